This design comes from an exercise in tuning for small area and a short achievable clock period on the open sky130 flow, not from production work. At most, simulation tests tie the RTL to the original design; equivalence was not proved. The runs stand in the order in which they began. Some may have run side by side, so a run need not build on the results above it, and the first need not be the original design. The series may have gaps, and a smaller design here may also do less where the tests do not look. For runs 1 to 4, 6, 7, 14, 15, 18 and 21, only the layout was checked, not whether the RTL still works. Power is estimated from default activity; no workload was simulated.

### design/flow/run.sh
#!/bin/bash
# synth_recipe.tcl (not shown) runs the flow's synth.tcl, then flattens the netlist and writes it again
# the make line also repeats each setting of config.mk as NAME=value (left out here)
make -C /OpenROAD-flow-scripts/flow DESIGN_CONFIG=/design/flow/config.mk WORK_HOME=/design/flow/orfs CLKGATE_MAP_FILE= SYNTH_SCRIPT=/design/flow/synth_recipe.tcl finish
### design/flow/config.mk
export PLATFORM = sky130hd
export DESIGN_NAME = txController
export DESIGN_NICKNAME = txController
export VERILOG_FILES = /design/flow/design.v
export SDC_FILE = /design/flow/constraint.sdc
export NUM_CORES = 4
export LEC_CHECK = 0
export CAP_MARGIN = 20
export CORE_MARGIN = 2
export CORE_UTILIZATION = 40
export SLEW_MARGIN = 20
### design/flow/constraint.sdc
create_clock -name core_clock -period 7.0 [get_ports {txCLK}]
set_input_delay 1.4000 -clock core_clock [delete_from_list [all_inputs] [get_ports {txCLK}]]
set_output_delay 1.4000 -clock core_clock [all_outputs]
set_load 0.01 [all_outputs]
### design/flow/design.v
`default_nettype none
package txProgramPkg;
	typedef logic [15:0] progAddrT;   
	typedef logic [3:0]  loopIdxT;    
	typedef logic [31:0] stepTimeT;   
	typedef logic [31:0] ctrlWordT;   
	typedef logic [15:0] pinWordT;    
	typedef logic [7:0]  channelMaskT;
	typedef logic [15:0] loopCountT;
	localparam int finishedBit     = 31;
	localparam int armInterruptBit = 30;
	localparam int waitTrigBit     = 29;
	localparam int loopEndBit      = 28;
	localparam int dmaRequestBit   = 27;
	localparam int dmaStartBit     = 26;
	localparam int beginAcqBit     = 25;
	localparam int activeBit       = 24;
	typedef struct packed
	{
		logic finished;       
		logic armInterrupt;   
		logic waitTrig;       
		logic loopEnd;        
		logic dmaRequest;
		logic dmaStart;       
		logic beginAcq;       
		logic active;         
	} ctrlFlagsT;
	typedef struct packed
	{
		ctrlFlagsT flags;
		pinWordT   pins;
		stepTimeT  duration;
	} stepT;
	typedef struct packed
	{
		progAddrT  startAddr;
		progAddrT  endAddr;
		loopCountT count;   
	} loopDescT;
endpackage
`default_nettype wire
`default_nettype none
package txSeqPkg;
	typedef enum logic [3:0]
	{
		seqIdle      = 4'd0,
		seqWaitTrig  = 4'd1,
		seqRunning   = 4'd2,
		seqLoadLoops = 4'd6,
		seqDone      = 4'd15
	} seqStateT;
	typedef struct packed
	{
		logic [15:0]           pins;
		logic                  adcTrig;   
		logic                  dmaReq;    
		logic [7:0]            leds;      
	} txOutT;
endpackage
`default_nettype wire
`timescale 1ns/1ps
`default_nettype none
module txController
#(
	parameter int loopDepth = 16
)
(
	input  wire                            txCLK,
	input  wire                            arstN,
	input  wire                            run,
	input  wire                            extTrig,
	input  wire txProgramPkg::channelMaskT userChannelMask,
	input  wire                            adcTriggerAck,
	input  wire txProgramPkg::ctrlWordT    outputControlReg,
	input  wire txProgramPkg::stepTimeT    timingReg,
	input  wire [31:0]                     loopAddressReg,
	input  wire [31:0]                     loopCounterReg,
	output txProgramPkg::progAddrT         readAddr,
	output txProgramPkg::loopIdxT          loopReadAddr,
	output txSeqPkg::txOutT                txOut
);
	logic [3:0] state;
	logic       isIdle, isWait, isRun, isLoad, isDone;
	assign isDone = state[3];
	assign isLoad = state[2] & ~state[3];
	assign isRun  = state[1] & ~state[2];
	assign isWait = state[0] & ~state[3];
	assign isIdle = ~state[1] & ~state[0];
	logic [15:0] pins;         
	logic        fFinished, fWaitTrig, fLoopEnd, fDmaRequest, fBeginAcq;
	logic [31:0] remain;       
	logic        stepEnd;      
	logic        notFirst;     
	logic        loadDone;
	logic        takeWord;
	logic        advance;
	logic        stepStart;
	assign advance   = stepEnd;
	assign loadDone  = isLoad & (loopReadAddr == 4'(loopDepth - 1));
	assign takeWord  = loadDone | advance;
	assign stepStart = isRun & ~notFirst;
	localparam int last = loopDepth - 1;
	logic [15:0] descStart [loopDepth];
	logic [15:0] descEnd   [loopDepth];
	logic [15:0] descCount [loopDepth];
	logic [15:0] remCount  [loopDepth];
	logic [loopDepth-1:0] shadowed;
	logic [loopDepth-1:0] grant;       
	logic [loopDepth-1:0] matchA, matchB, gt1, loaded, write, grantNext;
	logic [15:0] addrA, addrStep;
	logic [15:0] startSel, remSel, countSel, remNew;
	logic        repeatSel;
	logic        repeatLoop;
	logic        jump;
	logic        shadowIn;
	assign addrStep = advance ? readAddr + 16'd1 : readAddr;
	assign addrA    = addrStep | (loopAddressReg[31:16] & {16{isLoad}});
	always_comb
	begin
		startSel  = '0;
		remSel    = '0;
		countSel  = '0;
		repeatSel = 1'b0;
		for (int k = 0; k < loopDepth; k++)
		begin
			gt1[k]    = |remCount[k][15:1];
			startSel  = startSel  | (descStart[k] & {16{grant[k]}});
			remSel    = remSel    | (remCount[k]  & {16{grant[k]}});
			countSel  = countSel  | (descCount[k] & {16{grant[k]}});
			repeatSel = repeatSel | (grant[k] & gt1[k]);
		end
	end
	assign repeatLoop = fLoopEnd & repeatSel;
	assign jump       = advance & repeatLoop;
	assign remNew     = repeatSel ? remSel - 16'd1 : countSel;
	assign write      = grant & {loopDepth{advance & fLoopEnd}};
	always_comb
	begin
		for (int k = 0; k < loopDepth; k++)
		begin
			matchA[k]    = (descEnd[k] == addrA);
			matchB[k]    = (descEnd[k] == startSel);
			grantNext[k] = ~shadowed[k] & (jump ? matchB[k] : matchA[k]);
			loaded[k]    = (5'(k) + {1'b0, loopReadAddr}) >= 5'(loopDepth);
		end
	end
	assign shadowIn = |(matchA & loaded);
	always_ff @(posedge txCLK)
	begin
		for (int k = 0; k < last; k++)
		begin
			descStart[k] <= descStart[k+1];
			descEnd[k]   <= descEnd[k+1];
			descCount[k] <= descCount[k+1];
			shadowed[k]  <= shadowed[k+1];
			grant[k]     <= grantNext[k+1];
			remCount[k]  <= write[k+1] ? remNew : remCount[k+1];
		end
		grant[last] <= grantNext[0];
		if (isLoad)
		begin
			descStart[last] <= loopAddressReg[15:0];
			descEnd[last]   <= loopAddressReg[31:16];
			descCount[last] <= loopCounterReg[15:0];
			shadowed[last]  <= shadowIn;
			remCount[last]  <= loopCounterReg[15:0];
		end
		else
		begin
			descStart[last] <= descStart[0];
			descEnd[last]   <= descEnd[0];
			descCount[last] <= descCount[0];
			shadowed[last]  <= shadowed[0];
			remCount[last]  <= write[0] ? remNew : remCount[0];
		end
	end
	always_ff @(posedge txCLK)
	begin
		if (takeWord)
		begin
			pins        <= outputControlReg[15:0];
			fFinished   <= outputControlReg[txProgramPkg::finishedBit];
			fWaitTrig   <= outputControlReg[txProgramPkg::waitTrigBit];
			fLoopEnd    <= outputControlReg[txProgramPkg::loopEndBit];
			fDmaRequest <= outputControlReg[txProgramPkg::dmaRequestBit];
			fBeginAcq   <= outputControlReg[txProgramPkg::beginAcqBit];
			remain      <= timingReg;
		end
		else if (isRun)
		begin
			remain <= remain - 32'd1;
		end
	end
	logic [3:0] stateNext;
	logic       runNext;
	logic       zeroNext;
	always_comb
	begin
		stateNext = state;
		if (isIdle)
		begin
			if (run) stateNext = 4'd6;
		end
		else if (isLoad)
		begin
			if (loadDone) stateNext = 4'd1;
		end
		else if (isWait)
		begin
			if (extTrig) stateNext = 4'd2;
		end
		else if (isRun)
		begin
			if (advance)
			begin
				if (fFinished)      stateNext = 4'd15;
				else if (fWaitTrig) stateNext = 4'd1;
			end
		end
	end
	assign runNext  = (isWait & extTrig) | (isRun & ~(advance & (fFinished | fWaitTrig)));
	assign zeroNext = takeWord ? (timingReg == 32'd0)
	                : isRun    ? (remain == 32'd1)
	                :            (remain == 32'd0);
	always_ff @(posedge txCLK or negedge arstN)
	begin
		if (!arstN)
		begin
			state        <= 4'd0;
			stepEnd      <= 1'b0;
			notFirst     <= 1'b0;
			readAddr     <= '0;
			loopReadAddr <= '0;
			txOut        <= '0;
		end
		else
		begin
			state    <= stateNext;
			stepEnd  <= runNext & zeroNext;
			notFirst <= isRun & ~advance;
			if (isLoad)
			begin
				loopReadAddr <= loopReadAddr + 1'b1;
			end
			if (advance)
			begin
				readAddr <= repeatLoop ? startSel : addrStep;
			end
			if (isDone)
			begin
				txOut.pins <= '0;
			end
			else if (stepStart)
			begin
				txOut.pins <= {pins[15:8], pins[7:0] & userChannelMask};
			end
			if (advance && fBeginAcq)
			begin
				txOut.adcTrig <= 1'b1;
			end
			else if (adcTriggerAck)
			begin
				txOut.adcTrig <= 1'b0;
			end
			txOut.dmaReq <= advance & fDmaRequest;
			txOut.leds   <= {4'd0, state};
		end
	end
endmodule
`default_nettype wire
==> flow_metrics.env, run 1 <==
export IMPL_cts_inserted_buffers=110
export IMPL_hold_path_class="reg -> reg"
export IMPL_clock_latency_ps=700
export IMPL_track_usage_pct=25.1
export IMPL_synthSimpleGateAreaFrac_pct=13.0
export IMPL_drive_above_1_share_pct=8.37
export IMPL_synthMuxAreaShare_pct=0.883
export IMPL_synthArstFlopShare_pct=4.15
export IMPL_fp_dieW_microns=326
export IMPL_finalCritPeriodShare_pct=68.1
export IMPL_setup_viol=0
export IMPL_core_area_sq_um=103000
export IMPL_skew_ps=30.8
export IMPL_synth_adder_area_share_pct=0.211
export IMPL_worstSetupPathType="reg -> reg"
export IMPL_yosys_warnings=5
export IMPL_synth_comb_area_leader="compound AO/OA/AOI/OAI gates"
export IMPL_critPathLaunchType="flip-flop"
export IMPL_antenna_cells=0
export IMPL_initial_core_util_pct=40.2
export IMPL_whs_path_depth=0
export IMPL_p_per_area_nw_per_um2=481
export IMPL_crit_required_ps=7610
export IMPL_grt_max_degree=54
export IMPL_gp_congestion=0.952
export IMPL_cts_hold_buf=0
export IMPL_die_h_microns=326
export IMPL_rr_startpoint="readAddr[0]"
export IMPL_cap_violations=0
export IMPL_synth_area_per_cell_sq_um=10.5
export IMPL_detail_route_antenna_nets=0
export IMPL_arrival_ps=5380
export IMPL_status="complete, no violations"
export IMPL_slew_violations=0
export IMPL_cts_setup_buffers=0
export IMPL_cts_root_buf="clkbuf_16"
export IMPL_synth_edf_count=53
export IMPL_synth_distinct_cells=79
export IMPL_fmax_mhz=210
export IMPL_dr_pass1_iters=6
export IMPL_maxSlewHeadroom_pct=19.1
export IMPL_portBuffers=155
export IMPL_ys_seq_elements=1157
export IMPL_setup_tns_ps=0
export IMPL_ctsResizeCount=0
export IMPL_drc=0
export IMPL_cts_tree="built"
export IMPL_overflow=0
export IMPL_synth_xor_area_share_pct=10.8
export IMPL_drtIter0Drc=3392
export IMPL_grt_first_pass_wirelength_microns=203000
export IMPL_hold_viol_final=0
export IMPL_ff_latch_area_sq_um=24000
export IMPL_p_leak_nw=18.6
export IMPL_worstMarginPinSlew_ps=1210
export IMPL_power_total_mw=23.3
export IMPL_ff2ff_path_depth=11
export IMPL_antenna_found_initial=1
export IMPL_r2r_slack_ps=2230
export IMPL_cp_end_kind="flip-flop"
export IMPL_rows=118
export IMPL_drt_vias_per_instance=5.76
export IMPL_syn_to_final_growth_pct=16.6
export IMPL_htree_levels=3
export IMPL_ys_flop_type="dfxtp_1"
export IMPL_clock_sinks=1157
export IMPL_fin_crit_ps=4770
export IMPL_vias=31886
export IMPL_syn_area_sq_um=41500
export IMPL_rsz0062_at_grt="false"
export IMPL_min_to="descStart[6][3]"
export IMPL_wl_per_cell_microns=24.7
export IMPL_dpl_worst_slack_ps=1910
export IMPL_cp_max_fo=12
export IMPL_reg2reg_to="shadowed[15]"
export IMPL_clk_pin_slew_worst_paths_ps=70
export IMPL_yosysSeqAreaShare_pct=57.7
export IMPL_grt_pass1_vias=31001
export IMPL_multi_input_area_sq_um=16500
export IMPL_place_hpwl_microns=88500
export IMPL_synth_cells=3964
export IMPL_peakVddDrop_mv=0.281
export IMPL_fill_cells=9613
export IMPL_finalWorstSetupSlack_ps=2230
export IMPL_clockBufferDepth=3
export IMPL_wl_microns=137000
export IMPL_die_area_sq_um=106000
export IMPL_ioPinCount=187
export IMPL_fin_nets=4219
export IMPL_worstHoldStart="descStart[7][3]"
export IMPL_synth_compound_area_share_pct=14.7
critical path, stage by stage, from the launching register on:
cell and delay [ps]:
dfrtp_1 530, ha_1 370, nand4_2 300, xor2_1 680, nand2_1 810, xnor2_1 390, nand4_1 150, nor4_1 720
a221oi_2 130, a41oi_1 260, o41ai_1 120, a41oi_1 230
layout make-up:
type	count	area share [%]
clock buffer	150	6.54
tap	1380	3.57
timing repair buffer	238	4.50
sequential	1157	49.5
inverter	27	0.210
clock inverter	47	1.47
multi-input combinational	2537	34.2
worst max path at each step:
| stage | from | to | slack, ps | cells after the start |
|---|---|---|---|---|
| 6_report | readAddr[0] | shadowed[15] | 2230 | 11 |
| 5_1_grt | readAddr[0] | shadowed[15] | 1930 | 11 |
| 2_1_floorplan | loopAddressReg[23] | shadowed[15] | 3360 | 11 |
| 4_1_cts | readAddr[0] | shadowed[15] | 2240 | 11 |
| 3_3_place_gp | loopAddressReg[21] | shadowed[15] | 1970 | 11 |
| 3_5_place_dp | loopAddressReg[21] | shadowed[15] | 1910 | 11 |
layout by cell type (no fill, tap or decap), types with 8 or more instances in the layout:
cell type / n
dfxtp_1: 1040
nand2_1: 476
o21ai_0: 318
xor2_1: 309
xnor2_1: 202
a22oi_1: 158
clkdlybuf4s50_1: 154
a22o_1: 136
nand4_1: 134
a221oi_1: 117
clkbuf_16: 112
nor4_1: 110
buf_4: 82
nand3_1: 80
nor2_1: 76
a21oi_1: 66
nor3_1: 61
edfxtp_1: 53
dfrtp_1: 48
inv_1: 26
and3_1: 24
clkbuf_8: 22
mux2_2: 21
nor2_2: 18
clkinv_2: 18
and4_1: 17
bufinv_16: 16
clkbuf_1: 16
dfxtp_2: 16
or3_1: 15
nand3b_1: 14
a31oi_1: 14
mux2i_1: 11
nand2b_1: 11
a32o_1: 9
a21o_1: 8
state kept, by name, indices dropped and copies added, names as in the netlist, 4 cells and up:
| signal | cells |
|---|---|
| descCount | 256 |
| descEnd | 256 |
| descStart | 256 |
| remCount | 256 |
| remain | 32 |
| txOut | 22 |
| grant | 16 |
| pins | 16 |
| readAddr | 16 |
| shadowed | 16 |
| loopReadAddr | 4 |
| state | 4 |
power breakdown:
group / internal [mW] / switching [mW] / leakage [nW]
Sequential: 10.0 / 2.82 / 10.0
Combinational: 1.90 / 2.19 / 6.67
Clock: 3.76 / 2.60 / 1.91
Total: 15.7 / 7.61 / 18.6
per-stage QoR:
stage / instances / utilization, % / instance area (sq um) / hold WS [ps]
finish: 5536 / 46.9 / 48400 / 339
global route: 5536 / 46.9 / 48400 / 340
CTS: 5536 / 46.9 / 48400 / 336
detailed placement: 5339 / 43.1 / 44500 / 336
global placement: 5336 / 43.1 / 44400 / 332
floorplan: 3967 / - / 41500 / 331
metal layers:
metal	global-route usage, %	wire length, microns	up-vias	part of all wire, %
met5	0	0	-	0
met4	9.54	5460	0	4.0
met2	39.3	60700	1583	44
met1	34.5	59000	15492	43
met3	4.57	11300	364	8.3
li1	-	-	14447	-
kinds of logic (layout without fill, tap and decap cells):
kind of cell,after synthesis,count (layout)
DFF,1157,1157
and+or+nand+nor,1088,1088
AOI/OAI and AO/OA,892,892
xor gates and xnor gates,512,512
buffers and inverters,273,462
muxes,34,34
adders and majority gates,7,7
other,1,4
cells in the mapped netlist, types with 8 or more instances:
library cell | count | share of area, %
nand2b_1 | 12 | 0.18
buf_1 | 30 | 0.27
and4_1 | 17 | 0.36
or3_1 | 15 | 0.23
nand4_1 | 134 | 2.0
clkbuf_1 | 134 | 1.2
inv_1 | 26 | 0.24
and3_1 | 24 | 0.36
a31oi_1 | 14 | 0.21
nand2_1 | 478 | 4.3
xnor2_1 | 202 | 4.3
buf_2 | 72 | 0.87
dfrtp_1 | 48 | 2.9
dfxtp_1 | 1056 | 51
mux2i_1 | 13 | 0.31
nor3_1 | 61 | 0.74
mux2_2 | 21 | 0.57
a221oi_1 | 117 | 2.5
o21ai_0 | 319 | 3.8
nor2b_1 | 8 | 0.12
nand3b_1 | 14 | 0.25
a32o_1 | 9 | 0.22
a22oi_1 | 159 | 2.9
a22o_1 | 136 | 2.9
xor2_1 | 309 | 6.5
buf_4 | 9 | 0.16
nor4_1 | 110 | 1.7
nor2_1 | 92 | 0.83
a21o_1 | 8 | 0.14
nand3_1 | 80 | 0.96
edfxtp_1 | 53 | 3.8
a21oi_1 | 67 | 0.81
==> inputs of run 2 (changes only) <==
--- a/design/flow/design.v
+++ b/design/flow/design.v
@@ -59,4 +59,27 @@
 	} txOutT;
 endpackage
+`default_nettype wire
+`default_nettype none
+module txInc16
+(
+	input  wire  [15:0] a,
+	output logic [15:0] y
+);
+	assign y = a + 16'd1;
+endmodule
+module txDec16
+(
+	input  wire  [15:0] a,
+	output logic [15:0] y
+);
+	assign y = a - 16'd1;
+endmodule
+module txDec32
+(
+	input  wire  [31:0] a,
+	output logic [31:0] y
+);
+	assign y = a - 32'd1;
+endmodule
 `default_nettype wire
 `timescale 1ns/1ps
@@ -108,6 +131,8 @@
 	logic [loopDepth-1:0] shadowed;
 	logic [loopDepth-1:0] grant;       
-	logic [loopDepth-1:0] matchA, matchB, gt1, loaded, write, grantNext;
-	logic [15:0] addrA, addrStep;
+	logic [loopDepth-1:0] gt1;         
+	logic [loopDepth-1:0] match, loaded, write, grantNext;
+	logic [15:0] cmpAddr;
+	logic        gt1New;
 	logic [15:0] startSel, remSel, countSel, remNew;
 	logic        repeatSel;
@@ -115,6 +140,4 @@
 	logic        jump;
 	logic        shadowIn;
-	assign addrStep = advance ? readAddr + 16'd1 : readAddr;
-	assign addrA    = addrStep | (loopAddressReg[31:16] & {16{isLoad}});
 	always_comb
 	begin
@@ -125,5 +148,4 @@
 		for (int k = 0; k < loopDepth; k++)
 		begin
-			gt1[k]    = |remCount[k][15:1];
 			startSel  = startSel  | (descStart[k] & {16{grant[k]}});
 			remSel    = remSel    | (remCount[k]  & {16{grant[k]}});
@@ -132,7 +154,12 @@
 		end
 	end
+	logic [15:0] addrInc, remSelDec;
+	txInc16 incAddr_i  (.a(readAddr), .y(addrInc));
+	txDec16 decRem_i   (.a(remSel),   .y(remSelDec));
 	assign repeatLoop = fLoopEnd & repeatSel;
 	assign jump       = advance & repeatLoop;
-	assign remNew     = repeatSel ? remSel - 16'd1 : countSel;
+	assign remNew     = repeatSel ? remSelDec : countSel;
+	assign gt1New     = repeatSel ? (|remSel[15:2] | &remSel[1:0]) : |countSel[15:1];
+	assign cmpAddr    = jump ? startSel : isLoad ? loopAddressReg[31:16] : addrInc;
 	assign write      = grant & {loopDepth{advance & fLoopEnd}};
 	always_comb
@@ -140,11 +167,10 @@
 		for (int k = 0; k < loopDepth; k++)
 		begin
-			matchA[k]    = (descEnd[k] == addrA);
-			matchB[k]    = (descEnd[k] == startSel);
-			grantNext[k] = ~shadowed[k] & (jump ? matchB[k] : matchA[k]);
+			match[k]     = (descEnd[k] == cmpAddr);
+			grantNext[k] = !advance ? grant[k] : ~shadowed[k] & match[k];
 			loaded[k]    = (5'(k) + {1'b0, loopReadAddr}) >= 5'(loopDepth);
 		end
 	end
-	assign shadowIn = |(matchA & loaded);
+	assign shadowIn = |(match & loaded);
 	always_ff @(posedge txCLK)
 	begin
@@ -154,24 +180,28 @@
 			descEnd[k]   <= descEnd[k+1];
 			descCount[k] <= descCount[k+1];
+			remCount[k]  <= write[k+1] ? remNew : remCount[k+1];
+			gt1[k]       <= write[k+1] ? gt1New : gt1[k+1];
 			shadowed[k]  <= shadowed[k+1];
 			grant[k]     <= grantNext[k+1];
-			remCount[k]  <= write[k+1] ? remNew : remCount[k+1];
-		end
-		grant[last] <= grantNext[0];
+		end
 		if (isLoad)
 		begin
+			shadowed[last]  <= shadowIn;
+			grant[last]     <= ~shadowIn & (loopAddressReg[31:16] == 16'd0);
 			descStart[last] <= loopAddressReg[15:0];
 			descEnd[last]   <= loopAddressReg[31:16];
 			descCount[last] <= loopCounterReg[15:0];
-			shadowed[last]  <= shadowIn;
 			remCount[last]  <= loopCounterReg[15:0];
+			gt1[last]       <= |loopCounterReg[15:1];
 		end
 		else
 		begin
+			shadowed[last]  <= shadowed[0];
+			grant[last]     <= grantNext[0];
 			descStart[last] <= descStart[0];
 			descEnd[last]   <= descEnd[0];
 			descCount[last] <= descCount[0];
-			shadowed[last]  <= shadowed[0];
 			remCount[last]  <= write[0] ? remNew : remCount[0];
+			gt1[last]       <= write[0] ? gt1New : gt1[0];
 		end
 	end
@@ -190,7 +220,9 @@
 		else if (isRun)
 		begin
-			remain <= remain - 32'd1;
-		end
-	end
+			remain <= remainDec;
+		end
+	end
+	logic [31:0] remainDec;
+	txDec32 decRemain_i (.a(remain), .y(remainDec));
 	logic [3:0] stateNext;
 	logic       runNext;
@@ -246,5 +278,5 @@
 			if (advance)
 			begin
-				readAddr <= repeatLoop ? startSel : addrStep;
+				readAddr <= jump ? startSel : addrInc;
 			end
 			if (isDone)
--- a/design/flow/config.mk
+++ b/design/flow/config.mk
@@ -9,3 +9,5 @@
 export CORE_MARGIN = 2
 export CORE_UTILIZATION = 40
+export SETUP_SLACK_MARGIN = 4.2
 export SLEW_MARGIN = 20
+export SYNTH_HIERARCHICAL = 1
==> run 2 against run 1 <==
Net effect: total power up 28%; setup slack gained 1200 ps; register-to-register slack better by 1200 ps; first-iteration DRC count shrank 12%; global-route usage grew 0.31 points; via count shrank 3.6%; combinational power increased to 2.8 times the previous value; synthesized cell count fell by 9.8%; critical path depth increased by 6.
==> flow_metrics.env, run 2 <==
export IMPL_status="complete, no violations"
export IMPL_yosys_warnings=11
export IMPL_synth_distinct_cells=67
export IMPL_fin_nets=4212
export IMPL_finalCritPeriodShare_pct=51.0
export IMPL_p_per_area_nw_per_um2=565
export IMPL_slew_violations=0
export IMPL_final_cell_mix="dfxtp_1, nand2_1, buf_4, xnor2_1, o21ai_2"
export IMPL_arrival_ps=4130
export IMPL_synth_top_area_share_pct=54.8
export IMPL_rsz0062_at_grt="true"
export IMPL_grt_pass1_vias=29496
export IMPL_clockBufferDepth=3
export IMPL_clock_sinks=1173
export IMPL_finalWorstSetupSlack_ps=3430
export IMPL_drc=0
export IMPL_drtIter0Drc=2995
export IMPL_portBuffers=155
export IMPL_drive_above_1_share_pct=27.6
export IMPL_synth_cells=3574
export IMPL_syn_to_final_growth_pct=34.3
export IMPL_finalNonFillerCells=5440
export IMPL_fill_cells=7981
export IMPL_hold_viol_final=0
export IMPL_synth_area_per_cell_sq_um=11.0
export IMPL_hold_path_class="reg -> reg"
export IMPL_fmax_mhz=280
export IMPL_maxSlewHeadroom_pct=33.1
export IMPL_grt_first_pass_wirelength_microns=190000
export IMPL_antenna_found_initial=5
export IMPL_crit_required_ps=7560
export IMPL_hold_ws_ps=321
export IMPL_yosys_top_cells_area="dfxtp_1, nand2_1, xnor2_1"
export IMPL_yosysSeqAreaShare_pct=62.0
export IMPL_cp_max_fo=6
export IMPL_placed_area_sq_um=42200
export IMPL_grt_max_degree=60
export IMPL_layout_commonest_cell="dfxtp_1"
export IMPL_core_area_sq_um=96900
export IMPL_syn_area_sq_um=39100
export IMPL_cp_end_kind="flip-flop"
export IMPL_final_core_util_pct=54.3
export IMPL_synthArstFlopShare_pct=4.09
export IMPL_power_total_mw=29.7
export IMPL_yosysMostFrequentCell="dfxtp_1"
export IMPL_synth_edf_count=53
export IMPL_rows=114
export IMPL_clock_latency_ps=710
export IMPL_wl_per_cell_microns=24.6
export IMPL_cts_root_buf="clkbuf_16"
export IMPL_ys_seq_elements=1173
export IMPL_htree_levels=3
export IMPL_setup_viol=0
export IMPL_detail_route_antenna_nets=0
export IMPL_peakVddDrop_mv=0.225
export IMPL_ioPinCount=187
export IMPL_final_area_sq_um=52600
export IMPL_synthTopCellsByCount="dfxtp_1, nand2_1, o21ai_0"
export IMPL_dpl_worst_slack_ps=2000
export IMPL_gp_congestion=0.863
export IMPL_cts_inserted_buffers=113
export IMPL_clk_pin_slew_worst_paths_ps=60
export IMPL_die_area_sq_um=100000
export IMPL_cap_violations=0
export IMPL_wl_microns=134000
export IMPL_initial_core_util_pct=40.4
export IMPL_fp_dieW_microns=317
export IMPL_ys_flop_type="dfxtp_1"
export IMPL_overflow=0
export IMPL_place_hpwl_microns=74400
export IMPL_drt_vias_per_instance=5.65
export IMPL_dr_pass1_iters=5
export IMPL_setup_tns_ps=0
export IMPL_worstMarginPinSlew_ps=994
export IMPL_placed_cells=4842
export IMPL_p_leak_nw=21.2
export IMPL_synth_largest_area_cell="dfxtp_1"
export IMPL_fin_crit_ps=3570
export IMPL_skew_ps=45.3
export IMPL_cts_hold_buf=0
export IMPL_vias=30753
export IMPL_worstSetupPathType="reg -> reg"
export IMPL_cts_tree="built"
export IMPL_die_h_microns=317
export IMPL_critPathLaunchType="flip-flop"
export IMPL_track_usage_pct=25.4
run 2: path summary, 6_finish.rpt:
check	cells past startpoint	endpoint	slack [ps]	from
worst max-delay path	17	remCount[15][13]	3430	grant[0]
worst min-delay path	0	descStart[0][15]	320	descStart[1][15]
worst max register to register	17	remCount[15][13]	3430	grant[0]
worst min register to register	0	descStart[0][15]	320	descStart[1][15]
max in group asynchronous	2	state[2]	5650	arstN
min in group asynchronous	2	txOut[21]	840	arstN
run 2: critical path: stages, from the launching register on:
cell,delay [ps]
dfxtp_4,400
buf_16,150
buf_6,110
a22o_1,240
a221oi_2,170
and3_1,210
nand4_1,130
buf_6,170
nor4_4,390
buf_4,180
nand4b_1,120
buf_6,160
nor4_4,330
xor2_2,160
o21ai_4,210
nor2_1,60
a21oi_1,130
a21oi_1,80
run 2: cells by family (layout without fill, tap and decap cells):
kind of cell	count (synthesis)	after routing	synth area share [%]
flip-flops	1173	1173	62.0
AO/OA/AOI/OAI	831	833	14.7
AND/OR/NAND/NOR	877	880	10.6
other	1	5	0.00958
multiplexers	87	88	2.45
XOR/XNOR	320	320	7.18
buffers and inverters	279	859	2.92
adder cells (fa/ha/maj)	6	6	0.192
run 2: layout make-up:
cell class / count / area, sq um / share of cell area, %
sequential: 1173 / 24300 / 46.3
multi-input combinational: 2131 / 16200 / 30.8
timing repair buffer: 593 / 6240 / 11.9
clock buffer: 167 / 3390 / 6.44
tap: 1276 / 1600 / 3.04
clock inverter: 46 / 608 / 1.16
inverter: 52 / 199 / 0.378
timing repair inverter: 1 / 7.51 / 0.0143
antenna: 1 / 2.50 / 0.00476
run 2: what timing repair did:
action,CTS,global route
cloned,23,7
pin swaps,136,197
setup endpoints to repair,391,309
setup buffers,236,118
resized for setup,536,429
endpoints found under the hold margin,0,0
run 2: metal layers:
layer	GRT usage, %	wire length [microns]
met1	34.0	56300
met5	0	52
met4	9.55	5510
met3	4.33	10200
met2	41.2	61800
run 2: power by group:
part	switching, mW	total, mW	internal, mW	leakage [nW]
Sequential	2.09	12.0	9.87	10.1
Clock	2.65	6.45	3.80	1.97
Combinational	6.07	11.3	5.25	9.13
run 2: modules after synthesis, one instance, submodules excluded:
module / cells / flops+latches / area [sq um] / times used
txDec16: 40 / 0 / 270 / 1
txDec32: 93 / 0 / 658 / 1
txController: 3399 / 1173 / 37900 / 1
txInc16: 42 / 0 / 290 / 1
==> inputs of run 3 (changes only) <==
--- a/design/flow/design.v
+++ b/design/flow/design.v
@@ -131,4 +131,8 @@
 	logic [loopDepth-1:0] shadowed;
 	logic [loopDepth-1:0] grant;       
+	logic [loopDepth-1:0] grantW;      
+	logic [loopDepth-1:0] grantWNext;
+	logic        loading;              
+	logic        shadowLast;           
 	logic [loopDepth-1:0] gt1;         
 	logic [loopDepth-1:0] match, loaded, write, grantNext;
@@ -137,4 +141,5 @@
 	logic [15:0] startSel, remSel, countSel, remNew;
 	logic        repeatSel;
+	logic        repeatW;
 	logic        repeatLoop;
 	logic        jump;
@@ -149,6 +154,6 @@
 		begin
 			startSel  = startSel  | (descStart[k] & {16{grant[k]}});
-			remSel    = remSel    | (remCount[k]  & {16{grant[k]}});
-			countSel  = countSel  | (descCount[k] & {16{grant[k]}});
+			remSel    = remSel    | (remCount[k]  & {16{grantW[k]}});
+			countSel  = countSel  | (descCount[k] & {16{grantW[k]}});
 			repeatSel = repeatSel | (grant[k] & gt1[k]);
 		end
@@ -159,8 +164,9 @@
 	assign repeatLoop = fLoopEnd & repeatSel;
 	assign jump       = advance & repeatLoop;
-	assign remNew     = repeatSel ? remSelDec : countSel;
-	assign gt1New     = repeatSel ? (|remSel[15:2] | &remSel[1:0]) : |countSel[15:1];
+	assign repeatW    = |(grantW & gt1);
+	assign remNew     = repeatW ? remSelDec : countSel;
+	assign gt1New     = repeatW ? (|remSel[15:2] | &remSel[1:0]) : |countSel[15:1];
 	assign cmpAddr    = jump ? startSel : isLoad ? loopAddressReg[31:16] : addrInc;
-	assign write      = grant & {loopDepth{advance & fLoopEnd}};
+	assign write      = grantW & {loopDepth{advance & fLoopEnd}};
 	always_comb
 	begin
@@ -168,5 +174,6 @@
 		begin
 			match[k]     = (descEnd[k] == cmpAddr);
-			grantNext[k] = !advance ? grant[k] : ~shadowed[k] & match[k];
+			grantNext[k]  = !advance ? grant[k]  : ~shadowed[k] & match[k];
+			grantWNext[k] = !advance ? grantW[k] : ~shadowed[k] & match[k];
 			loaded[k]    = (5'(k) + {1'b0, loopReadAddr}) >= 5'(loopDepth);
 		end
@@ -184,9 +191,19 @@
 			shadowed[k]  <= shadowed[k+1];
 			grant[k]     <= grantNext[k+1];
+			grantW[k]    <= grantWNext[k+1];
+		end
+		shadowed[last] <= shadowed[0];
+		grant[last]    <= grantNext[0];
+		grantW[last]   <= grantWNext[0];
+		loading    <= isLoad;
+		shadowLast <= shadowIn;
+		if (loading)
+		begin
+			shadowed[last-1] <= shadowLast;
+			grant[last-1]    <= ~shadowLast & (descEnd[last] == 16'd0);
+			grantW[last-1]   <= ~shadowLast & (descEnd[last] == 16'd0);
 		end
 		if (isLoad)
 		begin
-			shadowed[last]  <= shadowIn;
-			grant[last]     <= ~shadowIn & (loopAddressReg[31:16] == 16'd0);
 			descStart[last] <= loopAddressReg[15:0];
 			descEnd[last]   <= loopAddressReg[31:16];
@@ -197,6 +214,4 @@
 		else
 		begin
-			shadowed[last]  <= shadowed[0];
-			grant[last]     <= grantNext[0];
 			descStart[last] <= descStart[0];
 			descEnd[last]   <= descEnd[0];
==> design/flow/flow/run.sh (new file) <==
#!/bin/bash
set -euo pipefail
bash standard.sh \
	'CTS_ARGS=-sink_clustering_enable -repair_clock_nets -dont_use_dummy_load' \
	'BUFFER_PORTS_ARGS=-buffer_cell sky130_fd_sc_hd__buf_2' \
	finish > flow_standard.log 2>&1
==> design/flow/standard.sh (new file) <==
#!/bin/bash
# synth_recipe.tcl (not shown) runs the flow's synth.tcl, then flattens the netlist and writes it again
# the make line also repeats each setting of config.mk as NAME=value (left out here)
make -C /OpenROAD-flow-scripts/flow DESIGN_CONFIG=/design/flow/config.mk WORK_HOME=/design/flow/orfs CLKGATE_MAP_FILE= SYNTH_SCRIPT=/design/flow/synth_recipe.tcl "${@:-finish}"
removed: design/flow/run.sh
==> run 3 against run 2 <==
Net effect: still clean on timing, DRC and antenna; critical path depth down 2; total power down 1.4%; clock-buffer cell count shrank 52; first-iteration DRC count increased by 11%; clock power shrank 18%; synthesized cell count grew 5.0%; sequential power barely moved; register-to-register slack lost 200 ps; clock skew grew 37 ps; via count increased by 3.9%; synthesized area rose by 3.0%; critical endpoint is now shadowLast; largest power group unchanged.
==> flow_metrics.env, run 3 <==
export IMPL_setup_viol=0
export IMPL_power_switching_mw=11.0
export IMPL_synthTopCellsByCount="dfxtp_1, nand2_1, o21ai_0"
export IMPL_multi_input_area_sq_um=16900
export IMPL_wl_microns=136000
export IMPL_p_per_area_nw_per_um2=564
export IMPL_grt_first_pass_wirelength_microns=198000
export IMPL_fp_dieW_microns=321
export IMPL_rsz0062_at_grt="true"
export IMPL_reg2reg_to="shadowLast"
export IMPL_core_area_sq_um=100000
export IMPL_cp_end_kind="flip-flop"
export IMPL_cts_root_buf="clkbuf_16"
export IMPL_worstMarginPinSlew_ps=1020
export IMPL_overflow=0
export IMPL_hold_ws_ps=299
export IMPL_setup_tns_ps=0
export IMPL_rows=116
export IMPL_fin_nets=4334
export IMPL_synth_cells=3754
export IMPL_critPathLaunchType="flip-flop"
export IMPL_maxSlewHeadroom_pct=31.5
export IMPL_layout_commonest_cell="dfxtp_1"
export IMPL_syn_to_final_growth_pct=28.7
export IMPL_ff_latch_area_sq_um=24700
export IMPL_drtIter0Drc=3324
export IMPL_ioPinCount=187
export IMPL_dr_pass1_iters=6
export IMPL_p_sw_share_pct=37.4
export IMPL_grt_pass1_vias=30622
export IMPL_cp_max_fo=7
export IMPL_wl_per_cell_microns=24.8
export IMPL_crit_path_top_delay_cell="or4_4"
export IMPL_portBuffers=155
export IMPL_grt_max_degree=53
export IMPL_worstSetupPathDepth=15
export IMPL_arrival_ps=4350
export IMPL_p_comb_share_pct=40.4
export IMPL_crit_required_ps=7580
export IMPL_hold_path_class="reg -> reg"
export IMPL_place_hpwl_microns=79200
export IMPL_ys_flop_type="dfxtp_1"
export IMPL_crit_family="simple AND/OR/NAND/NOR gates"
export IMPL_antenna_found_initial=5
export IMPL_peakVddDrop_mv=0.279
export IMPL_hold_viol_final=0
export IMPL_drt_vias_per_instance=5.83
export IMPL_ys_seq_elements=1191
export IMPL_slew_violations=0
export IMPL_cts_inserted_buffers=115
export IMPL_final_cell_mix="dfxtp_1, nand2_1, buf_4, a22oi_1, o21ai_0"
export IMPL_ff2ff_path_depth=15
export IMPL_r2r_slack_ps=3230
export IMPL_yosysSeqAreaShare_pct=61.0
export IMPL_synth_area_per_cell_sq_um=10.7
export IMPL_synth_top_area_share_pct=54.1
export IMPL_critPathBufInv=4
export IMPL_syn_area_sq_um=40300
export IMPL_skew_ps=82.7
export IMPL_synth_distinct_cells=72
export IMPL_yosys_warnings=11
export IMPL_clockBufferDepth=3
export IMPL_gp_congestion=0.917
export IMPL_p_leak_nw=21.0
export IMPL_cts_tree="built"
export IMPL_synth_edf_count=53
export IMPL_cap_violations=0
export IMPL_initial_core_util_pct=40.3
export IMPL_crit_path_frequent_cell="buf_12"
export IMPL_clk_pin_slew_worst_paths_ps=70
export IMPL_finalCritPeriodShare_pct=53.8
export IMPL_power_frac_seq_pct=41.6
export IMPL_fmax_mhz=265
export IMPL_cp_endpoint="shadowLast"
export IMPL_vias=31967
export IMPL_yosysMostFrequentCell="dfxtp_1"
export IMPL_cp_cell_sequence="buf_12, a22oi_2, nand2_2, buf_12, or4_4, buf_6, and3_4, a21oi_4, buf_12, xor2_1, nor4_4, a31o_4, a22oi_2, o2111ai_1, or4b_1"
export IMPL_startpoint="grant[1]"
export IMPL_rr_startpoint="grant[1]"
export IMPL_clock_latency_ps=720
export IMPL_cp_slowest_stage_delay_ps=570
export IMPL_worstSetupPathType="reg -> reg"
export IMPL_detail_route_antenna_nets=0
export IMPL_htree_levels=3
export IMPL_drc=0
export IMPL_fin_crit_ps=3770
export IMPL_clock_sinks=1191
export IMPL_synth_largest_area_cell="dfxtp_1"
export IMPL_p_clk_share_pct=18.0
export IMPL_synthArstFlopShare_pct=4.03
export IMPL_final_core_util_pct=51.9
export IMPL_status="complete, no violations"
export IMPL_drive_above_1_share_pct=28.3
export IMPL_fill_cells=8502
export IMPL_p_int_mw=18.3
export IMPL_die_area_sq_um=103000
export IMPL_track_usage_pct=25.4
export IMPL_yosys_top_cells_area="dfxtp_1, nand2_1, o21ai_0"
export IMPL_die_h_microns=321
run 3: cell count changes after synthesis, moves of 23 or more:
cell      previous run  this run
a21o_1               0        28
a22oi_1            151       180
buf_2               43        20
clkbuf_1           132       192
nand4_1             71       101
nor3_1              28        51
nor4_1              55        85
o21ai_0            321       345
xnor2_1            186       146
xor2_1             133       107
run 3: modules after synthesis (local to each module, per instance):
module / flops+latches / times used
txController: 1191 / 1
txDec32: 0 / 1
txInc16: 0 / 1
txDec16: 0 / 1
run 3: per-layer routing:
layer  track usage, %  part of all wire, %  vias to the layer above
li1                 -                    -                    14388
met1             34.8                   43                    15626
met2             39.4                   44                     1582
met3             4.80                  8.7                      365
met4             10.3                  4.3                        6
met5                0                0.030                        -
run 3: logic make-up after synthesis:
| logic type | Yosys count | share of synthesized area, % |
|---|---|---|
| xor gates and xnor gates | 254 | 5.54 |
| other | 1 | 0.00930 |
| adders and majority gates | 6 | 0.186 |
| and+or+nand+nor | 1012 | 12.7 |
| DFF | 1191 | 61.0 |
| muxes | 64 | 1.74 |
| AOI/OAI and AO/OA | 919 | 15.6 |
| buffers and inverters | 307 | 3.17 |
run 3: worst min path at each step:
stage,start,endpoint,slack (ps),cells past startpoint
floorplan,shadowed[8],shadowed[7],320,0
global placement,shadowed[10],shadowed[9],330,0
detailed placement,shadowed[10],shadowed[9],330,0
CTS,descEnd[12][9],descEnd[11][9],290,0
global route,descStart[14][14],descStart[13][14],300,0
finish,descStart[1][1],descStart[0][1],300,0
run 3: power by group through the flow:
stage	registers, mW	logic, mW	clock network, mW
finish	12.2	11.8	5.26
global route	12.5	12.4	5.60
floorplan	11.3	4.80	0
detailed placement	12.3	6.56	0
global placement	12.3	6.51	0
CTS	12.1	10.0	5.33
run 3: final cells by class:
| cell class | count | area share (%) |
|---|---|---|
| inverter | 51 | 0.386 |
| sequential | 1191 | 47.6 |
| timing repair inverter | 1 | 0.0145 |
| timing repair buffer | 563 | 10.8 |
| clock buffer | 115 | 5.54 |
| multi-input combinational | 2264 | 32.5 |
| antenna | 1 | 0.00482 |
| tap | 1298 | 3.13 |
run 3: through the flow:
step                      power, mW  setup WS [ps]  instances  instance area (sq um)
after floorplan                16.1           3600       3757                  40600
after global placement         18.8           1890       5029                  42500
after detailed placement       18.8           1870       5029                  42500
after CTS                      27.5           3300       5405                  50200
after global routing           30.5           3160       5483                  51900
final                          29.3           3230       5484                  51900
run 3: timing repair:
item	in CTS	in global routing
pin swaps	176	187
hold buffers	0	0
cloned	24	3
setup buffers	237	75
endpoints found under the setup margin	376	292
endpoints found under the hold margin	0	0
resized for setup	523	319
==> inputs of run 4 (changes only) <==
--- a/design/flow/design.v
+++ b/design/flow/design.v
@@ -129,20 +129,31 @@
 	logic [15:0] descCount [loopDepth];
 	logic [15:0] remCount  [loopDepth];
+	logic [loopDepth-1:0] gt1;         
 	logic [loopDepth-1:0] shadowed;
 	logic [loopDepth-1:0] grant;       
 	logic [loopDepth-1:0] grantW;      
-	logic [loopDepth-1:0] grantWNext;
-	logic        loading;              
-	logic        shadowLast;           
-	logic [loopDepth-1:0] gt1;         
-	logic [loopDepth-1:0] match, loaded, write, grantNext;
-	logic [15:0] cmpAddr;
-	logic        gt1New;
-	logic [15:0] startSel, remSel, countSel, remNew;
-	logic        repeatSel;
-	logic        repeatW;
+	logic [loopDepth-1:0] matchA, matchB, loaded, write, gt1Eff, grantNext, grantWNext;
+	logic [loopDepth-1:0] pendSlot;    
+	logic [15:0] pendValue;            
+	logic        pendDec;              
+	logic [15:0] pendNew;
+	logic        pendGt1;
+	logic        pendSame;
+	logic [15:0] addrInc, cmpAddrA;
+	logic [15:0] startSel, remSel, countSel, remEff;
+	logic        repeatSel, repeatW;
 	logic        repeatLoop;
 	logic        jump;
+	logic        loopStep;             
 	logic        shadowIn;
+	logic        loading;              
+	logic        shadowLast;           
+	txInc16 incAddr_i (.a(readAddr), .y(addrInc));
+	logic [15:0] pendDecValue;
+	txDec16 decPend_i (.a(pendValue), .y(pendDecValue));
+	assign pendNew  = pendDec ? pendDecValue : pendValue;
+	assign pendGt1  = pendDec ? (|pendValue[15:2] | &pendValue[1:0]) : |pendValue[15:1];
+	assign pendSame = |(pendSlot & grantW);
+	assign gt1Eff   = (gt1 & ~pendSlot) | (pendSlot & {loopDepth{pendGt1}});
 	always_comb
 	begin
@@ -151,4 +162,5 @@
 		countSel  = '0;
 		repeatSel = 1'b0;
+		repeatW   = 1'b0;
 		for (int k = 0; k < loopDepth; k++)
 		begin
@@ -156,30 +168,30 @@
 			remSel    = remSel    | (remCount[k]  & {16{grantW[k]}});
 			countSel  = countSel  | (descCount[k] & {16{grantW[k]}});
-			repeatSel = repeatSel | (grant[k] & gt1[k]);
+			repeatSel = repeatSel | (grant[k]  & gt1Eff[k]);
+			repeatW   = repeatW   | (grantW[k] & gt1Eff[k]);
 		end
 	end
-	logic [15:0] addrInc, remSelDec;
-	txInc16 incAddr_i  (.a(readAddr), .y(addrInc));
-	txDec16 decRem_i   (.a(remSel),   .y(remSelDec));
+	assign remEff     = pendSame ? pendNew : remSel;
+	assign loopStep   = advance & fLoopEnd;
 	assign repeatLoop = fLoopEnd & repeatSel;
 	assign jump       = advance & repeatLoop;
-	assign repeatW    = |(grantW & gt1);
-	assign remNew     = repeatW ? remSelDec : countSel;
-	assign gt1New     = repeatW ? (|remSel[15:2] | &remSel[1:0]) : |countSel[15:1];
-	assign cmpAddr    = jump ? startSel : isLoad ? loopAddressReg[31:16] : addrInc;
-	assign write      = grantW & {loopDepth{advance & fLoopEnd}};
+	assign write      = grantW & {loopDepth{loopStep}};
+	assign cmpAddrA   = isLoad ? loopAddressReg[31:16] : addrInc;
 	always_comb
 	begin
 		for (int k = 0; k < loopDepth; k++)
 		begin
-			match[k]     = (descEnd[k] == cmpAddr);
-			grantNext[k]  = !advance ? grant[k]  : ~shadowed[k] & match[k];
-			grantWNext[k] = !advance ? grantW[k] : ~shadowed[k] & match[k];
-			loaded[k]    = (5'(k) + {1'b0, loopReadAddr}) >= 5'(loopDepth);
+			matchA[k]     = (descEnd[k] == cmpAddrA);
+			matchB[k]     = (descEnd[k] == startSel);
+			grantNext[k]  = !advance ? grant[k]  : ~shadowed[k] & (jump ? matchB[k] : matchA[k]);
+			grantWNext[k] = !advance ? grantW[k] : ~shadowed[k] & (jump ? matchB[k] : matchA[k]);
+			loaded[k]     = (5'(k) + {1'b0, loopReadAddr}) >= 5'(loopDepth);
 		end
 	end
-	assign shadowIn = |(match & loaded);
+	assign shadowIn = |(matchA & loaded);
 	always_ff @(posedge txCLK)
 	begin
+		pendDec   <= repeatW;
+		pendValue <= repeatW ? remEff : countSel;
 		for (int k = 0; k < last; k++)
 		begin
@@ -187,13 +199,15 @@
 			descEnd[k]   <= descEnd[k+1];
 			descCount[k] <= descCount[k+1];
-			remCount[k]  <= write[k+1] ? remNew : remCount[k+1];
-			gt1[k]       <= write[k+1] ? gt1New : gt1[k+1];
+			remCount[k]  <= pendSlot[k+1] ? pendNew : remCount[k+1];
+			gt1[k]       <= pendSlot[k+1] ? pendGt1 : gt1[k+1];
 			shadowed[k]  <= shadowed[k+1];
 			grant[k]     <= grantNext[k+1];
 			grantW[k]    <= grantWNext[k+1];
+			pendSlot[k]  <= write[k+1];
 		end
 		shadowed[last] <= shadowed[0];
 		grant[last]    <= grantNext[0];
 		grantW[last]   <= grantWNext[0];
+		pendSlot[last] <= write[0];
 		loading    <= isLoad;
 		shadowLast <= shadowIn;
@@ -217,6 +231,6 @@
 			descEnd[last]   <= descEnd[0];
 			descCount[last] <= descCount[0];
-			remCount[last]  <= write[0] ? remNew : remCount[0];
-			gt1[last]       <= write[0] ? gt1New : gt1[0];
+			remCount[last]  <= pendSlot[0] ? pendNew : remCount[0];
+			gt1[last]       <= pendSlot[0] ? pendGt1 : gt1[0];
 		end
 	end
@@ -293,5 +307,5 @@
 			if (advance)
 			begin
-				readAddr <= jump ? startSel : addrInc;
+				readAddr <= repeatLoop ? startSel : addrInc;
 			end
 			if (isDone)
==> design/flow/run.sh (new file) <==
#!/bin/bash
# synth_recipe.tcl (not shown) runs the flow's synth.tcl, then flattens the netlist and writes it again
# the make line also repeats each setting of config.mk as NAME=value (left out here)
make -C /OpenROAD-flow-scripts/flow DESIGN_CONFIG=/design/flow/config.mk WORK_HOME=/design/flow/orfs CLKGATE_MAP_FILE= SYNTH_SCRIPT=/design/flow/synth_recipe.tcl finish
--- a/design/flow/config.mk
+++ b/design/flow/config.mk
@@ -12,2 +12,3 @@
 export SLEW_MARGIN = 20
 export SYNTH_HIERARCHICAL = 1
+export TNS_END_PERCENT = 0
removed: design/flow/flow/run.sh
removed: design/flow/standard.sh
==> run 4 against run 3 <==
Net effect: still clean on timing, DRC and antenna; maximum frequency up 8.9%; setup slack improved by 310 ps; sequential power is essentially flat; critical path depth is 5 lower; via count up 15%; die area rose by 13%; final cell count rose by 13%.
==> flow_metrics.env, run 4 <==
export IMPL_layout_commonest_cell="dfxtp_1"
export IMPL_peakVddDrop_mv=0.298
export IMPL_setup_tns_ps=0
export IMPL_dr_pass1_iters=6
export IMPL_top_usage_layer="met2"
export IMPL_dpl_worst_slack_ps=2150
export IMPL_htree_levels=3
export IMPL_cts_inserted_buffers=120
export IMPL_maxSlewHeadroom_pct=27.8
export IMPL_synth_largest_area_cell="dfxtp_1"
export IMPL_cp_end_kind="flip-flop"
export IMPL_yosysMostFrequentCell="dfxtp_1"
export IMPL_critPathLaunchType="input pin"
export IMPL_hold_viol_final=0
export IMPL_synthTopCellsByCount="dfxtp_1, xnor2_1, nor2_1"
export IMPL_clock_sinks=1224
export IMPL_syn_to_final_growth_pct=21.0
export IMPL_skew_ps=68.2
export IMPL_worstSetupPathType="in -> reg"
export IMPL_initial_core_util_pct=40.5
export IMPL_fp_dieW_microns=342
export IMPL_fin_nets=4759
export IMPL_finalWorstSetupSlack_ps=3540
export IMPL_drive_above_1_share_pct=15.2
export IMPL_drt_vias_per_instance=5.92
export IMPL_place_hpwl_microns=97100
export IMPL_startpoint="loopAddressReg[29]"
export IMPL_synth_area_per_cell_sq_um=10.4
export IMPL_wl_microns=165000
export IMPL_clockBufferDepth=3
export IMPL_synth_distinct_cells=86
export IMPL_fin_crit_ps=3460
export IMPL_rsz0062_at_grt="true"
export IMPL_use_met3_pct=6.63
export IMPL_synth_cells=4368
export IMPL_yosys_warnings=11
export IMPL_worstHoldStart="descCount[8][4]"
export IMPL_arrival_ps=4040
export IMPL_gp_congestion=0.968
export IMPL_die_area_sq_um=117000
export IMPL_ys_seq_elements=1224
export IMPL_portBuffers=155
export IMPL_cap_violations=0
export IMPL_antenna_found_initial=3
export IMPL_rr_startpoint="readAddr[1]"
export IMPL_status="complete, no violations"
export IMPL_track_usage_pct=27.5
export IMPL_grt_max_degree=58
export IMPL_cts_tree="built"
export IMPL_core_area_sq_um=113000
export IMPL_globalRouteMet2Util_pct=41.8
export IMPL_die_h_microns=342
export IMPL_final_core_util_pct=49.0
export IMPL_clock_latency_ps=750
export IMPL_yosysSeqAreaShare_pct=55.4
export IMPL_crit_required_ps=7580
export IMPL_syn_area_sq_um=45600
export IMPL_whs_path_depth=0
export IMPL_setup_viol=0
export IMPL_final_cell_mix="dfxtp_1, xnor2_1, nor2_1, a21oi_1, buf_4"
export IMPL_ff2ff_path_depth=15
export IMPL_detail_route_antenna_nets=0
export IMPL_fmax_mhz=289
export IMPL_yosys_top_cells_area="dfxtp_1, xnor2_1, xor2_1"
export IMPL_vias=36778
export IMPL_p_per_area_nw_per_um2=512
export IMPL_rows=123
export IMPL_drc=0
export IMPL_ioPinCount=187
export IMPL_synthArstFlopShare_pct=3.92
export IMPL_overflow=0
export IMPL_cts_hold_buf=0
export IMPL_hold_path_class="reg -> reg"
export IMPL_ys_flop_type="dfxtp_1"
export IMPL_grt_first_pass_wirelength_microns=240000
export IMPL_p_leak_nw=21.5
export IMPL_finalCritPeriodShare_pct=49.4
export IMPL_wl_per_cell_microns=26.6
export IMPL_cts_root_buf="clkbuf_16"
export IMPL_synth_edf_count=53
export IMPL_clk_pin_slew_worst_paths_ps=60
export IMPL_slew_violations=0
export IMPL_cp_max_fo=11
export IMPL_drtIter0Drc=4416
export IMPL_synth_top_area_share_pct=49.3
export IMPL_worstMarginPinSlew_ps=1080
export IMPL_grt_pass1_vias=36089
export IMPL_use_met1_pct=36.0
[run 4: cell type report]
type | instances | area [sq um]
fill | 10164 | 57600
sequential | 1224 | 25300
multi-input combinational | 2710 | 19300
timing repair buffer | 431 | 4080
clock buffer | 170 | 3500
tap | 1500 | 1880
clock inverter | 51 | 628
inverter | 124 | 546
timing repair inverter | 1 | 5.00
antenna | 2 | 5.00
[run 4: cells by family after synthesis]
logic type               count (synthesis)  share of synthesized area [%]
flip-flops                            1224                           55.4
buffers and inverters                  439                           3.98
multiplexers                           116                           2.92
AO/OA/AOI/OAI                         1074                           16.5
XOR/XNOR                               553                           10.6
AND/OR/NAND/NOR                        955                           10.4
other                                    1                        0.00822
adder cells (fa/ha/maj)                  6                          0.164
[run 4: modules after synthesis (local to each module, per instance)]
module / times used / flip-flops and latches / cells / area (sq um)
txController: 1 / 1224 / 4193 / 44400
txDec16: 1 / 0 / 40 / 270
txDec32: 1 / 0 / 93 / 658
txInc16: 1 / 0 / 42 / 283
[run 4: metrics by stage]
| stage | hold WS [ps] | total power [mW] | cell area, sq um | instances |
|---|---|---|---|---|
| after floorplan | 323 | 17.5 | 45900 | 4371 |
| after global placement | 333 | 20.9 | 48800 | 5830 |
| after detailed placement | 331 | 21.0 | 48800 | 5831 |
| after CTS | 299 | 28.1 | 55200 | 6207 |
| after global routing | 304 | 29.5 | 55200 | 6212 |
| final | 303 | 28.3 | 55200 | 6213 |
[run 4: report_power, final]
part	total, mW	switching [mW]	internal (mW)	leakage, nW
logic	9.37	5.44	3.93	9.05
clock network	6.67	2.85	3.82	2.03
registers	12.3	2.50	9.77	10.4
total	28.3	10.8	17.5	21.5
[run 4: timing repair]
item                                   CTS  global route
setup buffers                          151             4
resized for setup                      211             8
cloned                                   4             0
setup endpoints to repair              231           184
endpoints found under the hold margin    0             0
pin swaps                               39             7
[run 4: per-layer routing]
| metal | wire length (microns) | up-vias |
|---|---|---|
| met5 | 12 | - |
| met4 | 9820 | 2 |
| met3 | 17400 | 619 |
| met2 | 71400 | 2126 |
| met1 | 66400 | 17835 |
| li1 | - | 16196 |
[run 4: worst paths after layout]
| kind | endpoint | slack, ps |
|---|---|---|
| setup / recovery | shadowLast | 3540 |
| hold reg to reg | descCount[7][4] | 300 |
| setup reg to reg | grantW[7] | 3580 |
| max in group asynchronous | loopReadAddr[3] | 5700 |
| min in group asynchronous | readAddr[0] | 790 |
| hold / removal | descCount[7][4] | 300 |
[run 4: worst max-delay path, stage by stage]
cell and delay (ps):
clkdlybuf4s15_2 540, inv_1 410, o22ai_1 200, a2111oi_0 110, o2111a_1 200, o2111ai_4 290
nand3_1 170, a2111oi_4 200, nand3_1 120, a2111o_1 380
==> inputs of run 5 (changes only) <==
--- a/design/flow/design.v
+++ b/design/flow/design.v
@@ -60,27 +60,4 @@
 endpackage
 `default_nettype wire
-`default_nettype none
-module txInc16
-(
-	input  wire  [15:0] a,
-	output logic [15:0] y
-);
-	assign y = a + 16'd1;
-endmodule
-module txDec16
-(
-	input  wire  [15:0] a,
-	output logic [15:0] y
-);
-	assign y = a - 16'd1;
-endmodule
-module txDec32
-(
-	input  wire  [31:0] a,
-	output logic [31:0] y
-);
-	assign y = a - 32'd1;
-endmodule
-`default_nettype wire
 `timescale 1ns/1ps
 `default_nettype none
@@ -104,4 +81,16 @@
 	output txSeqPkg::txOutT                txOut
 );
+	function automatic logic [15:0] inc16(input logic [15:0] a);
+		for (int i = 0; i < 16; i++)
+			inc16[i] = a[i] ^ ((a & ((16'd1 << i) - 16'd1)) == ((16'd1 << i) - 16'd1));
+	endfunction
+	function automatic logic [15:0] dec16(input logic [15:0] a);
+		for (int i = 0; i < 16; i++)
+			dec16[i] = a[i] ^ ((a & ((16'd1 << i) - 16'd1)) == 16'd0);
+	endfunction
+	function automatic logic [31:0] dec32(input logic [31:0] a);
+		for (int i = 0; i < 32; i++)
+			dec32[i] = a[i] ^ ((a & ((32'd1 << i) - 32'd1)) == 32'd0);
+	endfunction
 	logic [3:0] state;
 	logic       isIdle, isWait, isRun, isLoad, isDone;
@@ -129,31 +118,17 @@
 	logic [15:0] descCount [loopDepth];
 	logic [15:0] remCount  [loopDepth];
-	logic [loopDepth-1:0] gt1;         
 	logic [loopDepth-1:0] shadowed;
 	logic [loopDepth-1:0] grant;       
-	logic [loopDepth-1:0] grantW;      
-	logic [loopDepth-1:0] matchA, matchB, loaded, write, gt1Eff, grantNext, grantWNext;
-	logic [loopDepth-1:0] pendSlot;    
-	logic [15:0] pendValue;            
-	logic        pendDec;              
-	logic [15:0] pendNew;
-	logic        pendGt1;
-	logic        pendSame;
-	logic [15:0] addrInc, cmpAddrA;
-	logic [15:0] startSel, remSel, countSel, remEff;
-	logic        repeatSel, repeatW;
+	logic [loopDepth-1:0] gt1;         
+	logic [loopDepth-1:0] matchA, matchB, loaded, write, grantNext;
+	logic        gt1New;
+	logic [15:0] nextAddr;             
+	logic [15:0] startSel, remSel, countSel, remNew;
+	logic        repeatSel;
 	logic        repeatLoop;
 	logic        jump;
-	logic        loopStep;             
 	logic        shadowIn;
 	logic        loading;              
-	logic        shadowLast;           
-	txInc16 incAddr_i (.a(readAddr), .y(addrInc));
-	logic [15:0] pendDecValue;
-	txDec16 decPend_i (.a(pendValue), .y(pendDecValue));
-	assign pendNew  = pendDec ? pendDecValue : pendValue;
-	assign pendGt1  = pendDec ? (|pendValue[15:2] | &pendValue[1:0]) : |pendValue[15:1];
-	assign pendSame = |(pendSlot & grantW);
-	assign gt1Eff   = (gt1 & ~pendSlot) | (pendSlot & {loopDepth{pendGt1}});
+	logic [3:0]  loadIdx;              
 	always_comb
 	begin
@@ -162,29 +137,25 @@
 		countSel  = '0;
 		repeatSel = 1'b0;
-		repeatW   = 1'b0;
 		for (int k = 0; k < loopDepth; k++)
 		begin
 			startSel  = startSel  | (descStart[k] & {16{grant[k]}});
-			remSel    = remSel    | (remCount[k]  & {16{grantW[k]}});
-			countSel  = countSel  | (descCount[k] & {16{grantW[k]}});
-			repeatSel = repeatSel | (grant[k]  & gt1Eff[k]);
-			repeatW   = repeatW   | (grantW[k] & gt1Eff[k]);
+			remSel    = remSel    | (remCount[k]  & {16{grant[k]}});
+			countSel  = countSel  | (descCount[k] & {16{grant[k]}});
+			repeatSel = repeatSel | (grant[k] & gt1[k]);
 		end
 	end
-	assign remEff     = pendSame ? pendNew : remSel;
-	assign loopStep   = advance & fLoopEnd;
 	assign repeatLoop = fLoopEnd & repeatSel;
 	assign jump       = advance & repeatLoop;
-	assign write      = grantW & {loopDepth{loopStep}};
-	assign cmpAddrA   = isLoad ? loopAddressReg[31:16] : addrInc;
+	assign remNew     = repeatSel ? dec16(remSel) : countSel;
+	assign gt1New     = repeatSel ? (|remSel[15:2] | &remSel[1:0]) : |countSel[15:1];
+	assign write      = grant & {loopDepth{advance & fLoopEnd}};
 	always_comb
 	begin
 		for (int k = 0; k < loopDepth; k++)
 		begin
-			matchA[k]     = (descEnd[k] == cmpAddrA);
-			matchB[k]     = (descEnd[k] == startSel);
-			grantNext[k]  = !advance ? grant[k]  : ~shadowed[k] & (jump ? matchB[k] : matchA[k]);
-			grantWNext[k] = !advance ? grantW[k] : ~shadowed[k] & (jump ? matchB[k] : matchA[k]);
-			loaded[k]     = (5'(k) + {1'b0, loopReadAddr}) >= 5'(loopDepth);
+			matchA[k]    = (descEnd[k] == nextAddr);
+			matchB[k]    = (descEnd[k] == startSel);
+			grantNext[k] = !advance ? grant[k] : ~shadowed[k] & (jump ? matchB[k] : matchA[k]);
+			loaded[k]    = (k != last) && (5'(k) + {1'b0, loadIdx} >= 5'(last));
 		end
 	end
@@ -192,6 +163,18 @@
 	always_ff @(posedge txCLK)
 	begin
-		pendDec   <= repeatW;
-		pendValue <= repeatW ? remEff : countSel;
+		loading <= isLoad;
+		loadIdx <= loopReadAddr;
+		if (isLoad)
+		begin
+			nextAddr <= loopAddressReg[31:16];
+		end
+		else if (loading)
+		begin
+			nextAddr <= 16'd1;
+		end
+		else if (advance)
+		begin
+			nextAddr <= jump ? inc16(startSel) : inc16(nextAddr);
+		end
 		for (int k = 0; k < last; k++)
 		begin
@@ -199,22 +182,15 @@
 			descEnd[k]   <= descEnd[k+1];
 			descCount[k] <= descCount[k+1];
-			remCount[k]  <= pendSlot[k+1] ? pendNew : remCount[k+1];
-			gt1[k]       <= pendSlot[k+1] ? pendGt1 : gt1[k+1];
+			remCount[k]  <= write[k+1] ? remNew : remCount[k+1];
+			gt1[k]       <= write[k+1] ? gt1New : gt1[k+1];
 			shadowed[k]  <= shadowed[k+1];
 			grant[k]     <= grantNext[k+1];
-			grantW[k]    <= grantWNext[k+1];
-			pendSlot[k]  <= write[k+1];
 		end
 		shadowed[last] <= shadowed[0];
 		grant[last]    <= grantNext[0];
-		grantW[last]   <= grantWNext[0];
-		pendSlot[last] <= write[0];
-		loading    <= isLoad;
-		shadowLast <= shadowIn;
 		if (loading)
 		begin
-			shadowed[last-1] <= shadowLast;
-			grant[last-1]    <= ~shadowLast & (descEnd[last] == 16'd0);
-			grantW[last-1]   <= ~shadowLast & (descEnd[last] == 16'd0);
+			shadowed[last-1] <= shadowIn;
+			grant[last-1]    <= ~shadowIn & (nextAddr == 16'd0);
 		end
 		if (isLoad)
@@ -231,6 +207,6 @@
 			descEnd[last]   <= descEnd[0];
 			descCount[last] <= descCount[0];
-			remCount[last]  <= pendSlot[0] ? pendNew : remCount[0];
-			gt1[last]       <= pendSlot[0] ? pendGt1 : gt1[0];
+			remCount[last]  <= write[0] ? remNew : remCount[0];
+			gt1[last]       <= write[0] ? gt1New : gt1[0];
 		end
 	end
@@ -249,9 +225,7 @@
 		else if (isRun)
 		begin
-			remain <= remainDec;
+			remain <= dec32(remain);
 		end
 	end
-	logic [31:0] remainDec;
-	txDec32 decRemain_i (.a(remain), .y(remainDec));
 	logic [3:0] stateNext;
 	logic       runNext;
@@ -307,5 +281,5 @@
 			if (advance)
 			begin
-				readAddr <= repeatLoop ? startSel : addrInc;
+				readAddr <= jump ? startSel : nextAddr;
 			end
 			if (isDone)
--- a/design/flow/config.mk
+++ b/design/flow/config.mk
@@ -11,4 +11,2 @@
 export SETUP_SLACK_MARGIN = 4.2
 export SLEW_MARGIN = 20
-export SYNTH_HIERARCHICAL = 1
-export TNS_END_PERCENT = 0
==> run 5 against run 4 <==
Net effect: synthesized area down 6.7%; global-route usage is 0.87 points lower; critical path depth increased by 1; clock-buffer cell count is 7 higher; largest cell class unchanged; highest routed layer is now met4.
==> flow_metrics.env, run 5 <==
export IMPL_ioPinCount=187
export IMPL_vias=33254
export IMPL_track_usage_pct=26.6
export IMPL_skew_ps=31.2
export IMPL_synth_largest_area_cell="dfxtp_1"
export IMPL_finalWorstSetupSlack_ps=3740
export IMPL_core_area_sq_um=105000
export IMPL_fp_dieW_microns=330
export IMPL_portBuffers=155
export IMPL_setup_tns_ps=0
export IMPL_dpl_worst_slack_ps=2890
export IMPL_hold_path_class="reg -> reg"
export IMPL_worstSetupPathDepth=11
export IMPL_crit_path_top_delay_cell="or4_4"
export IMPL_clockBufferDepth=3
export IMPL_fill_cells=9006
export IMPL_synth_top_area_share_pct=50.6
export IMPL_synth_distinct_cells=70
export IMPL_cp_cell_sequence="buf_6, a22o_1, a221oi_1, and4_4, buf_12, or4_4, or4_4, buf_6, or3_4, xnor2_2, o221ai_2"
export IMPL_cts_hold_buf=0
export IMPL_r2r_slack_ps=3740
export IMPL_fin_nets=4568
export IMPL_clock_latency_ps=730
export IMPL_hold_viol_final=0
export IMPL_status="complete, no violations"
export IMPL_die_area_sq_um=109000
export IMPL_cp_end_kind="flip-flop"
export IMPL_worstHoldStart="descStart[8][4]"
export IMPL_drive_above_1_share_pct=20.4
export IMPL_drtIter0Drc=3486
export IMPL_clk_pin_slew_worst_paths_ps=60
export IMPL_htree_levels=3
export IMPL_synth_area_per_cell_sq_um=10.7
export IMPL_rr_startpoint="grant[7]"
export IMPL_arrival_ps=3720
export IMPL_crit_family="simple AND/OR/NAND/NOR gates"
export IMPL_crit_required_ps=7460
export IMPL_whs_path_depth=0
export IMPL_cp_max_fo=4
export IMPL_synthTopCellsByCount="dfxtp_1, nand2_1, o21ai_0"
export IMPL_grt_max_degree=83
export IMPL_ys_flop_type="dfxtp_1"
export IMPL_worstSetupPathType="reg -> reg"
export IMPL_antenna_found_initial=5
export IMPL_p_per_area_nw_per_um2=455
export IMPL_critPathBufInv=3
export IMPL_final_cell_mix="dfxtp_1, nand2_1, xor2_1, o21ai_0, buf_4"
export IMPL_ff2ff_path_depth=11
export IMPL_ys_seq_elements=1194
export IMPL_dr_pass1_iters=19
export IMPL_fin_crit_ps=3260
export IMPL_cp_slowest_stage_delay_ps=560
export IMPL_drc=0
export IMPL_wl_microns=150000
export IMPL_cts_inserted_buffers=118
export IMPL_yosysSeqAreaShare_pct=58.3
export IMPL_worstMarginPinSlew_ps=1150
export IMPL_cts_tree="built"
export IMPL_rsz0062_at_grt="true"
export IMPL_grt_pass1_vias=32142
export IMPL_wl_per_cell_microns=25.6
export IMPL_multi_input_area_sq_um=17900
export IMPL_ff_latch_area_sq_um=24900
export IMPL_fmax_mhz=307
export IMPL_syn_to_final_growth_pct=29.7
export IMPL_cts_root_buf="clkbuf_16"
export IMPL_detail_route_antenna_nets=0
export IMPL_min_to="descStart[7][4]"
export IMPL_clock_sinks=1194
export IMPL_overflow=0
export IMPL_reg2reg_to="nextAddr[14]"
export IMPL_synth_edf_count=69
export IMPL_slew_violations=0
export IMPL_maxSlewHeadroom_pct=23.3
export IMPL_grt_first_pass_wirelength_microns=215000
export IMPL_synth_cells=3968
export IMPL_rows=119
export IMPL_cap_violations=0
export IMPL_gp_congestion=0.864
export IMPL_synthArstFlopShare_pct=4.02
export IMPL_yosys_warnings=5
export IMPL_initial_core_util_pct=40.4
export IMPL_power_total_mw=25.1
export IMPL_syn_area_sq_um=42600
export IMPL_critPathLaunchType="flip-flop"
export IMPL_yosysMostFrequentCell="dfxtp_1"
export IMPL_drt_vias_per_instance=5.65
export IMPL_die_h_microns=330
export IMPL_finalCritPeriodShare_pct=46.5
export IMPL_p_leak_nw=22.0
export IMPL_peakVddDrop_mv=0.299
export IMPL_place_hpwl_microns=83300
export IMPL_layout_commonest_cell="dfxtp_1"
export IMPL_yosys_top_cells_area="dfxtp_1, xor2_1, xnor2_1"
export IMPL_setup_viol=0
## run 5: cell types whose count changed after synthesis, sizes merged, moves of 95 or more
cell    previous run  this run
a21oi            298        52
xnor2            361       242
clkbuf           219       124
xor2             192       308
nor2             334        68
o21ai            137       344
nand2            214       556
## run 5: power by group
group	internal [mW]	switching (mW)
clock network	3.83	2.79
logic	2.51	3.13
registers	10.3	2.54
## run 5: what timing repair did
action                     4_1_cts  5_1_grt
resized for setup              431      224
pin swaps                       70      118
setup endpoints to repair      449      344
setup buffers                  195       99
gates cloned                    19        6
## run 5: stage by stage
stage | utilization [%] | hold slack [ps] | instance area (sq um) | cells
2_1_floorplan | - | 331 | 43000 | 3971
3_3_place_gp | 43.2 | 333 | 45500 | 5339
3_5_place_dp | 43.2 | 336 | 45500 | 5340
4_1_cts | 50.7 | 330 | 53400 | 5772
5_1_grt | 52.4 | 343 | 55200 | 5882
6_report | 52.4 | 337 | 55200 | 5882
## run 5: how the worst max path moves through the flow
stage                         start               to  slack (ps)
after floorplan            grant[0]     nextAddr[15]        3770
after global placement     grant[0]  remCount[15][9]        2880
after detailed placement   grant[0]  remCount[15][9]        2890
after CTS                 grant[11]     nextAddr[15]        3790
after global routing       grant[1]     nextAddr[15]        3730
final                      grant[7]     nextAddr[14]        3740
## run 5: kinds of logic after synthesis
| group | count (synthesis) | synth area share [%] |
|---|---|---|
| flops | 1194 | 58.3 |
| simple gates | 943 | 10.4 |
| compound gates | 893 | 14.5 |
| xor+xnor | 550 | 11.3 |
| buf+inv | 313 | 3.31 |
| fa+ha+maj | 39 | 1.15 |
| mux | 35 | 0.911 |
| other cells | 1 | 0.00881 |
## run 5: layout make-up
class                   count  area share [%]
inverters                  40           0.313
flip-flops and latches   1194            45.1
well taps                1391            3.15
multi-input cells        2469            32.3
clock inverters            41            1.03
repair buffers            565            11.6
diodes                      5          0.0227
clock buffers             177            6.39
## run 5: layer usage
layer,vias to the layer above,part of all wire [%],global-route usage [%]
met3,383,8.4,5.22
li1,14969,-,-
met5,-,0,0
met1,16347,42,35.4
met4,0,5.1,12.3
met2,1555,45,41.8
==> inputs of run 6 (changes only) <==
--- a/design/flow/design.v
+++ b/design/flow/design.v
@@ -60,4 +60,56 @@
 endpackage
 `default_nettype wire
+`default_nettype none
+module txInc16
+(
+	input  wire  [15:0] a,
+	output logic [15:0] y
+);
+	assign y = a + 16'd1;
+endmodule
+module txDec16
+(
+	input  wire  [15:0] a,
+	output logic [15:0] y
+);
+	assign y = a - 16'd1;
+endmodule
+module txDec32
+(
+	input  wire  [31:0] a,
+	output logic [31:0] y
+);
+	assign y = a - 32'd1;
+endmodule
+`default_nettype wire
+`default_nettype none
+module txJumpMatch
+(
+	input  wire  [255:0] starts,
+	input  wire  [255:0] ends,
+	input  wire  [15:0]  grant,
+	output logic [15:0]  startSel,
+	output logic [15:0]  match
+);
+	always_comb
+	begin
+		startSel = '0;
+		for (int k = 0; k < 16; k++)
+			startSel = startSel | (starts[k*16 +: 16] & {16{grant[k]}});
+		for (int k = 0; k < 16; k++)
+			match[k] = ends[k*16 +: 16] == startSel;
+	end
+endmodule
+module txStepMatch
+(
+	input  wire  [255:0] ends,
+	input  wire  [15:0]  addr,
+	output logic [15:0]  match
+);
+	always_comb
+		for (int k = 0; k < 16; k++)
+			match[k] = ends[k*16 +: 16] == addr;
+endmodule
+`default_nettype wire
 `timescale 1ns/1ps
 `default_nettype none
@@ -81,16 +133,4 @@
 	output txSeqPkg::txOutT                txOut
 );
-	function automatic logic [15:0] inc16(input logic [15:0] a);
-		for (int i = 0; i < 16; i++)
-			inc16[i] = a[i] ^ ((a & ((16'd1 << i) - 16'd1)) == ((16'd1 << i) - 16'd1));
-	endfunction
-	function automatic logic [15:0] dec16(input logic [15:0] a);
-		for (int i = 0; i < 16; i++)
-			dec16[i] = a[i] ^ ((a & ((16'd1 << i) - 16'd1)) == 16'd0);
-	endfunction
-	function automatic logic [31:0] dec32(input logic [31:0] a);
-		for (int i = 0; i < 32; i++)
-			dec32[i] = a[i] ^ ((a & ((32'd1 << i) - 32'd1)) == 32'd0);
-	endfunction
 	logic [3:0] state;
 	logic       isIdle, isWait, isRun, isLoad, isDone;
@@ -118,63 +158,76 @@
 	logic [15:0] descCount [loopDepth];
 	logic [15:0] remCount  [loopDepth];
+	logic [loopDepth-1:0] gt1;         
 	logic [loopDepth-1:0] shadowed;
 	logic [loopDepth-1:0] grant;       
-	logic [loopDepth-1:0] gt1;         
-	logic [loopDepth-1:0] matchA, matchB, loaded, write, grantNext;
-	logic        gt1New;
-	logic [15:0] nextAddr;             
-	logic [15:0] startSel, remSel, countSel, remNew;
-	logic        repeatSel;
+	logic [loopDepth-1:0] grantW;      
+	logic [loopDepth-1:0] matchA, matchB, loaded, write, gt1Eff, grantNext, grantWNext;
+	logic [loopDepth-1:0] pendSlot;    
+	logic [15:0] pendValue;            
+	logic        pendDec;              
+	logic [15:0] pendNew;
+	logic        pendGt1;
+	logic        pendSame;
+	logic [15:0] addrInc, cmpAddrA;
+	logic [15:0] startSel, remSel, countSel, remEff;
+	logic        repeatSel, repeatW;
 	logic        repeatLoop;
 	logic        jump;
+	logic        loopStep;             
 	logic        shadowIn;
 	logic        loading;              
-	logic [3:0]  loadIdx;              
+	logic        shadowLast;           
+	txInc16 incAddr_i (.a(readAddr), .y(addrInc));
+	logic [15:0] pendDecValue;
+	txDec16 decPend_i (.a(pendValue), .y(pendDecValue));
+	assign pendNew  = pendDec ? pendDecValue : pendValue;
+	assign pendGt1  = pendDec ? (|pendValue[15:2] | &pendValue[1:0]) : |pendValue[15:1];
+	assign pendSame = |(pendSlot & grantW);
+	assign gt1Eff   = (gt1 & ~pendSlot) | (pendSlot & {loopDepth{pendGt1}});
 	always_comb
 	begin
-		startSel  = '0;
 		remSel    = '0;
 		countSel  = '0;
 		repeatSel = 1'b0;
+		repeatW   = 1'b0;
 		for (int k = 0; k < loopDepth; k++)
 		begin
-			startSel  = startSel  | (descStart[k] & {16{grant[k]}});
-			remSel    = remSel    | (remCount[k]  & {16{grant[k]}});
-			countSel  = countSel  | (descCount[k] & {16{grant[k]}});
-			repeatSel = repeatSel | (grant[k] & gt1[k]);
+			remSel    = remSel    | (remCount[k]  & {16{grantW[k]}});
+			countSel  = countSel  | (descCount[k] & {16{grantW[k]}});
+			repeatSel = repeatSel | (grant[k]  & gt1Eff[k]);
+			repeatW   = repeatW   | (grantW[k] & gt1Eff[k]);
 		end
 	end
+	assign remEff     = pendSame ? pendNew : remSel;
+	assign loopStep   = advance & fLoopEnd;
 	assign repeatLoop = fLoopEnd & repeatSel;
 	assign jump       = advance & repeatLoop;
-	assign remNew     = repeatSel ? dec16(remSel) : countSel;
-	assign gt1New     = repeatSel ? (|remSel[15:2] | &remSel[1:0]) : |countSel[15:1];
-	assign write      = grant & {loopDepth{advance & fLoopEnd}};
+	assign write      = grantW & {loopDepth{loopStep}};
+	assign cmpAddrA   = isLoad ? loopAddressReg[31:16] : addrInc;
+	logic [16*loopDepth-1:0] packStart, packEnd;
 	always_comb
 	begin
 		for (int k = 0; k < loopDepth; k++)
 		begin
-			matchA[k]    = (descEnd[k] == nextAddr);
-			matchB[k]    = (descEnd[k] == startSel);
-			grantNext[k] = !advance ? grant[k] : ~shadowed[k] & (jump ? matchB[k] : matchA[k]);
-			loaded[k]    = (k != last) && (5'(k) + {1'b0, loadIdx} >= 5'(last));
+			packStart[k*16 +: 16] = descStart[k];
+			packEnd[k*16 +: 16]   = descEnd[k];
 		end
 	end
-	assign shadowIn = |(matchA & loaded);
-	always_ff @(posedge txCLK)
+	txJumpMatch jumpMatch_i (.starts(packStart), .ends(packEnd), .grant(grant), .startSel(startSel), .match(matchB));
+	txStepMatch stepMatch_i (.ends(packEnd), .addr(cmpAddrA), .match(matchA));
+	always_comb
 	begin
-		loading <= isLoad;
-		loadIdx <= loopReadAddr;
-		if (isLoad)
-		begin
-			nextAddr <= loopAddressReg[31:16];
-		end
-		else if (loading)
-		begin
-			nextAddr <= 16'd1;
-		end
-		else if (advance)
+		for (int k = 0; k < loopDepth; k++)
 		begin
-			nextAddr <= jump ? inc16(startSel) : inc16(nextAddr);
+			grantNext[k]  = !advance ? grant[k]  : ~shadowed[k] & (jump ? matchB[k] : matchA[k]);
+			grantWNext[k] = !advance ? grantW[k] : ~shadowed[k] & (jump ? matchB[k] : matchA[k]);
+			loaded[k]     = (5'(k) + {1'b0, loopReadAddr}) >= 5'(loopDepth);
 		end
+	end
+	assign shadowIn = |(matchA & loaded);
+	always_ff @(posedge txCLK)
+	begin
+		pendDec   <= repeatW;
+		pendValue <= repeatW ? remEff : countSel;
 		for (int k = 0; k < last; k++)
 		begin
@@ -182,15 +235,22 @@
 			descEnd[k]   <= descEnd[k+1];
 			descCount[k] <= descCount[k+1];
-			remCount[k]  <= write[k+1] ? remNew : remCount[k+1];
-			gt1[k]       <= write[k+1] ? gt1New : gt1[k+1];
+			remCount[k]  <= pendSlot[k+1] ? pendNew : remCount[k+1];
+			gt1[k]       <= pendSlot[k+1] ? pendGt1 : gt1[k+1];
 			shadowed[k]  <= shadowed[k+1];
 			grant[k]     <= grantNext[k+1];
+			grantW[k]    <= grantWNext[k+1];
+			pendSlot[k]  <= write[k+1];
 		end
 		shadowed[last] <= shadowed[0];
 		grant[last]    <= grantNext[0];
+		grantW[last]   <= grantWNext[0];
+		pendSlot[last] <= write[0];
+		loading    <= isLoad;
+		shadowLast <= shadowIn;
 		if (loading)
 		begin
-			shadowed[last-1] <= shadowIn;
-			grant[last-1]    <= ~shadowIn & (nextAddr == 16'd0);
+			shadowed[last-1] <= shadowLast;
+			grant[last-1]    <= ~shadowLast & (descEnd[last] == 16'd0);
+			grantW[last-1]   <= ~shadowLast & (descEnd[last] == 16'd0);
 		end
 		if (isLoad)
@@ -207,6 +267,6 @@
 			descEnd[last]   <= descEnd[0];
 			descCount[last] <= descCount[0];
-			remCount[last]  <= write[0] ? remNew : remCount[0];
-			gt1[last]       <= write[0] ? gt1New : gt1[0];
+			remCount[last]  <= pendSlot[0] ? pendNew : remCount[0];
+			gt1[last]       <= pendSlot[0] ? pendGt1 : gt1[0];
 		end
 	end
@@ -225,7 +285,9 @@
 		else if (isRun)
 		begin
-			remain <= dec32(remain);
+			remain <= remainDec;
 		end
 	end
+	logic [31:0] remainDec;
+	txDec32 decRemain_i (.a(remain), .y(remainDec));
 	logic [3:0] stateNext;
 	logic       runNext;
@@ -281,5 +343,5 @@
 			if (advance)
 			begin
-				readAddr <= jump ? startSel : nextAddr;
+				readAddr <= repeatLoop ? startSel : addrInc;
 			end
 			if (isDone)
--- a/design/flow/config.mk
+++ b/design/flow/config.mk
@@ -11,2 +11,3 @@
 export SETUP_SLACK_MARGIN = 4.2
 export SLEW_MARGIN = 20
+export SYNTH_HIERARCHICAL = 1
==> run 6 against run 5 <==
Net effect: sequential cell count grew 30; first-iteration DRC count shrank 13%; die area up 4.2%; global-route usage decreased by 2.0 points.
==> flow_metrics.env, run 6 <==
export IMPL_worstSetupPathType="reg -> reg"
export IMPL_slew_violations=0
export IMPL_cap_violations=0
export IMPL_arrival_ps=3750
export IMPL_clock_latency_ps=730
export IMPL_synth_comb_area_leader="compound AO/OA/AOI/OAI gates"
export IMPL_wl_per_cell_microns=24.1
export IMPL_track_usage_pct=24.6
export IMPL_fill_cells=9847
export IMPL_detail_route_antenna_nets=0
export IMPL_clock_sinks=1224
export IMPL_yosysMostFrequentCell="dfxtp_1"
export IMPL_syn_area_sq_um=44400
export IMPL_synth_compound_area_share_pct=12.8
export IMPL_synthSimpleGateAreaFrac_pct=11.3
export IMPL_synth_distinct_cells=67
export IMPL_overflow=0
export IMPL_htree_levels=3
export IMPL_initial_core_util_pct=40.2
export IMPL_hold_viol_final=0
export IMPL_crit_required_ps=7610
export IMPL_grt_pass1_vias=31996
export IMPL_portBuffers=155
export IMPL_fmax_mhz=319
export IMPL_finalCritPeriodShare_pct=44.7
export IMPL_layout_commonest_cell="dfxtp_1"
export IMPL_skew_ps=28.2
export IMPL_drt_vias_per_instance=5.47
export IMPL_grt_max_degree=53
export IMPL_core_area_sq_um=110000
export IMPL_cts_inserted_buffers=121
export IMPL_place_hpwl_microns=82700
export IMPL_clockBufferDepth=3
export IMPL_cts_root_buf="clkbuf_16"
export IMPL_worstMarginPinSlew_ps=983
export IMPL_multi_input_area_sq_um=18200
export IMPL_yosys_warnings=13
export IMPL_vias=32296
export IMPL_cp_max_fo=8
export IMPL_antenna_found_initial=3
export IMPL_maxSlewHeadroom_pct=34.4
export IMPL_fin_nets=4453
export IMPL_yosys_top_cells_area="dfxtp_1, xor2_1, xnor2_1"
export IMPL_ff_latch_area_sq_um=25400
export IMPL_rsz0062_at_grt="true"
export IMPL_drive_above_1_share_pct=18.3
export IMPL_setup_viol=0
export IMPL_wl_microns=142000
export IMPL_gp_congestion=0.846
export IMPL_critPathLaunchType="flip-flop"
export IMPL_final_cell_mix="dfxtp_1, nor2_1, xor2_1, a21oi_1, nand2_1"
export IMPL_status="complete, no violations"
export IMPL_synth_top_area_share_pct=50.7
export IMPL_cp_end_kind="flip-flop"
export IMPL_fp_dieW_microns=337
export IMPL_synth_area_per_cell_sq_um=10.9
export IMPL_ys_flop_type="dfxtp_1"
export IMPL_drc=0
export IMPL_die_area_sq_um=114000
export IMPL_drtIter0Drc=3020
export IMPL_synth_xor_area_share_pct=11.4
export IMPL_synth_adder_area_share_pct=0.169
export IMPL_die_h_microns=337
export IMPL_synth_largest_area_cell="dfxtp_1"
export IMPL_rows=122
export IMPL_clk_pin_slew_worst_paths_ps=60
export IMPL_ioPinCount=187
export IMPL_syn_to_final_growth_pct=21.2
export IMPL_hold_path_class="reg -> reg"
export IMPL_cts_tree="built"
export IMPL_synth_cells=4075
export IMPL_synthTopCellsByCount="dfxtp_1, nor2_1, xor2_1"
export IMPL_fin_crit_ps=3130
export IMPL_yosysSeqAreaShare_pct=57.0
export IMPL_synthArstFlopShare_pct=3.92
export IMPL_grt_first_pass_wirelength_microns=209000
export IMPL_ys_seq_elements=1224
export IMPL_synthMuxAreaShare_pct=2.88
export IMPL_dr_pass1_iters=6
export IMPL_synth_edf_count=53
export IMPL_setup_tns_ps=0
[run 6: path summary, 6_finish.rpt]
check                                        from          endpoint  slack (ps)  depth (start not counted)
worst min register to register  descCount[10][13]  descCount[9][13]         330                          0
worst min-delay path            descCount[10][13]  descCount[9][13]         330                          0
worst max register to register      pendValue[14]      pendValue[5]        3870                         12
worst max-delay path                pendValue[14]      pendValue[5]        3870                         12
min in group asynchronous                   arstN         txOut[11]         870                          2
max in group asynchronous                   arstN           stepEnd        5510                          2
[run 6: through the flow]
stage	std cells	setup slack, ps	utilization (%)	hold WS [ps]	instance area (sq um)
CTS	5867	3900	48.2	333	53200
global route	5900	3810	48.7	342	53800
finish	5901	3870	48.7	330	53800
global placement	5540	2630	42.7	332	47100
detailed placement	5540	2590	42.7	337	47100
floorplan	4078	4190	-	331	44700
[run 6: Yosys stat by module, one instance, submodules excluded]
module        cell area (sq um)  times used  flip-flops and latches  cells
txController              35100           1                    1224   2954
txJumpMatch                4910           1                       0    578
txStepMatch                3140           1                       0    368
txDec32                     658           1                       0     93
txInc16                     283           1                       0     42
txDec16                     270           1                       0     40
[run 6: timing repair]
action                     in CTS  in global routing
setup endpoints to repair     177                123
cloned                         10                  2
gates resized for setup       408                 74
setup buffers                  88                 31
hold buffers                    0                  0
pin swaps                      68                 39
[run 6: cell type report]
cell class | instances | share of cell area [%]
multi-input cells | 2506 | 33.9
clock inverters | 51 | 1.20
clock buffers | 178 | 6.75
well taps | 1488 | 3.46
repair buffers | 387 | 7.08
repair inverters | 2 | 0.0302
inverters | 64 | 0.484
diodes | 1 | 0.00465
flip-flops and latches | 1224 | 47.1
[run 6: cells by family after synthesis]
group                    Yosys count
adder cells (fa/ha/maj)            6
flip-flops                      1224
AO/OA/AOI/OAI                    819
other                              1
XOR/XNOR                         570
multiplexers                     113
buffers and inverters            350
AND/OR/NAND/NOR                  992
[run 6: routing by layer]
metal,global-route usage (%),vias up,wire length [microns]
li1,-,14831,-
met1,34.7,15895,64500
met2,38.5,1273,62800
met3,4.14,293,10400
met4,7.48,4,4360
met5,0,-,25
[run 6: critical path: stages (launching register included)]
cell and delay, ps:
dfxtp_2 320, or4_4 540, a211oi_4 230, buf_6 160, buf_6 100, buf_6 90, and2_4 270, a21oi_2 100
a22oi_2 220, nand4_2 140, nor2_4 280, buf_12 190, mux2_2 350
Power of run 6 is not shown: the default activity estimate is doubtful for this run.
==> inputs of run 7 (changes only) <==
==> design/flow/flow/run.sh (new file) <==
#!/bin/bash
set -euo pipefail
bash standard.sh \
	'CTS_ARGS=-sink_clustering_enable -repair_clock_nets -dont_use_dummy_load' \
	'BUFFER_PORTS_ARGS=-buffer_cell sky130_fd_sc_hd__buf_2' \
	finish > flow_standard.log 2>&1
==> design/flow/standard.sh (new file) <==
#!/bin/bash
# synth_recipe.tcl (not shown) runs the flow's synth.tcl, then flattens the netlist and writes it again
# the make line also repeats each setting of config.mk as NAME=value (left out here)
make -C /OpenROAD-flow-scripts/flow DESIGN_CONFIG=/design/flow/config.mk WORK_HOME=/design/flow/orfs CLKGATE_MAP_FILE= SYNTH_SCRIPT=/design/flow/synth_recipe.tcl "${@:-finish}"
removed: design/flow/run.sh
==> run 7 against run 6 <==
Net effect: synthesized area stayed put; register-to-register slack worse by 40 ps; sequential share of layout area is 2.0 points higher; critical endpoint is now readAddr[13]; wire length is 1.4% lower; die area stayed put; final area is 4.0% lower; sequential cell count stayed put; critical path depth is 1 lower; largest cell class unchanged; worst hold slack worse by 9.5 ps; core utilization is 1.9 points lower.
==> flow_metrics.env, run 7 <==
export IMPL_drc=0
export IMPL_initial_core_util_pct=40.2
export IMPL_syn_to_final_growth_pct=16.4
export IMPL_ioPinCount=187
export IMPL_cp_max_fo=16
export IMPL_rows=122
export IMPL_status="complete, no violations"
export IMPL_clock_latency_ps=730
export IMPL_place_hpwl_microns=80500
export IMPL_rsz0062_at_grt="true"
export IMPL_synth_compound_area_share_pct=12.8
export IMPL_syn_area_sq_um=44400
export IMPL_placed_cells=5534
export IMPL_clock_sinks=1224
export IMPL_ys_flop_type="dfxtp_1"
export IMPL_drtIter0Drc=3143
export IMPL_synth_comb_area_leader="compound AO/OA/AOI/OAI gates"
export IMPL_rr_startpoint="pendValue[14]"
export IMPL_cts_hold_buf=0
export IMPL_wl_microns=140000
export IMPL_critPathLaunchType="flip-flop"
export IMPL_ff2ff_path_depth=11
export IMPL_synth_distinct_cells=67
export IMPL_finalCritPeriodShare_pct=45.3
export IMPL_detail_route_antenna_nets=0
export IMPL_crit_required_ps=7530
export IMPL_core_area_sq_um=110000
export IMPL_cp_endpoint="readAddr[13]"
export IMPL_synth_adder_area_share_pct=0.169
export IMPL_setup_viol=0
export IMPL_die_h_microns=337
export IMPL_yosysSeqAreaShare_pct=57.0
export IMPL_htree_levels=4
export IMPL_hold_path_class="reg -> reg"
export IMPL_gp_congestion=0.830
export IMPL_dr_pass1_iters=6
export IMPL_fin_crit_ps=3170
export IMPL_finalNonFillerCells=5786
export IMPL_synthSimpleGateAreaFrac_pct=11.3
export IMPL_final_cell_mix="dfxtp_1, nor2_1, xor2_1, a21oi_1, nand2_1"
export IMPL_final_core_util_pct=46.8
export IMPL_clk_pin_slew_worst_paths_ps=50
export IMPL_slew_violations=0
export IMPL_cts_root_buf="clkbuf_16"
export IMPL_drt_vias_per_instance=5.55
export IMPL_portBuffers=155
export IMPL_fmax_mhz=315
export IMPL_reg2reg_to="readAddr[13]"
export IMPL_grt_first_pass_wirelength_microns=204000
export IMPL_wl_per_cell_microns=24.2
export IMPL_synth_cells=4075
export IMPL_dpl_worst_slack_ps=2510
export IMPL_cts_inserted_buffers=131
export IMPL_synthArstFlopShare_pct=3.92
export IMPL_r2r_slack_ps=3830
export IMPL_setup_tns_ps=0
export IMPL_yosysMostFrequentCell="dfxtp_1"
export IMPL_grt_max_degree=55
export IMPL_clockBufferDepth=3
export IMPL_arrival_ps=3700
export IMPL_worstSetupPathType="reg -> reg"
export IMPL_layout_commonest_cell="dfxtp_1"
export IMPL_synthTopCellsByCount="dfxtp_1, nor2_1, xor2_1"
export IMPL_synth_top_area_share_pct=50.7
export IMPL_die_area_sq_um=114000
export IMPL_cap_violations=0
export IMPL_antenna_found_initial=9
export IMPL_synth_xor_area_share_pct=11.4
export IMPL_vias=32085
export IMPL_cp_end_kind="flip-flop"
export IMPL_skew_ps=50.7
export IMPL_synth_edf_count=53
export IMPL_synth_area_per_cell_sq_um=10.9
export IMPL_synthMuxAreaShare_pct=2.88
export IMPL_drive_above_1_share_pct=18.3
export IMPL_maxSlewHeadroom_pct=33.7
export IMPL_track_usage_pct=24.1
export IMPL_finalWorstSetupSlack_ps=3830
export IMPL_grt_pass1_vias=31430
export IMPL_startpoint="pendValue[14]"
export IMPL_ys_seq_elements=1224
export IMPL_synth_largest_area_cell="dfxtp_1"
export IMPL_hold_viol_final=0
export IMPL_cts_tree="built"
export IMPL_fp_dieW_microns=337
export IMPL_overflow=0
export IMPL_yosys_warnings=13
export IMPL_yosys_top_cells_area="dfxtp_1, xor2_1, xnor2_1"
export IMPL_fin_nets=4444
export IMPL_worstMarginPinSlew_ps=995
run 7: cell counts after synthesis:
No cell type changed its count.
run 7: timing repair:
action | 4_1_cts | 5_1_grt
setup buffers | 47 | 64
endpoints found under the setup margin | 182 | 102
gates resized for setup | 169 | 46
gates cloned | 7 | 0
pin swaps | 24 | 34
run 7: worst min-delay path by stage:
stage / startpoint / endpoint / slack (ps) / cells past startpoint
4_1_cts: descStart[1][1] / descStart[0][1] / 320 / 0
5_1_grt: descStart[11][7] / descStart[10][7] / 320 / 0
2_1_floorplan: descCount[1][0] / descCount[0][0] / 330 / 0
6_report: descStart[5][4] / descStart[4][4] / 320 / 0
3_3_place_gp: descStart[10][8] / descStart[9][8] / 330 / 0
3_5_place_dp: descStart[9][2] / descStart[8][2] / 340 / 0
run 7: cell families after synthesis:
kind of cell             after synthesis
other                                  1
XOR/XNOR                             570
flip-flops                          1224
AO/OA/AOI/OAI                        819
adder cells (fa/ha/maj)                6
AND/OR/NAND/NOR                      992
buffers and inverters                350
multiplexers                         113
run 7: worst max-delay path, stage by stage (launching register included):
cell and delay [ps]:
dfxtp_4 350, or4_4 540, a211oi_4 390, buf_6 200, a31oi_4 90, nor4_2 320
nand3_2 170, buf_4 180, o21ai_4 160, buf_12 190, mux2i_1 270, a21oi_1 90
run 7: modules after synthesis (local to each module, per instance):
module / times used / flip-flops and latches
txInc16: 1 / 0
txDec16: 1 / 0
txDec32: 1 / 0
txJumpMatch: 1 / 0
txController: 1 / 1224
txStepMatch: 1 / 0
run 7: layout make-up:
cell class                 instances  area (sq um)
inverter                          64           260
tap                             1488          1860
timing repair buffer             368          2930
timing repair inverter             2          16.3
fill                           10178         58700
multi-input combinational       2506         17900
clock buffer                     131          3280
antenna                            3          7.51
sequential                      1224         25300
run 7: metal layers:
layer  GRT usage, %  wire [microns]  up-vias
met5              0              50        -
met4           8.24            4130        8
met3           4.27           10900      277
met2           37.6           62500     1335
met1           33.5           62600    15763
li1               -               -    14702
run 7: metrics by stage:
stage,area [sq um],hold WS [ps]
global route,51600,324
floorplan,44700,331
finish,51600,320
global placement,46300,334
CTS,50800,321
detailed placement,46300,337
Power of run 7 is not shown: the default activity estimate is doubtful for this run.
==> inputs of run 8 (changes only) <==
--- a/design/flow/design.v
+++ b/design/flow/design.v
@@ -89,14 +89,32 @@
 	input  wire  [255:0] ends,
 	input  wire  [15:0]  grant,
+	input  wire  [15:0]  gt1,
+	input  wire          loopStep,
+	input  wire          advance,
+	input  wire  [15:0]  shadowed,
+	input  wire  [15:0]  stepMatch,
 	output logic [15:0]  startSel,
-	output logic [15:0]  match
+	output logic         repeatLoop,
+	output logic         jump,
+	output logic [15:0]  grantNew,
+	output logic [15:0]  grantNext
 );
+	logic [15:0] match;
 	always_comb
 	begin
-		startSel = '0;
+		startSel   = '0;
+		repeatLoop = 1'b0;
 		for (int k = 0; k < 16; k++)
-			startSel = startSel | (starts[k*16 +: 16] & {16{grant[k]}});
+		begin
+			startSel   = startSel | (starts[k*16 +: 16] & {16{grant[k]}});
+			repeatLoop = repeatLoop | (grant[k] & gt1[k]);
+		end
+		jump = loopStep & repeatLoop;
 		for (int k = 0; k < 16; k++)
-			match[k] = ends[k*16 +: 16] == startSel;
+		begin
+			match[k]     = ends[k*16 +: 16] == startSel;
+			grantNew[k]  = ~shadowed[k] & (jump ? match[k] : stepMatch[k]);
+			grantNext[k] = advance ? grantNew[k] : grant[k];
+		end
 	end
 endmodule
@@ -159,17 +177,21 @@
 	logic [15:0] remCount  [loopDepth];
 	logic [loopDepth-1:0] gt1;         
+	logic [loopDepth-1:0] gt2;         
+	logic [loopDepth-1:0] cgt1, cgt2;  
 	logic [loopDepth-1:0] shadowed;
 	logic [loopDepth-1:0] grant;       
 	logic [loopDepth-1:0] grantW;      
-	logic [loopDepth-1:0] matchA, matchB, loaded, write, gt1Eff, grantNext, grantWNext;
+	logic [loopDepth-1:0] matchA, loaded, write, gt1Eff, grantNext, grantNew;
 	logic [loopDepth-1:0] pendSlot;    
 	logic [15:0] pendValue;            
+	logic        pendGt1V, pendGt2V;   
 	logic        pendDec;              
 	logic [15:0] pendNew;
-	logic        pendGt1;
+	logic        pendGt1;              
 	logic        pendSame;
-	logic [15:0] addrInc, cmpAddrA;
-	logic [15:0] startSel, remSel, countSel, remEff;
-	logic        repeatSel, repeatW;
+	logic [15:0] nextAddr;             
+	logic [15:0] startSel, startInc, nextInc;
+	logic [15:0] remSel, countSel;
+	logic        repeatW, remGt1W, remGt2W, countGt1W, countGt2W;
 	logic        repeatLoop;
 	logic        jump;
@@ -177,10 +199,9 @@
 	logic        shadowIn;
 	logic        loading;              
-	logic        shadowLast;           
-	txInc16 incAddr_i (.a(readAddr), .y(addrInc));
+	logic [3:0]  loadIdx;              
 	logic [15:0] pendDecValue;
 	txDec16 decPend_i (.a(pendValue), .y(pendDecValue));
 	assign pendNew  = pendDec ? pendDecValue : pendValue;
-	assign pendGt1  = pendDec ? (|pendValue[15:2] | &pendValue[1:0]) : |pendValue[15:1];
+	assign pendGt1  = pendDec ? pendGt2V : pendGt1V;
 	assign pendSame = |(pendSlot & grantW);
 	assign gt1Eff   = (gt1 & ~pendSlot) | (pendSlot & {loopDepth{pendGt1}});
@@ -189,20 +210,25 @@
 		remSel    = '0;
 		countSel  = '0;
-		repeatSel = 1'b0;
 		repeatW   = 1'b0;
+		remGt1W   = 1'b0;
+		remGt2W   = 1'b0;
+		countGt1W = 1'b0;
+		countGt2W = 1'b0;
 		for (int k = 0; k < loopDepth; k++)
 		begin
+			gt2[k]    = |remCount[k][15:2] | &remCount[k][1:0];
+			cgt1[k]   = |descCount[k][15:1];
+			cgt2[k]   = |descCount[k][15:2] | &descCount[k][1:0];
 			remSel    = remSel    | (remCount[k]  & {16{grantW[k]}});
 			countSel  = countSel  | (descCount[k] & {16{grantW[k]}});
-			repeatSel = repeatSel | (grant[k]  & gt1Eff[k]);
 			repeatW   = repeatW   | (grantW[k] & gt1Eff[k]);
+			remGt1W   = remGt1W   | (grantW[k] & gt1[k]);
+			remGt2W   = remGt2W   | (grantW[k] & gt2[k]);
+			countGt1W = countGt1W | (grantW[k] & cgt1[k]);
+			countGt2W = countGt2W | (grantW[k] & cgt2[k]);
 		end
 	end
-	assign remEff     = pendSame ? pendNew : remSel;
-	assign loopStep   = advance & fLoopEnd;
-	assign repeatLoop = fLoopEnd & repeatSel;
-	assign jump       = advance & repeatLoop;
-	assign write      = grantW & {loopDepth{loopStep}};
-	assign cmpAddrA   = isLoad ? loopAddressReg[31:16] : addrInc;
+	assign loopStep = advance & fLoopEnd;
+	assign write    = grantW & {loopDepth{loopStep}};
 	logic [16*loopDepth-1:0] packStart, packEnd;
 	always_comb
@@ -212,22 +238,50 @@
 			packStart[k*16 +: 16] = descStart[k];
 			packEnd[k*16 +: 16]   = descEnd[k];
+			loaded[k]    = (k != last) && (5'(k) + {1'b0, loadIdx} >= 5'(last));
 		end
 	end
-	txJumpMatch jumpMatch_i (.starts(packStart), .ends(packEnd), .grant(grant), .startSel(startSel), .match(matchB));
-	txStepMatch stepMatch_i (.ends(packEnd), .addr(cmpAddrA), .match(matchA));
-	always_comb
-	begin
-		for (int k = 0; k < loopDepth; k++)
-		begin
-			grantNext[k]  = !advance ? grant[k]  : ~shadowed[k] & (jump ? matchB[k] : matchA[k]);
-			grantWNext[k] = !advance ? grantW[k] : ~shadowed[k] & (jump ? matchB[k] : matchA[k]);
-			loaded[k]     = (5'(k) + {1'b0, loopReadAddr}) >= 5'(loopDepth);
-		end
-	end
+	txStepMatch stepMatch_i (.ends(packEnd), .addr(nextAddr), .match(matchA));
+	txJumpMatch jumpMatch_i (.starts(packStart), .ends(packEnd), .grant(grant), .gt1(gt1Eff),
+		.loopStep(loopStep), .advance(advance), .shadowed(shadowed), .stepMatch(matchA),
+		.startSel(startSel), .repeatLoop(repeatLoop), .jump(jump), .grantNew(grantNew),
+		.grantNext(grantNext));
+	txInc16 incStart_i (.a(startSel), .y(startInc));
+	txInc16 incNext_i  (.a(nextAddr), .y(nextInc));
 	assign shadowIn = |(matchA & loaded);
 	always_ff @(posedge txCLK)
 	begin
-		pendDec   <= repeatW;
-		pendValue <= repeatW ? remEff : countSel;
+		loading <= isLoad;
+		loadIdx <= loopReadAddr;
+		if (isLoad)
+		begin
+			nextAddr <= loopAddressReg[31:16];
+		end
+		else if (loading)
+		begin
+			nextAddr <= 16'd1;
+		end
+		else if (advance)
+		begin
+			nextAddr <= jump ? startInc : nextInc;
+		end
+		pendDec  <= repeatW;
+		if (!repeatW)
+		begin
+			pendValue <= countSel;
+			pendGt1V  <= countGt1W;
+			pendGt2V  <= countGt2W;
+		end
+		else if (pendSame)
+		begin
+			pendValue <= pendNew;
+			pendGt1V  <= pendGt1;
+			pendGt2V  <= pendDec ? |pendValue[15:2] : pendGt2V;
+		end
+		else
+		begin
+			pendValue <= remSel;
+			pendGt1V  <= remGt1W;
+			pendGt2V  <= remGt2W;
+		end
 		for (int k = 0; k < last; k++)
 		begin
@@ -239,18 +293,16 @@
 			shadowed[k]  <= shadowed[k+1];
 			grant[k]     <= grantNext[k+1];
-			grantW[k]    <= grantWNext[k+1];
+			grantW[k]    <= advance ? grantNew[k+1] : grantW[k+1];
 			pendSlot[k]  <= write[k+1];
 		end
 		shadowed[last] <= shadowed[0];
 		grant[last]    <= grantNext[0];
-		grantW[last]   <= grantWNext[0];
+		grantW[last]   <= advance ? grantNew[0] : grantW[0];
 		pendSlot[last] <= write[0];
-		loading    <= isLoad;
-		shadowLast <= shadowIn;
 		if (loading)
 		begin
-			shadowed[last-1] <= shadowLast;
-			grant[last-1]    <= ~shadowLast & (descEnd[last] == 16'd0);
-			grantW[last-1]   <= ~shadowLast & (descEnd[last] == 16'd0);
+			shadowed[last-1] <= shadowIn;
+			grant[last-1]    <= ~shadowIn & (descEnd[last] == 16'd0);
+			grantW[last-1]   <= ~shadowIn & (descEnd[last] == 16'd0);
 		end
 		if (isLoad)
@@ -343,5 +395,5 @@
 			if (advance)
 			begin
-				readAddr <= repeatLoop ? startSel : addrInc;
+				readAddr <= jump ? startSel : nextAddr;
 			end
 			if (isDone)
==> design/flow/run.sh (new file) <==
#!/bin/bash
# synth_recipe.tcl (not shown) runs the flow's synth.tcl, then flattens the netlist and writes it again
# the make line also repeats each setting of config.mk as NAME=value (left out here)
make -C /OpenROAD-flow-scripts/flow DESIGN_CONFIG=/design/flow/config.mk WORK_HOME=/design/flow/orfs CLKGATE_MAP_FILE= SYNTH_SCRIPT=/design/flow/synth_recipe.tcl finish
removed: design/flow/flow/run.sh
removed: design/flow/standard.sh
==> run 8 against run 7 <==
Net effect: sequential share of layout area decreased by 2.4 points; first-iteration DRC count increased by 42%; worst hold slack improved by 21 ps; sequential cell count increased by 21; core utilization increased by 0.92 points; wire length increased by 13%; clock skew decreased by 15 ps; setup slack improved by 240 ps; global-route usage increased by 1.6 points; critical path type unchanged; critical endpoint is now pendValue[4]; largest cell class unchanged.
==> flow_metrics.env, run 8 <==
export IMPL_status="complete, no violations"
export IMPL_rows=125
export IMPL_layout_commonest_cell="dfxtp_1"
export IMPL_vias=36458
export IMPL_fill_cells=10678
export IMPL_dpl_worst_slack_ps=2930
export IMPL_drc=0
export IMPL_cts_inserted_buffers=135
export IMPL_overflow=0
export IMPL_final_core_util_pct=47.7
export IMPL_startpoint="pendDec"
export IMPL_track_usage_pct=25.7
export IMPL_cp_slowest_stage_delay_ps=570
export IMPL_critPathBufInv=4
export IMPL_hold_viol_final=0
export IMPL_peakVddDrop_mv=0.297
export IMPL_die_area_sq_um=120000
export IMPL_wl_per_cell_microns=25.4
export IMPL_clk_pin_slew_worst_paths_ps=60
export IMPL_cts_tree="built"
export IMPL_htree_levels=4
export IMPL_cap_violations=0
export IMPL_cts_root_buf="clkbuf_16"
export IMPL_clock_sinks=1245
export IMPL_dr_pass1_iters=6
export IMPL_finalCritPeriodShare_pct=41.9
export IMPL_drive_above_1_share_pct=13.7
export IMPL_skew_ps=35.5
export IMPL_cp_end_kind="flip-flop"
export IMPL_clock_latency_ps=770
export IMPL_slew_violations=0
export IMPL_wl_microns=159000
export IMPL_rr_startpoint="pendDec"
export IMPL_detail_route_antenna_nets=0
export IMPL_crit_family="buffers and inverters"
export IMPL_grt_max_degree=78
export IMPL_p_leak_nw=20.8
export IMPL_place_hpwl_microns=101000
export IMPL_maxSlewHeadroom_pct=23.0
export IMPL_ioPinCount=187
export IMPL_rsz0062_at_grt="true"
export IMPL_syn_to_final_growth_pct=18.1
export IMPL_syn_area_sq_um=47000
export IMPL_critPathLaunchType="flip-flop"
export IMPL_cp_cell_sequence="buf_12, mux2i_4, buf_12, buf_6, a21oi_2, a22o_1, a221oi_2, nand4_2, buf_4, nor3_1, a21oi_1"
export IMPL_gp_congestion=0.960
export IMPL_antenna_found_initial=2
export IMPL_synth_area_per_cell_sq_um=10.6
export IMPL_portBuffers=155
export IMPL_grt_first_pass_wirelength_microns=234000
export IMPL_cp_max_fo=37
export IMPL_die_h_microns=347
export IMPL_drtIter0Drc=4460
export IMPL_grt_pass1_vias=35891
export IMPL_hold_path_class="reg -> reg"
export IMPL_initial_core_util_pct=40.4
export IMPL_finalWorstSetupSlack_ps=4060
export IMPL_setup_tns_ps=0
export IMPL_crit_path_frequent_cell="buf_12"
export IMPL_drt_vias_per_instance=5.83
export IMPL_core_area_sq_um=116000
export IMPL_fin_crit_ps=2940
export IMPL_ff_latch_area_sq_um=25900
export IMPL_fp_dieW_microns=347
export IMPL_crit_required_ps=7610
export IMPL_arrival_ps=3540
export IMPL_worstHoldStart="descStart[4][5]"
export IMPL_fmax_mhz=341
export IMPL_worstSetupPathType="reg -> reg"
export IMPL_yosys_warnings=13
export IMPL_p_per_area_nw_per_um2=572
export IMPL_crit_path_top_delay_cell="nor3_1"
export IMPL_clockBufferDepth=3
export IMPL_setup_viol=0
export IMPL_fin_nets=4787
export IMPL_final_cell_mix="dfxtp_1, xnor2_1, nor2_1, a21oi_1, nand2_1"
export IMPL_synth_cells=4443
export IMPL_multi_input_area_sq_um=19700
export IMPL_worstMarginPinSlew_ps=1160
## run 8: path summary, 6_finish.rpt
check                                  end  slack (ps)  depth (start not counted)
max                           pendValue[4]        4060                         11
min                        descStart[3][5]         340                          0
max reg2reg                   pendValue[4]        4060                         11
min reg2reg                descStart[3][5]         340                          0
max in group asynchronous         state[2]        5740                          2
min in group asynchronous      readAddr[8]         750                          2
## run 8: repair_timing
item / in CTS / in global routing
setup buffers: 25 / 40
setup endpoints to repair: 276 / 81
pin swaps: 6 / 24
gates resized for setup: 260 / 119
gates cloned: 7 / 2
hold buffers: 0 / 0
## run 8: cell type report
class | instances | share of cell area, %
timing repair inverter | 2 | 0.0428
timing repair buffer | 336 | 5.95
inverter | 47 | 0.397
antenna | 1 | 0.00451
clock buffer | 201 | 7.21
multi-input combinational | 2856 | 35.5
clock inverter | 38 | 0.834
sequential | 1245 | 46.7
tap | 1524 | 3.44
## run 8: where the power goes
part	total (mW)	leakage (nW)	internal, mW	switching [mW]
combinational	11.0	7.89	4.68	6.28
sequential	13.6	10.7	10.4	3.18
clock	7.19	2.20	4.18	3.01
total	31.8	20.8	19.3	12.5
## run 8: metal layers
layer	global-route usage [%]	up-vias	routed length, microns
li1	-	16428	-
met1	34.0	17693	66000
met2	40.7	1927	71900
met3	5.50	408	14600
met4	10.5	2	6200
met5	0	-	13
## run 8: stage by stage
stage	power (mW)	hold WS, ps	area (sq um)	std cells
detailed placement	23.5	337	49600	5936
floorplan	19.8	331	47000	4446
finish	31.8	341	55500	6250
global route	33.2	349	55500	6249
CTS	31.1	341	54800	6207
global placement	23.4	333	49600	5935
==> inputs of run 9 (changes only) <==
==> design/flow/flow/run.sh (new file) <==
#!/bin/bash
set -euo pipefail
bash standard.sh \
	'CTS_ARGS=-sink_clustering_enable -repair_clock_nets -dont_use_dummy_load -sink_clustering_size 22 -sink_clustering_max_diameter 100' \
	'BUFFER_PORTS_ARGS=-buffer_cell sky130_fd_sc_hd__buf_2' \
	finish > flow_standard.log 2>&1
==> design/flow/standard.sh (new file) <==
#!/bin/bash
# synth_recipe.tcl (not shown) runs the flow's synth.tcl, then flattens the netlist and writes it again
# the make line also repeats each setting of config.mk as NAME=value (left out here)
make -C /OpenROAD-flow-scripts/flow DESIGN_CONFIG=/design/flow/config.mk WORK_HOME=/design/flow/orfs CLKGATE_MAP_FILE= SYNTH_SCRIPT=/design/flow/synth_recipe.tcl "${@:-finish}"
--- a/design/flow/config.mk
+++ b/design/flow/config.mk
@@ -8,5 +8,6 @@
 export CAP_MARGIN = 20
 export CORE_MARGIN = 2
-export CORE_UTILIZATION = 40
+export CORE_UTILIZATION = 55
+export PLACE_DENSITY = 0.7
 export SETUP_SLACK_MARGIN = 4.2
 export SLEW_MARGIN = 20
removed: design/flow/run.sh
==> run 9 against run 8 <==
Net effect: still clean; first-iteration DRC count decreased by 0.87%; sequential power about the same; register-to-register slack better by 40 ps; clock skew grew 19 ps; maximum frequency is 1.3% higher; critical path type unchanged.
==> flow_metrics.env, run 9 <==
export IMPL_status="complete, no violations"
export IMPL_antenna_found_initial=0
export IMPL_track_usage_pct=33.0
export IMPL_cap_violations=0
export IMPL_dr_pass1_iters=6
export IMPL_cp_slowest_stage_delay_ps=350
export IMPL_worstSetupPathType="reg -> reg"
export IMPL_place_hpwl_microns=96600
export IMPL_rows=107
export IMPL_portBuffers=155
export IMPL_cp_max_fo=7
export IMPL_cts_inserted_buffers=66
export IMPL_crit_path_frequent_cell="buf_12"
export IMPL_fp_dieW_microns=296
export IMPL_grt_max_degree=81
export IMPL_fmax_mhz=345
export IMPL_wl_per_cell_microns=25.9
export IMPL_hold_path_class="reg -> reg"
export IMPL_ff_latch_area_sq_um=25900
export IMPL_detail_route_antenna_nets=0
export IMPL_p_per_area_nw_per_um2=551
export IMPL_clk_pin_slew_worst_paths_ps=90
export IMPL_clock_latency_ps=630
export IMPL_cts_tree="built"
export IMPL_setup_tns_ps=0
export IMPL_wl_microns=149000
export IMPL_gp_congestion=0.990
export IMPL_critPathLaunchType="flip-flop"
export IMPL_syn_area_sq_um=47000
export IMPL_crit_path_top_delay_cell="dfxtp_2"
export IMPL_vias=36502
export IMPL_clock_sinks=1245
export IMPL_core_area_sq_um=84900
export IMPL_yosys_warnings=13
export IMPL_cts_hold_buf=0
export IMPL_critPathBufInv=4
export IMPL_ioPinCount=187
export IMPL_hold_viol_final=0
export IMPL_cp_cell_sequence="buf_12, mux2i_4, buf_12, a21oi_1, a22o_1, a221oi_2, and4_1, nand2b_4, buf_12, buf_16, nor2_1, nand3b_1, o22ai_4, mux2_2"
export IMPL_setup_viol=0
export IMPL_fin_nets=4763
export IMPL_cts_root_buf="clkbuf_16"
export IMPL_arrival_ps=3430
export IMPL_final_core_util_pct=61.1
export IMPL_drt_vias_per_instance=6.36
export IMPL_fill_cells=6999
export IMPL_slew_violations=0
export IMPL_layout_commonest_cell="dfxtp_1"
export IMPL_final_cell_mix="dfxtp_1, xnor2_1, nor2_1, a21oi_1, nand2_1"
export IMPL_crit_family="compound AO/OA/AOI/OAI gates"
export IMPL_finalCritPeriodShare_pct=41.4
export IMPL_maxSlewHeadroom_pct=35.4
export IMPL_grt_first_pass_wirelength_microns=219000
export IMPL_syn_to_final_growth_pct=10.4
export IMPL_clockBufferDepth=3
export IMPL_overflow=0
export IMPL_crit_required_ps=7530
export IMPL_htree_levels=3
export IMPL_fin_crit_ps=2900
export IMPL_initial_core_util_pct=55.4
export IMPL_worstMarginPinSlew_ps=968
export IMPL_synth_area_per_cell_sq_um=10.6
export IMPL_grt_pass1_vias=34828
export IMPL_multi_input_area_sq_um=19700
export IMPL_peakVddDrop_mv=0.369
export IMPL_p_leak_nw=19.6
export IMPL_rsz0062_at_grt="true"
export IMPL_skew_ps=55.0
export IMPL_drive_above_1_share_pct=14.6
export IMPL_cp_end_kind="flip-flop"
export IMPL_drtIter0Drc=4421
export IMPL_die_h_microns=296
export IMPL_die_area_sq_um=87800
export IMPL_synth_cells=4443
export IMPL_drc=0
==> run 9: cell count changes in the layout (fill, tap and decap cells not counted), moves of 7 or more <==
cell / delta
buf_2: +119
clkdlybuf4s50_1: -112
clkbuf_16: -74
buf_4: +54
clkbuf_1: -31
clkbuf_8: -31
clkinv_2: -16
nor3_1: -8
nor3_2: +7
==> run 9: worst paths after layout <==
| path | from | endpoint | slack (ps) | depth (start not counted) |
|---|---|---|---|---|
| setup / recovery | pendDec | grantW[10] | 4100 | 14 |
| hold / removal | descStart[9][12] | descStart[8][12] | 320 | 0 |
| setup reg to reg | pendDec | grantW[10] | 4100 | 14 |
| hold reg to reg | descStart[9][12] | descStart[8][12] | 320 | 0 |
| max in group asynchronous | arstN | stepEnd | 5640 | 2 |
| min in group asynchronous | arstN | loopReadAddr[2] | 900 | 2 |
==> run 9: metrics by stage <==
step           setup slack, ps  instance area [sq um]  instances  hold WS [ps]  total power [mW]
2_1_floorplan             4240                  47000       4446           331              19.8
3_3_place_gp              2940                  48300       5551           333              23.1
3_5_place_dp              2960                  48300       5552           337              23.3
4_1_cts                   4140                  50700       5640           314              27.6
5_1_grt                   4050                  51900       5741           333              29.9
6_report                  4100                  51900       5743           320              28.6
==> run 9: cell type report <==
class,instances,share of cell area [%]
Antenna cell,2,0.00965
Clock buffer,66,3.18
Inverter,47,0.400
Multi-Input combinational cell,2854,37.9
Timing Repair Buffer,385,5.82
Sequential cell,1245,49.9
Tap cell,1144,2.76
==> run 9: worst register-to-register path, stage by stage (launching register included) <==
cell	delay, ps
dfxtp_2	350
buf_12	110
mux2i_4	290
buf_12	170
a21oi_1	130
a22o_1	260
a221oi_2	200
and4_1	270
nand2b_4	220
buf_12	130
buf_16	120
nor2_1	50
nand3b_1	140
o22ai_4	100
mux2_2	270
==> run 9: what timing repair did <==
item	4_1_cts	5_1_grt
endpoints found under the setup margin	84	72
gates cloned	5	0
resized for setup	98	97
setup buffers	17	101
pin swaps	7	20
==> run 9: per-layer routing <==
metal | up-vias | global-route usage (%) | share of wire [%]
met1 | 17614 | 44.0 | 40
li1 | 16242 | - | -
met3 | 514 | 6.18 | 9.8
met2 | 2132 | 51.8 | 45
met4 | 0 | 15.8 | 5.3
met5 | - | 0 | 0
==> run 9: power by group <==
group	switching, mW	internal, mW	leakage, nW
Combinational	6.32	4.87	8.09
Clock	2.22	1.69	0.813
Sequential	3.10	10.4	10.7
Total	11.6	17.0	19.6
==> inputs of run 10 (changes only) <==
--- a/design/flow/config.mk
+++ b/design/flow/config.mk
@@ -8,6 +8,5 @@
 export CAP_MARGIN = 20
 export CORE_MARGIN = 2
-export CORE_UTILIZATION = 55
-export PLACE_DENSITY = 0.7
+export CORE_UTILIZATION = 40
 export SETUP_SLACK_MARGIN = 4.2
 export SLEW_MARGIN = 20
==> run 10 against run 9 <==
Net effect: synthesized cell count unchanged; worst hold slack improved by 2.9 ps; total power up 0.50%; clock power is 2% higher; die area grew 37%; largest power group unchanged; sequential cell count is the same; critical endpoint is now gt1[15]; setup slack improved by 43 ps; still clean on timing, DRC and antenna; critical path depth decreased by 9; clock-buffer cell count is 1 higher; critical path type unchanged; combinational power barely moved.
==> flow_metrics.env, run 10 <==
export IMPL_status="complete, no violations"
export IMPL_core_area_sq_um=116000
export IMPL_gp_congestion=0.931
export IMPL_p_per_area_nw_per_um2=549
export IMPL_worstHoldStart="descStart[5][4]"
export IMPL_met3WireLength_microns=13000
export IMPL_peakVddDrop_mv=0.210
export IMPL_rows=125
export IMPL_wl_microns=156000
export IMPL_drive_above_1_share_pct=14.4
export IMPL_crit_path_top_delay_cell="a41oi_1"
export IMPL_clockBufferDepth=3
export IMPL_whs_path_depth=0
export IMPL_fill_cells=10992
export IMPL_worstMarginPinSlew_ps=1090
export IMPL_ff2ff_path_depth=5
export IMPL_crit_required_ps=7470
export IMPL_syn_area_sq_um=47000
export IMPL_grt_pass1_vias=34237
export IMPL_min_to="descStart[4][4]"
export IMPL_setup_viol=0
export IMPL_clock_latency_ps=660
export IMPL_initial_core_util_pct=40.4
export IMPL_cts_tree="built"
export IMPL_portBuffers=155
export IMPL_synth_area_per_cell_sq_um=10.6
export IMPL_placed_cells=5936
export IMPL_drc=0
export IMPL_crit_family="compound AO/OA/AOI/OAI gates"
export IMPL_wl_met1_microns=66100
export IMPL_skew_ps=56.1
export IMPL_worstSetupPathType="reg -> reg"
export IMPL_wl_per_cell_microns=25.6
export IMPL_drt_vias_per_instance=5.87
export IMPL_fin_nets=4757
export IMPL_cp_slowest_stage_delay_ps=710
export IMPL_grt_first_pass_wirelength_microns=227000
export IMPL_die_h_microns=347
export IMPL_track_usage_pct=24.9
export IMPL_finalCritPeriodShare_pct=40.8
export IMPL_highest_layer="met5"
export IMPL_cts_root_buf="clkbuf_16"
export IMPL_final_core_util_pct=45.0
export IMPL_layout_commonest_cell="dfxtp_1"
export IMPL_finalNonFillerCells=6117
export IMPL_setup_tns_ps=0
export IMPL_power_total_mw=28.8
export IMPL_clk_pin_slew_worst_paths_ps=90
export IMPL_yosys_warnings=13
export IMPL_dr_pass1_iters=6
export IMPL_p_leak_nw=19.6
export IMPL_slew_violations=0
export IMPL_fin_crit_ps=2860
export IMPL_cp_max_fo=50
export IMPL_htree_levels=3
export IMPL_vias=35929
export IMPL_synth_cells=4443
export IMPL_die_area_sq_um=120000
export IMPL_reg2reg_to="gt1[15]"
export IMPL_place_hpwl_microns=101000
export IMPL_syn_to_final_growth_pct=11.4
export IMPL_placed_area_sq_um=48900
export IMPL_hold_path_class="reg -> reg"
export IMPL_rr_startpoint="state[3]"
export IMPL_drtIter0Drc=3889
export IMPL_detail_route_antenna_nets=0
export IMPL_cp_cell_sequence="nand2b_4, clkinv_4, buf_6, nor2_1, a41oi_1"
export IMPL_antenna_found_initial=3
export IMPL_rsz0062_at_grt="true"
export IMPL_cp_end_kind="flip-flop"
export IMPL_grt_max_degree=51
export IMPL_hold_viol_final=0
export IMPL_critPathBufInv=2
export IMPL_fp_dieW_microns=347
export IMPL_fmax_mhz=350
export IMPL_final_area_sq_um=52400
export IMPL_arrival_ps=3320
export IMPL_final_cell_mix="dfxtp_1, xnor2_1, nor2_1, a21oi_1, nand2_1"
export IMPL_clock_sinks=1245
export IMPL_maxSlewHeadroom_pct=27.4
export IMPL_critPathLaunchType="flip-flop"
export IMPL_overflow=0
export IMPL_cts_inserted_buffers=67
export IMPL_r2r_slack_ps=4140
export IMPL_cts_hold_buf=0
export IMPL_ioPinCount=187
export IMPL_cap_violations=0
export IMPL_met2_length_microns=70600
-- run 10: layout make-up --
cell class                 instances  area, sq um  area share, %
antenna                            2         5.00        0.00956
clock buffer                      67         1680           3.20
inverter                          47          224          0.428
multi-input combinational       2859        19600           37.5
sequential                      1245        25900           49.5
tap                             1524         1910           3.64
timing repair buffer             372         3000           5.72
timing repair inverter             1         7.51         0.0143
-- run 10: stage by stage --
| step | setup WS (ps) | hold WS (ps) |
|---|---|---|
| 4_1_cts | 4170 | 328 |
| 3_5_place_dp | 2580 | 336 |
| 5_1_grt | 4100 | 320 |
| 6_report | 4140 | 323 |
| 3_3_place_gp | 2580 | 333 |
| 2_1_floorplan | 4240 | 331 |
-- run 10: timing repair --
item                                    CTS  global route
pin swaps                                 5            22
setup buffers                            20            83
gates cloned                              5             4
endpoints found under the setup margin  234            70
resized for setup                       102           108
hold endpoints to repair                  0             0
-- run 10: worst max path at each step --
| stage | from | to | slack [ps] | cells after the start |
|---|---|---|---|---|
| 2_1_floorplan | pendDec | nextAddr[0] | 4240 | 13 |
| 3_3_place_gp | pendDec | grantW[3] | 2580 | 11 |
| 3_5_place_dp | pendDec | grantW[3] | 2580 | 11 |
| 4_1_cts | pendDec | grantW[3] | 4170 | 13 |
| 5_1_grt | grant[0] | nextAddr[13] | 4100 | 11 |
| 6_report | state[3] | gt1[15] | 4140 | 5 |
-- run 10: per-layer routing --
| layer | track usage (%) | vias to the layer above |
|---|---|---|
| li1 | - | 16275 |
| met1 | 33.6 | 17502 |
| met2 | 39.9 | 1768 |
| met3 | 4.07 | 380 |
| met4 | 9.62 | 4 |
| met5 | 0 | - |
-- run 10: where the power goes --
group	internal (mW)	switching, mW	leakage, nW	total, mW
Clock	1.72	2.29	0.826	4.00
Sequential	10.4	3.11	10.7	13.5
Combinational	4.87	6.36	8.02	11.2
Total	17.0	11.8	19.6	28.8
==> inputs of run 11 (changes only) <==
--- a/design/flow/config.mk
+++ b/design/flow/config.mk
@@ -12,2 +12,3 @@
 export SLEW_MARGIN = 20
 export SYNTH_HIERARCHICAL = 1
+export TNS_END_PERCENT = 20
==> run 11 against run 10 <==
Net effect: sequential cell count is the same; critical endpoint is now pendValue[5]; sequential share of layout area is 0.064 points lower; critical path type unchanged; sequential power hardly changed; global-route usage barely moved; wire length is essentially flat; worst hold slack improved by 13 ps; maximum frequency fell by 0.38%; clock-buffer cell count did not move; highest routed layer unchanged; synthesized area unchanged; largest power group unchanged; clock power is essentially flat.
==> flow_metrics.env, run 11 <==
export IMPL_gp_congestion=0.928
export IMPL_peakVddDrop_mv=0.215
export IMPL_grt_first_pass_wirelength_microns=228000
export IMPL_worstSetupPathType="reg -> reg"
export IMPL_use_met3_pct=4.77
export IMPL_fp_dieW_microns=347
export IMPL_core_area_sq_um=116000
export IMPL_synth_cells=4443
export IMPL_syn_to_final_growth_pct=11.5
export IMPL_fmax_mhz=349
export IMPL_worstMarginPinSlew_ps=1040
export IMPL_rows=125
export IMPL_cp_max_fo=37
export IMPL_maxSlewHeadroom_pct=30.1
export IMPL_hold_viol_final=0
export IMPL_arrival_ps=3370
export IMPL_fin_nets=4767
export IMPL_track_usage_pct=24.9
export IMPL_crit_required_ps=7500
export IMPL_fill_cells=10989
export IMPL_die_area_sq_um=120000
export IMPL_final_core_util_pct=45.0
export IMPL_cp_cell_sequence="mux2i_4, buf_12, buf_4, a21oi_2, a22o_1, a221oi_2, nand4_2, buf_4, nor3_1, a21oi_1"
export IMPL_wl_per_cell_microns=25.5
export IMPL_final_cell_mix="dfxtp_1, xnor2_1, nor2_1, a21oi_1, nand2_1"
export IMPL_p_per_area_nw_per_um2=550
export IMPL_ioPinCount=187
export IMPL_globalRouteMet2Util_pct=39.4
export IMPL_vias=35992
export IMPL_clock_latency_ps=690
export IMPL_reg2reg_to="pendValue[5]"
export IMPL_crit_path_frequent_cell="buf_4"
export IMPL_rr_startpoint="pendGt2V"
export IMPL_portBuffers=155
export IMPL_layout_commonest_cell="dfxtp_1"
export IMPL_wl_microns=156000
export IMPL_drt_vias_per_instance=5.88
export IMPL_drive_above_1_share_pct=14.2
export IMPL_cts_inserted_buffers=67
export IMPL_place_hpwl_microns=101000
export IMPL_crit_path_top_delay_cell="nor3_1"
export IMPL_ff2ff_path_depth=10
export IMPL_worstSetupPathDepth=10
export IMPL_dr_pass1_iters=6
export IMPL_p_leak_nw=19.7
export IMPL_drc=0
export IMPL_cp_end_kind="flip-flop"
export IMPL_overflow=0
export IMPL_r2r_slack_ps=4130
export IMPL_initial_core_util_pct=40.4
export IMPL_synth_area_per_cell_sq_um=10.6
export IMPL_finalCritPeriodShare_pct=40.9
export IMPL_setup_tns_ps=0
export IMPL_skew_ps=55.1
export IMPL_fin_crit_ps=2870
export IMPL_htree_levels=3
export IMPL_grt_max_degree=73
export IMPL_clock_sinks=1245
export IMPL_syn_area_sq_um=47000
export IMPL_rsz0062_at_grt="true"
export IMPL_cap_violations=0
export IMPL_antenna_found_initial=3
export IMPL_slew_violations=0
export IMPL_clockBufferDepth=3
export IMPL_crit_family="simple AND/OR/NAND/NOR gates"
export IMPL_cp_endpoint="pendValue[5]"
export IMPL_clk_pin_slew_worst_paths_ps=90
export IMPL_grt_pass1_vias=34676
export IMPL_critPathBufInv=3
export IMPL_cts_hold_buf=0
export IMPL_setup_viol=0
export IMPL_cp_slowest_stage_delay_ps=690
export IMPL_top_usage_layer="met2"
export IMPL_cts_tree="built"
export IMPL_critPathLaunchType="flip-flop"
export IMPL_worstHoldStart="descStart[12][6]"
export IMPL_antenna_cells=0
export IMPL_status="complete, no violations"
export IMPL_detail_route_antenna_nets=0
export IMPL_startpoint="pendGt2V"
export IMPL_die_h_microns=347
export IMPL_hold_path_class="reg -> reg"
export IMPL_use_met1_pct=33.1
export IMPL_drtIter0Drc=4154
export IMPL_yosys_warnings=13
export IMPL_cts_root_buf="clkbuf_16"
==> run 11: worst register-to-register path: stages (launching register included) <==
cell      delay (ps)
edfxtp_1         420
mux2i_4          180
buf_12           180
buf_4            160
a21oi_2           70
a22o_1           260
a221oi_2         220
nand4_2          120
buf_4            300
nor3_1           710
a21oi_1           80
==> run 11: through the flow <==
step	hold slack, ps	setup WS [ps]	total power [mW]	cells	area, sq um
after floorplan	331	4130	19.8	4446	47000
after global placement	334	2460	23.3	5936	48800
after detailed placement	336	2390	23.4	5936	48900
after CTS	338	4130	27.7	6017	51000
after global routing	333	4120	30.2	6125	52400
final	336	4130	28.8	6125	52400
==> run 11: final cells by class <==
type / count / area (sq um) / share of cell area [%]
sequential: 1245 / 25900 / 49.4
multi-input combinational: 2856 / 19600 / 37.4
timing repair buffer: 385 / 3120 / 5.95
tap: 1524 / 1910 / 3.64
clock buffer: 67 / 1680 / 3.20
inverter: 47 / 216 / 0.413
timing repair inverter: 1 / 7.51 / 0.0143
==> run 11: worst min path at each step <==
stage                                    to  cells past startpoint
after floorplan             descStart[0][1]                      0
after global placement      descStart[0][9]                      0
after detailed placement   descStart[8][14]                      0
after CTS                 descCount[12][12]                      0
after global routing      descCount[12][12]                      0
final                      descStart[11][6]                      0
==> run 11: what timing repair did <==
action                                  4_1_cts  5_1_grt
pin swaps                                     2       27
resized for setup                            81      107
gates cloned                                  3        4
endpoints found under the setup margin      191       65
setup buffers                                11      104
==> run 11: per-layer routing <==
layer  up-vias  routed length [microns]
li1      16269                        -
met1     17552                    66000
met2      1761                    69900
met3       406                    13300
met4         4                     7190
met5         -                       34
==> run 11: power breakdown <==
group / switching, mW / leakage [nW] / internal (mW)
combinational: 6.29 / 8.10 / 4.93
sequential: 3.19 / 10.7 / 10.4
clock: 2.28 / 0.826 / 1.71
==> inputs of run 12 (changes only) <==
==> design/flow/flow/run.sh (replaced) <==
#!/bin/bash
set -euo pipefail
bash standard.sh \
	'CTS_ARGS=-sink_clustering_enable -repair_clock_nets -dont_use_dummy_load -sink_clustering_size 30 -sink_clustering_max_diameter 80' \
	'BUFFER_PORTS_ARGS=-buffer_cell sky130_fd_sc_hd__buf_2' \
	finish > flow_standard.log 2>&1
--- a/design/flow/config.mk
+++ b/design/flow/config.mk
@@ -12,3 +12,2 @@
 export SLEW_MARGIN = 20
 export SYNTH_HIERARCHICAL = 1
-export TNS_END_PERCENT = 20
==> run 12 against run 11 <==
Net effect: highest routed layer unchanged; first-iteration DRC count down 3.0%; still clean; largest power group unchanged; critical endpoint is now grantW[13]; global-route usage about the same; sequential share of layout area up 0.44 points; final area down 0.87%; combinational power about the same; setup slack better by 12 ps; wire length down 0.40%.
==> flow_metrics.env, run 12 <==
export IMPL_status="complete, no violations"
export IMPL_portBuffers=155
export IMPL_skew_ps=83.3
export IMPL_grt_pass1_vias=34188
export IMPL_fp_dieW_microns=347
export IMPL_cap_violations=0
export IMPL_ioPinCount=187
export IMPL_fill_cells=11035
export IMPL_drtIter0Drc=4031
export IMPL_crit_path_frequent_cell="buf_12"
export IMPL_finalNonFillerCells=6087
export IMPL_antenna_found_initial=3
export IMPL_fin_nets=4725
export IMPL_drive_above_1_share_pct=14.1
export IMPL_wl_per_cell_microns=25.6
export IMPL_rows=125
export IMPL_core_area_sq_um=116000
export IMPL_gp_congestion=0.931
export IMPL_clock_sinks=1245
export IMPL_power_switching_mw=11.7
export IMPL_cp_slowest_stage_delay_ps=360
export IMPL_clock_latency_ps=720
export IMPL_hold_path_class="reg -> reg"
export IMPL_place_hpwl_microns=101000
export IMPL_fin_crit_ps=2850
export IMPL_grt_first_pass_wirelength_microns=227000
export IMPL_initial_core_util_pct=40.4
export IMPL_cts_root_buf="clkbuf_16"
export IMPL_p_comb_share_pct=39.5
export IMPL_setup_tns_ps=0
export IMPL_die_h_microns=347
export IMPL_rsz0062_at_grt="true"
export IMPL_p_per_area_nw_per_um2=544
export IMPL_setup_viol=0
export IMPL_synth_cells=4443
export IMPL_clk_pin_slew_worst_paths_ps=120
export IMPL_hold_viol_final=0
export IMPL_vias=35732
export IMPL_worstSetupPathType="reg -> reg"
export IMPL_layout_commonest_cell="dfxtp_1"
export IMPL_finalWorstSetupSlack_ps=4150
export IMPL_arrival_ps=3500
export IMPL_htree_levels=2
export IMPL_detail_route_antenna_nets=0
export IMPL_crit_path_top_delay_cell="dfxtp_2"
export IMPL_power_frac_seq_pct=47.7
export IMPL_ff_latch_area_sq_um=25900
export IMPL_power_total_mw=28.3
export IMPL_fmax_mhz=350
export IMPL_critPathLaunchType="flip-flop"
export IMPL_p_int_mw=16.6
export IMPL_clockBufferDepth=3
export IMPL_critPathBufInv=4
export IMPL_multi_input_area_sq_um=19800
export IMPL_overflow=0
export IMPL_dr_pass1_iters=8
export IMPL_drc=0
export IMPL_synth_area_per_cell_sq_um=10.6
export IMPL_wl_microns=156000
export IMPL_crit_required_ps=7650
export IMPL_cts_tree="built"
export IMPL_drt_vias_per_instance=5.87
export IMPL_yosys_warnings=13
export IMPL_cp_cell_sequence="buf_12, mux2i_4, buf_12, a21oi_1, a22o_1, a221oi_2, and4_4, nand2b_4, buf_12, buf_4, nand2_1, o22ai_2, nand2_2, o21ai_1"
export IMPL_cts_inserted_buffers=55
export IMPL_cp_end_kind="flip-flop"
export IMPL_p_sw_share_pct=41.4
export IMPL_peakVddDrop_mv=0.226
export IMPL_maxSlewHeadroom_pct=24.9
export IMPL_crit_family="compound AO/OA/AOI/OAI gates"
export IMPL_syn_area_sq_um=47000
export IMPL_worstMarginPinSlew_ps=1130
export IMPL_final_cell_mix="dfxtp_1, xnor2_1, nor2_1, a21oi_1, nand2_1"
export IMPL_track_usage_pct=24.9
export IMPL_p_leak_nw=19.3
export IMPL_finalCritPeriodShare_pct=40.8
export IMPL_placed_cells=5936
export IMPL_die_area_sq_um=120000
export IMPL_syn_to_final_growth_pct=10.5
export IMPL_dpl_worst_slack_ps=2580
export IMPL_p_clk_share_pct=12.8
export IMPL_grt_max_degree=51
export IMPL_cp_max_fo=8
export IMPL_slew_violations=0
[run 12: layout make-up]
type / count / area share, %
flip-flops and latches: 1245 / 49.9
multi-input cells: 2860 / 38.1
repair buffers: 348 / 5.20
well taps: 1524 / 3.67
clock buffers: 55 / 2.65
inverters: 47 / 0.450
repair inverters: 4 / 0.0795
diodes: 4 / 0.0193
[run 12: worst paths after layout]
check	from	endpoint	slack [ps]	depth (start not counted)
min in group asynchronous	arstN	txOut[14]	800	2
hold / removal	descStart[5][4]	descStart[4][4]	300	0
setup / recovery	pendDec	grantW[13]	4150	14
hold reg to reg	descStart[5][4]	descStart[4][4]	300	0
max in group asynchronous	arstN	stepEnd	5680	2
setup reg to reg	pendDec	grantW[13]	4150	14
[run 12: repair_timing]
| item | 4_1_cts | 5_1_grt |
|---|---|---|
| setup buffers | 24 | 57 |
| gates cloned | 7 | 4 |
| pin swaps | 7 | 18 |
| gates resized for setup | 120 | 98 |
| hold buffers | 0 | 0 |
| endpoints found under the setup margin | 235 | 70 |
[run 12: routing by layer]
layer	track usage [%]	wire [microns]	part of all wire, %	vias to the layer above
met4	9.18	5820	3.7	4
met2	39.9	70700	45	1682
met3	3.93	12500	8.0	330
met1	33.8	66700	43	17512
li1	-	-	-	16204
met5	0	31	0.020	-
[run 12: power by group through the flow]
stage	Clock, mW	Sequential [mW]	Combinational, mW
2_1_floorplan	0	12.4	7.45
3_3_place_gp	0	13.5	9.81
3_5_place_dp	0	13.5	9.93
4_1_cts	3.67	13.4	10.4
5_1_grt	3.90	13.8	11.9
6_report	3.61	13.5	11.2
[run 12: stage by stage]
stage                     hold slack (ps)  util [%]  cell area (sq um)
after floorplan                       331         -              47000
after global placement                333      42.0              48800
after detailed placement              336      42.0              48900
after CTS                             299      43.8              51000
after global routing                  290      44.6              51900
final                                 298      44.6              51900
==> inputs of run 13 (changes only) <==
==> design/flow/flow/run.sh (replaced) <==
#!/bin/bash
set -euo pipefail
bash standard.sh \
	'CTS_ARGS=-sink_clustering_enable -repair_clock_nets -dont_use_dummy_load -sink_clustering_size 22 -sink_clustering_max_diameter 100' \
	'BUFFER_PORTS_ARGS=-buffer_cell sky130_fd_sc_hd__buf_2' \
	finish > flow_standard.log 2>&1
--- a/design/flow/config.mk
+++ b/design/flow/config.mk
@@ -9,5 +9,5 @@
 export CORE_MARGIN = 2
 export CORE_UTILIZATION = 40
-export SETUP_SLACK_MARGIN = 4.2
+export SETUP_SLACK_MARGIN = 4.35
 export SLEW_MARGIN = 20
 export SYNTH_HIERARCHICAL = 1
==> run 13 against run 12 <==
Net effect: global-route usage grew 0.58 points; clock-buffer cell count grew 12; largest cell class unchanged; register-to-register slack gained 90 ps; worst hold slack gained 39 ps; still clean on timing, DRC and antenna; sequential cell count is the same.
==> flow_metrics.env, run 13 <==
export IMPL_skew_ps=91.9
export IMPL_wl_microns=160000
export IMPL_fin_crit_ps=2770
export IMPL_initial_core_util_pct=40.4
export IMPL_final_area_sq_um=53600
export IMPL_die_area_sq_um=120000
export IMPL_clockBufferDepth=3
export IMPL_finalCritPeriodShare_pct=39.5
export IMPL_syn_area_sq_um=47000
export IMPL_htree_levels=3
export IMPL_place_hpwl_microns=103000
export IMPL_setup_viol=0
export IMPL_track_usage_pct=25.5
export IMPL_dr_pass1_iters=9
export IMPL_grt_max_degree=73
export IMPL_drive_above_1_share_pct=17.0
export IMPL_synth_area_per_cell_sq_um=10.6
export IMPL_dpl_worst_slack_ps=2800
export IMPL_grt_pass1_vias=35136
export IMPL_fill_cells=10887
export IMPL_detail_route_antenna_nets=0
export IMPL_rsz0062_at_grt="true"
export IMPL_drtIter0Drc=3967
export IMPL_fin_nets=4806
export IMPL_cp_slowest_stage_delay_ps=370
export IMPL_fmax_mhz=361
export IMPL_ff2ff_path_depth=13
export IMPL_whs_path_depth=0
export IMPL_critPathLaunchType="flip-flop"
export IMPL_wl_per_cell_microns=25.9
export IMPL_syn_to_final_growth_pct=14.0
export IMPL_overflow=0
export IMPL_p_per_area_nw_per_um2=551
export IMPL_final_cell_mix="dfxtp_1, xnor2_1, nor2_1, a21oi_1, nand2_1"
export IMPL_worstMarginPinSlew_ps=895
export IMPL_grt_first_pass_wirelength_microns=233000
export IMPL_antenna_found_initial=7
export IMPL_cts_root_buf="clkbuf_16"
export IMPL_die_h_microns=347
export IMPL_portBuffers=155
export IMPL_rr_startpoint="pendDec"
export IMPL_fp_dieW_microns=347
export IMPL_cp_cell_sequence="mux2i_4, buf_12, buf_8, buf_6, a21oi_4, a221oi_2, and4_4, nand2b_4, buf_12, nor2_4, nand3b_1, o22ai_4, mux2_4"
export IMPL_power_total_mw=29.5
export IMPL_clock_latency_ps=670
export IMPL_core_area_sq_um=116000
export IMPL_reg2reg_to="grantW[4]"
export IMPL_maxSlewHeadroom_pct=39.8
export IMPL_gp_congestion=0.908
export IMPL_hold_ws_ps=337
export IMPL_crit_path_top_delay_cell="dfxtp_2"
export IMPL_setup_tns_ps=0
export IMPL_placed_cells=5935
export IMPL_finalWorstSetupSlack_ps=4230
export IMPL_cp_max_fo=7
export IMPL_rows=125
export IMPL_min_to="descStart[6][0]"
export IMPL_drt_vias_per_instance=5.89
export IMPL_vias=36325
export IMPL_peakVddDrop_mv=0.277
export IMPL_finalNonFillerCells=6165
export IMPL_layout_commonest_cell="dfxtp_1"
export IMPL_cp_end_kind="flip-flop"
export IMPL_p_leak_nw=20.1
export IMPL_slew_violations=0
export IMPL_yosys_warnings=13
export IMPL_startpoint="pendDec"
export IMPL_arrival_ps=3330
export IMPL_synth_cells=4443
export IMPL_cts_tree="built"
export IMPL_final_core_util_pct=46.1
export IMPL_status="complete, no violations"
export IMPL_clk_pin_slew_worst_paths_ps=90
export IMPL_cap_violations=0
export IMPL_hold_path_class="reg -> reg"
export IMPL_drc=0
export IMPL_r2r_slack_ps=4230
export IMPL_clock_sinks=1245
export IMPL_worstSetupPathType="reg -> reg"
export IMPL_crit_required_ps=7560
export IMPL_worstHoldStart="descStart[7][0]"
export IMPL_cts_inserted_buffers=67
export IMPL_crit_path_frequent_cell="buf_12"
export IMPL_ioPinCount=187
export IMPL_placed_area_sq_um=48800
export IMPL_hold_viol_final=0
run 13: changes by cell type in the layout (fill, tap and decap cells not counted), sizes merged:
cell      change
clkinv        -1
buf          +73
nand2b        -3
clkbuf       +12
clkinvlp      +2
diode         -3
bufbuf        +1
inv           -3
run 13: cell type report:
class	instances	area [sq um]	area share (%)
sequential	1245	25900	48.4
timing repair inverter	2	23.8	0.0444
timing repair buffer	422	3580	6.68
multi-input combinational	2857	20200	37.8
antenna	1	2.50	0.00467
clock buffer	67	1680	3.13
tap	1524	1910	3.56
inverter	47	228	0.425
run 13: power breakdown:
group / switching, mW / internal (mW)
combinational: 6.67 / 5.29
sequential: 3.14 / 10.4
clock: 2.29 / 1.72
run 13: timing repair:
item / CTS / global route
gates resized for setup: 211 / 159
setup buffers: 64 / 88
pin swaps: 40 / 56
hold buffers: 0 / 0
cloned: 7 / 3
endpoints found under the setup margin: 108 / 104
run 13: routing by layer:
metal  vias up  wire [microns]  global-route usage (%)
li1      16353               -                       -
met1     17784           67400                    34.7
met2      1811           72200                    40.6
met3       373           13600                    4.13
met4         4            6290                    9.47
met5         -              27                       0
run 13: worst max-delay path by stage:
stage | end | cells past startpoint
6_report | grantW[4] | 13
5_1_grt | nextAddr[15] | 11
4_1_cts | pendValue[4] | 11
3_5_place_dp | grantW[1] | 12
3_3_place_gp | grantW[7] | 11
2_1_floorplan | nextAddr[14] | 13
run 13: critical path, delay by kind of cell (launching register included):
family,cells,cell delay [ps]
simple gates,4,630
compound gates,3,450
buf+inv,4,580
flops,1,370
mux,2,610
==> inputs of run 14 (changes only) <==
--- a/design/flow/design.v
+++ b/design/flow/design.v
@@ -75,11 +75,4 @@
 	assign y = a - 16'd1;
 endmodule
-module txDec32
-(
-	input  wire  [31:0] a,
-	output logic [31:0] y
-);
-	assign y = a - 32'd1;
-endmodule
 `default_nettype wire
 `default_nettype none
@@ -193,5 +186,5 @@
 	logic [15:0] startSel, startInc, nextInc;
 	logic [15:0] remSel, countSel;
-	logic        repeatW, remGt1W, remGt2W, countGt1W, countGt2W;
+	logic        repeatW, remGt2W, countGt1W, countGt2W;
 	logic        repeatLoop;
 	logic        jump;
@@ -211,5 +204,4 @@
 		countSel  = '0;
 		repeatW   = 1'b0;
-		remGt1W   = 1'b0;
 		remGt2W   = 1'b0;
 		countGt1W = 1'b0;
@@ -223,5 +215,4 @@
 			countSel  = countSel  | (descCount[k] & {16{grantW[k]}});
 			repeatW   = repeatW   | (grantW[k] & gt1Eff[k]);
-			remGt1W   = remGt1W   | (grantW[k] & gt1[k]);
 			remGt2W   = remGt2W   | (grantW[k] & gt2[k]);
 			countGt1W = countGt1W | (grantW[k] & cgt1[k]);
@@ -247,5 +238,5 @@
 		.grantNext(grantNext));
 	txInc16 incStart_i (.a(startSel), .y(startInc));
-	txInc16 incNext_i  (.a(nextAddr), .y(nextInc));
+	assign nextInc = nextAddr + 16'd1;
 	assign shadowIn = |(matchA & loaded);
 	always_ff @(posedge txCLK)
@@ -266,8 +257,8 @@
 		end
 		pendDec  <= repeatW;
+		pendGt1V <= countGt1W;   
 		if (!repeatW)
 		begin
 			pendValue <= countSel;
-			pendGt1V  <= countGt1W;
 			pendGt2V  <= countGt2W;
 		end
@@ -275,5 +266,4 @@
 		begin
 			pendValue <= pendNew;
-			pendGt1V  <= pendGt1;
 			pendGt2V  <= pendDec ? |pendValue[15:2] : pendGt2V;
 		end
@@ -281,5 +271,4 @@
 		begin
 			pendValue <= remSel;
-			pendGt1V  <= remGt1W;
 			pendGt2V  <= remGt2W;
 		end
@@ -341,5 +330,5 @@
 	end
 	logic [31:0] remainDec;
-	txDec32 decRemain_i (.a(remain), .y(remainDec));
+	assign remainDec = remain - 32'd1;
 	logic [3:0] stateNext;
 	logic       runNext;
--- a/design/flow/config.mk
+++ b/design/flow/config.mk
@@ -9,5 +9,5 @@
 export CORE_MARGIN = 2
 export CORE_UTILIZATION = 40
-export SETUP_SLACK_MARGIN = 4.35
+export SETUP_SLACK_MARGIN = 4.2
 export SLEW_MARGIN = 20
 export SYNTH_HIERARCHICAL = 1
==> run 14 against run 13 <==
Net effect: still clean on timing, DRC and antenna; sequential cell count is the same; sequential share of layout area rose by 1.3 points; first-iteration DRC count decreased by 3.7%; final area down 2.7%; combinational power barely moved; clock power fell by 1%; critical path type unchanged; highest routed layer is now met4.
==> flow_metrics.env, run 14 <==
export IMPL_clock_latency_ps=660
export IMPL_maxSlewHeadroom_pct=30.3
export IMPL_syn_to_final_growth_pct=11.5
export IMPL_setup_tns_ps=0
export IMPL_core_area_sq_um=116000
export IMPL_vias=35418
export IMPL_critPathLaunchType="flip-flop"
export IMPL_setup_viol=0
export IMPL_cts_root_buf="clkbuf_16"
export IMPL_cts_tree="built"
export IMPL_synth_cells=4454
export IMPL_worstMarginPinSlew_ps=1040
export IMPL_multi_input_area_sq_um=19700
export IMPL_wl_per_cell_microns=25.2
export IMPL_ff_latch_area_sq_um=25900
export IMPL_dr_pass1_iters=6
export IMPL_peakVddDrop_mv=0.276
export IMPL_track_usage_pct=24.7
export IMPL_finalNonFillerCells=6080
export IMPL_ioPinCount=187
export IMPL_grt_pass1_vias=34688
export IMPL_initial_core_util_pct=40.3
export IMPL_fmax_mhz=331
export IMPL_drtIter0Drc=3821
export IMPL_cap_violations=0
export IMPL_rows=125
export IMPL_cp_max_fo=4
export IMPL_finalCritPeriodShare_pct=43.2
export IMPL_wl_microns=153000
export IMPL_die_h_microns=346
export IMPL_cts_hold_buf=0
export IMPL_gp_congestion=0.937
export IMPL_clk_pin_slew_worst_paths_ps=90
export IMPL_fin_nets=4722
export IMPL_startpoint="pendDec"
export IMPL_drc=0
export IMPL_hold_ws_ps=308
export IMPL_finalWorstSetupSlack_ps=3980
export IMPL_drt_vias_per_instance=5.83
export IMPL_skew_ps=57.2
export IMPL_status="complete, no violations"
export IMPL_arrival_ps=3440
export IMPL_final_core_util_pct=44.9
export IMPL_overflow=0
export IMPL_detail_route_antenna_nets=0
export IMPL_hold_viol_final=0
export IMPL_slew_violations=0
export IMPL_fill_cells=10959
export IMPL_final_area_sq_um=52100
export IMPL_hold_path_class="reg -> reg"
export IMPL_p_per_area_nw_per_um2=554
export IMPL_rsz0062_at_grt="true"
export IMPL_grt_first_pass_wirelength_microns=226000
export IMPL_p_leak_nw=19.3
export IMPL_cts_inserted_buffers=66
export IMPL_crit_required_ps=7420
export IMPL_cp_end_kind="flip-flop"
export IMPL_placed_area_sq_um=48600
export IMPL_power_total_mw=28.9
export IMPL_die_area_sq_um=120000
export IMPL_fp_dieW_microns=346
export IMPL_placed_cells=5940
export IMPL_fin_crit_ps=3020
export IMPL_worstSetupPathType="reg -> reg"
export IMPL_dpl_worst_slack_ps=2480
export IMPL_syn_area_sq_um=46700
export IMPL_synth_area_per_cell_sq_um=10.5
export IMPL_yosys_warnings=13
export IMPL_antenna_found_initial=4
export IMPL_portBuffers=155
export IMPL_rr_startpoint="pendDec"
export IMPL_layout_commonest_cell="dfxtp_1"
export IMPL_place_hpwl_microns=99200
export IMPL_grt_max_degree=55
export IMPL_htree_levels=3
export IMPL_final_cell_mix="dfxtp_1, xnor2_1, nor2_1, a21oi_1, nand2_1"
export IMPL_drive_above_1_share_pct=13.8
export IMPL_clockBufferDepth=3
export IMPL_worstHoldStart="descStart[2][5]"
export IMPL_clock_sinks=1245
-- run 14: layer usage --
metal  global-route usage (%)  share of wire [%]
met1                     33.5                 43
met2                     39.4                 45
met3                     3.55                7.9
met4                     9.93                3.9
met5                        0                  0
-- run 14: path summary, 6_finish.rpt --
kind / endpoint / slack, ps / cells after the start
min reg2reg: descStart[1][5] / 310 / 0
max reg2reg: nextAddr[15] / 3980 / 14
min in group asynchronous: txOut[3] / 860 / 2
min: descStart[1][5] / 310 / 0
max: nextAddr[15] / 3980 / 14
max in group asynchronous: state[3] / 5650 / 2
-- run 14: power by group --
group          internal, mW  switching [mW]  leakage (nW)
sequential             10.2            2.85          10.7
clock                  1.69            2.28         0.813
combinational          4.90            6.96          7.73
-- run 14: cell type report --
type	count	share of cell area, %
antenna	1	0.00480
clock buffer	66	3.17
inverter	47	0.398
multi-input combinational	2865	37.9
sequential	1245	49.7
tap	1524	3.66
timing repair buffer	327	5.00
timing repair inverter	5	0.180
-- run 14: what timing repair did --
action | 4_1_cts | 5_1_grt
setup buffers | 41 | 21
gates cloned | 6 | 5
gates resized for setup | 140 | 140
pin swaps | 9 | 29
setup endpoints to repair | 233 | 95
-- run 14: critical path, stage by stage, from the launching register on --
cell	delay [ps]
dfxtp_4	390
mux2i_4	300
buf_12	150
buf_16	110
buf_4	120
a21oi_2	80
a221oi_2	320
and4_4	300
nand2b_4	250
inv_16	50
nor2b_4	110
and3_4	200
nand3_2	70
mux2i_1	140
a22o_1	190
==> inputs of run 15 (changes only) <==
--- a/design/flow/design.v
+++ b/design/flow/design.v
@@ -238,5 +238,5 @@
 		.grantNext(grantNext));
 	txInc16 incStart_i (.a(startSel), .y(startInc));
-	assign nextInc = nextAddr + 16'd1;
+	txInc16 incNext_i  (.a(nextAddr), .y(nextInc));
 	assign shadowIn = |(matchA & loaded);
 	always_ff @(posedge txCLK)
==> run 15 against run 14 <==
Net effect: wire length increased by 1.8%; sequential power increased by 6%; register-to-register slack improved by 180 ps; combinational power decreased by 33%; clock-buffer cell count increased by 1; critical path depth decreased by 1; die area increased by 0.10%; via count increased by 0.70%; final area increased by 0.13%; synthesized cell count decreased by 0.31%; critical path type unchanged; largest cell class unchanged.
==> flow_metrics.env, run 15 <==
export IMPL_rr_startpoint="pendGt2V"
export IMPL_fp_dieW_microns=346
export IMPL_power_frac_seq_pct=53.6
export IMPL_clk_pin_slew_worst_paths_ps=100
export IMPL_placed_area_sq_um=48600
export IMPL_grt_first_pass_wirelength_microns=228000
export IMPL_fill_cells=10916
export IMPL_cts_inserted_buffers=67
export IMPL_core_area_sq_um=116000
export IMPL_final_area_sq_um=52200
export IMPL_portBuffers=155
export IMPL_overflow=0
export IMPL_yosys_warnings=13
export IMPL_skew_ps=80.5
export IMPL_vias=35666
export IMPL_htree_levels=3
export IMPL_p_comb_share_pct=30.9
export IMPL_setup_tns_ps=0
export IMPL_p_per_area_nw_per_um2=495
export IMPL_rows=125
export IMPL_final_cell_mix="dfxtp_1, xnor2_1, nor2_1, a21oi_1, nand2_1"
export IMPL_detail_route_antenna_nets=0
export IMPL_worstMarginPinSlew_ps=1200
export IMPL_cts_tree="built"
export IMPL_crit_path_top_delay_cell="edfxtp_1"
export IMPL_p_int_mw=15.8
export IMPL_critPathBufInv=5
export IMPL_wl_microns=156000
export IMPL_power_switching_mw=10.1
export IMPL_initial_core_util_pct=40.3
export IMPL_place_hpwl_microns=101000
export IMPL_cts_root_buf="clkbuf_16"
export IMPL_dr_pass1_iters=6
export IMPL_r2r_slack_ps=4160
export IMPL_fin_crit_ps=2840
export IMPL_clockBufferDepth=3
export IMPL_p_leak_nw=19.5
export IMPL_crit_required_ps=7390
export IMPL_hold_path_class="reg -> reg"
export IMPL_hold_viol_final=0
export IMPL_peakVddDrop_mv=0.217
export IMPL_placed_cells=5933
export IMPL_whs_path_depth=0
export IMPL_die_h_microns=346
export IMPL_arrival_ps=3240
export IMPL_syn_to_final_growth_pct=11.5
export IMPL_ioPinCount=187
export IMPL_cp_end_kind="flip-flop"
export IMPL_drc=0
export IMPL_grt_pass1_vias=34215
export IMPL_hold_ws_ps=332
export IMPL_crit_path_frequent_cell="buf_12"
export IMPL_cts_hold_buf=0
export IMPL_cp_cell_sequence="mux2i_4, buf_12, clkbuf_16, a21oi_4, a22o_1, a221oi_2, and4_1, nand2b_4, buf_12, buf_12, inv_8, mux2i_1, o21ai_0"
export IMPL_wl_per_cell_microns=25.6
export IMPL_fmax_mhz=352
export IMPL_syn_area_sq_um=46800
export IMPL_fin_nets=4748
export IMPL_status="complete, no violations"
export IMPL_clock_latency_ps=660
export IMPL_drive_above_1_share_pct=13.8
export IMPL_cp_slowest_stage_delay_ps=420
export IMPL_antenna_found_initial=3
export IMPL_finalCritPeriodShare_pct=40.6
export IMPL_rsz0062_at_grt="true"
export IMPL_gp_congestion=0.952
export IMPL_crit_family="buffers and inverters"
export IMPL_clock_sinks=1245
export IMPL_track_usage_pct=25.1
export IMPL_grt_max_degree=56
export IMPL_synth_area_per_cell_sq_um=10.5
export IMPL_p_sw_share_pct=39.0
export IMPL_ff2ff_path_depth=13
export IMPL_reg2reg_to="nextAddr[14]"
export IMPL_maxSlewHeadroom_pct=20.1
export IMPL_die_area_sq_um=120000
export IMPL_setup_viol=0
export IMPL_min_to="descCount[1][11]"
export IMPL_cp_max_fo=19
export IMPL_finalNonFillerCells=6106
export IMPL_slew_violations=0
export IMPL_synth_cells=4440
export IMPL_worstHoldStart="descCount[2][11]"
export IMPL_drt_vias_per_instance=5.84
export IMPL_worstSetupPathType="reg -> reg"
export IMPL_drtIter0Drc=4043
export IMPL_p_clk_share_pct=15.5
export IMPL_critPathLaunchType="flip-flop"
export IMPL_layout_commonest_cell="dfxtp_1"
export IMPL_cap_violations=0
## run 15: changes by cell type in the layout (fill, tap and decap cells not counted), moves of 10 or more
cell	before	now
mux2i_1	25	49
a21oi_2	17	4
buf_4	116	155
o21ai_1	51	15
o21ai_0	61	99
nand4_1	136	123
buf_8	18	4
nor2_4	13	3
a22oi_1	191	180
## run 15: how the worst max path moves through the flow
| stage | depth (start not counted) | from | end | slack (ps) |
|---|---|---|---|---|
| final | 13 | pendGt2V | nextAddr[14] | 4160 |
| after global routing | 13 | pendGt2V | nextAddr[10] | 4110 |
| after global placement | 11 | pendDec | grantW[11] | 2320 |
| after detailed placement | 11 | pendDec | grantW[11] | 2560 |
| after CTS | 10 | grant[7] | grantW[11] | 4070 |
| after floorplan | 13 | pendDec | nextAddr[10] | 4210 |
## run 15: layer usage
layer	GRT usage, %	share of wire, %	up-vias
met5	0	0.0064	-
met4	10.2	4.2	2
met3	4.09	8.8	369
met2	39.3	44	1839
met1	34.4	43	17287
li1	-	-	16169
## run 15: worst register-to-register path, cell delays in order, from the launching register on
cell       delay, ps
edfxtp_1         420
mux2i_4          240
buf_12           150
clkbuf_16        140
a21oi_4           60
a22o_1           240
a221oi_2         200
and4_1           260
nand2b_4         190
buf_12           200
buf_12           150
inv_8             80
mux2i_1          150
o21ai_0          100
## run 15: layout make-up
class / instances / area [sq um] / area share (%)
Timing Repair Buffer: 367 / 2910 / 5.57
Timing Repair inverter: 2 / 22.5 / 0.0431
Multi-Input combinational cell: 2853 / 19500 / 37.4
Antenna cell: 1 / 2.50 / 0.00479
Inverter: 47 / 238 / 0.455
Clock buffer: 67 / 1680 / 3.21
Sequential cell: 1245 / 25900 / 49.6
Tap cell: 1524 / 1910 / 3.65
## run 15: repair_timing
item                                    in CTS  in global routing
endpoints found under the setup margin     218                 89
gates cloned                                 4                  4
setup buffers                               22                 75
resized for setup                           85                130
pin swaps                                    0                 18
## run 15: power groups by stage
stage	clock network, mW	registers, mW	logic (mW)
2_1_floorplan	0	12.7	5.50
3_3_place_gp	0	14.0	7.06
3_5_place_dp	0	14.0	7.18
4_1_cts	4.05	13.7	7.55
5_1_grt	4.28	14.2	8.62
6_report	3.99	13.9	7.99
## run 15: stage by stage
step | utilization (%) | setup slack, ps | total power [mW]
CTS | 43.9 | 4070 | 25.3
floorplan | - | 4210 | 18.2
finish | 45.0 | 4160 | 25.8
global route | 45.0 | 4110 | 27.1
detailed placement | 41.9 | 2560 | 21.1
global placement | 41.9 | 2320 | 21.0
==> inputs of run 16 (changes only) <==
--- a/design/flow/design.v
+++ b/design/flow/design.v
@@ -75,4 +75,11 @@
 	assign y = a - 16'd1;
 endmodule
+module txDec32
+(
+	input  wire  [31:0] a,
+	output logic [31:0] y
+);
+	assign y = a - 32'd1;
+endmodule
 `default_nettype wire
 `default_nettype none
@@ -186,5 +193,5 @@
 	logic [15:0] startSel, startInc, nextInc;
 	logic [15:0] remSel, countSel;
-	logic        repeatW, remGt2W, countGt1W, countGt2W;
+	logic        repeatW, remGt1W, remGt2W, countGt1W, countGt2W;
 	logic        repeatLoop;
 	logic        jump;
@@ -204,4 +211,5 @@
 		countSel  = '0;
 		repeatW   = 1'b0;
+		remGt1W   = 1'b0;
 		remGt2W   = 1'b0;
 		countGt1W = 1'b0;
@@ -215,4 +223,5 @@
 			countSel  = countSel  | (descCount[k] & {16{grantW[k]}});
 			repeatW   = repeatW   | (grantW[k] & gt1Eff[k]);
+			remGt1W   = remGt1W   | (grantW[k] & gt1[k]);
 			remGt2W   = remGt2W   | (grantW[k] & gt2[k]);
 			countGt1W = countGt1W | (grantW[k] & cgt1[k]);
@@ -257,8 +266,8 @@
 		end
 		pendDec  <= repeatW;
-		pendGt1V <= countGt1W;   
 		if (!repeatW)
 		begin
 			pendValue <= countSel;
+			pendGt1V  <= countGt1W;
 			pendGt2V  <= countGt2W;
 		end
@@ -266,4 +275,5 @@
 		begin
 			pendValue <= pendNew;
+			pendGt1V  <= pendGt1;
 			pendGt2V  <= pendDec ? |pendValue[15:2] : pendGt2V;
 		end
@@ -271,4 +281,5 @@
 		begin
 			pendValue <= remSel;
+			pendGt1V  <= remGt1W;
 			pendGt2V  <= remGt2W;
 		end
@@ -330,5 +341,5 @@
 	end
 	logic [31:0] remainDec;
-	assign remainDec = remain - 32'd1;
+	txDec32 decRemain_i (.a(remain), .y(remainDec));
 	logic [3:0] stateNext;
 	logic       runNext;
==> design/flow/flow/run.sh (replaced) <==
#!/bin/bash
set -euo pipefail
bash standard.sh \
	'CTS_ARGS=-sink_clustering_enable -repair_clock_nets -dont_use_dummy_load -sink_clustering_size 26 -sink_clustering_max_diameter 90' \
	'BUFFER_PORTS_ARGS=-buffer_cell sky130_fd_sc_hd__buf_2' \
	finish > flow_standard.log 2>&1
==> run 16 against run 15 <==
Net effect: worst hold slack worse by 45 ps; total power up 8.5%; final area down 1.4%; sequential share of layout area up 0.70 points; via count down 0.22%; setup slack better by 18 ps; final cell count down 0.93%.
==> flow_metrics.env, run 16 <==
export IMPL_final_area_sq_um=51500
export IMPL_hold_path_class="reg -> reg"
export IMPL_detail_route_antenna_nets=0
export IMPL_die_area_sq_um=120000
export IMPL_fmax_mhz=354
export IMPL_die_h_microns=347
export IMPL_fp_dieW_microns=347
export IMPL_cap_violations=0
export IMPL_p_leak_nw=19.1
export IMPL_power_switching_mw=11.6
export IMPL_power_frac_seq_pct=48.1
export IMPL_r2r_slack_ps=4180
export IMPL_hold_viol_final=0
export IMPL_setup_viol=0
export IMPL_arrival_ps=3390
export IMPL_vias=35586
export IMPL_cp_max_fo=17
export IMPL_cp_slowest_stage_delay_ps=390
export IMPL_cts_tree="built"
export IMPL_placed_area_sq_um=48900
export IMPL_fin_nets=4691
export IMPL_worstMarginPinSlew_ps=961
export IMPL_antenna_cells=0
export IMPL_wl_per_cell_microns=25.6
export IMPL_layout_commonest_cell="dfxtp_1"
export IMPL_grt_pass1_vias=34159
export IMPL_hold_ws_ps=287
export IMPL_p_per_area_nw_per_um2=545
export IMPL_core_area_sq_um=116000
export IMPL_cp_cell_sequence="buf_12, a22o_1, a221oi_1, and4_2, buf_12, buf_4, xnor2_1, nor4_1, nand3_1, o21ai_1"
export IMPL_crit_path_top_delay_cell="o21ai_1"
export IMPL_critPathLaunchType="flip-flop"
export IMPL_synth_area_per_cell_sq_um=10.6
export IMPL_cp_end_kind="flip-flop"
export IMPL_track_usage_pct=24.8
export IMPL_yosys_warnings=13
export IMPL_syn_area_sq_um=47000
export IMPL_cts_hold_buf=0
export IMPL_critPathBufInv=3
export IMPL_ioPinCount=187
export IMPL_cts_root_buf="clkbuf_16"
export IMPL_cts_inserted_buffers=57
export IMPL_htree_levels=2
export IMPL_wl_microns=155000
export IMPL_finalWorstSetupSlack_ps=4180
export IMPL_synth_cells=4443
export IMPL_p_comb_share_pct=38.7
export IMPL_drive_above_1_share_pct=13.0
export IMPL_rows=125
export IMPL_overflow=0
export IMPL_dr_pass1_iters=6
export IMPL_finalCritPeriodShare_pct=40.3
export IMPL_reg2reg_to="grant[10]"
export IMPL_clock_sinks=1245
export IMPL_drt_vias_per_instance=5.88
export IMPL_rsz0062_at_grt="true"
export IMPL_clockBufferDepth=3
export IMPL_dpl_worst_slack_ps=2580
export IMPL_final_core_util_pct=44.2
export IMPL_p_clk_share_pct=13.2
export IMPL_skew_ps=75.2
export IMPL_final_cell_mix="dfxtp_1, xnor2_1, nor2_1, a21oi_1, nand2_1"
export IMPL_clk_pin_slew_worst_paths_ps=110
export IMPL_peakVddDrop_mv=0.242
export IMPL_setup_tns_ps=0
export IMPL_crit_path_frequent_cell="buf_12"
export IMPL_p_sw_share_pct=41.4
export IMPL_antenna_found_initial=3
export IMPL_grt_max_degree=51
export IMPL_maxSlewHeadroom_pct=36.0
export IMPL_clock_latency_ps=710
export IMPL_worstHoldStart="descStart[11][5]"
export IMPL_slew_violations=0
export IMPL_crit_family="compound AO/OA/AOI/OAI gates"
export IMPL_drc=0
export IMPL_p_int_mw=16.4
export IMPL_whs_path_depth=0
export IMPL_place_hpwl_microns=101000
export IMPL_grt_first_pass_wirelength_microns=227000
export IMPL_initial_core_util_pct=40.4
export IMPL_drtIter0Drc=4139
export IMPL_gp_congestion=0.931
export IMPL_worstSetupPathType="reg -> reg"
export IMPL_ff2ff_path_depth=10
export IMPL_rr_startpoint="grant[0]"
export IMPL_syn_to_final_growth_pct=9.50
export IMPL_portBuffers=155
export IMPL_status="complete, no violations"
export IMPL_fin_crit_ps=2820
export IMPL_min_to="descStart[10][5]"
export IMPL_fill_cells=11089
export IMPL_crit_required_ps=7570
==> run 16: cell count changes in the layout (fill, tap and decap cells not counted), moves of 10 or more <==
cell / before / now
o21ai_0: 99 / 86
clkbuf_16: 69 / 57
nand2_1: 245 / 218
mux2_2: 27 / 60
xnor2_1: 547 / 534
buf_6: 19 / 9
xor2_1: 43 / 56
nor4_1: 144 / 154
nand4_1: 123 / 136
buf_4: 155 / 117
==> run 16: routing by layer <==
| layer | wire length, microns | GRT usage [%] | vias up | share of wire [%] |
|---|---|---|---|---|
| met5 | 21 | 0 | - | 0.014 |
| met4 | 5920 | 9.30 | 4 | 3.8 |
| met3 | 12800 | 3.61 | 344 | 8.3 |
| met2 | 70100 | 39.9 | 1722 | 45 |
| met1 | 66000 | 33.9 | 17400 | 43 |
| li1 | - | - | 16116 | - |
==> run 16: what timing repair did <==
| item | 4_1_cts | 5_1_grt |
|---|---|---|
| setup buffers | 20 | 30 |
| pin swaps | 5 | 17 |
| cloned | 5 | 1 |
| endpoints found under the setup margin | 234 | 60 |
| resized for setup | 111 | 67 |
==> run 16: cell type report <==
cell class	count	area (sq um)	area share, %
multi-input combinational	2859	19600	38.1
inverter	47	224	0.435
sequential	1245	25900	50.3
timing repair inverter	1	7.51	0.0146
clock buffer	57	1430	2.77
tap	1524	1910	3.70
timing repair buffer	316	2390	4.65
==> run 16: worst max path at each step <==
stage | slack [ps] | endpoint | startpoint | cells after the start
after floorplan | 4240 | nextAddr[0] | pendDec | 13
after global placement | 2580 | grantW[3] | pendDec | 11
after detailed placement | 2580 | grantW[3] | pendDec | 11
after CTS | 4190 | grantW[3] | pendDec | 13
after global routing | 4080 | grantW[7] | pendDec | 14
final | 4180 | grant[10] | grant[0] | 10
==> run 16: power groups by stage <==
stage / logic, mW / clock network [mW] / registers (mW)
floorplan: 7.45 / 0 / 12.4
global placement: 9.81 / 0 / 13.5
detailed placement: 9.93 / 0 / 13.5
CTS: 10.4 / 3.75 / 13.4
global route: 11.6 / 3.97 / 13.8
finish: 10.9 / 3.69 / 13.5
==> run 16: worst reg2reg max path, stage by stage (launching register included) <==
cell	delay, ps
dfxtp_2	370
buf_12	170
a22o_1	240
a221oi_1	250
and4_2	320
buf_12	190
buf_4	170
xnor2_1	50
nor4_1	310
nand3_1	230
o21ai_1	390
==> run 16: through the flow <==
step           std cells  power [mW]
6_report            6049        28.0
5_1_grt             6049        29.4
4_1_cts             6018        27.5
3_5_place_dp        5936        23.5
3_3_place_gp        5936        23.3
2_1_floorplan       4446        19.8
==> inputs of run 17 (changes only) <==
==> design/flow/flow/run.sh (replaced) <==
#!/bin/bash
set -euo pipefail
bash standard.sh \
	'CTS_ARGS=-sink_clustering_enable -repair_clock_nets -dont_use_dummy_load -sink_clustering_size 22 -sink_clustering_max_diameter 100' \
	'BUFFER_PORTS_ARGS=-buffer_cell sky130_fd_sc_hd__buf_2' \
	finish > flow_standard.log 2>&1
--- a/design/flow/config.mk
+++ b/design/flow/config.mk
@@ -9,4 +9,5 @@
 export CORE_MARGIN = 2
 export CORE_UTILIZATION = 40
+export GPL_ROUTABILITY_DRIVEN = 0
 export SETUP_SLACK_MARGIN = 4.2
 export SLEW_MARGIN = 20
==> run 17 against run 16 <==
Net effect: total power is 2.7% higher; clock power is 9.2% higher; sequential share of layout area shrank 1.1 points; worst hold slack gained 42 ps; die area unchanged; setup slack worse by 2.7 ps; wire length grew 0.69%; via count grew 1.3%; synthesized area is the same; register-to-register slack barely moved; non-clock buffer count grew 62; largest power group unchanged.
==> flow_metrics.env, run 17 <==
export IMPL_crit_path_frequent_cell="buf_12"
export IMPL_grt_first_pass_wirelength_microns=228000
export IMPL_multi_input_area_sq_um=19800
export IMPL_synth_area_per_cell_sq_um=10.6
export IMPL_ioPinCount=187
export IMPL_clock_latency_ps=680
export IMPL_whs_path_depth=0
export IMPL_cts_root_buf="clkbuf_16"
export IMPL_drt_vias_per_instance=5.89
export IMPL_skew_ps=88.3
export IMPL_placed_area_sq_um=48900
export IMPL_fin_nets=4766
export IMPL_hold_ws_ps=329
export IMPL_antenna_cells=0
export IMPL_fin_crit_ps=2830
export IMPL_antenna_found_initial=4
export IMPL_track_usage_pct=24.9
export IMPL_initial_core_util_pct=40.4
export IMPL_layout_commonest_cell="dfxtp_1"
export IMPL_overflow=0
export IMPL_rr_startpoint="pendDec"
export IMPL_setup_viol=0
export IMPL_cp_end_kind="flip-flop"
export IMPL_drtIter0Drc=4042
export IMPL_arrival_ps=3360
export IMPL_clock_sinks=1245
export IMPL_cp_cell_sequence="buf_12, mux2i_4, buf_12, buf_12, a21oi_4, a22o_1, a221oi_2, and4_4, nand2b_4, buf_12, clkinv_16, nand3_2, o31ai_1, mux2_2"
export IMPL_drive_above_1_share_pct=15.0
export IMPL_portBuffers=155
export IMPL_grt_pass1_vias=34423
export IMPL_rows=125
export IMPL_final_area_sq_um=52700
export IMPL_maxSlewHeadroom_pct=27.0
export IMPL_htree_levels=3
export IMPL_cp_slowest_stage_delay_ps=350
export IMPL_fmax_mhz=354
export IMPL_yosys_warnings=13
export IMPL_fill_cells=11017
export IMPL_drc=0
export IMPL_core_area_sq_um=116000
export IMPL_ff2ff_path_depth=14
export IMPL_crit_required_ps=7530
export IMPL_setup_tns_ps=0
export IMPL_ff_latch_area_sq_um=25900
export IMPL_cts_inserted_buffers=68
export IMPL_detail_route_antenna_nets=0
export IMPL_crit_path_top_delay_cell="dfxtp_2"
export IMPL_worstHoldStart="descStart[12][14]"
export IMPL_hold_path_class="reg -> reg"
export IMPL_cap_violations=0
export IMPL_vias=36046
export IMPL_syn_to_final_growth_pct=12.0
export IMPL_place_hpwl_microns=101000
export IMPL_syn_area_sq_um=47000
export IMPL_worstMarginPinSlew_ps=1070
export IMPL_min_to="descStart[11][14]"
export IMPL_fp_dieW_microns=347
export IMPL_clk_pin_slew_worst_paths_ps=90
export IMPL_synth_cells=4443
export IMPL_cp_max_fo=6
export IMPL_wl_microns=156000
export IMPL_wl_per_cell_microns=25.5
export IMPL_critPathLaunchType="flip-flop"
export IMPL_r2r_slack_ps=4170
export IMPL_final_cell_mix="dfxtp_1, xnor2_1, nor2_1, a21oi_1, nand2_1"
export IMPL_slew_violations=0
export IMPL_p_leak_nw=19.7
export IMPL_finalCritPeriodShare_pct=40.4
export IMPL_rsz0062_at_grt="true"
export IMPL_die_h_microns=347
export IMPL_clockBufferDepth=3
export IMPL_hold_viol_final=0
export IMPL_reg2reg_to="grantW[3]"
export IMPL_status="complete, no violations"
export IMPL_die_area_sq_um=120000
export IMPL_worstSetupPathType="reg -> reg"
export IMPL_dr_pass1_iters=5
export IMPL_grt_max_degree=51
export IMPL_cts_tree="built"
export IMPL_peakVddDrop_mv=0.212
export IMPL_p_per_area_nw_per_um2=547
run 17: cell type report:
class | instances | share of cell area [%]
sequential | 1245 | 49.2
inverter | 47 | 0.437
timing repair inverter | 4 | 0.0974
clock buffer | 68 | 3.23
multi-input combinational | 2858 | 37.7
timing repair buffer | 378 | 5.75
tap | 1524 | 3.62
run 17: report_power, final:
group / switching, mW / leakage (nW) / internal (mW)
Combinational: 6.37 / 8.13 / 4.87
Clock: 2.29 / 0.838 / 1.74
Sequential: 3.13 / 10.7 / 10.4
Total: 11.8 / 19.7 / 17.0
run 17: timing repair:
action | CTS | global route
pin swaps | 9 | 31
endpoints found under the setup margin | 234 | 103
gates cloned | 7 | 2
setup buffers | 27 | 83
gates resized for setup | 119 | 135
hold buffers | 0 | 0
run 17: critical path, delay by kind of cell (launching register included):
| family | cells | cell delay [ps] |
|---|---|---|
| buffers and inverters | 5 | 650 |
| muxes | 2 | 490 |
| and+or+nand+nor | 3 | 590 |
| AOI/OAI and AO/OA | 4 | 550 |
| DFF | 1 | 350 |
run 17: worst max-delay path by stage:
stage | from | to | slack [ps] | depth (start not counted)
floorplan | pendDec | nextAddr[0] | 4240 | 13
global placement | pendDec | grantW[3] | 2620 | 11
detailed placement | pendDec | grantW[3] | 2530 | 11
CTS | grant[9] | nextAddr[14] | 4190 | 11
global route | grant[3] | nextAddr[13] | 4090 | 11
finish | pendDec | grantW[3] | 4170 | 14
run 17: metrics by stage:
stage	instances	total power, mW	util [%]	worst slack [ps]
detailed placement	5937	23.4	42.0	2530
finish	6124	28.8	45.3	4170
CTS	6039	27.9	44.1	4190
floorplan	4446	19.8	-	4240
global route	6124	30.2	45.3	4090
global placement	5937	23.3	42.0	2620
run 17: per-layer routing:
metal  track usage [%]  wire [microns]  up-vias
li1                  -               -    16236
met1              33.5           65600    17633
met2              39.7           70500     1803
met3              3.99           13000      370
met4              10.6            6880        4
met5                 0              27        -
==> inputs of run 18 (changes only) <==
--- a/design/flow/design.v
+++ b/design/flow/design.v
@@ -178,5 +178,5 @@
 	logic [loopDepth-1:0] gt1;         
 	logic [loopDepth-1:0] gt2;         
-	logic [loopDepth-1:0] cgt1, cgt2;  
+	logic [loopDepth-1:0] cgt1;        
 	logic [loopDepth-1:0] shadowed;
 	logic [loopDepth-1:0] grant;       
@@ -185,5 +185,6 @@
 	logic [loopDepth-1:0] pendSlot;    
 	logic [15:0] pendValue;            
-	logic        pendGt1V, pendGt2V;   
+	logic        pendGt1V;             
+	logic        pendGt2V;             
 	logic        pendDec;              
 	logic [15:0] pendNew;
@@ -193,5 +194,5 @@
 	logic [15:0] startSel, startInc, nextInc;
 	logic [15:0] remSel, countSel;
-	logic        repeatW, remGt1W, remGt2W, countGt1W, countGt2W;
+	logic        repeatW, remGt2W, countGt1W;
 	logic        repeatLoop;
 	logic        jump;
@@ -211,20 +212,15 @@
 		countSel  = '0;
 		repeatW   = 1'b0;
-		remGt1W   = 1'b0;
 		remGt2W   = 1'b0;
 		countGt1W = 1'b0;
-		countGt2W = 1'b0;
 		for (int k = 0; k < loopDepth; k++)
 		begin
 			gt2[k]    = |remCount[k][15:2] | &remCount[k][1:0];
 			cgt1[k]   = |descCount[k][15:1];
-			cgt2[k]   = |descCount[k][15:2] | &descCount[k][1:0];
 			remSel    = remSel    | (remCount[k]  & {16{grantW[k]}});
 			countSel  = countSel  | (descCount[k] & {16{grantW[k]}});
 			repeatW   = repeatW   | (grantW[k] & gt1Eff[k]);
-			remGt1W   = remGt1W   | (grantW[k] & gt1[k]);
 			remGt2W   = remGt2W   | (grantW[k] & gt2[k]);
 			countGt1W = countGt1W | (grantW[k] & cgt1[k]);
-			countGt2W = countGt2W | (grantW[k] & cgt2[k]);
 		end
 	end
@@ -266,20 +262,17 @@
 		end
 		pendDec  <= repeatW;
+		pendGt1V <= countGt1W;   
 		if (!repeatW)
 		begin
 			pendValue <= countSel;
-			pendGt1V  <= countGt1W;
-			pendGt2V  <= countGt2W;
 		end
 		else if (pendSame)
 		begin
-			pendValue <= pendNew;
-			pendGt1V  <= pendGt1;
-			pendGt2V  <= pendDec ? |pendValue[15:2] : pendGt2V;
+			pendValue <= pendDecValue;
+			pendGt2V  <= |pendValue[15:2];
 		end
 		else
 		begin
 			pendValue <= remSel;
-			pendGt1V  <= remGt1W;
 			pendGt2V  <= remGt2W;
 		end
--- a/design/flow/config.mk
+++ b/design/flow/config.mk
@@ -9,5 +9,4 @@
 export CORE_MARGIN = 2
 export CORE_UTILIZATION = 40
-export GPL_ROUTABILITY_DRIVEN = 0
 export SETUP_SLACK_MARGIN = 4.2
 export SLEW_MARGIN = 20
==> run 18 against run 17 <==
Net effect: sequential power about the same; clock power down 1%; first-iteration DRC count down 4.6%; core utilization down 0.53 points; maximum frequency down 3.5%; die area down 0.50%; critical endpoint is now grantW[12].
==> flow_metrics.env, run 18 <==
export IMPL_final_area_sq_um=51900
export IMPL_peakVddDrop_mv=0.329
export IMPL_portBuffers=155
export IMPL_antenna_found_initial=7
export IMPL_clockBufferDepth=3
export IMPL_setup_viol=0
export IMPL_p_per_area_nw_per_um2=494
export IMPL_wl_per_cell_microns=25.5
export IMPL_rr_startpoint="grant[7]"
export IMPL_hold_ws_ps=318
export IMPL_clock_sinks=1245
export IMPL_drt_vias_per_instance=5.84
export IMPL_crit_path_frequent_cell="buf_6"
export IMPL_worstHoldStart="descCount[2][8]"
export IMPL_clk_pin_slew_worst_paths_ps=90
export IMPL_whs_path_depth=0
export IMPL_cts_hold_buf=0
export IMPL_worstMarginPinSlew_ps=1040
export IMPL_multi_input_area_sq_um=19700
export IMPL_cts_inserted_buffers=67
export IMPL_critPathBufInv=2
export IMPL_dr_pass1_iters=6
export IMPL_crit_family="simple AND/OR/NAND/NOR gates"
export IMPL_rows=125
export IMPL_placed_area_sq_um=48600
export IMPL_grt_pass1_vias=33807
export IMPL_finalCritPeriodShare_pct=41.8
export IMPL_ff_latch_area_sq_um=25900
export IMPL_core_area_sq_um=116000
export IMPL_fmax_mhz=341
export IMPL_fp_dieW_microns=346
export IMPL_critPathLaunchType="flip-flop"
export IMPL_final_cell_mix="dfxtp_1, xnor2_1, nor2_1, a21oi_1, nand2_1"
export IMPL_setup_tns_ps=0
export IMPL_fin_crit_ps=2930
export IMPL_ff2ff_path_depth=10
export IMPL_arrival_ps=3530
export IMPL_reg2reg_to="grantW[12]"
export IMPL_gp_congestion=0.967
export IMPL_skew_ps=108
export IMPL_r2r_slack_ps=4070
export IMPL_detail_route_antenna_nets=0
export IMPL_fin_nets=4630
export IMPL_slew_violations=0
export IMPL_synth_area_per_cell_sq_um=10.7
export IMPL_drive_above_1_share_pct=13.7
export IMPL_htree_levels=3
export IMPL_cp_slowest_stage_delay_ps=520
export IMPL_grt_first_pass_wirelength_microns=224000
export IMPL_layout_commonest_cell="dfxtp_1"
export IMPL_yosys_warnings=13
export IMPL_crit_path_top_delay_cell="nor4_4"
export IMPL_overflow=0
export IMPL_cts_tree="built"
export IMPL_min_to="descCount[1][8]"
export IMPL_hold_viol_final=0
export IMPL_p_leak_nw=19.2
export IMPL_wl_microns=153000
export IMPL_maxSlewHeadroom_pct=29.6
export IMPL_fill_cells=10927
export IMPL_cp_max_fo=17
export IMPL_syn_area_sq_um=46800
export IMPL_drtIter0Drc=3855
export IMPL_initial_core_util_pct=40.3
export IMPL_cp_cell_sequence="buf_6, a22o_1, a221oi_1, and4_1, buf_6, xnor2_1, nor4_4, nand3b_1, o22ai_1, mux2_2"
export IMPL_ioPinCount=187
export IMPL_cts_root_buf="clkbuf_16"
export IMPL_crit_required_ps=7610
export IMPL_cp_end_kind="flip-flop"
export IMPL_place_hpwl_microns=99400
export IMPL_clock_latency_ps=680
export IMPL_cap_violations=0
export IMPL_grt_max_degree=55
export IMPL_rsz0062_at_grt="true"
export IMPL_synth_cells=4365
export IMPL_worstSetupPathType="reg -> reg"
export IMPL_status="complete, no violations"
export IMPL_drc=0
export IMPL_vias=34977
export IMPL_die_area_sq_um=120000
export IMPL_hold_path_class="reg -> reg"
export IMPL_track_usage_pct=24.7
export IMPL_die_h_microns=346
export IMPL_syn_to_final_growth_pct=11.0
[run 18: per-layer routing]
metal | share of wire, % | GRT usage, % | up-vias
met5 | 0.053 | 0 | -
met1 | 43 | 33.6 | 17176
li1 | - | - | 15865
met4 | 3.5 | 8.70 | 10
met2 | 45 | 39.1 | 1575
met3 | 7.9 | 4.64 | 351
[run 18: layout make-up]
cell class              count  area share [%]
repair buffers            322            4.73
diodes                      4          0.0193
repair inverters            5           0.130
well taps                1524            3.67
inverters                  48           0.436
flip-flops and latches   1245            49.9
clock buffers              67            3.23
multi-input cells        2777            37.9
[run 18: worst max-delay path by stage]
stage / startpoint / endpoint / slack, ps / cells after the start
floorplan: pendDec / nextAddr[0] / 4270 / 13
global placement: pendDec / grantW[11] / 2640 / 12
detailed placement: pendDec / grantW[11] / 2620 / 12
CTS: grant[6] / grantW[8] / 4200 / 10
global route: grant[3] / grantW[14] / 4060 / 11
finish: grant[7] / grantW[12] / 4070 / 10
[run 18: what timing repair did]
item | CTS | global route
cloned | 7 | 3
gates resized for setup | 118 | 115
setup buffers | 24 | 34
pin swaps | 7 | 28
endpoints found under the setup margin | 98 | 79
[run 18: worst reg2reg max path, delay by kind of cell, from the launching register on]
family | cells | cell delay (ps)
AND/OR/NAND/NOR | 3 | 940
AO/OA/AOI/OAI | 3 | 660
buffers and inverters | 2 | 490
flip-flops | 1 | 390
XOR/XNOR | 1 | 220
multiplexers | 1 | 190
[run 18: report_power, final]
group | leakage, nW | internal (mW) | switching, mW
Sequential | 10.8 | 10.6 | 3.19
Clock | 0.826 | 1.72 | 2.28
Combinational | 7.66 | 3.39 | 4.45
Total | 19.2 | 15.7 | 9.92
[run 18: metrics by stage]
step	cells	utilization (%)	power [mW]	setup slack, ps
after floorplan	4368	-	18.2	4270
after global placement	5852	41.8	21.0	2640
after detailed placement	5853	41.8	21.1	2620
after CTS	5951	44.0	25.3	4200
after global routing	5989	44.7	26.9	4060
final	5992	44.7	25.6	4070
==> inputs of run 19 (changes only) <==
--- a/design/flow/design.v
+++ b/design/flow/design.v
@@ -178,5 +178,5 @@
 	logic [loopDepth-1:0] gt1;         
 	logic [loopDepth-1:0] gt2;         
-	logic [loopDepth-1:0] cgt1;        
+	logic [loopDepth-1:0] cgt1, cgt2;  
 	logic [loopDepth-1:0] shadowed;
 	logic [loopDepth-1:0] grant;       
@@ -185,6 +185,5 @@
 	logic [loopDepth-1:0] pendSlot;    
 	logic [15:0] pendValue;            
-	logic        pendGt1V;             
-	logic        pendGt2V;             
+	logic        pendGt1V, pendGt2V;   
 	logic        pendDec;              
 	logic [15:0] pendNew;
@@ -194,5 +193,5 @@
 	logic [15:0] startSel, startInc, nextInc;
 	logic [15:0] remSel, countSel;
-	logic        repeatW, remGt2W, countGt1W;
+	logic        repeatW, remGt1W, remGt2W, countGt1W, countGt2W;
 	logic        repeatLoop;
 	logic        jump;
@@ -212,15 +211,20 @@
 		countSel  = '0;
 		repeatW   = 1'b0;
+		remGt1W   = 1'b0;
 		remGt2W   = 1'b0;
 		countGt1W = 1'b0;
+		countGt2W = 1'b0;
 		for (int k = 0; k < loopDepth; k++)
 		begin
 			gt2[k]    = |remCount[k][15:2] | &remCount[k][1:0];
 			cgt1[k]   = |descCount[k][15:1];
+			cgt2[k]   = |descCount[k][15:2] | &descCount[k][1:0];
 			remSel    = remSel    | (remCount[k]  & {16{grantW[k]}});
 			countSel  = countSel  | (descCount[k] & {16{grantW[k]}});
 			repeatW   = repeatW   | (grantW[k] & gt1Eff[k]);
+			remGt1W   = remGt1W   | (grantW[k] & gt1[k]);
 			remGt2W   = remGt2W   | (grantW[k] & gt2[k]);
 			countGt1W = countGt1W | (grantW[k] & cgt1[k]);
+			countGt2W = countGt2W | (grantW[k] & cgt2[k]);
 		end
 	end
@@ -262,17 +266,20 @@
 		end
 		pendDec  <= repeatW;
-		pendGt1V <= countGt1W;   
 		if (!repeatW)
 		begin
 			pendValue <= countSel;
+			pendGt1V  <= countGt1W;
+			pendGt2V  <= countGt2W;
 		end
 		else if (pendSame)
 		begin
-			pendValue <= pendDecValue;
-			pendGt2V  <= |pendValue[15:2];
+			pendValue <= pendNew;
+			pendGt1V  <= pendGt1;
+			pendGt2V  <= pendDec ? |pendValue[15:2] : pendGt2V;
 		end
 		else
 		begin
 			pendValue <= remSel;
+			pendGt1V  <= remGt1W;
 			pendGt2V  <= remGt2W;
 		end
--- a/design/flow/config.mk
+++ b/design/flow/config.mk
@@ -6,8 +6,8 @@
 export NUM_CORES = 4
 export LEC_CHECK = 0
-export CAP_MARGIN = 20
+export CAP_MARGIN = 10
 export CORE_MARGIN = 2
 export CORE_UTILIZATION = 40
-export SETUP_SLACK_MARGIN = 4.2
-export SLEW_MARGIN = 20
+export SETUP_SLACK_MARGIN = 4.25
+export SLEW_MARGIN = 10
 export SYNTH_HIERARCHICAL = 1
==> run 19 against run 18 <==
Net effect: maximum frequency rose by 4.1%; first-iteration DRC count is 14% higher; die area rose by 0.50%; wire length up 4.6%; final cell count grew 3.4%; synthesized area increased by 0.51%; still clean on timing, DRC and antenna; sequential power is essentially flat; clock skew decreased by 30 ps; clock power grew 1%; clock-buffer cell count is the same; critical path depth increased by 3; core utilization grew 1.3 points.
==> flow_metrics.env, run 19 <==
export IMPL_status="complete, no violations"
export IMPL_power_total_mw=29.5
export IMPL_yosys_warnings=13
export IMPL_drt_vias_per_instance=5.86
export IMPL_skew_ps=78.3
export IMPL_dr_pass1_iters=6
export IMPL_gp_congestion=0.933
export IMPL_die_area_sq_um=120000
export IMPL_power_switching_mw=12.1
export IMPL_fp_dieW_microns=347
export IMPL_drc=0
export IMPL_cp_end_kind="flip-flop"
export IMPL_antenna_found_initial=6
export IMPL_critPathLaunchType="flip-flop"
export IMPL_overflow=0
export IMPL_setup_viol=0
export IMPL_ioPinCount=187
export IMPL_synth_cells=4443
export IMPL_fin_crit_ps=2810
export IMPL_final_core_util_pct=46.0
export IMPL_p_int_mw=17.4
export IMPL_rr_startpoint="pendDec"
export IMPL_cp_max_fo=19
export IMPL_worstHoldStart="descStart[9][1]"
export IMPL_rsz0062_at_grt="true"
export IMPL_ff2ff_path_depth=13
export IMPL_min_to="descStart[8][1]"
export IMPL_vias=36304
export IMPL_startpoint="pendDec"
export IMPL_fmax_mhz=356
export IMPL_clock_sinks=1245
export IMPL_rows=125
export IMPL_finalWorstSetupSlack_ps=4190
export IMPL_hold_path_class="reg -> reg"
export IMPL_placed_cells=5938
export IMPL_p_per_area_nw_per_um2=550
export IMPL_setup_tns_ps=0
export IMPL_clk_pin_slew_worst_paths_ps=90
export IMPL_maxSlewHeadroom_pct=33.7
export IMPL_wl_microns=160000
export IMPL_htree_levels=3
export IMPL_dpl_worst_slack_ps=2880
export IMPL_arrival_ps=3380
export IMPL_hold_viol_final=0
export IMPL_die_h_microns=347
export IMPL_place_hpwl_microns=102000
export IMPL_grt_pass1_vias=34851
export IMPL_p_sw_share_pct=41.0
export IMPL_hold_ws_ps=336
export IMPL_p_comb_share_pct=40.3
export IMPL_reg2reg_to="grantW[7]"
export IMPL_layout_commonest_cell="dfxtp_1"
export IMPL_grt_max_degree=51
export IMPL_placed_area_sq_um=48900
export IMPL_whs_path_depth=0
export IMPL_peakVddDrop_mv=0.228
export IMPL_cts_root_buf="clkbuf_16"
export IMPL_cts_tree="built"
export IMPL_syn_to_final_growth_pct=14.0
export IMPL_cts_inserted_buffers=67
export IMPL_cap_violations=0
export IMPL_r2r_slack_ps=4190
export IMPL_finalCritPeriodShare_pct=40.2
export IMPL_syn_area_sq_um=47000
export IMPL_core_area_sq_um=116000
export IMPL_p_leak_nw=20.2
export IMPL_grt_first_pass_wirelength_microns=230000
export IMPL_power_frac_seq_pct=46.0
export IMPL_worstMarginPinSlew_ps=995
export IMPL_worstSetupPathType="reg -> reg"
export IMPL_clockBufferDepth=3
export IMPL_fin_nets=4839
export IMPL_slew_violations=0
export IMPL_p_clk_share_pct=13.7
export IMPL_wl_per_cell_microns=25.8
export IMPL_finalNonFillerCells=6198
export IMPL_crit_required_ps=7570
export IMPL_final_area_sq_um=53600
export IMPL_clock_latency_ps=670
export IMPL_final_cell_mix="dfxtp_1, xnor2_1, nor2_1, a21oi_1, buf_4"
export IMPL_cts_hold_buf=0
export IMPL_synth_area_per_cell_sq_um=10.6
export IMPL_drive_above_1_share_pct=16.9
export IMPL_track_usage_pct=25.2
export IMPL_drtIter0Drc=4407
export IMPL_initial_core_util_pct=40.4
export IMPL_portBuffers=155
export IMPL_detail_route_antenna_nets=0
==> run 19: cell types whose count changed in the layout (fill, tap and decap cells not counted), sizes merged, moves of 13 or more <==
cell | before | now
nor2 | 346 | 364
a21oi | 284 | 311
mux2i | 65 | 51
a22oi | 129 | 188
a22o | 161 | 128
buf | 320 | 448
nand3 | 80 | 99
a221oi | 152 | 123
and3 | 31 | 18
==> run 19: what timing repair did <==
item	CTS	global route
cloned	8	7
setup buffers	29	148
pin swaps	11	53
gates resized for setup	127	162
hold endpoints to repair	0	0
setup endpoints to repair	238	93
==> run 19: worst max path at each step <==
stage	depth (start not counted)	end
3_3_place_gp	13	grantW[7]
6_report	13	grantW[7]
2_1_floorplan	13	nextAddr[14]
3_5_place_dp	13	grantW[7]
5_1_grt	11	grantW[13]
4_1_cts	11	grantW[7]
==> run 19: final cells by class <==
cell class	instances	area, sq um
repair buffers	455	3890
multi-input cells	2857	19900
fillers	10883	62800
clock buffers	67	1680
inverters	47	228
repair inverters	2	23.8
flip-flops and latches	1245	25900
well taps	1524	1910
diodes	1	2.50
==> run 19: routing by layer <==
layer	global-route usage [%]	vias up	part of all wire (%)
met5	0	-	0.030
met4	10.9	6	4.7
met3	4.42	433	8.5
met2	40.2	1803	45
met1	33.6	17672	41
li1	-	16390	-
==> run 19: power groups by stage <==
stage	combinational [mW]	clock, mW	sequential, mW
6_report	11.9	4.03	13.6
2_1_floorplan	7.45	0	12.4
3_5_place_dp	9.82	0	13.6
4_1_cts	10.4	4.07	13.4
3_3_place_gp	9.72	0	13.6
5_1_grt	12.6	4.33	13.9
==> run 19: critical path, cell delays in order (launching register included) <==
cell	delay, ps
dfxtp_2	340
buf_12	130
mux2i_4	220
buf_4	170
a21oi_1	350
a221oi_2	100
and4_1	190
nand2b_4	210
buf_12	190
inv_16	130
nand3_2	120
o31ai_4	300
nand2_1	140
o21ai_0	110
==> inputs of run 20 (changes only) <==
--- a/design/flow/config.mk
+++ b/design/flow/config.mk
@@ -6,8 +6,8 @@
 export NUM_CORES = 4
 export LEC_CHECK = 0
-export CAP_MARGIN = 10
+export CAP_MARGIN = 5
 export CORE_MARGIN = 2
 export CORE_UTILIZATION = 40
-export SETUP_SLACK_MARGIN = 4.25
-export SLEW_MARGIN = 10
+export SETUP_SLACK_MARGIN = 4.2
+export SLEW_MARGIN = 5
 export SYNTH_HIERARCHICAL = 1
==> run 20 against run 19 <==
Net effect: maximum frequency is 1.1% higher; first-iteration DRC count down 9.7%; synthesized cell count did not move; combinational power down 3%; critical path depth fell by 2; non-clock buffer count fell by 59; setup slack improved by 30 ps; critical path type unchanged.
==> flow_metrics.env, run 20 <==
export IMPL_cp_max_fo=37
export IMPL_portBuffers=155
export IMPL_cts_tree="built"
export IMPL_htree_levels=3
export IMPL_die_area_sq_um=120000
export IMPL_power_frac_seq_pct=46.6
export IMPL_arrival_ps=3310
export IMPL_wl_per_cell_microns=25.6
export IMPL_p_int_mw=17.1
export IMPL_fp_dieW_microns=347
export IMPL_p_comb_share_pct=39.6
export IMPL_overflow=0
export IMPL_worstSetupPathType="reg -> reg"
export IMPL_placed_area_sq_um=48800
export IMPL_yosys_warnings=13
export IMPL_clk_pin_slew_worst_paths_ps=90
export IMPL_fill_cells=10973
export IMPL_cts_root_buf="clkbuf_16"
export IMPL_p_clk_share_pct=13.8
export IMPL_dr_pass1_iters=6
export IMPL_layout_commonest_cell="dfxtp_1"
export IMPL_critPathLaunchType="flip-flop"
export IMPL_synth_cells=4443
export IMPL_wl_microns=157000
export IMPL_cp_end_kind="flip-flop"
export IMPL_peakVddDrop_mv=0.215
export IMPL_rsz0062_at_grt="true"
export IMPL_final_cell_mix="dfxtp_1, xnor2_1, nor2_1, a21oi_1, nand2_1"
export IMPL_drc=0
export IMPL_antenna_cells=0
export IMPL_power_switching_mw=11.9
export IMPL_grt_first_pass_wirelength_microns=227000
export IMPL_drt_vias_per_instance=5.85
export IMPL_vias=35912
export IMPL_detail_route_antenna_nets=0
export IMPL_initial_core_util_pct=40.4
export IMPL_ioPinCount=187
export IMPL_hold_viol_final=0
export IMPL_slew_violations=0
export IMPL_place_hpwl_microns=101000
export IMPL_clock_latency_ps=670
export IMPL_cap_violations=0
export IMPL_p_sw_share_pct=40.9
export IMPL_rows=125
export IMPL_drtIter0Drc=3981
export IMPL_fin_nets=4784
export IMPL_crit_required_ps=7530
export IMPL_track_usage_pct=25.0
export IMPL_status="complete, no violations"
export IMPL_fin_crit_ps=2780
export IMPL_final_area_sq_um=52700
export IMPL_maxSlewHeadroom_pct=25.2
export IMPL_die_h_microns=347
export IMPL_syn_area_sq_um=47000
export IMPL_cts_hold_buf=0
export IMPL_p_per_area_nw_per_um2=550
export IMPL_fmax_mhz=359
export IMPL_syn_to_final_growth_pct=12.1
export IMPL_ff_latch_area_sq_um=25900
export IMPL_setup_tns_ps=0
export IMPL_worstMarginPinSlew_ps=1120
export IMPL_clockBufferDepth=3
export IMPL_skew_ps=64.6
export IMPL_gp_congestion=0.931
export IMPL_grt_max_degree=51
export IMPL_clock_sinks=1245
export IMPL_antenna_found_initial=4
export IMPL_synth_area_per_cell_sq_um=10.6
export IMPL_drive_above_1_share_pct=15.3
export IMPL_grt_pass1_vias=34364
export IMPL_core_area_sq_um=116000
export IMPL_hold_path_class="reg -> reg"
export IMPL_multi_input_area_sq_um=19800
export IMPL_p_leak_nw=19.8
export IMPL_setup_viol=0
export IMPL_cts_inserted_buffers=67
export IMPL_finalCritPeriodShare_pct=39.7
-- run 20: cell types whose count changed in the layout (fill, tap and decap cells not counted), moves of 5 or more --
cell / before / now
a21oi_4: 7 / 2
buf_12: 49 / 36
buf_4: 226 / 185
dfxtp_1: 1096 / 1102
nor4_1: 150 / 156
o21ai_0: 84 / 79
o21ai_1: 12 / 17
-- run 20: worst paths after layout --
kind                                   from          endpoint  slack [ps]  depth (start not counted)
setup / recovery                    pendDec     pendValue[15]        4220                         11
min in group asynchronous             arstN          txOut[9]         840                          2
hold reg to reg            descStart[11][5]  descStart[10][5]         320                          0
setup reg to reg                    pendDec     pendValue[15]        4220                         11
max in group asynchronous             arstN          state[2]        5640                          2
hold / removal             descStart[11][5]  descStart[10][5]         320                          0
-- run 20: what timing repair did --
item,CTS,global route
hold endpoints to repair,0,0
setup endpoints to repair,234,87
setup buffers,21,106
gates resized for setup,108,130
gates cloned,5,7
pin swaps,7,33
-- run 20: metal layers --
metal / vias to the layer above / track usage [%] / share of wire, %
met5: - / 0 / 0.037
met3: 389 / 4.37 / 8.4
li1: 16292 / - / -
met4: 4 / 10.4 / 4.3
met2: 1731 / 39.7 / 45
met1: 17496 / 33.4 / 42
-- run 20: stage by stage --
| step | utilization [%] | cells | hold WS, ps | power (mW) | setup WS [ps] |
|---|---|---|---|---|---|
| after floorplan | - | 4446 | 331 | 19.8 | 4240 |
| after global placement | 42.0 | 5936 | 333 | 23.3 | 2580 |
| after detailed placement | 42.0 | 5936 | 336 | 23.4 | 2580 |
| after CTS | 44.0 | 6029 | 327 | 27.8 | 4200 |
| after global routing | 45.3 | 6142 | 320 | 30.3 | 4060 |
| final | 45.3 | 6142 | 322 | 29.0 | 4220 |
-- run 20: area by class of cell --
cell class | count | share of cell area, %
Timing Repair Buffer | 396 | 6.03
Inverter | 47 | 0.425
Tap cell | 1524 | 3.62
Sequential cell | 1245 | 49.1
Clock buffer | 67 | 3.18
Multi-Input combinational cell | 2861 | 37.6
Timing Repair inverter | 2 | 0.0356
-- run 20: power groups by stage --
stage	sequential, mW	clock (mW)	combinational, mW
CTS	13.4	4.07	10.4
global placement	13.5	0	9.81
detailed placement	13.5	0	9.92
global route	13.8	4.30	12.2
floorplan	12.4	0	7.45
finish	13.5	4.00	11.5
-- run 20: critical path, stage by stage, from the launching register on --
cell and delay, ps:
dfxtp_2 350, buf_12 100, mux2i_4 320, buf_12 180
buf_4 130, a21oi_2 80, a22o_1 270, a221oi_2 190
nand4_2 160, buf_4 350, nor3_2 460, a21oi_1 60
==> inputs of run 21 (changes only) <==
--- a/design/flow/design.v
+++ b/design/flow/design.v
@@ -181,5 +181,4 @@
 	logic [loopDepth-1:0] shadowed;
 	logic [loopDepth-1:0] grant;       
-	logic [loopDepth-1:0] grantW;      
 	logic [loopDepth-1:0] matchA, loaded, write, gt1Eff, grantNext, grantNew;
 	logic [loopDepth-1:0] pendSlot;    
@@ -204,5 +203,5 @@
 	assign pendNew  = pendDec ? pendDecValue : pendValue;
 	assign pendGt1  = pendDec ? pendGt2V : pendGt1V;
-	assign pendSame = |(pendSlot & grantW);
+	assign pendSame = |(pendSlot & grant);
 	assign gt1Eff   = (gt1 & ~pendSlot) | (pendSlot & {loopDepth{pendGt1}});
 	always_comb
@@ -220,15 +219,15 @@
 			cgt1[k]   = |descCount[k][15:1];
 			cgt2[k]   = |descCount[k][15:2] | &descCount[k][1:0];
-			remSel    = remSel    | (remCount[k]  & {16{grantW[k]}});
-			countSel  = countSel  | (descCount[k] & {16{grantW[k]}});
-			repeatW   = repeatW   | (grantW[k] & gt1Eff[k]);
-			remGt1W   = remGt1W   | (grantW[k] & gt1[k]);
-			remGt2W   = remGt2W   | (grantW[k] & gt2[k]);
-			countGt1W = countGt1W | (grantW[k] & cgt1[k]);
-			countGt2W = countGt2W | (grantW[k] & cgt2[k]);
+			remSel    = remSel    | (remCount[k]  & {16{grant[k]}});
+			countSel  = countSel  | (descCount[k] & {16{grant[k]}});
+			repeatW   = repeatW   | (grant[k] & gt1Eff[k]);
+			remGt1W   = remGt1W   | (grant[k] & gt1[k]);
+			remGt2W   = remGt2W   | (grant[k] & gt2[k]);
+			countGt1W = countGt1W | (grant[k] & cgt1[k]);
+			countGt2W = countGt2W | (grant[k] & cgt2[k]);
 		end
 	end
 	assign loopStep = advance & fLoopEnd;
-	assign write    = grantW & {loopDepth{loopStep}};
+	assign write    = grant & {loopDepth{loopStep}};
 	logic [16*loopDepth-1:0] packStart, packEnd;
 	always_comb
@@ -293,10 +292,8 @@
 			shadowed[k]  <= shadowed[k+1];
 			grant[k]     <= grantNext[k+1];
-			grantW[k]    <= advance ? grantNew[k+1] : grantW[k+1];
 			pendSlot[k]  <= write[k+1];
 		end
 		shadowed[last] <= shadowed[0];
 		grant[last]    <= grantNext[0];
-		grantW[last]   <= advance ? grantNew[0] : grantW[0];
 		pendSlot[last] <= write[0];
 		if (loading)
@@ -304,5 +301,4 @@
 			shadowed[last-1] <= shadowIn;
 			grant[last-1]    <= ~shadowIn & (descEnd[last] == 16'd0);
-			grantW[last-1]   <= ~shadowIn & (descEnd[last] == 16'd0);
 		end
 		if (isLoad)
--- a/design/flow/config.mk
+++ b/design/flow/config.mk
@@ -6,8 +6,8 @@
 export NUM_CORES = 4
 export LEC_CHECK = 0
-export CAP_MARGIN = 5
+export CAP_MARGIN = 20
 export CORE_MARGIN = 2
 export CORE_UTILIZATION = 40
 export SETUP_SLACK_MARGIN = 4.2
-export SLEW_MARGIN = 5
+export SLEW_MARGIN = 20
 export SYNTH_HIERARCHICAL = 1
==> run 21 against run 20 <==
Net effect: maximum frequency down 5.0%; core utilization decreased by 0.52 points; setup slack worse by 150 ps; clock skew is 5.5 ps higher; sequential cell count down 16; via count decreased by 1.8%; non-clock buffer count down 36; highest routed layer unchanged; final cell count is 2.0% lower; first-iteration DRC count is 2.2% higher; sequential share of layout area increased by 0.27 points; clock-buffer cell count did not move; final area fell by 1.7%.
==> flow_metrics.env, run 21 <==
export IMPL_vias=35270
export IMPL_fp_dieW_microns=345
export IMPL_rsz0062_at_grt="true"
export IMPL_detail_route_antenna_nets=0
export IMPL_gp_congestion=0.955
export IMPL_worstHoldStart="descStart[7][3]"
export IMPL_core_area_sq_um=116000
export IMPL_reg2reg_to="nextAddr[4]"
export IMPL_drive_above_1_share_pct=13.7
export IMPL_finalWorstSetupSlack_ps=4070
export IMPL_top_usage_layer="met2"
export IMPL_fin_nets=4660
export IMPL_portBuffers=155
export IMPL_ff_latch_area_sq_um=25600
export IMPL_grt_first_pass_wirelength_microns=229000
export IMPL_overflow=0
export IMPL_clk_pin_slew_worst_paths_ps=90
export IMPL_cp_end_kind="flip-flop"
export IMPL_whs_path_depth=0
export IMPL_dr_pass1_iters=6
export IMPL_skew_ps=70.1
export IMPL_wl_microns=158000
export IMPL_p_leak_nw=19.3
export IMPL_use_met1_pct=33.6
export IMPL_arrival_ps=3320
export IMPL_initial_core_util_pct=40.2
export IMPL_final_cell_mix="dfxtp_1, xnor2_1, nor2_1, a21oi_1, nand2_1"
export IMPL_hold_ws_ps=329
export IMPL_dpl_worst_slack_ps=2780
export IMPL_drt_vias_per_instance=5.86
export IMPL_rows=125
export IMPL_syn_to_final_growth_pct=11.5
export IMPL_die_area_sq_um=119000
export IMPL_finalCritPeriodShare_pct=41.8
export IMPL_final_core_util_pct=44.8
export IMPL_place_hpwl_microns=104000
export IMPL_fin_crit_ps=2930
export IMPL_multi_input_area_sq_um=19300
export IMPL_cts_inserted_buffers=67
export IMPL_hold_path_class="reg -> reg"
export IMPL_clockBufferDepth=3
export IMPL_slew_violations=0
export IMPL_maxSlewHeadroom_pct=29.4
export IMPL_peakVddDrop_mv=0.305
export IMPL_worstSetupPathType="reg -> reg"
export IMPL_crit_required_ps=7390
export IMPL_worstMarginPinSlew_ps=1050
export IMPL_ioPinCount=187
export IMPL_min_to="descStart[6][3]"
export IMPL_cp_max_fo=7
export IMPL_cts_root_buf="clkbuf_16"
export IMPL_hold_viol_final=0
export IMPL_status="complete, no violations"
export IMPL_clock_sinks=1229
export IMPL_ff2ff_path_depth=14
export IMPL_rr_startpoint="pendGt2V"
export IMPL_drtIter0Drc=4070
export IMPL_grt_max_degree=74
export IMPL_htree_levels=3
export IMPL_syn_area_sq_um=46500
export IMPL_die_h_microns=345
export IMPL_setup_viol=0
export IMPL_track_usage_pct=25.3
export IMPL_globalRouteMet2Util_pct=40.4
export IMPL_critPathLaunchType="flip-flop"
export IMPL_layout_commonest_cell="dfxtp_1"
export IMPL_grt_pass1_vias=34240
export IMPL_r2r_slack_ps=4070
export IMPL_yosys_warnings=13
export IMPL_p_per_area_nw_per_um2=525
export IMPL_clock_latency_ps=640
export IMPL_synth_cells=4359
export IMPL_drc=0
export IMPL_setup_tns_ps=0
export IMPL_fmax_mhz=341
export IMPL_cts_tree="built"
export IMPL_use_met3_pct=5.06
export IMPL_antenna_found_initial=3
export IMPL_fill_cells=10931
export IMPL_cts_hold_buf=0
export IMPL_cap_violations=0
export IMPL_synth_area_per_cell_sq_um=10.7
export IMPL_wl_per_cell_microns=26.3
[run 21: what timing repair did]
item	CTS	global route
setup buffers	57	34
pin swaps	2	13
gates resized for setup	118	84
endpoints found under the setup margin	116	80
gates cloned	5	4
[run 21: power by group]
part / switching (mW) / internal [mW]
sequential: 3.02 / 10.3
clock: 2.26 / 1.71
combinational: 5.67 / 4.31
total: 10.9 / 16.3
[run 21: worst max-delay path by stage]
stage             start           to  slack, ps  cells past startpoint
5_1_grt        pendGt2V  nextAddr[4]       4020                     14
3_3_place_gp    pendDec  nextAddr[0]       2790                     12
3_5_place_dp    pendDec  nextAddr[0]       2780                     12
2_1_floorplan   pendDec  nextAddr[0]       4200                     14
4_1_cts        state[3]   remain[24]       4080                      7
6_report       pendGt2V  nextAddr[4]       4070                     14
[run 21: area by class of cell]
class / count / area share, %
repair inverters: 1 / 0.0145
well taps: 1524 / 3.68
inverters: 59 / 0.526
diodes: 2 / 0.00965
repair buffers: 360 / 5.86
multi-input cells: 2778 / 37.3
flip-flops and latches: 1229 / 49.4
clock buffers: 67 / 3.23
[run 21: metrics by stage]
stage	instances	area [sq um]	power (mW)
2_1_floorplan	4362	46500	19.1
3_3_place_gp	5850	48300	22.2
3_5_place_dp	5850	48300	22.3
4_1_cts	5979	51100	26.7
5_1_grt	6020	51800	28.5
6_report	6020	51800	27.2
[run 21: critical path, stage by stage (launching register included)]
cell	delay, ps
edfxtp_1	440
mux2i_4	220
buf_6	180
a21oi_4	70
a22o_1	250
a221oi_2	260
and4_1	270
nand2b_4	160
buf_12	130
clkinv_8	50
buf_12	150
buf_12	160
buf_6	110
mux2i_1	140
o21ai_1	70
[run 21: metal layers]
layer | wire length, microns | up-vias
met5 | 8 | -
met4 | 6770 | 2
met3 | 13300 | 420
met2 | 71600 | 1681
met1 | 66300 | 17265
li1 | - | 15902

==> static timing again, ports no longer ideal <==
In the flow no input, the clock included, has a driving cell. The finished layouts below were timed again as built, in two steps. Step 1: set_driving_cell puts a clkbuf_16 on txCLK and a buf_2 on each other input, an assumption about the parent block. Step 2, shift: input delay + t, output delay - t, t = (earliest + latest rising clock arrival at the registers) / 2. This alone moves slack from input paths to output paths. Three values: no drivers, after step 1, after step 2; two values: the first two.
run	t, ns	slack for setup (ns)	hold slack, ns	slew at the worst register clock pin (ns)	cell pins on the clock port's net
run 1	0.746	2.231 / 2.231 / 1.809	0.339 / 0.339 / 0.339	0.07 / 0.07	1
run 2	0.764	3.433 / 3.433 / 2.758	0.321 / 0.321 / 0.321	0.07 / 0.07	1
run 3	0.756	3.231 / 3.231 / 3.080	0.299 / 0.299 / 0.299	0.07 / 0.07	1
run 4	0.793	3.539 / 3.579 / 2.794	0.303 / 0.303 / 0.303	0.07 / 0.07	1
run 5	0.788	3.743 / 3.743 / 3.595	0.337 / 0.337 / 0.337	0.07 / 0.07	1
run 6	0.796	3.868 / 3.868 / 3.259	0.330 / 0.330 / 0.330	0.07 / 0.07	1
run 7	0.779	3.827 / 3.827 / 3.513	0.320 / 0.320 / 0.320	0.06 / 0.06	1
run 8	0.819	4.064 / 4.064 / 3.710	0.341 / 0.341 / 0.341	0.06 / 0.06	1
run 9	0.681	4.102 / 4.102 / 4.102	0.320 / 0.320 / 0.320	0.09 / 0.09	1
run 10	0.705	4.145 / 4.145 / 4.057	0.323 / 0.323 / 0.323	0.10 / 0.10	1
run 11	0.716	4.134 / 4.134 / 4.134	0.336 / 0.336 / 0.336	0.10 / 0.10	1
run 12	0.757	4.146 / 4.146 / 4.068	0.298 / 0.298 / 0.298	0.12 / 0.12	1
run 13	0.699	4.232 / 4.232 / 4.179	0.337 / 0.337 / 0.337	0.10 / 0.10	1
run 14	0.717	3.976 / 3.976 / 3.976	0.308 / 0.308 / 0.308	0.10 / 0.10	1
run 15	0.696	4.158 / 4.158 / 4.153	0.332 / 0.332 / 0.332	0.10 / 0.10	1
run 16	0.740	4.176 / 4.176 / 4.031	0.287 / 0.287 / 0.287	0.11 / 0.11	1
run 17	0.708	4.173 / 4.173 / 4.041	0.329 / 0.329 / 0.329	0.10 / 0.10	1
run 18	0.691	4.071 / 4.071 / 3.795	0.318 / 0.318 / 0.318	0.10 / 0.10	1
run 19	0.706	4.188 / 4.188 / 4.086	0.336 / 0.336 / 0.336	0.10 / 0.10	1
run 20	0.705	4.218 / 4.200 / 4.117	0.322 / 0.322 / 0.322	0.09 / 0.09	1
run 21	0.688	4.072 / 4.072 / 4.072	0.329 / 0.329 / 0.329	0.10 / 0.10	1
After both steps setup and hold are still met in every run listed. For run 4, which loses most, drivers alone change the setup slack by +0.040 ns; drivers and shift together by -0.745 ns.
